Background: an optimization exercise with open tools, aiming at small area. Do not read the settings as production practice. Where RTL was checked, it was by simulation tests only, not by an equivalence proof against the original. The runs stand in the order in which they began. Some may have run side by side, so a run need not build on the results above it, and the first need not be the original design. Some runs may be left out. An edit can pass the tests and still lose a function that they never use. No functional check of the RTL was part of run 1.

[design/flow/design.v]
package watch_pkg;
    localparam int CLOCKS_PER_TICK = 1000;   
    localparam int TICKS_PER_SECOND = 1000;
    localparam int SAMPLE_TICKS = 100;       
    localparam int MELODY_DEPTH = 80;
    localparam int LED_STEP = 10;
    localparam int HOUR_W = 5;
    localparam int MIN_W = 6;
    localparam int NOTE_W = 8;
    localparam int LEN_W = 7;
    localparam int MODE_W = 2;
    localparam int MODE_IN_W = 4;
    localparam int BUTTON_W = 12;
    localparam int LED_W = 8;
    localparam int TONE_W = 12;
    localparam logic [HOUR_W-1:0] HOURS_PER_DAY = 5'd24;
    localparam logic [MIN_W-1:0] MINUTES_PER_HOUR = 6'd60;
    localparam logic [MODE_W-1:0] MODE_RUN = 2'd0;
    localparam logic [MODE_W-1:0] MODE_SET_TIME = 2'd1;
    localparam logic [MODE_W-1:0] MODE_SET_ALARM = 2'd2;
    localparam logic [MODE_W-1:0] MODE_RECORD = 2'd3;
    localparam logic [TONE_W-1:0] TONE_PERIOD_C2 = 12'd3830;
    localparam logic [TONE_W-1:0] TONE_PERIOD_D2 = 12'd3400;
    localparam logic [TONE_W-1:0] TONE_PERIOD_E2 = 12'd3038;
    localparam logic [TONE_W-1:0] TONE_PERIOD_F2 = 12'd2864;
    localparam logic [TONE_W-1:0] TONE_PERIOD_G2 = 12'd2550;
    localparam logic [TONE_W-1:0] TONE_PERIOD_A2 = 12'd2272;
    localparam logic [TONE_W-1:0] TONE_PERIOD_B2 = 12'd2028;
    localparam logic [TONE_W-1:0] TONE_PERIOD_C3 = 12'd1912;
    localparam int KEY_HOUR_DOWN = 11;
    localparam int KEY_HOUR_UP = 9;
    localparam int KEY_MIN_DOWN = 8;
    localparam int KEY_MIN_UP = 6;
    localparam int KEY_SEC_DOWN = 5;
    localparam int KEY_SEC_UP = 3;
    localparam int KEY_ALARM_TOGGLE = 0;
    localparam int KEY_PLAY = 11;
    localparam int KEY_CLEAR = 10;
    typedef union packed {
        logic [BUTTON_W-1:0] keys;
        struct packed {
            logic [BUTTON_W-NOTE_W-1:0] ctrl;
            logic [NOTE_W-1:0] notes;
        } tune;
    } button_word_u;
endpackage
`timescale 1ns/1ps
module panel_input (
    input  logic clock,
    input  logic reset,
    input  logic [watch_pkg::MODE_IN_W-1:0] mode,
    input  logic [watch_pkg::BUTTON_W-1:0] button,
    output logic tick,
    output logic [watch_pkg::MODE_W-1:0] active_mode,
    output watch_pkg::button_word_u key_pulse,
    output logic [watch_pkg::NOTE_W-1:0] note_level
);
    logic [$clog2(watch_pkg::CLOCKS_PER_TICK)-1:0] div_count;
    watch_pkg::button_word_u btn_sync;
    logic [watch_pkg::BUTTON_W-1:0] btn_prev;
    assign tick = (div_count == watch_pkg::CLOCKS_PER_TICK - 1);
    assign note_level = btn_sync.tune.notes;
    always_ff @(posedge clock or negedge reset) begin
        if (!reset) begin
            div_count <= '0;
            btn_sync <= '0;
            btn_prev <= '0;
        end else if (tick) begin
            div_count <= '0;
            btn_sync.keys <= button;
            btn_prev <= btn_sync.keys;   
        end else begin
            div_count <= div_count + 1'b1;
        end
    end
    always_comb begin
        key_pulse.keys = tick ? (btn_sync.keys & ~btn_prev) : '0;
        if (mode[3]) active_mode = watch_pkg::MODE_SET_TIME;
        else if (mode[2]) active_mode = watch_pkg::MODE_SET_ALARM;
        else if (mode[1]) active_mode = watch_pkg::MODE_RECORD;
        else active_mode = watch_pkg::MODE_RUN;
    end
endmodule
`timescale 1ns/1ps
module time_keeper (
    input  logic clock,
    input  logic reset,
    input  logic tick,
    input  logic [watch_pkg::MODE_W-1:0] active_mode,
    input  watch_pkg::button_word_u key_pulse,
    output logic [watch_pkg::HOUR_W-1:0] hour,
    output logic [watch_pkg::MIN_W-1:0] minute,
    output logic [watch_pkg::MIN_W-1:0] second
);
    logic [$clog2(watch_pkg::TICKS_PER_SECOND)-1:0] ms_count;
    always_ff @(posedge clock or negedge reset) begin
        if (!reset) begin
            ms_count <= '0;
            hour <= '0;
            minute <= '0;
            second <= '0;
        end else if (active_mode == watch_pkg::MODE_RUN) begin
            if (tick) begin
                if (ms_count == watch_pkg::TICKS_PER_SECOND - 1) begin
                    ms_count <= '0;
                    if (second == watch_pkg::MINUTES_PER_HOUR - 1'b1) begin
                        second <= '0;
                        if (minute == watch_pkg::MINUTES_PER_HOUR - 1'b1) begin
                            minute <= '0;
                            hour <= (hour == watch_pkg::HOURS_PER_DAY - 1'b1) ? '0 : hour + 1'b1;
                        end else begin
                            minute <= minute + 1'b1;
                        end
                    end else begin
                        second <= second + 1'b1;
                    end
                end else begin
                    ms_count <= ms_count + 1'b1;
                end
            end
        end else if (active_mode == watch_pkg::MODE_SET_TIME) begin
            if (key_pulse.keys[watch_pkg::KEY_HOUR_DOWN]) begin
                hour <= (hour == '0) ? watch_pkg::HOURS_PER_DAY - 1'b1 : hour - 1'b1;
            end else if (key_pulse.keys[watch_pkg::KEY_HOUR_UP]) begin
                hour <= (hour == watch_pkg::HOURS_PER_DAY - 1'b1) ? '0 : hour + 1'b1;
            end
            if (key_pulse.keys[watch_pkg::KEY_MIN_DOWN]) begin
                minute <= (minute == '0) ? watch_pkg::MINUTES_PER_HOUR - 1'b1 : minute - 1'b1;
            end else if (key_pulse.keys[watch_pkg::KEY_MIN_UP]) begin
                minute <= (minute == watch_pkg::MINUTES_PER_HOUR - 1'b1) ? '0 : minute + 1'b1;
            end
            if (key_pulse.keys[watch_pkg::KEY_SEC_DOWN]) begin
                second <= (second == '0) ? watch_pkg::MINUTES_PER_HOUR - 1'b1 : second - 1'b1;
            end else if (key_pulse.keys[watch_pkg::KEY_SEC_UP]) begin
                second <= (second == watch_pkg::MINUTES_PER_HOUR - 1'b1) ? '0 : second + 1'b1;
            end
        end
    end
endmodule
`timescale 1ns/1ps
module alarm_unit (
    input  logic clock,
    input  logic reset,
    input  logic [watch_pkg::MODE_W-1:0] active_mode,
    input  watch_pkg::button_word_u key_pulse,
    input  logic [watch_pkg::HOUR_W-1:0] hour,
    input  logic [watch_pkg::MIN_W-1:0] minute,
    input  logic [watch_pkg::MIN_W-1:0] second,
    output logic alarm_start,
    output logic alarm_enabled
);
    logic [watch_pkg::HOUR_W-1:0] alarm_hour;
    logic [watch_pkg::MIN_W-1:0] alarm_minute;
    logic triggered;
    logic set_mode;
    assign set_mode = (active_mode == watch_pkg::MODE_SET_ALARM);
    assign alarm_start = (active_mode != watch_pkg::MODE_RECORD) && alarm_enabled && !triggered &&
                         (hour == alarm_hour) && (minute == alarm_minute) && (second == '0);
    always_ff @(posedge clock or negedge reset) begin
        if (!reset) begin
            alarm_hour <= '0;
            alarm_minute <= '0;
            alarm_enabled <= 1'b0;
            triggered <= 1'b0;
        end else begin
            if (alarm_start) begin
                triggered <= 1'b1;
            end else if (second != '0) begin
                triggered <= 1'b0;   
            end
            if (set_mode && key_pulse.keys[watch_pkg::KEY_HOUR_DOWN]) begin
                alarm_hour <= (alarm_hour == '0) ? watch_pkg::HOURS_PER_DAY - 1'b1 : alarm_hour - 1'b1;
            end else if (set_mode && key_pulse.keys[watch_pkg::KEY_HOUR_UP]) begin
                alarm_hour <= (alarm_hour == watch_pkg::HOURS_PER_DAY - 1'b1) ? '0 : alarm_hour + 1'b1;
            end
            if (set_mode && key_pulse.keys[watch_pkg::KEY_MIN_DOWN]) begin
                alarm_minute <= (alarm_minute == '0) ? watch_pkg::MINUTES_PER_HOUR - 1'b1 :
                                alarm_minute - 1'b1;
            end else if (set_mode && key_pulse.keys[watch_pkg::KEY_MIN_UP]) begin
                alarm_minute <= (alarm_minute == watch_pkg::MINUTES_PER_HOUR - 1'b1) ? '0 :
                                alarm_minute + 1'b1;
            end
            if (set_mode && key_pulse.keys[watch_pkg::KEY_ALARM_TOGGLE]) begin
                alarm_enabled <= !alarm_enabled;
            end
        end
    end
endmodule
`timescale 1ns/1ps
module melody_recorder (
    input  logic clock,
    input  logic reset,
    input  logic tick,
    input  logic [watch_pkg::MODE_W-1:0] active_mode,
    input  watch_pkg::button_word_u key_pulse,
    input  logic [watch_pkg::NOTE_W-1:0] note_level,
    input  logic alarm_start,
    input  logic alarm_enabled,
    output logic [watch_pkg::NOTE_W-1:0] play_note,
    output logic [watch_pkg::LED_W-1:0] led
);
    logic [watch_pkg::NOTE_W-1:0] melody [watch_pkg::MELODY_DEPTH];
    logic [watch_pkg::LEN_W-1:0] length;
    logic [watch_pkg::LEN_W-1:0] play_idx;
    logic [$clog2(watch_pkg::SAMPLE_TICKS)-1:0] sample_count;
    logic playing;
    logic record_mode;
    logic sample_done;
    logic clear_req;
    logic start_req;
    logic recording;
    logic store;
    logic [watch_pkg::LED_W-1:0] level_bar;
    assign record_mode = (active_mode == watch_pkg::MODE_RECORD);
    assign sample_done = (sample_count == watch_pkg::SAMPLE_TICKS - 1);
    assign clear_req = record_mode && key_pulse.keys[watch_pkg::KEY_CLEAR];
    assign start_req = (alarm_start || (record_mode && key_pulse.keys[watch_pkg::KEY_PLAY])) &&
                       !playing && (length != '0);
    assign recording = record_mode && !playing && (|note_level) &&
                       (length < watch_pkg::MELODY_DEPTH);
    assign store = tick && recording && sample_done && !clear_req && !start_req;
    always_ff @(posedge clock or negedge reset) begin
        if (!reset) begin
            length <= '0;
            play_idx <= '0;
            sample_count <= '0;
            playing <= 1'b0;
        end else if (clear_req) begin
            length <= '0;   
            play_idx <= '0;
            sample_count <= '0;
            playing <= 1'b0;
        end else if (start_req) begin
            play_idx <= '0;
            sample_count <= '0;
            playing <= 1'b1;
        end else if (tick) begin
            if (playing) begin
                if (sample_done) begin
                    sample_count <= '0;
                    if (play_idx == length - 1'b1) begin
                        playing <= 1'b0;
                        play_idx <= '0;
                    end else begin
                        play_idx <= play_idx + 1'b1;
                    end
                end else begin
                    sample_count <= sample_count + 1'b1;
                end
            end else if (recording) begin
                if (sample_done) begin
                    sample_count <= '0;
                    length <= length + 1'b1;
                end else begin
                    sample_count <= sample_count + 1'b1;
                end
            end else begin
                sample_count <= '0;   
            end
        end
    end
    always_ff @(posedge clock) begin
        if (store) begin
            melody[length] <= note_level;
        end
    end
    always_comb begin
        for (int i = 0; i < watch_pkg::LED_W; i++) begin
            level_bar[i] = (length != '0) && (length >= i * watch_pkg::LED_STEP);
        end
        if (playing) play_note = melody[play_idx];
        else if (record_mode) play_note = note_level;
        else play_note = '0;
    end
    always_ff @(posedge clock or negedge reset) begin
        if (!reset) led <= '0;
        else if (record_mode) led <= level_bar;
        else led <= {{(watch_pkg::LED_W-1){1'b0}}, alarm_enabled};
    end
endmodule
`timescale 1ns/1ps
module tone_generator (
    input  logic clock,
    input  logic reset,
    input  logic [watch_pkg::NOTE_W-1:0] play_note,
    output logic piezo
);
    logic [watch_pkg::TONE_W-1:0] period;
    logic [watch_pkg::TONE_W-1:0] count;
    always_comb begin
        casez (play_note)   
            8'b1???????: period = watch_pkg::TONE_PERIOD_C3;
            8'b01??????: period = watch_pkg::TONE_PERIOD_B2;
            8'b001?????: period = watch_pkg::TONE_PERIOD_A2;
            8'b0001????: period = watch_pkg::TONE_PERIOD_G2;
            8'b00001???: period = watch_pkg::TONE_PERIOD_F2;
            8'b000001??: period = watch_pkg::TONE_PERIOD_E2;
            8'b0000001?: period = watch_pkg::TONE_PERIOD_D2;
            8'b00000001: period = watch_pkg::TONE_PERIOD_C2;
            default: period = '0;
        endcase
    end
    always_ff @(posedge clock or negedge reset) begin
        if (!reset) begin
            piezo <= 1'b0;
            count <= '0;
        end else if (period == '0) begin
            piezo <= 1'b0;
            count <= '0;
        end else if (count >= (period >> 1)) begin
            piezo <= ~piezo;   
            count <= '0;
        end else begin
            count <= count + 1'b1;
        end
    end
endmodule
`timescale 1ns/1ps
module watch_top (
    input  logic clock,
    input  logic reset,
    input  logic [watch_pkg::MODE_IN_W-1:0] mode,
    input  logic [watch_pkg::BUTTON_W-1:0] button,
    output logic [watch_pkg::HOUR_W-1:0] hour,
    output logic [watch_pkg::MIN_W-1:0] minute,
    output logic [watch_pkg::MIN_W-1:0] second,
    output logic [watch_pkg::LED_W-1:0] led,
    output logic piezo
);
    logic tick;
    logic [watch_pkg::MODE_W-1:0] active_mode;
    watch_pkg::button_word_u key_pulse;
    logic [watch_pkg::NOTE_W-1:0] note_level;
    logic alarm_start;
    logic alarm_enabled;
    logic [watch_pkg::NOTE_W-1:0] play_note;
    panel_input panel0 (
        .clock(clock),
        .reset(reset),
        .mode(mode),
        .button(button),
        .tick(tick),
        .active_mode(active_mode),
        .key_pulse(key_pulse),
        .note_level(note_level)
    );
    time_keeper keeper0 (
        .clock(clock),
        .reset(reset),
        .tick(tick),
        .active_mode(active_mode),
        .key_pulse(key_pulse),
        .hour(hour),
        .minute(minute),
        .second(second)
    );
    alarm_unit alarm0 (
        .clock(clock),
        .reset(reset),
        .active_mode(active_mode),
        .key_pulse(key_pulse),
        .hour(hour),
        .minute(minute),
        .second(second),
        .alarm_start(alarm_start),
        .alarm_enabled(alarm_enabled)
    );
    melody_recorder recorder0 (
        .clock(clock),
        .reset(reset),
        .tick(tick),
        .active_mode(active_mode),
        .key_pulse(key_pulse),
        .note_level(note_level),
        .alarm_start(alarm_start),
        .alarm_enabled(alarm_enabled),
        .play_note(play_note),
        .led(led)
    );
    tone_generator tone0 (
        .clock(clock),
        .reset(reset),
        .play_note(play_note),
        .piezo(piezo)
    );
endmodule
[design/flow/run.sh]
#!/bin/bash
# synth_recipe.tcl (not shown) runs the flow's synth.tcl, then flattens the netlist and writes it again
# the make line also repeats each setting of config.mk as NAME=value (left out here)
make -C /OpenROAD-flow-scripts/flow DESIGN_CONFIG=/design/flow/config.mk WORK_HOME=/design/flow/orfs CLKGATE_MAP_FILE= SYNTH_SCRIPT=/design/flow/synth_recipe.tcl finish
[design/flow/config.mk]
export PLATFORM = sky130hd
export DESIGN_NAME = watch_top
export DESIGN_NICKNAME = watch_top
export VERILOG_FILES = /design/flow/design.v
export SDC_FILE = /design/flow/constraint.sdc
export NUM_CORES = 4
export LEC_CHECK = 0
export CAP_MARGIN = 20
export CORE_MARGIN = 2
export CORE_UTILIZATION = 40
export SLEW_MARGIN = 20
[design/flow/constraint.sdc]
create_clock -name core_clock -period 10.0 [get_ports {clock}]
set_input_delay 2.0000 -clock core_clock [delete_from_list [all_inputs] [get_ports {clock}]]
set_output_delay 2.0000 -clock core_clock [all_outputs]
set_load 0.01 [all_outputs]
==> results.py, run 1 <==
metrics = {
    "timing": {
        "timing.hold.ws_ns": 0.468,
        "finalCriticalPeriod_ns": 6.45,
        "fin_crit_sh": 0.645,
        "hold_violations": 0,
        "fin_skew_ns": 0.0304,
        "fin_setup_tns_ns": 0,
        "drv_slew": 0,
        "tightest_slew_ns": 1.22,
        "slew_headroom": 0.186,
        "setup_violations": 0,
        "maxClockFrequency_ghz": 0.155,
        "rsz0062_at_grt": "false",
    },
    "clock_tree": {
        "cts_root_buf": "clkbuf_16",
        "cts_resized": 0,
        "cts_tree": "built",
        "post_cts_buffers": 0,
        "path_clk_slew_ns": 0.06,
        "cts.path.max_buffers": 3,
        "clkSinkCount": 753,
        "cts_buffers": 78,
        "hold_buffers": 0,
        "cts_max_level": 3,
        "clock_latency_ns": 0.64,
    },
    "synth": {
        "ys_types": 73,
        "synth_ff_type": "edfxtp_1",
        "synth_edf_count": 640,
        "yosysTopAreaCell": "edfxtp_1",
        "ys_ff_latch": 753,
        "async_flop_share": 0.150,
        "yosys_warnings": 5,
        "synth.avg_cell_area_um2": 15.4,
        "synth.top_cells.by_area": "edfxtp_1 60%, dfrtp_1 8.8%, mux4_2 7.6%",
        "syn_area_um2": 32200,
        "ys_seq_area_frac": 0.685,
        "syn_nets": 2144,
        "postSynthCellCount": 2095,
        "synth_top_area_share": 0.597,
    },
    "placed_design": {
        "dp_cells": 3094,
        "hpwl_um": 47300,
        "gp_congestion": 0.846,
        "port_buffers": 42,
    },
    "finish": {
        "postLayoutCoreUtil": 0.456,
        "n_antenna_cell": 0,
        "nets": 2173,
        "syn2layout_area_growth_pct": 12.2,
        "drive_gt1_frac": 0.139,
        "fin_cells": 3236,
    },
    "floorplan": {
        "die_width_um": 288,
        "core_area_um2": 79300,
        "io_pins": 44,
        "die_y_um": 288,
        "row_count": 103,
        "dieArea_um2": 82700,
        "initial_core_util": 0.406,
    },
    "critical_path": {
        "crit_type": "register to register",
        "cp-start-kind": "register",
        "required_ns": 10.55,
        "crit_path_end_kind": "register",
        "crit_arrival_ns": 7.00,
        "cp_max_fo": 49,
    },
    "worst_hold_path": {
        "min_path_type": "register to register",
    },
    "run": {
        "maxCapViolations": 0,
    },
    "global_route": {
        "grt_pass1_vias": 18053,
        "grt_pass1_wl_um": 114000,
        "grt.overflow.total": 0,
        "grt_use_total": 0.184,
        "grt_max_degree": 98,
        "antenna_found_initial": 0,
    },
    "routing": {
        "drt_iter0_drc": 1813,
        "wl_per_cell_um": 23.5,
        "drc_errors": 0,
        "viasPerCell": 5.69,
        "dr.pass1.iters": 8,
        "drt_wl_total_um": 76200,
        "vias": 18415,
        "ant_nets": 0,
    },
    "run_status": {
        "status": "complete, no violations",
    },
}
[metrics by stage]
| stage | area (um^2) | setup WS [ns] |
|---|---|---|
| after floorplan | 32200 | 4.32 |
| after global placement | 33500 | 3.31 |
| after detailed placement | 33500 | 3.28 |
| after CTS | 36100 | 3.47 |
| after global routing | 36100 | 3.17 |
| final | 36100 | 3.55 |
[sequential cells by signal, indices dropped and copies added (netlist names)]
register                count
recorder0.sample_count      7
recorder0.length            7
alarm0.alarm_enabled        1
keeper0.minute              6
recorder0.playing           1
alarm0.triggered            1
tone0.piezo                 1
keeper0.ms_count           10
recorder0.melody          640
panel0.div_count           10
recorder0.led               8
tone0.count                12
panel0.btn_sync            12
keeper0.second              6
recorder0.play_idx          7
panel0.btn_prev             8
alarm0.alarm_minute         6
alarm0.alarm_hour           5
keeper0.hour                5
[cells in the final DEF (no fill, tap or decap), drive strengths merged, types with 34 or more instances in the layout]
| cell type | synthesis | layout |
|---|---|---|
| nand3 | 59 | 59 |
| dfrtp | 113 | 113 |
| edfxtp | 640 | 640 |
| clkbuf | 66 | 95 |
| clkdlybuf4s50 | 0 | 41 |
| mux2i | 109 | 109 |
| nor2 | 183 | 183 |
| xnor2 | 34 | 34 |
| o21ai | 87 | 87 |
| a21oi | 50 | 50 |
| mux4 | 113 | 113 |
| nand2 | 163 | 163 |
| a22oi | 36 | 36 |
[layer usage]
metal / global-route usage / part of all wire
met3: 0.0305 / 0.063
met2: 0.306 / 0.50
met4: 0.0447 / 0.019
met1: 0.253 / 0.42
met5: 0 / 0
[path summary, 6_finish.rpt]
kind                                                   start                                    end  slack, ns  depth (start not counted)
setup reg to reg           recorder0.play_idx[1]$_DFFE_PN0P_               tone0.count[8]$_DFF_PN0_       3.55                         20
max in group asynchronous                              reset         panel0.btn_sync[4]$_DFFE_PN0N_       7.20                          2
min in group asynchronous                              reset  recorder0.sample_count[4]$_DFFE_PN0P_       1.40                          1
hold / removal                panel0.btn_prev[8]$_DFFE_PN0N_         panel0.btn_prev[8]$_DFFE_PN0N_       0.47                          2
setup / recovery           recorder0.play_idx[1]$_DFFE_PN0P_               tone0.count[8]$_DFF_PN0_       3.55                         20
hold reg to reg               panel0.btn_prev[8]$_DFFE_PN0N_         panel0.btn_prev[8]$_DFFE_PN0N_       0.47                          2
[worst max-delay path, cell delays in order, from the launching register on]
cell	delay [ns]
dfrtp_4	0.85
buf_4	0.72
nand3b_1	0.64
o22ai_1	0.29
or4_1	0.60
a32oi_1	0.22
o21ai_0	0.21
nor2_1	0.27
inv_1	0.14
nor2_1	0.15
and2_1	0.15
ha_1	0.22
nand2b_1	0.14
a21o_1	0.17
a21o_1	0.16
a21o_1	0.17
a211oi_1	0.24
o21bai_1	0.10
a31oi_1	0.37
o41ai_4	0.31
nor2_2	0.18
[synthesized netlist by cell type, drive strengths merged (13+ instances only)]
master and number:
a21oi 50, a22oi 36, a31oi 21, and3 17, buf 47, clkbuf 66
dfrtp 113, edfxtp 640, ha 31, inv 29, mux2 13, mux2i 109
mux4 113, nand2 163, nand3 59, nand4 22, nor2 183, nor2b 21
nor3 27, o21ai 87, xnor2 34, xor2 25
[kinds of logic (layout without fill, tap and decap cells)]
| kind of cell | after synthesis | count (layout) | synth area share |
|---|---|---|---|
| DFF | 753 | 753 | 0.685 |
| and+or+nand+nor | 569 | 569 | 0.0840 |
| AOI/OAI and AO/OA | 306 | 306 | 0.0628 |
| muxes | 235 | 235 | 0.118 |
| buffers and inverters | 142 | 233 | 0.0218 |
| xor gates and xnor gates | 59 | 59 | 0.0161 |
| adders and majority gates | 31 | 31 | 0.0121 |
[layout make-up]
class                      instances  area [um^2]
fill                            6892        43200
sequential                       753        22100
multi-input combinational       1200         9450
clock buffer                      95         2060
tap                             1050         1310
timing repair buffer              62          593
clock inverter                    47          514
inverter                          29          109
Power of run 1 is not shown: the default activity estimate is doubtful for this run.
==> run 2, diff against run 1 <==
==> design/flow/design.v (replaced) <==
package watch_pkg;
    localparam int CLOCKS_PER_TICK = 1000;   
    localparam int TICKS_PER_SECOND = 1000;
    localparam int SAMPLE_TICKS = 100;       
    localparam int MELODY_DEPTH = 80;
    localparam int LED_STEP = 10;
    localparam int HOUR_W = 5;
    localparam int MIN_W = 6;
    localparam int NOTE_W = 8;
    localparam int NIDX_W = 3;               
    localparam int LEN_W = 7;
    localparam int MODE_W = 2;
    localparam int MODE_IN_W = 4;
    localparam int BUTTON_W = 12;
    localparam int LED_W = 8;
    localparam int CNT_W = 11;               
    localparam logic [HOUR_W-1:0] HOURS_PER_DAY = 5'd24;
    localparam logic [MIN_W-1:0] MINUTES_PER_HOUR = 6'd60;
    localparam logic [MODE_W-1:0] MODE_RUN = 2'd0;
    localparam logic [MODE_W-1:0] MODE_SET_TIME = 2'd1;
    localparam logic [MODE_W-1:0] MODE_SET_ALARM = 2'd2;
    localparam logic [MODE_W-1:0] MODE_RECORD = 2'd3;
    localparam int KEY_HOUR_DOWN = 11;
    localparam int KEY_HOUR_UP = 9;
    localparam int KEY_MIN_DOWN = 8;
    localparam int KEY_MIN_UP = 6;
    localparam int KEY_SEC_DOWN = 5;
    localparam int KEY_SEC_UP = 3;
    localparam int KEY_ALARM_TOGGLE = 0;
    localparam int KEY_PLAY = 11;
    localparam int KEY_CLEAR = 10;
    function automatic logic [CNT_W-1:0] half_period(input logic [NIDX_W-1:0] idx);
        case (idx)
            3'd0: half_period = 11'd1915;   
            3'd1: half_period = 11'd1700;   
            3'd2: half_period = 11'd1519;   
            3'd3: half_period = 11'd1432;   
            3'd4: half_period = 11'd1275;   
            3'd5: half_period = 11'd1136;   
            3'd6: half_period = 11'd1014;   
            default: half_period = 11'd956;  
        endcase
    endfunction
endpackage
`timescale 1ns/1ps
module panel_input (
    input  logic clock,
    input  logic reset,
    input  logic [watch_pkg::MODE_IN_W-1:0] mode,
    input  logic [watch_pkg::BUTTON_W-1:0] button,
    output logic tick,
    output logic [watch_pkg::MODE_W-1:0] active_mode,
    output logic [watch_pkg::BUTTON_W-1:0] key_pulse,
    output logic note_any,
    output logic [watch_pkg::NIDX_W-1:0] note_idx
);
    logic [$clog2(watch_pkg::CLOCKS_PER_TICK)-1:0] div_count;
    logic [watch_pkg::BUTTON_W-1:0] btn_sync;
    logic [watch_pkg::BUTTON_W-1:0] btn_prev;
    assign tick = (div_count == watch_pkg::CLOCKS_PER_TICK - 1);
    always_ff @(posedge clock or negedge reset) begin
        if (!reset) begin
            div_count <= '0;
            btn_sync <= '0;
            btn_prev <= '0;
        end else if (tick) begin
            div_count <= '0;
            btn_sync <= button;
            btn_prev <= btn_sync;
        end else begin
            div_count <= div_count + 1'b1;
        end
    end
    always_comb begin
        key_pulse = tick ? (btn_sync & ~btn_prev) : '0;
        if (mode[3]) active_mode = watch_pkg::MODE_SET_TIME;
        else if (mode[2]) active_mode = watch_pkg::MODE_SET_ALARM;
        else if (mode[1]) active_mode = watch_pkg::MODE_RECORD;
        else active_mode = watch_pkg::MODE_RUN;
        note_any = |btn_sync[7:0];
        note_idx = '0;
        for (int i = 1; i < watch_pkg::NOTE_W; i++) begin
            if (btn_sync[i]) note_idx = 3'(i);
        end
    end
endmodule
`timescale 1ns/1ps
module time_keeper (
    input  logic clock,
    input  logic reset,
    input  logic tick,
    input  logic [watch_pkg::MODE_W-1:0] active_mode,
    input  logic [watch_pkg::BUTTON_W-1:0] key_pulse,
    output logic [watch_pkg::HOUR_W-1:0] hour,
    output logic [watch_pkg::MIN_W-1:0] minute,
    output logic [watch_pkg::MIN_W-1:0] second
);
    logic [$clog2(watch_pkg::TICKS_PER_SECOND)-1:0] ms_count;
    always_ff @(posedge clock or negedge reset) begin
        if (!reset) begin
            ms_count <= '0;
            hour <= '0;
            minute <= '0;
            second <= '0;
        end else if (active_mode == watch_pkg::MODE_RUN) begin
            if (tick) begin
                if (ms_count == watch_pkg::TICKS_PER_SECOND - 1) begin
                    ms_count <= '0;
                    if (second == watch_pkg::MINUTES_PER_HOUR - 1'b1) begin
                        second <= '0;
                        if (minute == watch_pkg::MINUTES_PER_HOUR - 1'b1) begin
                            minute <= '0;
                            hour <= (hour == watch_pkg::HOURS_PER_DAY - 1'b1) ? '0 : hour + 1'b1;
                        end else begin
                            minute <= minute + 1'b1;
                        end
                    end else begin
                        second <= second + 1'b1;
                    end
                end else begin
                    ms_count <= ms_count + 1'b1;
                end
            end
        end else if (active_mode == watch_pkg::MODE_SET_TIME) begin
            if (key_pulse[watch_pkg::KEY_HOUR_DOWN]) begin
                hour <= (hour == '0) ? watch_pkg::HOURS_PER_DAY - 1'b1 : hour - 1'b1;
            end else if (key_pulse[watch_pkg::KEY_HOUR_UP]) begin
                hour <= (hour == watch_pkg::HOURS_PER_DAY - 1'b1) ? '0 : hour + 1'b1;
            end
            if (key_pulse[watch_pkg::KEY_MIN_DOWN]) begin
                minute <= (minute == '0) ? watch_pkg::MINUTES_PER_HOUR - 1'b1 : minute - 1'b1;
            end else if (key_pulse[watch_pkg::KEY_MIN_UP]) begin
                minute <= (minute == watch_pkg::MINUTES_PER_HOUR - 1'b1) ? '0 : minute + 1'b1;
            end
            if (key_pulse[watch_pkg::KEY_SEC_DOWN]) begin
                second <= (second == '0) ? watch_pkg::MINUTES_PER_HOUR - 1'b1 : second - 1'b1;
            end else if (key_pulse[watch_pkg::KEY_SEC_UP]) begin
                second <= (second == watch_pkg::MINUTES_PER_HOUR - 1'b1) ? '0 : second + 1'b1;
            end
        end
    end
endmodule
`timescale 1ns/1ps
module alarm_unit (
    input  logic clock,
    input  logic reset,
    input  logic [watch_pkg::MODE_W-1:0] active_mode,
    input  logic [watch_pkg::BUTTON_W-1:0] key_pulse,
    input  logic [watch_pkg::HOUR_W-1:0] hour,
    input  logic [watch_pkg::MIN_W-1:0] minute,
    input  logic [watch_pkg::MIN_W-1:0] second,
    output logic alarm_start,
    output logic alarm_enabled
);
    logic [watch_pkg::HOUR_W-1:0] alarm_hour;
    logic [watch_pkg::MIN_W-1:0] alarm_minute;
    logic triggered;
    logic set_mode;
    assign set_mode = (active_mode == watch_pkg::MODE_SET_ALARM);
    assign alarm_start = (active_mode != watch_pkg::MODE_RECORD) && alarm_enabled && !triggered &&
                         (hour == alarm_hour) && (minute == alarm_minute) && (second == '0);
    always_ff @(posedge clock or negedge reset) begin
        if (!reset) begin
            alarm_hour <= '0;
            alarm_minute <= '0;
            alarm_enabled <= 1'b0;
            triggered <= 1'b0;
        end else begin
            if (alarm_start) begin
                triggered <= 1'b1;
            end else if (second != '0) begin
                triggered <= 1'b0;   
            end
            if (set_mode && key_pulse[watch_pkg::KEY_HOUR_DOWN]) begin
                alarm_hour <= (alarm_hour == '0) ? watch_pkg::HOURS_PER_DAY - 1'b1 : alarm_hour - 1'b1;
            end else if (set_mode && key_pulse[watch_pkg::KEY_HOUR_UP]) begin
                alarm_hour <= (alarm_hour == watch_pkg::HOURS_PER_DAY - 1'b1) ? '0 : alarm_hour + 1'b1;
            end
            if (set_mode && key_pulse[watch_pkg::KEY_MIN_DOWN]) begin
                alarm_minute <= (alarm_minute == '0) ? watch_pkg::MINUTES_PER_HOUR - 1'b1 :
                                alarm_minute - 1'b1;
            end else if (set_mode && key_pulse[watch_pkg::KEY_MIN_UP]) begin
                alarm_minute <= (alarm_minute == watch_pkg::MINUTES_PER_HOUR - 1'b1) ? '0 :
                                alarm_minute + 1'b1;
            end
            if (set_mode && key_pulse[watch_pkg::KEY_ALARM_TOGGLE]) begin
                alarm_enabled <= !alarm_enabled;
            end
        end
    end
endmodule
`timescale 1ns/1ps
module melody_recorder (
    input  logic clock,
    input  logic reset,
    input  logic tick,
    input  logic [watch_pkg::MODE_W-1:0] active_mode,
    input  logic [watch_pkg::BUTTON_W-1:0] key_pulse,
    input  logic note_any,
    input  logic [watch_pkg::NIDX_W-1:0] note_idx,
    input  logic alarm_start,
    input  logic alarm_enabled,
    output logic tone_on,
    output logic [watch_pkg::NIDX_W-1:0] tone_idx,
    output logic [watch_pkg::LED_W-1:0] led
);
    localparam int DEPTH = watch_pkg::MELODY_DEPTH;
    localparam logic [watch_pkg::LEN_W-1:0] NONE = '1;
    logic [watch_pkg::NIDX_W-1:0] ring [DEPTH];
    logic [watch_pkg::LEN_W-1:0] ring_pos;    
    logic [watch_pkg::NIDX_W-1:0] last_note;  
    logic [watch_pkg::NIDX_W-1:0] first_note;
    logic [watch_pkg::NIDX_W-1:0] cur_note;
    logic [watch_pkg::NIDX_W-1:0] next_note;
    logic [watch_pkg::LEN_W-1:0] last_idx;    
    logic [watch_pkg::LEN_W-1:0] play_idx;
    logic [$clog2(watch_pkg::SAMPLE_TICKS)-1:0] sample_count;
    logic playing;
    logic record_mode;
    logic sample_done;
    logic clear_req;
    logic start_req;
    logic recording;
    logic store;
    logic empty;
    logic [watch_pkg::LED_W-1:0] level_bar;
    assign empty = (last_idx == NONE);
    assign record_mode = (active_mode == watch_pkg::MODE_RECORD);
    assign sample_done = (sample_count == watch_pkg::SAMPLE_TICKS - 1);
    assign clear_req = record_mode && key_pulse[watch_pkg::KEY_CLEAR];
    assign start_req = (alarm_start || (record_mode && key_pulse[watch_pkg::KEY_PLAY])) &&
                       !playing && !empty;
    assign recording = record_mode && !playing && note_any &&
                       (empty || last_idx < DEPTH - 1);
    assign store = tick && recording && sample_done && !clear_req && !start_req;
    always_ff @(posedge clock or negedge reset) begin
        if (!reset) begin
            last_idx <= NONE;
            play_idx <= '0;
            sample_count <= '0;
            playing <= 1'b0;
        end else if (clear_req) begin
            last_idx <= NONE;
            play_idx <= '0;
            sample_count <= '0;
            playing <= 1'b0;
        end else if (start_req) begin
            play_idx <= '0;
            sample_count <= '0;
            playing <= 1'b1;
        end else if (tick) begin
            if (playing) begin
                if (sample_done) begin
                    sample_count <= '0;
                    if (play_idx == last_idx) begin
                        playing <= 1'b0;
                        play_idx <= '0;
                    end else begin
                        play_idx <= play_idx + 1'b1;
                    end
                end else begin
                    sample_count <= sample_count + 1'b1;
                end
            end else if (recording) begin
                if (sample_done) begin
                    sample_count <= '0;
                    last_idx <= last_idx + 1'b1;
                end else begin
                    sample_count <= sample_count + 1'b1;
                end
            end else begin
                sample_count <= '0;   
            end
        end
    end
    always_ff @(posedge clock or negedge reset) begin
        if (!reset) ring_pos <= '0;
        else ring_pos <= (ring_pos == DEPTH - 1) ? '0 : ring_pos + 1'b1;
    end
    always_ff @(posedge clock) begin
        for (int i = 0; i < DEPTH - 2; i++) ring[i] <= ring[i + 1];
        ring[DEPTH - 2] <= (ring_pos == last_idx) ? last_note : ring[DEPTH - 1];
        ring[DEPTH - 1] <= ring[0];
        if (store) begin
            last_note <= note_idx;
            if (empty) first_note <= note_idx;
        end
        if (ring_pos == play_idx) next_note <= ring[0];
        if (start_req) cur_note <= first_note;
        else if (tick && playing && sample_done) cur_note <= next_note;
    end
    always_comb begin
        for (int i = 0; i < watch_pkg::LED_W; i++) begin
            level_bar[i] = !empty && (i == 0 || last_idx >= i * watch_pkg::LED_STEP - 1);
        end
        tone_on = playing || (record_mode && note_any);
        tone_idx = playing ? cur_note : note_idx;
    end
    always_ff @(posedge clock or negedge reset) begin
        if (!reset) led <= '0;
        else if (record_mode) led <= level_bar;
        else led <= {{(watch_pkg::LED_W-1){1'b0}}, alarm_enabled};
    end
endmodule
`timescale 1ns/1ps
module tone_generator (
    input  logic clock,
    input  logic reset,
    input  logic tone_on,
    input  logic [watch_pkg::NIDX_W-1:0] tone_idx,
    output logic piezo
);
    logic [watch_pkg::CNT_W-1:0] count;
    always_ff @(posedge clock or negedge reset) begin
        if (!reset) begin
            piezo <= 1'b0;
            count <= '0;
        end else if (!tone_on) begin
            piezo <= 1'b0;
            count <= '0;
        end else if (count >= watch_pkg::half_period(tone_idx)) begin
            piezo <= ~piezo;   
            count <= '0;
        end else begin
            count <= count + 1'b1;
        end
    end
endmodule
`timescale 1ns/1ps
module watch_top (
    input  logic clock,
    input  logic reset,
    input  logic [watch_pkg::MODE_IN_W-1:0] mode,
    input  logic [watch_pkg::BUTTON_W-1:0] button,
    output logic [watch_pkg::HOUR_W-1:0] hour,
    output logic [watch_pkg::MIN_W-1:0] minute,
    output logic [watch_pkg::MIN_W-1:0] second,
    output logic [watch_pkg::LED_W-1:0] led,
    output logic piezo
);
    logic tick;
    logic [watch_pkg::MODE_W-1:0] active_mode;
    logic [watch_pkg::BUTTON_W-1:0] key_pulse;
    logic note_any;
    logic [watch_pkg::NIDX_W-1:0] note_idx;
    logic alarm_start;
    logic alarm_enabled;
    logic tone_on;
    logic [watch_pkg::NIDX_W-1:0] tone_idx;
    panel_input panel0 (
        .clock(clock),
        .reset(reset),
        .mode(mode),
        .button(button),
        .tick(tick),
        .active_mode(active_mode),
        .key_pulse(key_pulse),
        .note_any(note_any),
        .note_idx(note_idx)
    );
    time_keeper keeper0 (
        .clock(clock),
        .reset(reset),
        .tick(tick),
        .active_mode(active_mode),
        .key_pulse(key_pulse),
        .hour(hour),
        .minute(minute),
        .second(second)
    );
    alarm_unit alarm0 (
        .clock(clock),
        .reset(reset),
        .active_mode(active_mode),
        .key_pulse(key_pulse),
        .hour(hour),
        .minute(minute),
        .second(second),
        .alarm_start(alarm_start),
        .alarm_enabled(alarm_enabled)
    );
    melody_recorder recorder0 (
        .clock(clock),
        .reset(reset),
        .tick(tick),
        .active_mode(active_mode),
        .key_pulse(key_pulse),
        .note_any(note_any),
        .note_idx(note_idx),
        .alarm_start(alarm_start),
        .alarm_enabled(alarm_enabled),
        .tone_on(tone_on),
        .tone_idx(tone_idx),
        .led(led)
    );
    tone_generator tone0 (
        .clock(clock),
        .reset(reset),
        .tone_on(tone_on),
        .tone_idx(tone_idx),
        .piezo(piezo)
    );
endmodule
==> run 2 against run 1 <==
Net effect: still clean on timing, DRC and antenna; critical endpoint is now recorder0.last_note[1]$_DFFE_PP_; largest cell class unchanged; clock skew down 0.021 ns; synthesized cell count down 45%; utilization up 1.7 points; non-clock buffer count down 14; fmax up 48%.
==> results.py, run 2 <==
metrics = {
    "placed_design": {
        "hpwl_um": 14900,
        "gp_congestion": 0.840,
        "port_buffers": 42,
        "dp_cells": 1563,
    },
    "critical_path": {
        "crit_arrival_ns": 4.61,
        "cp-start-kind": "input pin",
        "crit_path_end_kind": "register",
        "slowest_delay_ns": 0.68,
        "regToRegSetupSlack_ns": 6.12,
        "crit_type": "input pin to register",
        "required_ns": 10.26,
        "crit_path_cell_trace": "clkdlybuf4s50_1 > or3b_1 > nand3_1 > nor4b_1 > nand3_1 > nand2_1 > nor2_1",
        "r2r_cells": 14,
        "path_common_cell": "nand3_1",
        "cp_max_fo": 12,
        "crit_slowest_cell": "clkdlybuf4s50_1",
    },
    "routing": {
        "drt_iter0_drc": 405,
        "dr.pass1.iters": 5,
        "route.met2.wl_um": 10500,
        "wl_per_cell_um": 14.3,
        "viasPerCell": 5.00,
        "vias": 8132,
        "drc_errors": 0,
        "route.met3.wl_um": 906,
        "wl_met1_um": 11600,
        "ant_nets": 0,
        "drt_wl_total_um": 23400,
        "top_layer": "met4",
    },
    "run_status": {
        "status": "complete, no violations",
    },
    "finish": {
        "mostFrequentLayoutCell": "dfxtp_1",
        "n_fill_cell": 2894,
        "nets": 1249,
        "regMostFlops": "recorder0.ring",
        "fin_cells": 1628,
        "syn2layout_area_growth_pct": 16.3,
        "n_antenna_cell": 0,
        "top_regs": "recorder0.ring (240), panel0.btn_sync (12), tone0.count (11)",
        "largest_reg_flops": 240,
        "drive_gt1_frac": 0.0832,
        "mostFrequentLayoutCells": "240 x dfxtp_1, 118 x nand2_1, 112 x dfrtp_1",
    },
    "floorplan": {
        "core_area_um2": 31600,
        "die_width_um": 183,
        "dieArea_um2": 33500,
        "io_pins": 44,
        "row_count": 65,
        "die_y_um": 183,
        "initial_core_util": 0.406,
    },
    "synth": {
        "synth.avg_cell_area_um2": 11.1,
        "ys_ff_latch": 371,
        "synth-compound-area-share": 0.0909,
        "yosysMostFrequentCell": "dfxtp_1",
        "synth_comb_area_leader": "simple AND/OR/NAND/NOR gates",
        "yosysTopAreaCell": "dfxtp_1",
        "synth_xor_area_frac": 0.0465,
        "synth_top_area_share": 0.375,
        "synth_mux_area_frac": 0.0150,
        "syn_area_um2": 12800,
        "syn_nets": 1204,
        "yosys_warnings": 6,
        "async_flop_share": 0.321,
        "synthSimpleGateAreaFrac": 0.159,
        "synth-adder-area-share": 0.0303,
        "synth_edf_count": 12,
        "synth_common_cells": "240 x dfxtp_1, 118 x nand2_1, 112 x dfrtp_1",
        "synth.top_cells.by_area": "dfxtp_1 37%, dfrtp_1 22%, nand2_1 3.5%",
        "postSynthCellCount": 1155,
        "ys_seq_area_frac": 0.636,
        "ys_types": 74,
        "synth_ff_type": "dfxtp_1",
    },
    "global_route": {
        "grt_pass1_vias": 7868,
        "antenna_found_initial": 0,
        "grt_pass1_wl_um": 39600,
        "grt_max_degree": 66,
        "grt_use_total": 0.144,
        "grt.overflow.total": 0,
    },
    "timing": {
        "finalCriticalPeriod_ns": 4.36,
        "timing.hold.ws_ns": 0.319,
        "fin_setup_tns_ns": 0,
        "fin_skew_ns": 0.00899,
        "tightest_slew_ns": 1.06,
        "slew_headroom": 0.286,
        "setup_violations": 0,
        "drv_slew": 0,
        "rsz0062_at_grt": "false",
        "maxClockFrequency_ghz": 0.230,
        "fin_crit_sh": 0.436,
        "hold_violations": 0,
    },
    "clock_tree": {
        "cts_resized": 0,
        "cts_max_level": 2,
        "cts_buffers": 37,
        "post_cts_buffers": 0,
        "cts_tree": "built",
        "hold_buffers": 0,
        "cts_root_buf": "clkbuf_16",
        "path_clk_slew_ns": 0.06,
        "cts.path.max_buffers": 3,
        "clock_latency_ns": 0.52,
        "clkSinkCount": 371,
    },
    "worst_hold_path": {
        "min_path_type": "register to register",
        "whs_path_depth": 0,
    },
    "run": {
        "maxCapViolations": 0,
    },
}
run 2: cell count changes in the layout (fill, tap and decap cells not counted), sizes merged, moves of 21 or more:
| cell | previous run | this run |
|---|---|---|
| nor2 | 183 | 88 |
| mux2i | 109 | 8 |
| nand2 | 163 | 118 |
| clkinv | 33 | 12 |
| a22oi | 36 | 1 |
| edfxtp | 640 | 12 |
| dfxtp | 0 | 240 |
| clkbuf | 95 | 45 |
| mux4 | 113 | 0 |
run 2: metal layers:
metal,GRT usage,up-vias
met4,0.0419,0
met2,0.228,127
met5,0,-
li1,-,4078
met3,0.0286,36
met1,0.200,3891
run 2: metrics by stage:
stage	setup WS, ns	cell area [um^2]	util
after floorplan	6.36	12800	-
after global placement	5.14	13600	0.431
after global routing	5.47	14900	0.473
after detailed placement	5.10	13600	0.431
after CTS	5.65	14900	0.473
final	5.64	14900	0.473
run 2: cell families (layout without fill, tap and decap cells):
kind of cell	after synthesis	after routing
adders and majority gates	31	31
muxes	18	18
and+or+nand+nor	411	411
AOI/OAI and AO/OA	187	187
xor gates and xnor gates	68	68
DFF	371	371
buffers and inverters	69	140
run 2: cell type report:
cell class / instances / area, um^2 / area share
multi-input combinational: 715 / 4390 / 0.294
sequential: 371 / 8150 / 0.547
tap: 402 / 503 / 0.0337
clock inverter: 20 / 273 / 0.0183
clock buffer: 45 / 1040 / 0.0696
timing repair buffer: 48 / 463 / 0.0310
inverter: 27 / 101 / 0.00679
run 2: path summary, 6_finish.rpt:
kind,startpoint,end
max in group asynchronous,reset,alarm0.alarm_minute[2]$_DFFE_PN0P_
worst min-delay path,recorder0.ring[7][1]$_DFF_P_,recorder0.ring[6][1]$_DFF_P_
worst max-delay path,mode[3],recorder0.last_note[1]$_DFFE_PP_
min in group asynchronous,reset,tone0.count[1]$_DFF_PN0_
worst max register to register,panel0.btn_sync[3]$_DFFE_PN0N_,tone0.count[2]$_DFF_PN0_
worst min register to register,recorder0.ring[7][1]$_DFF_P_,recorder0.ring[6][1]$_DFF_P_
run 2: worst max-delay path: cells and delay by family:
| family | cells | cell delay, ns |
|---|---|---|
| and+or+nand+nor | 6 | 1.93 |
| buffers and inverters | 1 | 0.68 |
Power of run 2 is not shown: the default activity estimate is doubtful for this run.
==> run 3, diff against run 2 <==
==> design/flow/design.v (replaced) <==
package watch_pkg;
    localparam int CLOCKS_PER_TICK = 1000;   
    localparam int TICKS_PER_SECOND = 1000;
    localparam int SAMPLE_TICKS = 100;       
    localparam int MELODY_DEPTH = 80;
    localparam int LED_STEP = 10;
    localparam int HOUR_W = 5;
    localparam int MIN_W = 6;
    localparam int NOTE_W = 8;
    localparam int NIDX_W = 3;               
    localparam int LEN_W = 7;
    localparam int MODE_W = 2;
    localparam int MODE_IN_W = 4;
    localparam int BUTTON_W = 12;
    localparam int LED_W = 8;
    localparam int CNT_W = 11;               
    localparam logic [HOUR_W-1:0] HOURS_PER_DAY = 5'd24;
    localparam logic [MIN_W-1:0] MINUTES_PER_HOUR = 6'd60;
    localparam logic [MODE_W-1:0] MODE_RUN = 2'd0;
    localparam logic [MODE_W-1:0] MODE_SET_TIME = 2'd1;
    localparam logic [MODE_W-1:0] MODE_SET_ALARM = 2'd2;
    localparam logic [MODE_W-1:0] MODE_RECORD = 2'd3;
    localparam int KEY_HOUR_DOWN = 11;
    localparam int KEY_HOUR_UP = 9;
    localparam int KEY_MIN_DOWN = 8;
    localparam int KEY_MIN_UP = 6;
    localparam int KEY_SEC_DOWN = 5;
    localparam int KEY_SEC_UP = 3;
    localparam int KEY_ALARM_TOGGLE = 0;
    localparam int KEY_PLAY = 11;
    localparam int KEY_CLEAR = 10;
    localparam logic [9:0] DIV_FIRST = 10'b1110001111;
    localparam logic [9:0] DIV_LAST = 10'b0111000111;
    localparam logic [6:0] WIN_FIRST = 7'b0011100;
    localparam logic [6:0] WIN_LAST = 7'b0001110;
    function automatic logic [9:0] div_step(input logic [9:0] s);
        div_step = {s[8:0], ~(s[9] ^ s[6]) ^ (s == DIV_LAST)};
    endfunction
    function automatic logic [6:0] win_step(input logic [6:0] s);
        win_step = {s[5:0], ~(s[6] ^ s[5]) ^ (s == WIN_LAST)};
    endfunction
    function automatic logic [5:0] step_field(input logic [5:0] v, input logic dn,
                                              input logic [5:0] top);
        logic [5:0] r;
        logic c;
        if (dn ? (v == '0) : (v == top)) begin
            r = dn ? top : '0;
        end else begin
            c = 1'b1;
            for (int i = 0; i < 6; i++) begin
                r[i] = v[i] ^ c;
                c = c & (v[i] ^ dn);
            end
        end
        step_field = r;
    endfunction
    function automatic logic [CNT_W-1:0] half_period(input logic [NIDX_W-1:0] idx);
        case (idx)
            3'd0: half_period = 11'd1915;   
            3'd1: half_period = 11'd1700;   
            3'd2: half_period = 11'd1519;   
            3'd3: half_period = 11'd1432;   
            3'd4: half_period = 11'd1275;   
            3'd5: half_period = 11'd1136;   
            3'd6: half_period = 11'd1014;   
            default: half_period = 11'd956;  
        endcase
    endfunction
endpackage
`timescale 1ns/1ps
module panel_input (
    input  logic clock,
    input  logic reset,
    input  logic [watch_pkg::MODE_IN_W-1:0] mode,
    input  logic [watch_pkg::BUTTON_W-1:0] button,
    output logic tick,
    output logic [watch_pkg::MODE_W-1:0] active_mode,
    output logic [watch_pkg::BUTTON_W-1:0] key_pulse,
    output logic note_any,
    output logic [watch_pkg::NIDX_W-1:0] note_idx
);
    logic [9:0] div_state;
    logic [watch_pkg::BUTTON_W-1:0] btn_sync;
    logic [watch_pkg::BUTTON_W-1:0] btn_prev;
    assign tick = (div_state == watch_pkg::DIV_LAST);
    always_ff @(posedge clock or negedge reset) begin
        if (!reset) begin
            div_state <= watch_pkg::DIV_FIRST;
            btn_sync <= '0;
            btn_prev <= '0;
        end else begin
            div_state <= watch_pkg::div_step(div_state);
            if (tick) begin
                btn_sync <= button;
                btn_prev <= btn_sync;   
            end
        end
    end
    always_comb begin
        key_pulse = tick ? (btn_sync & ~btn_prev) : '0;
        if (mode[3]) active_mode = watch_pkg::MODE_SET_TIME;
        else if (mode[2]) active_mode = watch_pkg::MODE_SET_ALARM;
        else if (mode[1]) active_mode = watch_pkg::MODE_RECORD;
        else active_mode = watch_pkg::MODE_RUN;
        note_any = |btn_sync[7:0];
        note_idx = '0;
        for (int i = 1; i < watch_pkg::NOTE_W; i++) begin
            if (btn_sync[i]) note_idx = 3'(i);
        end
    end
endmodule
`timescale 1ns/1ps
module time_keeper (
    input  logic clock,
    input  logic reset,
    input  logic tick,
    input  logic [watch_pkg::MODE_W-1:0] active_mode,
    input  logic [watch_pkg::BUTTON_W-1:0] key_pulse,
    output logic [watch_pkg::HOUR_W-1:0] hour,
    output logic [watch_pkg::MIN_W-1:0] minute,
    output logic [watch_pkg::MIN_W-1:0] second,
    output logic [watch_pkg::HOUR_W-1:0] alarm_hour,
    output logic [watch_pkg::MIN_W-1:0] alarm_minute
);
    logic [9:0] ms_state;
    logic run, set_time, set_alarm, set_any;
    logic sec_tick, sec_wrap, min_wrap;
    logic sec_up, sec_dn, min_up, min_dn, hour_up, hour_dn;
    logic [watch_pkg::HOUR_W-1:0] hour_in, hour_nx;
    logic [watch_pkg::MIN_W-1:0] min_in, min_nx, sec_nx;
    logic [5:0] hour_nx6;
    assign run = (active_mode == watch_pkg::MODE_RUN);
    assign set_time = (active_mode == watch_pkg::MODE_SET_TIME);
    assign set_alarm = (active_mode == watch_pkg::MODE_SET_ALARM);
    assign set_any = set_time || set_alarm;
    assign sec_tick = run && tick && (ms_state == watch_pkg::DIV_LAST);
    assign sec_wrap = (second == watch_pkg::MINUTES_PER_HOUR - 1'b1);
    assign min_wrap = (minute == watch_pkg::MINUTES_PER_HOUR - 1'b1);
    assign sec_dn = set_time && key_pulse[watch_pkg::KEY_SEC_DOWN];
    assign sec_up = sec_tick || (set_time && key_pulse[watch_pkg::KEY_SEC_UP]);
    assign min_dn = set_any && key_pulse[watch_pkg::KEY_MIN_DOWN];
    assign min_up = (sec_tick && sec_wrap) || (set_any && key_pulse[watch_pkg::KEY_MIN_UP]);
    assign hour_dn = set_any && key_pulse[watch_pkg::KEY_HOUR_DOWN];
    assign hour_up = (sec_tick && sec_wrap && min_wrap) ||
                     (set_any && key_pulse[watch_pkg::KEY_HOUR_UP]);
    assign hour_in = set_alarm ? alarm_hour : hour;
    assign min_in = set_alarm ? alarm_minute : minute;
    assign hour_nx6 = watch_pkg::step_field({1'b0, hour_in}, hour_dn, 6'd23);
    assign hour_nx = hour_nx6[watch_pkg::HOUR_W-1:0];
    assign min_nx = watch_pkg::step_field(min_in, min_dn, watch_pkg::MINUTES_PER_HOUR - 1'b1);
    assign sec_nx = watch_pkg::step_field(second, sec_dn, watch_pkg::MINUTES_PER_HOUR - 1'b1);
    always_ff @(posedge clock or negedge reset) begin
        if (!reset) begin
            ms_state <= watch_pkg::DIV_FIRST;
            hour <= '0;
            minute <= '0;
            second <= '0;
            alarm_hour <= '0;
            alarm_minute <= '0;
        end else begin
            if (run && tick) ms_state <= watch_pkg::div_step(ms_state);
            if (sec_up || sec_dn) second <= sec_nx;
            if (hour_up || hour_dn) begin
                if (set_alarm) alarm_hour <= hour_nx;
                else hour <= hour_nx;
            end
            if (min_up || min_dn) begin
                if (set_alarm) alarm_minute <= min_nx;
                else minute <= min_nx;
            end
        end
    end
endmodule
`timescale 1ns/1ps
module alarm_unit (
    input  logic clock,
    input  logic reset,
    input  logic [watch_pkg::MODE_W-1:0] active_mode,
    input  logic [watch_pkg::BUTTON_W-1:0] key_pulse,
    input  logic [watch_pkg::HOUR_W-1:0] hour,
    input  logic [watch_pkg::MIN_W-1:0] minute,
    input  logic [watch_pkg::MIN_W-1:0] second,
    input  logic [watch_pkg::HOUR_W-1:0] alarm_hour,
    input  logic [watch_pkg::MIN_W-1:0] alarm_minute,
    output logic alarm_start,
    output logic alarm_enabled
);
    logic triggered;
    logic set_mode;
    assign set_mode = (active_mode == watch_pkg::MODE_SET_ALARM);
    assign alarm_start = (active_mode != watch_pkg::MODE_RECORD) && alarm_enabled && !triggered &&
                         (hour == alarm_hour) && (minute == alarm_minute) && (second == '0);
    always_ff @(posedge clock or negedge reset) begin
        if (!reset) begin
            alarm_enabled <= 1'b0;
            triggered <= 1'b0;
        end else begin
            if (alarm_start) begin
                triggered <= 1'b1;
            end else if (second != '0) begin
                triggered <= 1'b0;   
            end
            if (set_mode && key_pulse[watch_pkg::KEY_ALARM_TOGGLE]) begin
                alarm_enabled <= !alarm_enabled;
            end
        end
    end
endmodule
`timescale 1ns/1ps
module melody_recorder (
    input  logic clock,
    input  logic reset,
    input  logic tick,
    input  logic [watch_pkg::MODE_W-1:0] active_mode,
    input  logic [watch_pkg::BUTTON_W-1:0] key_pulse,
    input  logic note_any,
    input  logic [watch_pkg::NIDX_W-1:0] note_idx,
    input  logic alarm_start,
    input  logic alarm_enabled,
    output logic tone_on,
    output logic [watch_pkg::NIDX_W-1:0] tone_idx,
    output logic [watch_pkg::LED_W-1:0] led
);
    localparam int DEPTH = watch_pkg::MELODY_DEPTH;
    logic [watch_pkg::NIDX_W-1:0] ring [DEPTH];
    logic [watch_pkg::LEN_W-1:0] ring_pos;
    logic [watch_pkg::LEN_W-1:0] next_idx;
    logic [watch_pkg::LEN_W-1:0] length;
    logic [watch_pkg::NIDX_W-1:0] last_note;
    logic [watch_pkg::NIDX_W-1:0] first_note;
    logic [watch_pkg::NIDX_W-1:0] cur_note;
    logic [watch_pkg::NIDX_W-1:0] next_note;
    logic [6:0] win_state;
    logic playing;
    logic record_mode;
    logic sample_done;
    logic clear_req;
    logic start_req;
    logic recording;
    logic store;
    logic advance;
    logic [watch_pkg::LED_W-1:0] level_bar;
    assign record_mode = (active_mode == watch_pkg::MODE_RECORD);
    assign sample_done = (win_state == watch_pkg::WIN_LAST);
    assign clear_req = record_mode && key_pulse[watch_pkg::KEY_CLEAR];
    assign start_req = (alarm_start || (record_mode && key_pulse[watch_pkg::KEY_PLAY])) &&
                       !playing && (length != '0);
    assign recording = record_mode && !playing && note_any && (length < DEPTH);
    assign store = tick && recording && sample_done && !clear_req && !start_req;
    assign advance = tick && playing && sample_done && !clear_req;
    always_ff @(posedge clock or negedge reset) begin
        if (!reset) begin
            length <= '0;
            next_idx <= 7'd1;
            win_state <= watch_pkg::WIN_FIRST;
            playing <= 1'b0;
        end else if (clear_req) begin
            length <= '0;   
            next_idx <= 7'd1;
            win_state <= watch_pkg::WIN_FIRST;
            playing <= 1'b0;
        end else if (start_req) begin
            next_idx <= 7'd1;
            win_state <= watch_pkg::WIN_FIRST;
            playing <= 1'b1;
        end else if (tick) begin
            if (playing || recording) begin
                win_state <= watch_pkg::win_step(win_state);
            end else begin
                win_state <= watch_pkg::WIN_FIRST;   
            end
            if (playing && sample_done) begin
                if (next_idx == length) begin
                    playing <= 1'b0;
                    next_idx <= 7'd1;
                end else begin
                    next_idx <= next_idx + 1'b1;
                end
            end
            if (store) length <= length + 1'b1;
        end
    end
    always_ff @(posedge clock or negedge reset) begin
        if (!reset) ring_pos <= 7'd1;
        else ring_pos <= (ring_pos == DEPTH) ? 7'd1 : ring_pos + 1'b1;
    end
    always_ff @(posedge clock) begin
        for (int i = 0; i < DEPTH - 2; i++) ring[i] <= ring[i + 1];
        ring[DEPTH - 2] <= (ring_pos == length) ? last_note : ring[DEPTH - 1];
        ring[DEPTH - 1] <= ring[0];
        if (store) begin
            last_note <= note_idx;
            if (length == '0) first_note <= note_idx;
        end
        if (ring_pos == next_idx) next_note <= ring[0];
        if (start_req) cur_note <= first_note;
        else if (advance) cur_note <= next_note;
    end
    always_comb begin
        for (int i = 0; i < watch_pkg::LED_W; i++) begin
            level_bar[i] = (length != '0) && (length >= i * watch_pkg::LED_STEP);
        end
        tone_on = playing || (record_mode && note_any);
        tone_idx = playing ? cur_note : note_idx;
    end
    always_ff @(posedge clock or negedge reset) begin
        if (!reset) led <= '0;
        else if (record_mode) led <= level_bar;
        else led <= {{(watch_pkg::LED_W-1){1'b0}}, alarm_enabled};
    end
endmodule
`timescale 1ns/1ps
module tone_generator (
    input  logic clock,
    input  logic reset,
    input  logic tone_on,
    input  logic [watch_pkg::NIDX_W-1:0] tone_idx,
    output logic piezo
);
    logic [watch_pkg::CNT_W-1:0] count;
    always_ff @(posedge clock or negedge reset) begin
        if (!reset) begin
            piezo <= 1'b0;
            count <= '0;
        end else if (!tone_on) begin
            piezo <= 1'b0;
            count <= '0;
        end else if (count >= watch_pkg::half_period(tone_idx)) begin
            piezo <= ~piezo;   
            count <= '0;
        end else begin
            count <= count + 1'b1;
        end
    end
endmodule
`timescale 1ns/1ps
module watch_top (
    input  logic clock,
    input  logic reset,
    input  logic [watch_pkg::MODE_IN_W-1:0] mode,
    input  logic [watch_pkg::BUTTON_W-1:0] button,
    output logic [watch_pkg::HOUR_W-1:0] hour,
    output logic [watch_pkg::MIN_W-1:0] minute,
    output logic [watch_pkg::MIN_W-1:0] second,
    output logic [watch_pkg::LED_W-1:0] led,
    output logic piezo
);
    logic tick;
    logic [watch_pkg::MODE_W-1:0] active_mode;
    logic [watch_pkg::BUTTON_W-1:0] key_pulse;
    logic note_any;
    logic [watch_pkg::NIDX_W-1:0] note_idx;
    logic [watch_pkg::HOUR_W-1:0] alarm_hour;
    logic [watch_pkg::MIN_W-1:0] alarm_minute;
    logic alarm_start;
    logic alarm_enabled;
    logic tone_on;
    logic [watch_pkg::NIDX_W-1:0] tone_idx;
    panel_input panel0 (
        .clock(clock),
        .reset(reset),
        .mode(mode),
        .button(button),
        .tick(tick),
        .active_mode(active_mode),
        .key_pulse(key_pulse),
        .note_any(note_any),
        .note_idx(note_idx)
    );
    time_keeper keeper0 (
        .clock(clock),
        .reset(reset),
        .tick(tick),
        .active_mode(active_mode),
        .key_pulse(key_pulse),
        .hour(hour),
        .minute(minute),
        .second(second),
        .alarm_hour(alarm_hour),
        .alarm_minute(alarm_minute)
    );
    alarm_unit alarm0 (
        .clock(clock),
        .reset(reset),
        .active_mode(active_mode),
        .key_pulse(key_pulse),
        .hour(hour),
        .minute(minute),
        .second(second),
        .alarm_hour(alarm_hour),
        .alarm_minute(alarm_minute),
        .alarm_start(alarm_start),
        .alarm_enabled(alarm_enabled)
    );
    melody_recorder recorder0 (
        .clock(clock),
        .reset(reset),
        .tick(tick),
        .active_mode(active_mode),
        .key_pulse(key_pulse),
        .note_any(note_any),
        .note_idx(note_idx),
        .alarm_start(alarm_start),
        .alarm_enabled(alarm_enabled),
        .tone_on(tone_on),
        .tone_idx(tone_idx),
        .led(led)
    );
    tone_generator tone0 (
        .clock(clock),
        .reset(reset),
        .tone_on(tone_on),
        .tone_idx(tone_idx),
        .piezo(piezo)
    );
endmodule
==> run 3 against run 2 <==
Net effect: hold slack improved by 0.0016 ns; synthesized cell count fell by 15%; critical path depth rose by 3; utilization rose by 0.47 points; count of clock-buffer cells in the layout rose by 9; still clean on timing, DRC and antenna; non-clock buffer count rose by 1; clock skew barely moved; flip-flop and latch count did not move; wire length fell by 9.7%; sequential share of layout area rose by 3.1 points; die area fell by 5.8%.
==> results.py, run 3 <==
metrics = {
    "synth": {
        "postSynthCellCount": 980,
        "ys_seq_area_frac": 0.677,
        "synth_ff_type": "dfxtp_1",
        "yosysMostFrequentCell": "dfxtp_1",
        "syn_area_um2": 12100,
        "yosys_warnings": 6,
        "ys_types": 76,
        "async_flop_share": 0.321,
        "ys_ff_latch": 371,
        "synth.top_cells.by_area": "dfxtp_1 40%, dfrtp_1 21%, dfstp_2 4.1%",
        "synth.avg_cell_area_um2": 12.3,
        "yosysTopAreaCell": "dfxtp_1",
        "synth_edf_count": 12,
        "syn_nets": 1019,
        "synth_top_area_share": 0.398,
        "synth_common_cells": "240 x dfxtp_1, 115 x nand2_1, 100 x dfrtp_1",
    },
    "critical_path": {
        "required_ns": 10.26,
        "cp_max_fo": 9,
        "crit_type": "input pin to register",
        "crit_path_end_kind": "register",
        "cp-start-kind": "input pin",
        "crit_arrival_ns": 5.17,
    },
    "clock_tree": {
        "cts_root_buf": "clkbuf_16",
        "path_clk_slew_ns": 0.06,
        "cts_buffers": 37,
        "clkSinkCount": 371,
        "cts_tree": "built",
        "hold_buffers": 0,
        "cts.path.max_buffers": 3,
        "clock_latency_ns": 0.52,
        "post_cts_buffers": 0,
        "cts_max_level": 2,
        "cts_resized": 0,
    },
    "finish": {
        "largest_reg_flops": 240,
        "top_regs": "recorder0.ring (240), panel0.btn_sync (12), tone0.count (11)",
        "syn2layout_area_growth_pct": 17.3,
        "mostFrequentLayoutCell": "dfxtp_1",
        "nets": 1074,
        "regMostFlops": "recorder0.ring",
        "fin_area_um2": 14100,
        "n_fill_cell": 2698,
        "drive_gt1_frac": 0.126,
        "n_antenna_cell": 0,
        "mostFrequentLayoutCells": "240 x dfxtp_1, 115 x nand2_1, 100 x dfrtp_1",
    },
    "floorplan": {
        "core_area_um2": 29600,
        "row_count": 63,
        "dieArea_um2": 31600,
        "die_y_um": 178,
        "io_pins": 44,
        "initial_core_util": 0.407,
        "die_width_um": 178,
    },
    "routing": {
        "dr.pass1.iters": 5,
        "viasPerCell": 4.81,
        "drc_errors": 0,
        "vias": 6999,
        "ant_nets": 0,
        "wl_per_cell_um": 14.5,
        "drt_iter0_drc": 400,
        "drt_wl_total_um": 21100,
    },
    "placed_design": {
        "gp_congestion": 0.796,
        "hpwl_um": 13400,
        "placed_area_um2": 12900,
        "port_buffers": 42,
    },
    "timing": {
        "fin_setup_tns_ns": 0,
        "maxClockFrequency_ghz": 0.204,
        "fin_skew_ns": 0.00918,
        "hold_violations": 0,
        "finalCriticalPeriod_ns": 4.91,
        "setup_violations": 0,
        "drv_slew": 0,
        "rsz0062_at_grt": "false",
        "fin_crit_sh": 0.491,
        "tightest_slew_ns": 0.895,
        "slew_headroom": 0.398,
    },
    "run": {
        "maxCapViolations": 0,
    },
    "global_route": {
        "grt_pass1_wl_um": 35400,
        "grt.overflow.total": 0,
        "grt_max_degree": 66,
        "grt_use_total": 0.139,
        "grt_pass1_vias": 6742,
        "antenna_found_initial": 0,
    },
    "run_status": {
        "status": "complete, no violations",
    },
    "worst_hold_path": {
        "min_path_type": "register to register",
    },
}
## run 3: final timing paths
check / from / cells after the start / slack [ns] / endpoint
setup / recovery: mode[2] / 10 / 5.09 / recorder0.cur_note[2]$_DFFE_PP_
hold / removal: recorder0.ring[61][0]$_DFF_P_ / 0 / 0.32 / recorder0.ring[60][0]$_DFF_P_
setup reg to reg: panel0.btn_sync[6]$_DFFE_PN0P_ / 12 / 6.14 / tone0.piezo$_DFFE_PN0P_
hold reg to reg: recorder0.ring[61][0]$_DFF_P_ / 0 / 0.32 / recorder0.ring[60][0]$_DFF_P_
max in group asynchronous: reset / 2 / 7.16 / recorder0.led[7]$_DFF_PN0_
min in group asynchronous: reset / 1 / 1.53 / panel0.btn_sync[8]$_DFFE_PN0P_
## run 3: final cells by class
| type | count | area [um^2] | area share |
|---|---|---|---|
| clock inverter | 14 | 223 | 0.0157 |
| multi-input combinational | 557 | 3680 | 0.260 |
| sequential | 371 | 8170 | 0.577 |
| tap | 390 | 488 | 0.0345 |
| inverter | 19 | 71.3 | 0.00504 |
| timing repair buffer | 49 | 470 | 0.0333 |
| clock buffer | 54 | 1050 | 0.0744 |
## run 3: worst max-delay path, cell delays in order
cell,delay (ns)
clkdlybuf4s50_1,0.47
inv_1,0.04
a21oi_1,0.32
inv_1,0.12
ha_1,0.36
nor3b_2,0.22
nand4_1,0.14
or4_4,0.57
a211oi_4,0.52
mux2_2,0.40
## run 3: kinds of logic after synthesis
logic type / share of synthesized area
flip-flops: 0.677
AO/OA/AOI/OAI: 0.0606
XOR/XNOR: 0.0508
AND/OR/NAND/NOR: 0.136
buffers and inverters: 0.0185
multiplexers: 0.0353
adder cells (fa/ha/maj): 0.0218
## run 3: through the flow
step / instances / utilization / hold slack, ns / setup slack [ns]
4_1_cts: 1454 / 0.477 / 0.320 / 5.08
5_1_grt: 1454 / 0.477 / 0.324 / 4.91
2_1_floorplan: 980 / - / 0.310 / 5.52
3_5_place_dp: 1386 / 0.434 / 0.312 / 4.54
3_3_place_gp: 1386 / 0.434 / 0.311 / 4.58
6_report: 1454 / 0.477 / 0.321 / 5.09
## run 3: metal layers
metal  vias to the layer above  GRT usage  part of all wire
met4                         0     0.0434             0.021
met2                       131      0.199              0.41
met5                         -          0                 0
li1                       3472          -                 -
met3                        38     0.0289             0.045
met1                      3358      0.209              0.52
Power of run 3 is not shown: the default activity estimate is doubtful for this run.
==> run 4, diff against run 3 <==
--- a/design/flow/config.mk
+++ b/design/flow/config.mk
@@ -8,4 +8,5 @@
 export CAP_MARGIN = 20
 export CORE_MARGIN = 2
 export CORE_UTILIZATION = 40
+export CTS_BUF_LIST = sky130_fd_sc_hd__clkbuf_4
 export SLEW_MARGIN = 20
==> run 4 against run 3 <==
Net effect: die area unchanged; setup slack better by 0.17 ns; first-iteration DRC count down 12%; critical path type unchanged.
==> results.py, run 4 <==
metrics = {
    "finish": {
        "largest_reg_flops": 240,
        "regMostFlops": "recorder0.ring",
        "top_regs": "recorder0.ring (240), panel0.btn_sync (12), tone0.count (11)",
        "mostFrequentLayoutCells": "240 x dfxtp_1, 140 x clkbuf_4, 115 x nand2_1",
        "n_fill_cell": 2776,
        "mostFrequentLayoutCell": "dfxtp_1",
        "nets": 1129,
        "drive_gt1_frac": 0.197,
        "syn2layout_area_growth_pct": 16.5,
        "fin_area_um2": 14100,
        "fin_cells": 1551,
    },
    "critical_path": {
        "required_ns": 10.42,
        "crit_slowest_cell": "or4_4",
        "cp-start-kind": "input pin",
        "crit_type": "input pin to register",
        "path_delay_family": "simple AND/OR/NAND/NOR gates",
        "crit_path_cell_trace": "clkdlybuf4s50_1 > inv_1 > a21oi_1 > inv_1 > ha_1 > nor3b_2 > nand4_1 > or4_4 > a211oi_4 > mux2_2",
        "slowest_delay_ns": 0.57,
        "path_common_cell": "inv_1",
        "crit_path_end_kind": "register",
        "crit_arrival_ns": 5.16,
        "cp_max_fo": 9,
        "path_buf_inv": 3,
    },
    "clock_tree": {
        "cts_max_level": 3,
        "cts_tree": "built",
        "cts_buffers": 92,
        "hold_buffers": 0,
        "cts_resized": 0,
        "cts.path.max_buffers": 3,
        "clock_latency_ns": 0.69,
        "cts_root_buf": "clkbuf_4",
        "post_cts_buffers": 0,
        "clkSinkCount": 371,
        "path_clk_slew_ns": 0.06,
    },
    "floorplan": {
        "dieArea_um2": 31600,
        "io_pins": 44,
        "die_y_um": 178,
        "initial_core_util": 0.407,
        "die_width_um": 178,
        "core_area_um2": 29600,
        "row_count": 63,
    },
    "placed_design": {
        "placed_area_um2": 12900,
        "gp_congestion": 0.796,
        "port_buffers": 42,
        "dp_cells": 1386,
        "hpwl_um": 13400,
    },
    "run": {
        "maxCapViolations": 0,
    },
    "timing": {
        "finalCriticalPeriod_ns": 4.74,
        "fin_crit_sh": 0.474,
        "setup_violations": 0,
        "fin_setup_tns_ns": 0,
        "slew_headroom": 0.406,
        "maxClockFrequency_ghz": 0.211,
        "hold_violations": 0,
        "drv_slew": 0,
        "fin_skew_ns": 0.0415,
        "tightest_slew_ns": 0.883,
        "rsz0062_at_grt": "false",
    },
    "synth": {
        "yosysMostFrequentCell": "dfxtp_1",
        "syn_nets": 1019,
        "ys_ff_latch": 371,
        "synth_top_area_share": 0.398,
        "postSynthCellCount": 980,
        "synth.avg_cell_area_um2": 12.3,
        "ys_types": 76,
        "synth.top_cells.by_area": "dfxtp_1 40%, dfrtp_1 21%, dfstp_2 4.1%",
        "synth_ff_type": "dfxtp_1",
        "yosysTopAreaCell": "dfxtp_1",
        "yosys_warnings": 6,
        "synth_common_cells": "240 x dfxtp_1, 115 x nand2_1, 100 x dfrtp_1",
        "ys_seq_area_frac": 0.677,
        "async_flop_share": 0.321,
        "synth_edf_count": 12,
        "syn_area_um2": 12100,
    },
    "routing": {
        "wl_per_cell_um": 13.7,
        "ant_nets": 0,
        "dr.pass1.iters": 5,
        "drt_iter0_drc": 353,
        "drc_errors": 0,
        "vias": 7262,
        "drt_wl_total_um": 21300,
        "viasPerCell": 4.68,
    },
    "global_route": {
        "grt_pass1_vias": 7189,
        "grt_use_total": 0.141,
        "grt_pass1_wl_um": 35900,
        "antenna_found_initial": 2,
        "grt_max_degree": 66,
        "grt.overflow.total": 0,
    },
    "worst_hold_path": {
        "min_path_type": "register to register",
    },
    "run_status": {
        "status": "complete, no violations",
    },
}
-- run 4: cell count changes in the layout (fill, tap and decap cells not counted), sizes merged --
cell    change
clkbuf     +86
clkinv     +10
bufinv      -5
inv         +4
diode       +2
-- run 4: logic make-up (layout without fill, tap and decap cells) --
kind of cell	Yosys count	count (layout)	synth area share
adders and majority gates	21	21	0.0218
buffers and inverters	52	231	0.0185
muxes	39	39	0.0353
DFF	371	371	0.677
AOI/OAI and AO/OA	110	110	0.0606
other	0	2	0
xor gates and xnor gates	70	70	0.0508
and+or+nand+nor	317	317	0.136
-- run 4: layer usage --
layer,global-route usage,part of all wire,up-vias
li1,-,-,3646
met1,0.207,0.52,3448
met2,0.196,0.42,141
met3,0.0379,0.047,27
met4,0.0553,0.016,0
met5,0,0,-
-- run 4: final timing paths --
| check | startpoint | to | slack [ns] | cells past startpoint |
|---|---|---|---|---|
| min in group asynchronous | reset | panel0.btn_prev[11]$_DFFE_PN0P_ | 1.37 | 1 |
| worst max register to register | panel0.btn_sync[6]$_DFFE_PN0P_ | tone0.piezo$_DFFE_PN0P_ | 6.16 | 12 |
| worst max-delay path | mode[2] | recorder0.cur_note[0]$_DFFE_PP_ | 5.26 | 10 |
| worst min-delay path | recorder0.ring[26][1]$_DFF_P_ | recorder0.ring[25][1]$_DFF_P_ | 0.29 | 0 |
| worst min register to register | recorder0.ring[26][1]$_DFF_P_ | recorder0.ring[25][1]$_DFF_P_ | 0.29 | 0 |
| max in group asynchronous | reset | recorder0.led[4]$_DFF_PN0_ | 7.31 | 2 |
-- run 4: area by class of cell --
type	instances	area (um^2)	share of cell area
timing repair buffer	49	470	0.0335
clock buffer	140	1050	0.0748
inverter	19	71.3	0.00507
sequential	371	8170	0.581
clock inverter	23	126	0.00899
antenna	2	5.00	0.000356
multi-input combinational	557	3680	0.262
tap	390	488	0.0347
-- run 4: metrics by stage --
stage	util	worst slack (ns)	hold slack, ns
floorplan	-	5.52	0.310
global placement	0.434	4.58	0.311
detailed placement	0.434	4.54	0.312
CTS	0.474	5.28	0.281
global route	0.474	5.11	0.273
finish	0.474	5.26	0.294
Power of run 4 is not shown: the default activity estimate is doubtful for this run.
==> run 5, diff against run 4 <==
--- a/design/flow/config.mk
+++ b/design/flow/config.mk
@@ -8,5 +8,6 @@
 export CAP_MARGIN = 20
 export CORE_MARGIN = 2
 export CORE_UTILIZATION = 40
-export CTS_BUF_LIST = sky130_fd_sc_hd__clkbuf_4
+export CTS_CLUSTER_DIAMETER = 50
+export CTS_CLUSTER_SIZE = 24
 export SLEW_MARGIN = 20
==> run 5 against run 4 <==
Net effect: still clean; via count shrank 4.4%; final cell count shrank 6.9%; non-clock buffer count is the same; hold slack gained 0.023 ns; flip-flop and latch count is the same; design area is essentially flat; count of clock-buffer cells in the layout shrank 97; setup slack lost 0.18 ns; die area is the same; clock skew shrank 0.016 ns; sequential share of layout area is essentially flat; critical path type unchanged; highest routed layer unchanged.
==> results.py, run 5 <==
metrics = {
    "floorplan": {
        "row_count": 63,
        "core_area_um2": 29600,
        "die_y_um": 178,
        "io_pins": 44,
        "initial_core_util": 0.407,
        "dieArea_um2": 31600,
        "die_width_um": 178,
    },
    "finish": {
        "n_antenna_cell": 0,
        "regMostFlops": "recorder0.ring",
        "nets": 1071,
        "drive_gt1_frac": 0.127,
        "mostFrequentLayoutCell": "dfxtp_1",
        "syn2layout_area_growth_pct": 16.5,
        "mostFrequentLayoutCells": "240 x dfxtp_1, 115 x nand2_1, 100 x dfrtp_1",
        "top_regs": "recorder0.ring (240), panel0.btn_sync (12), tone0.count (11)",
        "largest_reg_flops": 240,
    },
    "timing": {
        "rsz0062_at_grt": "false",
        "maxClockFrequency_ghz": 0.203,
        "fin_skew_ns": 0.0256,
        "tightest_slew_ns": 0.890,
        "hold_violations": 0,
        "fin_crit_sh": 0.493,
        "setup_violations": 0,
        "drv_slew": 0,
        "fin_setup_tns_ns": 0,
        "finalCriticalPeriod_ns": 4.93,
        "slew_headroom": 0.401,
    },
    "global_route": {
        "grt_pass1_wl_um": 34900,
        "grt_use_total": 0.137,
        "antenna_found_initial": 0,
        "grt_max_degree": 66,
        "grt_pass1_vias": 6630,
        "grt.overflow.total": 0,
    },
    "clock_tree": {
        "cts_resized": 0,
        "path_clk_slew_ns": 0.08,
        "cts_root_buf": "clkbuf_16",
        "clock_latency_ns": 0.51,
        "cts_max_level": 2,
        "cts_buffers": 34,
        "cts.path.max_buffers": 3,
        "post_cts_buffers": 0,
        "clkSinkCount": 371,
        "hold_buffers": 0,
        "cts_tree": "built",
    },
    "critical_path": {
        "cp-start-kind": "input pin",
        "crit_path_start": "mode[2]",
        "crit_arrival_ns": 5.17,
        "r2r_cells": 12,
        "crit_type": "input pin to register",
        "cp_max_fo": 9,
        "required_ns": 10.24,
        "crit_path_end_kind": "register",
        "r2r_start": "panel0.btn_sync[4]$_DFFE_PN0P_",
    },
    "placed_design": {
        "port_buffers": 42,
        "gp_congestion": 0.796,
        "hpwl_um": 13400,
    },
    "synth": {
        "synth.avg_cell_area_um2": 12.3,
        "synth_common_cells": "240 x dfxtp_1, 115 x nand2_1, 100 x dfrtp_1",
        "ys_ff_latch": 371,
        "ys_seq_area_frac": 0.677,
        "async_flop_share": 0.321,
        "ys_types": 76,
        "synth_ff_type": "dfxtp_1",
        "synth_top_area_share": 0.398,
        "synth_edf_count": 12,
        "postSynthCellCount": 980,
        "synth.top_cells.by_area": "dfxtp_1 40%, dfrtp_1 21%, dfstp_2 4.1%",
        "yosys_warnings": 6,
        "syn_nets": 1019,
        "syn_area_um2": 12100,
        "yosysMostFrequentCell": "dfxtp_1",
        "yosysTopAreaCell": "dfxtp_1",
    },
    "worst_hold_path": {
        "min_from": "recorder0.ring[40][1]$_DFF_P_",
        "min_path_type": "register to register",
        "whs_path_depth": 0,
    },
    "routing": {
        "top_layer": "met4",
        "wl_met1_um": 10800,
        "route.met3.wl_um": 951,
        "viasPerCell": 4.81,
        "drt_iter0_drc": 382,
        "ant_nets": 0,
        "wl_per_cell_um": 14.4,
        "drt_wl_total_um": 20800,
        "vias": 6940,
        "route.met2.wl_um": 8590,
        "drc_errors": 0,
        "dr.pass1.iters": 5,
    },
    "run": {
        "maxCapViolations": 0,
    },
    "run_status": {
        "status": "complete, no violations",
    },
}
[run 5: layout make-up]
cell class              instances  area (um^2)
clock inverters                15          225
well taps                     390          488
repair buffers                 49          470
multi-input cells             557         3680
flip-flops and latches        371         8170
clock buffers                  43          956
inverters                      19         71.3
fillers                      2721        15600
[run 5: final timing paths]
path / to / slack, ns
min: recorder0.ring[39][1]$_DFF_P_ / 0.32
max reg2reg: tone0.piezo$_DFFE_PN0P_ / 6.15
max: recorder0.cur_note[0]$_DFFE_PP_ / 5.07
max in group asynchronous: recorder0.led[6]$_DFF_PN0_ / 7.13
min in group asynchronous: panel0.btn_prev[6]$_DFFE_PN0P_ / 1.52
min reg2reg: recorder0.ring[39][1]$_DFF_P_ / 0.32
[run 5: through the flow]
step	std cells	hold WS, ns	setup WS [ns]	util	cell area [um^2]
after floorplan	980	0.310	5.52	-	12100
after global placement	1386	0.311	4.58	0.434	12900
after detailed placement	1386	0.312	4.54	0.434	12900
after CTS	1444	0.319	5.07	0.474	14100
after global routing	1444	0.315	4.89	0.474	14100
final	1444	0.317	5.07	0.474	14100
[run 5: cell families (layout without fill, tap and decap cells)]
group | Yosys count | count (layout) | share of synthesized area
buffers and inverters | 52 | 126 | 0.0185
AOI/OAI and AO/OA | 110 | 110 | 0.0606
adders and majority gates | 21 | 21 | 0.0218
muxes | 39 | 39 | 0.0353
DFF | 371 | 371 | 0.677
and+or+nand+nor | 317 | 317 | 0.136
xor gates and xnor gates | 70 | 70 | 0.0508
[run 5: routing by layer]
metal / GRT usage / up-vias
li1: - / 3454
met1: 0.209 / 3325
met2: 0.194 / 123
met3: 0.0278 / 38
met4: 0.0406 / 0
met5: 0 / -
[run 5: critical path, stage by stage]
cell and delay (ns):
clkdlybuf4s50_1 0.47, inv_1 0.04, a21oi_1 0.32, inv_1 0.12, ha_1 0.36, nor3b_2 0.22
nand4_1 0.14, or4_4 0.57, a211oi_4 0.52, mux2_2 0.39
Power of run 5 is not shown: the default activity estimate is doubtful for this run.
==> run 6, diff against run 5 <==
--- a/design/flow/config.mk
+++ b/design/flow/config.mk
@@ -8,6 +8,6 @@
 export CAP_MARGIN = 20
 export CORE_MARGIN = 2
 export CORE_UTILIZATION = 40
-export CTS_CLUSTER_DIAMETER = 50
-export CTS_CLUSTER_SIZE = 24
+export CTS_CLUSTER_DIAMETER = 60
+export CTS_CLUSTER_SIZE = 30
 export SLEW_MARGIN = 20
==> run 6 against run 5 <==
Net effect: global-route usage shrank 0.064 points; via count shrank 1.6%; synthesized area is the same; count of clock-buffer cells in the layout shrank 12; die area is the same; setup slack gained 0.046 ns; first-iteration DRC count shrank 4.7%; wire length shrank 0.49%; sequential share of layout area grew 1.4 points; synthesized cell count is the same; utilization shrank 1.1 points.
==> results.py, run 6 <==
metrics = {
    "routing": {
        "drc_errors": 0,
        "dr.pass1.iters": 5,
        "ant_nets": 0,
        "drt_wl_total_um": 20700,
        "drt_iter0_drc": 364,
        "wl_per_cell_um": 14.5,
        "viasPerCell": 4.78,
        "vias": 6832,
    },
    "timing": {
        "slew_headroom": 0.410,
        "fin_setup_tns_ns": 0,
        "fin_skew_ns": 0.0353,
        "rsz0062_at_grt": "false",
        "finalCriticalPeriod_ns": 4.88,
        "tightest_slew_ns": 0.877,
        "hold_violations": 0,
        "drv_slew": 0,
        "fin_crit_sh": 0.488,
        "setup_violations": 0,
        "setup_slack_ns": 5.12,
        "maxClockFrequency_ghz": 0.205,
    },
    "global_route": {
        "grt_pass1_vias": 6580,
        "antenna_found_initial": 0,
        "grt_max_degree": 66,
        "grt_use_total": 0.136,
        "grt.overflow.total": 0,
        "grt_pass1_wl_um": 34800,
    },
    "synth": {
        "yosys_warnings": 6,
        "syn_area_um2": 12100,
        "syn_nets": 1019,
        "ys_seq_area_frac": 0.677,
        "synth.avg_cell_area_um2": 12.3,
        "synth_common_cells": "240 x dfxtp_1, 115 x nand2_1, 100 x dfrtp_1",
        "synth_edf_count": 12,
        "yosysTopAreaCell": "dfxtp_1",
        "synth_ff_type": "dfxtp_1",
        "yosysMostFrequentCell": "dfxtp_1",
        "synth_top_area_share": 0.398,
        "async_flop_share": 0.321,
        "ys_types": 76,
        "synth.top_cells.by_area": "dfxtp_1 40%, dfrtp_1 21%, dfstp_2 4.1%",
        "postSynthCellCount": 980,
        "ys_ff_latch": 371,
    },
    "finish": {
        "syn2layout_area_growth_pct": 13.8,
        "drive_gt1_frac": 0.114,
        "top_regs": "recorder0.ring (240), panel0.btn_sync (12), tone0.count (11)",
        "nets": 1062,
        "n_antenna_cell": 0,
        "regMostFlops": "recorder0.ring",
        "n_fill_cell": 2737,
        "multi_input_area_um2": 3680,
        "mostFrequentLayoutCell": "dfxtp_1",
        "mostFrequentLayoutCells": "240 x dfxtp_1, 115 x nand2_1, 100 x dfrtp_1",
        "seq_area_um2": 8170,
        "largest_reg_flops": 240,
    },
    "critical_path": {
        "path_delay_family": "simple AND/OR/NAND/NOR gates",
        "cp-start-kind": "input pin",
        "cp_max_fo": 9,
        "crit_path_end_kind": "register",
        "path_common_cell": "inv_1",
        "crit_arrival_ns": 5.16,
        "slowest_delay_ns": 0.57,
        "crit_path_cell_trace": "clkdlybuf4s50_1 > inv_1 > a21oi_1 > inv_1 > ha_1 > nor3b_2 > nand4_1 > or4_4 > a211oi_4 > mux2_2",
        "path_buf_inv": 3,
        "crit_type": "input pin to register",
        "crit_slowest_cell": "or4_4",
        "required_ns": 10.28,
    },
    "run": {
        "maxCapViolations": 0,
    },
    "worst_hold_path": {
        "min_path_type": "register to register",
    },
    "floorplan": {
        "dieArea_um2": 31600,
        "initial_core_util": 0.407,
        "io_pins": 44,
        "row_count": 63,
        "die_y_um": 178,
        "die_width_um": 178,
        "core_area_um2": 29600,
    },
    "clock_tree": {
        "clock_latency_ns": 0.55,
        "cts_max_level": 1,
        "cts_buffers": 25,
        "cts_root_buf": "clkbuf_16",
        "cts_tree": "built",
        "post_cts_buffers": 0,
        "path_clk_slew_ns": 0.10,
        "hold_buffers": 0,
        "cts.path.max_buffers": 3,
        "cts_resized": 0,
        "clkSinkCount": 371,
    },
    "run_status": {
        "status": "complete, no violations",
    },
    "placed_design": {
        "place_ws_ns": 4.54,
        "port_buffers": 42,
        "hpwl_um": 13400,
        "gp_congestion": 0.796,
    },
}
-- run 6: cell types whose count changed in the layout (fill, tap and decap cells not counted) --
| cell | previous run | this run |
|---|---|---|
| clkinv_8 | 7 | 1 |
| clkinvlp_4 | 1 | 4 |
| clkinv_4 | 1 | 0 |
| inv_12 | 1 | 0 |
| clkinv_2 | 0 | 1 |
| clkbuf_8 | 5 | 1 |
| clkbuf_16 | 35 | 26 |
| inv_16 | 1 | 3 |
| clkbuf_1 | 3 | 4 |
-- run 6: metal layers --
layer / vias to the layer above / global-route usage / part of all wire
met5: - / 0 / 0
met4: 0 / 0.0359 / 0.021
met3: 27 / 0.0249 / 0.038
met2: 101 / 0.196 / 0.41
met1: 3272 / 0.209 / 0.53
li1: 3432 / - / -
-- run 6: per-stage QoR --
stage | utilization | instance area [um^2] | hold WS, ns | cells
2_1_floorplan | - | 12100 | 0.310 | 980
3_3_place_gp | 0.434 | 12900 | 0.311 | 1386
3_5_place_dp | 0.434 | 12900 | 0.312 | 1386
4_1_cts | 0.463 | 13700 | 0.320 | 1430
5_1_grt | 0.463 | 13700 | 0.323 | 1430
6_report | 0.463 | 13700 | 0.319 | 1430
-- run 6: area by class of cell --
class	instances	area share
tap	390	0.0356
clock buffer	31	0.0495
clock inverter	13	0.0124
sequential	371	0.595
inverter	19	0.00520
multi-input combinational	557	0.268
timing repair buffer	49	0.0343
-- run 6: worst register-to-register path, stage by stage, from the launching register on --
cell,delay [ns]
dfrtp_1,0.45
nor4_1,0.71
inv_1,0.22
mux2_2,0.38
or2_2,0.31
xnor2_1,0.14
ha_1,0.34
o21ai_0,0.09
a211oi_1,0.25
a311oi_1,0.08
o21ai_0,0.17
buf_4,0.22
mux2_2,0.34
-- run 6: cell families (layout without fill, tap and decap cells) --
logic type / Yosys count / count (layout) / share of synthesized area
AOI/OAI and AO/OA: 110 / 110 / 0.0606
xor gates and xnor gates: 70 / 70 / 0.0508
adders and majority gates: 21 / 21 / 0.0218
buffers and inverters: 52 / 112 / 0.0185
DFF: 371 / 371 / 0.677
muxes: 39 / 39 / 0.0353
and+or+nand+nor: 317 / 317 / 0.136
-- run 6: final timing paths --
path	cells after the start	end	from	slack, ns
max	10	recorder0.cur_note[1]$_DFFE_PP_	mode[2]	5.12
min	0	recorder0.ring[21][1]$_DFF_P_	recorder0.ring[22][1]$_DFF_P_	0.32
min reg2reg	0	recorder0.ring[21][1]$_DFF_P_	recorder0.ring[22][1]$_DFF_P_	0.32
min in group asynchronous	1	panel0.btn_prev[6]$_DFFE_PN0P_	reset	1.48
max reg2reg	12	tone0.piezo$_DFFE_PN0P_	panel0.btn_sync[6]$_DFFE_PN0P_	6.17
max in group asynchronous	2	panel0.div_state[6]$_DFF_PN0_	reset	7.17
Power of run 6 is not shown: the default activity estimate is doubtful for this run.
==> run 7, diff against run 6 <==
--- a/design/flow/design.v
+++ b/design/flow/design.v
@@ -227,7 +227,6 @@
     logic [watch_pkg::LEN_W-1:0] next_idx;
     logic [watch_pkg::LEN_W-1:0] length;
     logic [watch_pkg::NIDX_W-1:0] last_note;
-    logic [watch_pkg::NIDX_W-1:0] first_note;
     logic [watch_pkg::NIDX_W-1:0] cur_note;
     logic [watch_pkg::NIDX_W-1:0] next_note;
     logic [6:0] win_state;
@@ -239,6 +238,7 @@
     logic recording;
     logic store;
     logic advance;
+    logic [watch_pkg::LEN_W-1:0] next_inc;
     logic [watch_pkg::LED_W-1:0] level_bar;
     assign record_mode = (active_mode == watch_pkg::MODE_RECORD);
     assign sample_done = (win_state == watch_pkg::WIN_LAST);
@@ -248,19 +248,17 @@
     assign recording = record_mode && !playing && note_any && (length < DEPTH);
     assign store = tick && recording && sample_done && !clear_req && !start_req;
     assign advance = tick && playing && sample_done && !clear_req;
+    assign next_inc = next_idx + 1'b1;
     always_ff @(posedge clock or negedge reset) begin
         if (!reset) begin
             length <= '0;
-            next_idx <= 7'd1;
             win_state <= watch_pkg::WIN_FIRST;
             playing <= 1'b0;
         end else if (clear_req) begin
             length <= '0;   
-            next_idx <= 7'd1;
             win_state <= watch_pkg::WIN_FIRST;
             playing <= 1'b0;
         end else if (start_req) begin
-            next_idx <= 7'd1;
             win_state <= watch_pkg::WIN_FIRST;
             playing <= 1'b1;
         end else if (tick) begin
@@ -269,14 +267,7 @@
             end else begin
                 win_state <= watch_pkg::WIN_FIRST;   
             end
-            if (playing && sample_done) begin
-                if (next_idx == length) begin
-                    playing <= 1'b0;
-                    next_idx <= 7'd1;
-                end else begin
-                    next_idx <= next_idx + 1'b1;
-                end
-            end
+            if (playing && sample_done && next_idx == DEPTH) playing <= 1'b0;
             if (store) length <= length + 1'b1;
         end
     end
@@ -288,12 +279,11 @@
         for (int i = 0; i < DEPTH - 2; i++) ring[i] <= ring[i + 1];
         ring[DEPTH - 2] <= (ring_pos == length) ? last_note : ring[DEPTH - 1];
         ring[DEPTH - 1] <= ring[0];
-        if (store) begin
-            last_note <= note_idx;
-            if (length == '0) first_note <= note_idx;
-        end
+        if (start_req) next_idx <= (length == 7'd1) ? 7'(DEPTH) : 7'd1;
+        else if (advance) next_idx <= (next_inc == length) ? 7'(DEPTH) : next_inc;
+        if (store) last_note <= note_idx;
         if (ring_pos == next_idx) next_note <= ring[0];
-        if (start_req) cur_note <= first_note;
+        if (store && length == '0) cur_note <= note_idx;
         else if (advance) cur_note <= next_note;
     end
     always_comb begin
==> design/flow/flow/run.sh (new file) <==
#!/bin/bash
set -euo pipefail
work=$(pwd)
rm -rf "$work/scripts_area"
cp -r "$FLOW_HOME/scripts" "$work/scripts_area"
cp "$work/flow/abc_area.script" "$work/scripts_area/abc_area.script"
vars=(
  "SCRIPTS_DIR=$work/scripts_area"
  "ABC_AREA=1"
  "BUFFER_PORTS_ARGS=-buffer_cell sky130_fd_sc_hd__buf_1"
  "CTS_ARGS=-sink_clustering_enable -repair_clock_nets -dont_use_dummy_load -sink_clustering_size 30 -sink_clustering_max_diameter 60"
)
bash standard.sh "${vars[@]}" synth > "$work/synth.log" 2>&1
bash standard.sh "${vars[@]}" finish > "$work/layout.log" 2>&1
==> design/flow/flow/abc_area.script (new file) <==
&get -n
&st
&dch -f
&nf -R 1000 -p
&put
strash
dch -f
amap
==> design/flow/standard.sh (new file) <==
#!/bin/bash
# synth_recipe.tcl (not shown) runs the flow's synth.tcl, then flattens the netlist and writes it again
# the make line also repeats each setting of config.mk as NAME=value (left out here)
make -C /OpenROAD-flow-scripts/flow DESIGN_CONFIG=/design/flow/config.mk WORK_HOME=/design/flow/orfs CLKGATE_MAP_FILE= SYNTH_SCRIPT=/design/flow/synth_recipe.tcl "${@:-finish}"
--- a/design/flow/config.mk
+++ b/design/flow/config.mk
@@ -8,6 +8,4 @@
 export CAP_MARGIN = 20
 export CORE_MARGIN = 2
 export CORE_UTILIZATION = 40
-export CTS_CLUSTER_DIAMETER = 60
-export CTS_CLUSTER_SIZE = 30
 export SLEW_MARGIN = 20
removed: design/flow/run.sh
==> run 7 against run 6 <==
Net effect: via count is 1.8% higher; first-iteration DRC count is 15% lower; flip-flop and latch count is 3 lower; setup slack worse by 0.19 ns.
==> results.py, run 7 <==
metrics = {
    "synth": {
        "synth-adder-area-share": 0.0253,
        "syn_nets": 1004,
        "synth_mux_area_frac": 0,
        "yosys_warnings": 6,
        "postSynthCellCount": 963,
        "yosysMostFrequentCell": "dfxtp_1",
        "async_flop_share": 0.304,
        "ys_ff_latch": 368,
        "ys_types": 42,
        "syn_area_um2": 11400,
        "ys_seq_area_frac": 0.714,
        "synth.top_cells.by_area": "dfxtp_1 42%, dfrtp_1 21%, edfxtp_1 4.2%",
        "synth_common_cells": "240 x dfxtp_1, 115 x clkinv_1, 114 x nor2_1",
        "synth_ff_type": "dfxtp_1",
        "synthSimpleGateAreaFrac": 0.0928,
        "synth_top_area_share": 0.423,
        "yosysTopAreaCell": "dfxtp_1",
        "synth_edf_count": 16,
        "synth_comb_area_leader": "compound AO/OA/AOI/OAI gates",
        "synth.avg_cell_area_um2": 11.8,
        "synth_xor_area_frac": 0,
        "synth-compound-area-share": 0.129,
    },
    "clock_tree": {
        "cts_buffers": 22,
        "post_cts_buffers": 0,
        "cts_max_level": 1,
        "cts.path.max_buffers": 3,
        "cts_resized": 0,
        "clock_latency_ns": 0.54,
        "clkSinkCount": 368,
        "cts_tree": "built",
        "path_clk_slew_ns": 0.09,
        "hold_buffers": 0,
        "cts_root_buf": "clkbuf_16",
    },
    "routing": {
        "drc_errors": 0,
        "top_layer": "met4",
        "route.met2.wl_um": 8410,
        "vias": 6956,
        "viasPerCell": 4.93,
        "dr.pass1.iters": 4,
        "wl_per_cell_um": 13.5,
        "route.met3.wl_um": 732,
        "drt_wl_total_um": 19100,
        "ant_nets": 0,
        "wl_met1_um": 9420,
        "drt_iter0_drc": 309,
    },
    "critical_path": {
        "crit_path_end_kind": "register",
        "required_ns": 10.41,
        "crit_type": "input pin to register",
        "cp-start-kind": "input pin",
        "cp_max_fo": 7,
        "crit_arrival_ns": 5.47,
    },
    "global_route": {
        "grt_pass1_vias": 6364,
        "grt_use_total": 0.131,
        "grt_max_degree": 79,
        "antenna_found_initial": 0,
        "grt_pass1_wl_um": 31400,
        "grt.overflow.total": 0,
    },
    "timing": {
        "finalCriticalPeriod_ns": 5.07,
        "drv_slew": 0,
        "fin_crit_sh": 0.507,
        "hold_violations": 0,
        "setup_violations": 0,
        "rsz0062_at_grt": "false",
        "tightest_slew_ns": 0.801,
        "maxClockFrequency_ghz": 0.197,
        "fin_skew_ns": 0.0768,
        "fin_setup_tns_ns": 0,
        "slew_headroom": 0.461,
    },
    "finish": {
        "largest_reg_flops": 240,
        "regMostFlops": "recorder0.ring",
        "nets": 1075,
        "mostFrequentLayoutCell": "dfxtp_1",
        "n_antenna_cell": 0,
        "mostFrequentLayoutCells": "240 x dfxtp_1, 115 x clkinv_1, 114 x nor2_1",
        "drive_gt1_frac": 0.0465,
        "syn2layout_area_growth_pct": 11.1,
        "top_regs": "recorder0.ring (240), panel0.btn_sync (12), tone0.count (11)",
    },
    "run_status": {
        "status": "complete, no violations",
    },
    "placed_design": {
        "gp_congestion": 0.831,
        "hpwl_um": 12700,
        "port_buffers": 42,
    },
    "floorplan": {
        "die_y_um": 172,
        "dieArea_um2": 29700,
        "core_area_um2": 27900,
        "row_count": 61,
        "io_pins": 44,
        "die_width_um": 172,
        "initial_core_util": 0.408,
    },
    "run": {
        "maxCapViolations": 0,
    },
    "worst_hold_path": {
        "min_path_type": "register to register",
    },
}
==> run 7: final timing paths <==
kind	cells after the start	slack, ns	start	end
max	14	4.93	mode[1]	recorder0.length[4]$_DFFE_PN0P_
min	0	0.28	recorder0.ring[56][0]$_DFF_P_	recorder0.ring[55][0]$_DFF_P_
max reg2reg	23	5.34	panel0.btn_sync[4]$_DFFE_PN0P_	tone0.count[7]$_DFF_PN0_
min reg2reg	0	0.28	recorder0.ring[56][0]$_DFF_P_	recorder0.ring[55][0]$_DFF_P_
max in group asynchronous	3	7.41	reset	recorder0.ring_pos[0]$_DFF_PN1_
min in group asynchronous	1	1.45	reset	tone0.count[3]$_DFF_PN0_
==> run 7: cell type report <==
type	instances	area, um^2
clock buffers	22	551
flip-flops and latches	368	8110
inverters	115	432
well taps	378	473
multi-input cells	480	2820
repair buffers	47	219
fillers	2580	15300
==> run 7: metal layers <==
metal	up-vias	track usage
met5	-	0
met4	0	0.0384
met3	38	0.0222
met2	129	0.203
met1	3278	0.188
li1	3511	-
==> run 7: critical path, cell delays in order <==
cell      delay [ns]
buf_1           0.08
o21ai_0         0.37
clkinv_1        0.20
ha_1            0.29
nor2_1          0.17
nand2_1         0.07
or4_1           0.50
or4_1           0.41
o32a_1          0.34
nor2_1          0.14
nor2_1          0.15
o21ai_0         0.38
nor3_1          0.12
a211oi_1        0.25
==> run 7: kinds of logic (layout without fill, tap and decap cells) <==
group / count (synthesis) / after routing
flip-flops: 368 / 368
AND/OR/NAND/NOR: 238 / 238
AO/OA/AOI/OAI: 219 / 219
buffers and inverters: 115 / 184
adder cells (fa/ha/maj): 23 / 23
==> run 7: per-stage QoR <==
step | cell area, um^2 | setup WS (ns) | utilization | std cells | hold WS [ns]
after floorplan | 11400 | 4.28 | - | 963 | 0.310
after global placement | 12000 | 4.46 | 0.432 | 1387 | 0.312
after detailed placement | 12000 | 4.35 | 0.432 | 1387 | 0.312
after CTS | 12600 | 4.90 | 0.452 | 1409 | 0.277
after global routing | 12600 | 4.63 | 0.453 | 1410 | 0.279
final | 12600 | 4.93 | 0.453 | 1410 | 0.282
Power of run 7 is not shown: the default activity estimate is doubtful for this run.
==> run 8, diff against run 7 <==
==> design/flow/run.sh (new file) <==
#!/bin/bash
# synth_recipe.tcl (not shown) runs the flow's synth.tcl, then flattens the netlist and writes it again
# the make line also repeats each setting of config.mk as NAME=value (left out here)
make -C /OpenROAD-flow-scripts/flow DESIGN_CONFIG=/design/flow/config.mk WORK_HOME=/design/flow/orfs CLKGATE_MAP_FILE= SYNTH_SCRIPT=/design/flow/synth_recipe.tcl finish
--- a/design/flow/config.mk
+++ b/design/flow/config.mk
@@ -8,4 +8,6 @@
 export CAP_MARGIN = 20
 export CORE_MARGIN = 2
 export CORE_UTILIZATION = 40
+export CTS_CLUSTER_DIAMETER = 60
+export CTS_CLUSTER_SIZE = 30
 export SLEW_MARGIN = 20
removed: design/flow/flow/run.sh
removed: design/flow/flow/abc_area.script
removed: design/flow/standard.sh
==> run 8 against run 7 <==
Net effect: still clean; setup slack gained 0.14 ns; synthesized area increased by 6.2%; utilization rose by 0.75 points; register-to-register slack gained 0.78 ns; global-route usage barely moved; non-clock buffer count fell by 2; via count is 4.4% lower; hold slack improved by 0.040 ns; first-iteration DRC count rose by 47%; die area is 6.1% higher; largest cell class unchanged; highest routed layer unchanged.
==> results.py, run 8 <==
metrics = {
    "run_status": {
        "status": "complete, no violations",
    },
    "floorplan": {
        "row_count": 63,
        "initial_core_util": 0.407,
        "die_width_um": 178,
        "die_y_um": 178,
        "dieArea_um2": 31500,
        "io_pins": 44,
        "core_area_um2": 29600,
    },
    "global_route": {
        "grt_max_degree": 65,
        "grt.overflow.total": 0,
        "antenna_found_initial": 0,
        "grt_use_total": 0.130,
        "grt_pass1_wl_um": 33500,
        "grt_pass1_vias": 6488,
    },
    "critical_path": {
        "required_ns": 10.41,
        "r2r_end": "tone0.piezo$_DFFE_PN0P_",
        "cp_max_fo": 12,
        "r2r_cells": 11,
        "regToRegSetupSlack_ns": 6.12,
        "cp-start-kind": "input pin",
        "crit_path_end_kind": "register",
        "r2r_start": "panel0.btn_sync[5]$_DFFE_PN0P_",
        "crit_type": "input pin to register",
        "crit_arrival_ns": 5.34,
    },
    "synth": {
        "yosysMostFrequentCell": "dfxtp_1",
        "synth_edf_count": 16,
        "yosysTopAreaCell": "dfxtp_1",
        "synth.top_cells.by_area": "dfxtp_1 40%, dfrtp_1 20%, edfxtp_1 4.0%",
        "syn_nets": 1001,
        "ys_seq_area_frac": 0.673,
        "synth.avg_cell_area_um2": 12.6,
        "ys_ff_latch": 368,
        "ys_types": 75,
        "synth_ff_type": "dfxtp_1",
        "postSynthCellCount": 960,
        "synth_top_area_share": 0.399,
        "synth_common_cells": "240 x dfxtp_1, 94 x dfrtp_1, 90 x nand2_1",
        "async_flop_share": 0.304,
        "syn_area_um2": 12100,
        "yosys_warnings": 6,
    },
    "clock_tree": {
        "clock_latency_ns": 0.56,
        "post_cts_buffers": 0,
        "cts_tree": "built",
        "cts_buffers": 23,
        "cts_root_buf": "clkbuf_16",
        "cts_max_level": 1,
        "path_clk_slew_ns": 0.10,
        "clkSinkCount": 368,
        "cts_resized": 0,
        "cts.path.max_buffers": 3,
        "hold_buffers": 0,
    },
    "timing": {
        "fin_skew_ns": 0.0383,
        "setup_violations": 0,
        "fin_setup_tns_ns": 0,
        "maxClockFrequency_ghz": 0.203,
        "fin_crit_sh": 0.492,
        "finalCriticalPeriod_ns": 4.92,
        "hold_violations": 0,
        "timing.hold.ws_ns": 0.322,
        "tightest_slew_ns": 1.05,
        "setup_slack_ns": 5.08,
        "rsz0062_at_grt": "false",
        "drv_slew": 0,
        "slew_headroom": 0.300,
    },
    "routing": {
        "vias": 6648,
        "dr.pass1.iters": 4,
        "drt_wl_total_um": 19900,
        "viasPerCell": 4.75,
        "drt_iter0_drc": 454,
        "ant_nets": 0,
        "drc_errors": 0,
        "wl_per_cell_um": 14.2,
    },
    "finish": {
        "fin_area_um2": 13600,
        "regMostFlops": "recorder0.ring",
        "drive_gt1_frac": 0.115,
        "mostFrequentLayoutCell": "dfxtp_1",
        "top_regs": "recorder0.ring (240), panel0.btn_sync (12), tone0.count (11)",
        "nets": 1038,
        "largest_reg_flops": 240,
        "mostFrequentLayoutCells": "240 x dfxtp_1, 94 x dfrtp_1, 90 x nand2_1",
        "n_antenna_cell": 0,
        "syn2layout_area_growth_pct": 13.1,
    },
    "placed_design": {
        "gp_congestion": 0.777,
        "placed_area_um2": 12800,
        "place_ws_ns": 4.58,
        "port_buffers": 42,
        "hpwl_um": 13400,
    },
    "worst_hold_path": {
        "whs_path_depth": 0,
        "hold_end": "recorder0.ring[23][2]$_DFF_P_",
        "min_path_type": "register to register",
        "min_from": "recorder0.ring[24][2]$_DFF_P_",
    },
    "run": {
        "maxCapViolations": 0,
    },
}
==> run 8: cell count changes after synthesis, moves of 20 or more <==
cell,change
nor2_1,-49
mux2_2,+33
nand3_1,+20
xnor2_1,+47
o22ai_1,-56
clkinv_1,-115
nand2_1,+37
xor2_1,+31
==> run 8: area by class of cell <==
type	instances	area, um^2
Multi-Input combinational cell	540	3720
Clock inverter	12	183
Timing Repair Buffer	45	440
Fill cell	2734	16000
Clock buffer	27	622
Tap cell	390	488
Sequential cell	368	8110
Inverter	19	71.3
==> run 8: how the worst max path moves through the flow <==
| stage | start | endpoint | slack (ns) |
|---|---|---|---|
| after global placement | mode[2] | keeper0.minute[2]$_DFFE_PN0P_ | 4.58 |
| after CTS | mode[2] | keeper0.hour[4]$_DFFE_PN0P_ | 5.14 |
| final | mode[2] | keeper0.minute[4]$_DFFE_PN0P_ | 5.08 |
| after global routing | mode[2] | keeper0.minute[4]$_DFFE_PN0P_ | 4.81 |
| after floorplan | mode[1] | keeper0.hour[4]$_DFFE_PN0P_ | 5.90 |
| after detailed placement | mode[2] | keeper0.hour[4]$_DFFE_PN0P_ | 4.58 |
==> run 8: cells by family (layout without fill, tap and decap cells) <==
group | Yosys count | in the layout | synth area share
AO/OA/AOI/OAI | 97 | 97 | 0.0583
XOR/XNOR | 78 | 78 | 0.0567
adder cells (fa/ha/maj) | 23 | 23 | 0.0239
buffers and inverters | 52 | 103 | 0.0187
flip-flops | 368 | 368 | 0.673
multiplexers | 46 | 46 | 0.0416
AND/OR/NAND/NOR | 296 | 296 | 0.128
==> run 8: stage by stage <==
stage,instances,utilization
after floorplan,960,-
after global placement,1362,0.433
after detailed placement,1362,0.433
after CTS,1401,0.460
after global routing,1401,0.460
final,1401,0.460
==> run 8: worst max-delay path, cell delays in order <==
cell             delay [ns]
clkdlybuf4s50_1        0.47
inv_1                  0.04
a21oi_1                0.32
ha_1                   0.20
nor2b_1                0.15
nand4_1                0.54
nor4_1                 0.79
nor2_1                 0.12
nor2_1                 0.32
mux2_2                 0.38
==> run 8: metal layers <==
metal  track usage  wire length (um)  up-vias
met5             0                 0        -
met4        0.0301               421        0
met3        0.0201               739       28
met2         0.196              8340       92
met1         0.198             10400     3173
li1              -                 -     3355
Power of run 8 is not shown: the default activity estimate is doubtful for this run.
==> run 9, diff against run 8 <==
--- a/design/flow/design.v
+++ b/design/flow/design.v
@@ -239,7 +239,8 @@
     logic store;
     logic advance;
     logic [watch_pkg::LEN_W-1:0] next_inc;
-    logic [watch_pkg::LED_W-1:0] level_bar;
+    logic [3:0] bar_count;
+    logic [3:0] led_level;   
     assign record_mode = (active_mode == watch_pkg::MODE_RECORD);
     assign sample_done = (win_state == watch_pkg::WIN_LAST);
     assign clear_req = record_mode && key_pulse[watch_pkg::KEY_CLEAR];
@@ -287,16 +288,18 @@
         else if (advance) cur_note <= next_note;
     end
     always_comb begin
+        bar_count = '0;
         for (int i = 0; i < watch_pkg::LED_W; i++) begin
-            level_bar[i] = (length != '0) && (length >= i * watch_pkg::LED_STEP);
+            if ((length != '0) && (length >= i * watch_pkg::LED_STEP)) bar_count = 4'(i + 1);
         end
+        for (int i = 0; i < watch_pkg::LED_W; i++) led[i] = (led_level > i);
         tone_on = playing || (record_mode && note_any);
         tone_idx = playing ? cur_note : note_idx;
     end
     always_ff @(posedge clock or negedge reset) begin
-        if (!reset) led <= '0;
-        else if (record_mode) led <= level_bar;
-        else led <= {{(watch_pkg::LED_W-1){1'b0}}, alarm_enabled};
+        if (!reset) led_level <= '0;
+        else if (record_mode) led_level <= bar_count;
+        else led_level <= {3'b000, alarm_enabled};
     end
 endmodule
 `timescale 1ns/1ps
==> design/flow/flow/run.sh (new file) <==
#!/bin/bash
set -euo pipefail
work=$(pwd)
rm -rf "$work/scripts_area"
cp -r "$FLOW_HOME/scripts" "$work/scripts_area"
cp "$work/flow/abc_area.script" "$work/scripts_area/abc_area.script"
vars=(
  "SCRIPTS_DIR=$work/scripts_area"
  "ABC_AREA=1"
  "BUFFER_PORTS_ARGS=-buffer_cell sky130_fd_sc_hd__buf_1"
  "CTS_ARGS=-sink_clustering_enable -repair_clock_nets -dont_use_dummy_load -sink_clustering_size 30 -sink_clustering_max_diameter 60"
)
bash standard.sh "${vars[@]}" synth > "$work/synth.log" 2>&1
bash standard.sh "${vars[@]}" finish > "$work/layout.log" 2>&1
==> design/flow/flow/abc_area.script (new file) <==
strash
dch -f
amap
strash
dch -f
amap
strash
dch -f
amap
==> design/flow/standard.sh (new file) <==
#!/bin/bash
# synth_recipe.tcl (not shown) runs the flow's synth.tcl, then flattens the netlist and writes it again
# the make line also repeats each setting of config.mk as NAME=value (left out here)
make -C /OpenROAD-flow-scripts/flow DESIGN_CONFIG=/design/flow/config.mk WORK_HOME=/design/flow/orfs CLKGATE_MAP_FILE= SYNTH_SCRIPT=/design/flow/synth_recipe.tcl "${@:-finish}"
--- a/design/flow/config.mk
+++ b/design/flow/config.mk
@@ -8,6 +8,4 @@
 export CAP_MARGIN = 20
 export CORE_MARGIN = 2
 export CORE_UTILIZATION = 40
-export CTS_CLUSTER_DIAMETER = 60
-export CTS_CLUSTER_SIZE = 30
 export SLEW_MARGIN = 20
removed: design/flow/run.sh
==> run 9 against run 8 <==
Net effect: non-clock buffer count grew 1; sequential share of layout area grew 4.7 points; design area decreased by 8.5%; die area is 6.6% lower; clock skew is 0.0056 ns higher; flip-flop and latch count shrank 4; fmax fell by 2.2%; setup slack got worse by 0.11 ns; hold slack worse by 0.029 ns; via count is 3.5% higher; wire length shrank 2.1%; global-route usage grew 0.52 points.
==> results.py, run 9 <==
metrics = {
    "routing": {
        "drt_iter0_drc": 516,
        "drc_errors": 0,
        "viasPerCell": 4.91,
        "vias": 6884,
        "drt_wl_total_um": 19500,
        "ant_nets": 0,
        "wl_per_cell_um": 13.9,
        "dr.pass1.iters": 5,
    },
    "floorplan": {
        "row_count": 61,
        "die_width_um": 172,
        "core_area_um2": 27700,
        "initial_core_util": 0.406,
        "die_y_um": 172,
        "io_pins": 44,
        "dieArea_um2": 29500,
    },
    "clock_tree": {
        "path_clk_slew_ns": 0.10,
        "clock_latency_ns": 0.52,
        "cts.path.max_buffers": 3,
        "cts_tree": "built",
        "cts_resized": 0,
        "clkSinkCount": 364,
        "cts_root_buf": "clkbuf_16",
        "post_cts_buffers": 0,
        "cts_buffers": 23,
        "cts_max_level": 1,
        "hold_buffers": 0,
    },
    "placed_design": {
        "port_buffers": 42,
        "gp_congestion": 0.862,
        "hpwl_um": 13200,
        "dp_cells": 1379,
    },
    "worst_hold_path": {
        "min_from": "recorder0.ring[58][0]$_DFF_P_",
        "whs_path_depth": 0,
        "min_path_type": "register to register",
        "hold_end": "recorder0.ring[57][0]$_DFF_P_",
    },
    "critical_path": {
        "path_delay_family": "compound AO/OA/AOI/OAI gates",
        "regToRegSetupSlack_ns": 5.55,
        "crit_type": "input pin to register",
        "cp-start-kind": "input pin",
        "path_common_cell": "clkinv_1",
        "r2r_start": "panel0.btn_sync[5]$_DFFE_PN0P_",
        "crit_slowest_cell": "or3_1",
        "r2r_end": "tone0.count[10]$_DFF_PN0_",
        "required_ns": 10.41,
        "path_buf_inv": 5,
        "cp.depth": 15,
        "crit_path_cell_trace": "buf_1 > clkinv_1 > o21ai_0 > clkinv_1 > ha_1 > clkinv_1 > o22ai_1 > or3_1 > o21ai_0 > o221ai_1 > clkinv_1 > o221ai_1 > a211oi_1 > nor2_1 > a21oi_1",
        "cp_max_fo": 14,
        "r2r_cells": 21,
        "slowest_delay_ns": 0.45,
        "crit_path_end_kind": "register",
        "crit_arrival_ns": 5.44,
    },
    "timing": {
        "timing.hold.ws_ns": 0.293,
        "setup_violations": 0,
        "slew_headroom": 0.399,
        "maxClockFrequency_ghz": 0.199,
        "finalCriticalPeriod_ns": 5.03,
        "tightest_slew_ns": 0.895,
        "hold_violations": 0,
        "rsz0062_at_grt": "false",
        "fin_crit_sh": 0.503,
        "fin_skew_ns": 0.0439,
        "drv_slew": 0,
        "fin_setup_tns_ns": 0,
    },
    "finish": {
        "fin_cells": 1403,
        "regMostFlops": "recorder0.ring",
        "mostFrequentLayoutCells": "240 x dfxtp_1, 117 x nor2_1, 107 x clkinv_1",
        "nets": 1068,
        "mostFrequentLayoutCell": "dfxtp_1",
        "largest_reg_flops": 240,
        "syn2layout_area_growth_pct": 11.1,
        "drive_gt1_frac": 0.0459,
        "top_regs": "recorder0.ring (240), panel0.btn_sync (12), tone0.count (11)",
        "n_antenna_cell": 0,
    },
    "synth": {
        "synth_common_cells": "240 x dfxtp_1, 117 x nor2_1, 107 x clkinv_1",
        "ys_ff_latch": 364,
        "synth_edf_count": 16,
        "synth.top_cells.by_area": "dfxtp_1 43%, dfrtp_1 20%, edfxtp_1 4.3%",
        "ys_seq_area_frac": 0.713,
        "yosysTopAreaCell": "dfxtp_1",
        "synth_top_area_share": 0.428,
        "yosys_warnings": 6,
        "postSynthCellCount": 957,
        "yosysMostFrequentCell": "dfxtp_1",
        "synth.avg_cell_area_um2": 11.7,
        "ys_types": 46,
        "synth_ff_type": "dfxtp_1",
        "async_flop_share": 0.297,
        "syn_nets": 998,
        "syn_area_um2": 11200,
    },
    "global_route": {
        "antenna_found_initial": 0,
        "grt_pass1_vias": 6548,
        "grt_pass1_wl_um": 32500,
        "grt_max_degree": 83,
        "grt.overflow.total": 0,
        "grt_use_total": 0.136,
    },
    "run": {
        "maxCapViolations": 0,
    },
    "run_status": {
        "status": "complete, no violations",
    },
}
-- run 9: cell count changes in the layout (fill, tap and decap cells not counted), sizes merged, moves of 33 or more --
cell	previous run	this run
buf	4	44
clkdlybuf4s50	41	0
clkinv	4	107
mux2	33	0
nand2	90	43
nor2	65	117
o22ai	5	46
xnor2	47	0
-- run 9: area by class of cell --
| type | instances | area [um^2] |
|---|---|---|
| Multi-Input combinational cell | 485 | 2830 |
| Clock buffer | 23 | 576 |
| Tap cell | 378 | 473 |
| Fill cell | 2559 | 15200 |
| Inverter | 107 | 402 |
| Timing Repair Buffer | 46 | 193 |
| Sequential cell | 364 | 8010 |
-- run 9: metal layers --
metal  vias up  GRT usage  wire length (um)
li1       3462          -                 -
met3        39     0.0239               797
met2       129      0.204              8310
met4         0     0.0479               574
met1      3254      0.197              9800
met5         -          0                 0
-- run 9: worst max-delay path by stage --
stage	startpoint	slack, ns	endpoint
after floorplan	panel0.div_state[7]$_DFF_PN1_	3.91	keeper0.minute[5]$_DFFE_PN0P_
after global placement	mode[1]	4.41	keeper0.alarm_minute[1]$_DFFE_PN0P_
after detailed placement	mode[1]	4.39	keeper0.alarm_minute[1]$_DFFE_PN0P_
after CTS	mode[1]	4.92	keeper0.alarm_minute[1]$_DFFE_PN0P_
after global routing	mode[1]	4.58	keeper0.minute[5]$_DFFE_PN0P_
final	mode[1]	4.97	keeper0.minute[5]$_DFFE_PN0P_
-- run 9: per-stage QoR --
step	setup slack, ns	util	area, um^2
2_1_floorplan	3.91	-	11200
3_3_place_gp	4.41	0.429	11900
3_5_place_dp	4.39	0.429	11900
4_1_cts	4.92	0.450	12500
5_1_grt	4.58	0.450	12500
6_report	4.97	0.450	12500
-- run 9: kinds of logic (layout without fill, tap and decap cells) --
logic type               after synthesis  count (layout)  share of synthesized area
AO/OA/AOI/OAI                        218             218                      0.128
XOR/XNOR                               1               1                   0.000780
buffers and inverters                108             176                     0.0361
AND/OR/NAND/NOR                      243             243                     0.0965
flip-flops                           364             364                      0.713
adder cells (fa/ha/maj)               23              23                     0.0256
Power of run 9 is not shown: the default activity estimate is doubtful for this run.
==> run 10, diff against run 9 <==
==> design/flow/flow/run.sh (replaced) <==
#!/bin/bash
set -euo pipefail
work=$(pwd)
rm -rf "$work/scripts_area"
cp -r "$FLOW_HOME/scripts" "$work/scripts_area"
cp "$work/flow/abc_area.script" "$work/scripts_area/abc_area.script"
vars=(
  "SCRIPTS_DIR=$work/scripts_area"
  "ABC_AREA=1"
  "BUFFER_PORTS_ARGS=-buffer_cell sky130_fd_sc_hd__buf_1"
  "CTS_ARGS=-sink_clustering_enable -repair_clock_nets -dont_use_dummy_load -sink_clustering_size 40 -sink_clustering_max_diameter 80"
)
bash standard.sh "${vars[@]}" synth > "$work/synth.log" 2>&1
bash standard.sh "${vars[@]}" finish > "$work/layout.log" 2>&1
==> run 10 against run 9 <==
Net effect: still clean on timing, DRC and antenna; highest routed layer unchanged; register-to-register slack worse by 0.02 ns; critical path type unchanged; hold slack improved by 0.0066 ns; flip-flop and latch count unchanged.
==> results.py, run 10 <==
metrics = {
    "timing": {
        "fin_setup_tns_ns": 0,
        "finalCriticalPeriod_ns": 5.04,
        "rsz0062_at_grt": "false",
        "hold_violations": 0,
        "drv_slew": 0,
        "timing.hold.ws_ns": 0.299,
        "maxClockFrequency_ghz": 0.198,
        "slew_headroom": 0.400,
        "tightest_slew_ns": 0.893,
        "fin_crit_sh": 0.504,
        "setup_violations": 0,
        "fin_skew_ns": 0.0720,
    },
    "floorplan": {
        "dieArea_um2": 29500,
        "die_y_um": 172,
        "core_area_um2": 27700,
        "initial_core_util": 0.406,
        "io_pins": 44,
        "row_count": 61,
        "die_width_um": 172,
    },
    "clock_tree": {
        "hold_buffers": 0,
        "cts_buffers": 15,
        "clock_latency_ns": 0.51,
        "cts_root_buf": "clkbuf_16",
        "post_cts_buffers": 0,
        "path_clk_slew_ns": 0.12,
        "cts_tree": "built",
        "cts_resized": 0,
        "clkSinkCount": 364,
        "cts.path.max_buffers": 3,
        "cts_max_level": 1,
    },
    "critical_path": {
        "crit_path_end_kind": "register",
        "crit_path_start": "mode[1]",
        "cp_max_fo": 14,
        "required_ns": 10.38,
        "crit_arrival_ns": 5.43,
        "r2r_start": "panel0.btn_sync[5]$_DFFE_PN0P_",
        "crit_type": "input pin to register",
        "cp-start-kind": "input pin",
    },
    "placed_design": {
        "gp_congestion": 0.862,
        "port_buffers": 42,
        "hpwl_um": 13200,
        "placed_area_um2": 11900,
    },
    "routing": {
        "drt_iter0_drc": 451,
        "drt_wl_total_um": 19300,
        "drc_errors": 0,
        "wl_per_cell_um": 13.8,
        "viasPerCell": 4.91,
        "dr.pass1.iters": 5,
        "vias": 6848,
        "ant_nets": 0,
    },
    "run": {
        "maxCapViolations": 0,
    },
    "synth": {
        "async_flop_share": 0.297,
        "synth_top_area_share": 0.428,
        "yosysTopAreaCell": "dfxtp_1",
        "postSynthCellCount": 957,
        "synth-compound-area-share": 0.128,
        "synthSimpleGateAreaFrac": 0.0965,
        "ys_types": 46,
        "synth-adder-area-share": 0.0256,
        "synth_edf_count": 16,
        "ys_seq_area_frac": 0.713,
        "yosysMostFrequentCell": "dfxtp_1",
        "synth_mux_area_frac": 0,
        "synth.avg_cell_area_um2": 11.7,
        "yosys_warnings": 6,
        "synth_xor_area_frac": 0.000779,
        "synth_comb_area_leader": "compound AO/OA/AOI/OAI gates",
        "ys_ff_latch": 364,
        "synth.top_cells.by_area": "dfxtp_1 43%, dfrtp_1 20%, edfxtp_1 4.3%",
        "syn_nets": 998,
        "synth_ff_type": "dfxtp_1",
        "syn_area_um2": 11200,
        "synth_common_cells": "240 x dfxtp_1, 117 x nor2_1, 107 x clkinv_1",
    },
    "finish": {
        "largest_reg_flops": 240,
        "nets": 1060,
        "mostFrequentLayoutCells": "240 x dfxtp_1, 117 x nor2_1, 107 x clkinv_1",
        "n_fill_cell": 2571,
        "drive_gt1_frac": 0.0383,
        "n_antenna_cell": 0,
        "top_regs": "recorder0.ring (240), panel0.btn_sync (12), tone0.count (11)",
        "fin_area_um2": 12300,
        "syn2layout_area_growth_pct": 9.29,
        "mostFrequentLayoutCell": "dfxtp_1",
        "regMostFlops": "recorder0.ring",
    },
    "global_route": {
        "antenna_found_initial": 0,
        "grt_max_degree": 83,
        "grt_use_total": 0.134,
        "grt_pass1_wl_um": 32200,
        "grt.overflow.total": 0,
        "grt_pass1_vias": 6427,
    },
    "worst_hold_path": {
        "min_path_type": "register to register",
        "min_from": "recorder0.ring[77][1]$_DFF_P_",
    },
    "run_status": {
        "status": "complete, no violations",
    },
}
==> run 10: final cells by class <==
cell class                 count  area (um^2)  share of cell area
clock buffer                  15          375              0.0306
inverter                     107          402              0.0327
multi-input combinational    485         2830               0.230
sequential                   364         8010               0.652
tap                          378          473              0.0385
timing repair buffer          46          193              0.0157
==> run 10: cells by family (layout without fill, tap and decap cells) <==
kind of cell	Yosys count	in the layout
fa+ha+maj	23	23
flops	364	364
compound gates	218	218
simple gates	243	243
xor+xnor	1	1
buf+inv	108	168
==> run 10: final timing paths <==
kind                                            endpoint  slack, ns  cells after the start
min in group asynchronous  keeper0.second[0]$_DFFE_PN0P_       1.46                      1
max in group asynchronous       tone0.count[5]$_DFF_PN0_       7.45                      2
max reg2reg                    tone0.count[10]$_DFF_PN0_       5.53                     21
max                        keeper0.minute[5]$_DFFE_PN0P_       4.96                     15
min reg2reg                recorder0.ring[76][1]$_DFF_P_       0.30                      0
min                        recorder0.ring[76][1]$_DFF_P_       0.30                      0
==> run 10: routing by layer <==
metal	share of wire	track usage
met1	0.51	0.197
met2	0.43	0.201
met3	0.038	0.0239
met4	0.020	0.0405
met5	0	0
==> run 10: per-stage QoR <==
stage                     setup slack [ns]  instances   util
after floorplan                       3.91        957      -
after global placement                4.41       1379  0.429
after detailed placement              4.39       1379  0.429
after CTS                             4.91       1394  0.443
after global routing                  4.56       1395  0.443
final                                 4.96       1395  0.443
==> run 10: worst max-delay path: stages <==
cell and delay [ns]:
buf_1 0.09, clkinv_1 0.05, o21ai_0 0.36, clkinv_1 0.18, ha_1 0.44, clkinv_1 0.37, o22ai_1 0.19, or3_1 0.45
o21ai_0 0.32, o221ai_1 0.21, clkinv_1 0.09, o221ai_1 0.13, a211oi_1 0.35, nor2_1 0.08, a21oi_1 0.12
Power of run 10 is not shown: the default activity estimate is doubtful for this run.
==> run 11, diff against run 10 <==
==> design/flow/flow/run.sh (replaced) <==
#!/bin/bash
set -euo pipefail
work=$(pwd)
rm -rf "$work/scripts_area"
cp -r "$FLOW_HOME/scripts" "$work/scripts_area"
cp "$work/flow/abc_area.script" "$work/scripts_area/abc_area.script"
vars=(
  "SCRIPTS_DIR=$work/scripts_area"
  "ABC_AREA=1"
  "BUFFER_PORTS_ARGS=-buffer_cell sky130_fd_sc_hd__buf_1"
  "CTS_ARGS=-sink_clustering_enable -repair_clock_nets -dont_use_dummy_load -buf_list sky130_fd_sc_hd__clkbuf_8 -sink_clustering_size 20 -sink_clustering_max_diameter 50"
)
bash standard.sh "${vars[@]}" synth > "$work/synth.log" 2>&1
bash standard.sh "${vars[@]}" finish > "$work/layout.log" 2>&1
==> run 11 against run 10 <==
Net effect: synthesized cell count did not move; utilization rose by 0.33 points; count of clock-buffer cells in the layout rose by 19.
==> results.py, run 11 <==
metrics = {
    "critical_path": {
        "slowest_delay_ns": 0.45,
        "crit_slowest_cell": "or3_1",
        "crit_path_end_kind": "register",
        "crit_arrival_ns": 5.43,
        "required_ns": 10.42,
        "crit_type": "input pin to register",
        "path_delay_family": "compound AO/OA/AOI/OAI gates",
        "cp_max_fo": 14,
        "crit_path_cell_trace": "buf_1 > clkinv_1 > o21ai_0 > clkinv_1 > ha_1 > clkinv_1 > o22ai_1 > or3_1 > o21ai_0 > o221ai_1 > clkinv_1 > o221ai_1 > a211oi_1 > nor2_1 > a21oi_1",
        "path_buf_inv": 5,
        "path_common_cell": "clkinv_1",
        "cp-start-kind": "input pin",
    },
    "clock_tree": {
        "cts_buffers": 34,
        "cts_resized": 0,
        "post_cts_buffers": 0,
        "clock_latency_ns": 0.54,
        "cts.path.max_buffers": 3,
        "cts_max_level": 2,
        "clkSinkCount": 364,
        "cts_tree": "built",
        "cts_root_buf": "clkbuf_8",
        "hold_buffers": 0,
        "path_clk_slew_ns": 0.10,
    },
    "global_route": {
        "use_met1": 0.196,
        "grt.overflow.total": 0,
        "busiest_layer": "met2",
        "grt_use_total": 0.138,
        "antenna_found_initial": 0,
        "use_met3": 0.0315,
        "grt_pass1_vias": 6666,
        "grt_pass1_wl_um": 32800,
        "grt_max_degree": 83,
        "grt.met2_usage": 0.205,
    },
    "routing": {
        "drt_iter0_drc": 444,
        "vias": 6974,
        "dr.pass1.iters": 5,
        "drc_errors": 0,
        "wl_per_cell_um": 13.9,
        "ant_nets": 0,
        "viasPerCell": 4.93,
        "drt_wl_total_um": 19600,
    },
    "timing": {
        "setup_violations": 0,
        "setup_slack_ns": 4.99,
        "maxClockFrequency_ghz": 0.200,
        "tightest_slew_ns": 0.955,
        "slew_headroom": 0.358,
        "fin_setup_tns_ns": 0,
        "fin_crit_sh": 0.501,
        "fin_skew_ns": 0.0807,
        "drv_slew": 0,
        "rsz0062_at_grt": "false",
        "finalCriticalPeriod_ns": 5.01,
        "hold_violations": 0,
    },
    "synth": {
        "syn_nets": 998,
        "postSynthCellCount": 957,
        "synth.top_cells.by_area": "dfxtp_1 43%, dfrtp_1 20%, edfxtp_1 4.3%",
        "yosysMostFrequentCell": "dfxtp_1",
        "synth_ff_type": "dfxtp_1",
        "syn_area_um2": 11200,
        "yosysTopAreaCell": "dfxtp_1",
        "yosys_warnings": 6,
        "ys_ff_latch": 364,
        "ys_seq_area_frac": 0.713,
        "synth_top_area_share": 0.428,
        "async_flop_share": 0.297,
        "ys_types": 46,
        "synth_edf_count": 16,
        "synth_common_cells": "240 x dfxtp_1, 117 x nor2_1, 107 x clkinv_1",
        "synth.avg_cell_area_um2": 11.7,
    },
    "placed_design": {
        "port_buffers": 42,
        "hpwl_um": 13200,
        "gp_congestion": 0.862,
        "place_ws_ns": 4.39,
    },
    "finish": {
        "syn2layout_area_growth_pct": 10.1,
        "regMostFlops": "recorder0.ring",
        "drive_gt1_frac": 0.0560,
        "postLayoutCoreUtil": 0.447,
        "n_fill_cell": 2575,
        "mostFrequentLayoutCell": "dfxtp_1",
        "top_regs": "recorder0.ring (240), panel0.btn_sync (12), tone0.count (11)",
        "largest_reg_flops": 240,
        "n_antenna_cell": 0,
        "multi_input_area_um2": 2830,
        "seq_area_um2": 8010,
        "nets": 1079,
        "mostFrequentLayoutCells": "240 x dfxtp_1, 117 x nor2_1, 107 x clkinv_1",
    },
    "run": {
        "maxCapViolations": 0,
    },
    "floorplan": {
        "die_y_um": 172,
        "die_width_um": 172,
        "row_count": 61,
        "core_area_um2": 27700,
        "initial_core_util": 0.406,
        "io_pins": 44,
        "dieArea_um2": 29500,
    },
    "run_status": {
        "status": "complete, no violations",
    },
    "worst_hold_path": {
        "min_path_type": "register to register",
    },
}
[run 11: cell counts after synthesis]
Identical to the previous run, type by type.
[run 11: kinds of logic (layout without fill, tap and decap cells)]
kind of cell / after synthesis / count (layout) / share of synthesized area
buffers and inverters: 108 / 187 / 0.0361
XOR/XNOR: 1 / 1 / 0.000780
AND/OR/NAND/NOR: 243 / 243 / 0.0965
adder cells (fa/ha/maj): 23 / 23 / 0.0256
flip-flops: 364 / 364 / 0.713
AO/OA/AOI/OAI: 218 / 218 / 0.128
[run 11: per-layer routing]
metal  vias to the layer above  routed length (um)
li1                       3479                   -
met2                       145                8430
met1                      3312                9800
met5                         -                   0
met3                        38                 917
met4                         0                 469
[run 11: area by class of cell]
class                   instances  share of cell area
flip-flops and latches        364               0.647
repair buffers                 46              0.0156
inverters                     107              0.0325
well taps                     378              0.0382
clock buffers                  34              0.0378
multi-input cells             485               0.229
[run 11: worst paths after layout]
check                                               start                              end  slack [ns]  cells past startpoint
max                                               mode[1]    keeper0.minute[5]$_DFFE_PN0P_        4.99                     15
min reg2reg                 recorder0.ring[76][0]$_DFF_P_    recorder0.ring[75][0]$_DFF_P_        0.28                      0
max in group asynchronous                           reset  recorder0.length[3]$_DFFE_PN0P_        7.48                      2
min in group asynchronous                           reset  keeper0.ms_state[4]$_DFFE_PN0P_        1.41                      1
max reg2reg                panel0.btn_sync[5]$_DFFE_PN0P_        tone0.count[10]$_DFF_PN0_        5.53                     21
min                         recorder0.ring[76][0]$_DFF_P_    recorder0.ring[75][0]$_DFF_P_        0.28                      0
[run 11: metrics by stage]
step	cell area, um^2	cells	hold WS (ns)
final	12400	1414	0.281
after global routing	12400	1414	0.279
after CTS	12400	1413	0.280
after detailed placement	11900	1379	0.312
after global placement	11900	1379	0.311
after floorplan	11200	957	0.310
Power of run 11 is not shown: the default activity estimate is doubtful for this run.
==> run 12, diff against run 11 <==
==> design/flow/flow/run.sh (replaced) <==
#!/bin/bash
set -euo pipefail
work=$(pwd)
rm -rf "$work/scripts_area"
cp -r "$FLOW_HOME/scripts" "$work/scripts_area"
cp "$work/flow/abc_area.script" "$work/scripts_area/abc_area.script"
vars=(
  "SCRIPTS_DIR=$work/scripts_area"
  "ABC_AREA=1"
  "BUFFER_PORTS_ARGS=-buffer_cell sky130_fd_sc_hd__buf_1"
  "CTS_ARGS=-sink_clustering_enable -repair_clock_nets -dont_use_dummy_load -sink_clustering_size 35 -sink_clustering_max_diameter 70"
)
bash standard.sh "${vars[@]}" synth > "$work/synth.log" 2>&1
bash standard.sh "${vars[@]}" finish > "$work/layout.log" 2>&1
==> run 12 against run 11 <==
Net effect: still clean; sequential share of layout area grew 0.092 points; non-clock buffer count unchanged; via count shrank 1.7%; count of clock-buffer cells in the layout decreased by 16; first-iteration DRC count shrank 11%; die area unchanged; synthesized area unchanged; critical endpoint unchanged.
==> results.py, run 12 <==
metrics = {
    "synth": {
        "ys_types": 46,
        "ys_ff_latch": 364,
        "yosys_warnings": 6,
        "ys_seq_area_frac": 0.713,
        "synth.top_cells.by_area": "dfxtp_1 43%, dfrtp_1 20%, edfxtp_1 4.3%",
        "async_flop_share": 0.297,
        "synth_ff_type": "dfxtp_1",
        "synth.avg_cell_area_um2": 11.7,
        "syn_area_um2": 11200,
        "postSynthCellCount": 957,
        "synth_edf_count": 16,
        "yosysTopAreaCell": "dfxtp_1",
        "synth_common_cells": "240 x dfxtp_1, 117 x nor2_1, 107 x clkinv_1",
        "yosysMostFrequentCell": "dfxtp_1",
        "synth_top_area_share": 0.428,
        "syn_nets": 998,
    },
    "timing": {
        "drv_slew": 0,
        "fin_skew_ns": 0.0705,
        "fin_setup_tns_ns": 0,
        "fin_crit_sh": 0.504,
        "slew_headroom": 0.382,
        "tightest_slew_ns": 0.920,
        "rsz0062_at_grt": "false",
        "finalCriticalPeriod_ns": 5.04,
        "hold_violations": 0,
        "maxClockFrequency_ghz": 0.198,
        "setup_violations": 0,
    },
    "finish": {
        "drive_gt1_frac": 0.0412,
        "n_antenna_cell": 0,
        "mostFrequentLayoutCells": "240 x dfxtp_1, 117 x nor2_1, 107 x clkinv_1",
        "fin_area_um2": 12400,
        "largest_reg_flops": 240,
        "top_regs": "recorder0.ring (240), panel0.btn_sync (12), tone0.count (11)",
        "regMostFlops": "recorder0.ring",
        "n_fill_cell": 2565,
        "mostFrequentLayoutCell": "dfxtp_1",
        "nets": 1063,
        "syn2layout_area_growth_pct": 9.95,
    },
    "critical_path": {
        "crit_arrival_ns": 5.45,
        "crit_type": "input pin to register",
        "cp-start-kind": "input pin",
        "cp_max_fo": 14,
        "required_ns": 10.40,
        "crit_path_end_kind": "register",
    },
    "clock_tree": {
        "cts_tree": "built",
        "cts.path.max_buffers": 3,
        "cts_max_level": 1,
        "post_cts_buffers": 0,
        "clock_latency_ns": 0.52,
        "path_clk_slew_ns": 0.11,
        "clkSinkCount": 364,
        "cts_buffers": 18,
        "cts_resized": 0,
        "hold_buffers": 0,
        "cts_root_buf": "clkbuf_16",
    },
    "placed_design": {
        "port_buffers": 42,
        "hpwl_um": 13200,
        "placed_area_um2": 11900,
        "gp_congestion": 0.862,
    },
    "routing": {
        "drt_wl_total_um": 19300,
        "dr.pass1.iters": 5,
        "drt_iter0_drc": 396,
        "ant_nets": 0,
        "viasPerCell": 4.90,
        "wl_per_cell_um": 13.8,
        "vias": 6853,
        "drc_errors": 0,
    },
    "floorplan": {
        "dieArea_um2": 29500,
        "row_count": 61,
        "initial_core_util": 0.406,
        "io_pins": 44,
        "die_width_um": 172,
        "core_area_um2": 27700,
        "die_y_um": 172,
    },
    "global_route": {
        "grt_use_total": 0.135,
        "grt_pass1_wl_um": 32400,
        "busiest_layer": "met2",
        "use_met3": 0.0249,
        "grt.overflow.total": 0,
        "grt_pass1_vias": 6455,
        "grt_max_degree": 83,
        "use_met1": 0.198,
        "grt.met2_usage": 0.201,
        "antenna_found_initial": 0,
    },
    "run_status": {
        "status": "complete, no violations",
    },
    "run": {
        "maxCapViolations": 0,
    },
    "worst_hold_path": {
        "min_path_type": "register to register",
    },
}
[run 12: cell counts after synthesis]
Identical to the previous run, type by type.
[run 12: area by class of cell]
class / count / area [um^2] / share of cell area
well taps: 378 / 473 / 0.0383
flip-flops and latches: 364 / 8010 / 0.648
inverters: 107 / 402 / 0.0325
multi-input cells: 485 / 2830 / 0.229
clock buffers: 18 / 450 / 0.0365
repair buffers: 46 / 193 / 0.0156
[run 12: cell families (layout without fill, tap and decap cells)]
kind of cell	count (synthesis)	count (layout)	share of synthesized area
DFF	364	364	0.713
buffers and inverters	108	171	0.0361
and+or+nand+nor	243	243	0.0965
xor gates and xnor gates	1	1	0.000780
adders and majority gates	23	23	0.0256
AOI/OAI and AO/OA	218	218	0.128
[run 12: metrics by stage]
stage          utilization  instances  setup slack [ns]  hold slack, ns
6_report             0.446       1398              4.96           0.278
3_5_place_dp         0.429       1379              4.39           0.312
3_3_place_gp         0.429       1379              4.41           0.311
5_1_grt              0.446       1398              4.58           0.285
4_1_cts              0.446       1397              4.91           0.280
2_1_floorplan            -        957              3.91           0.310
[run 12: critical path, cell delays in order]
cell,delay (ns)
buf_1,0.09
clkinv_1,0.05
o21ai_0,0.36
clkinv_1,0.18
ha_1,0.44
clkinv_1,0.37
o22ai_1,0.19
or3_1,0.45
o21ai_0,0.32
o221ai_1,0.21
clkinv_1,0.09
o221ai_1,0.13
a211oi_1,0.36
nor2_1,0.09
a21oi_1,0.12
[run 12: final timing paths]
path                                                start                               to  slack (ns)  depth (start not counted)
max                                               mode[1]    keeper0.minute[5]$_DFFE_PN0P_        4.96                         15
min                         recorder0.ring[58][0]$_DFF_P_    recorder0.ring[57][0]$_DFF_P_        0.28                          0
max reg2reg                panel0.btn_sync[5]$_DFFE_PN0P_        tone0.count[10]$_DFF_PN0_        5.56                         21
min reg2reg                 recorder0.ring[58][0]$_DFF_P_    recorder0.ring[57][0]$_DFF_P_        0.28                          0
max in group asynchronous                           reset  recorder0.length[0]$_DFFE_PN0P_        7.47                          2
min in group asynchronous                           reset  keeper0.ms_state[4]$_DFFE_PN0P_        1.46                          1
[run 12: layer usage]
layer	part of all wire	vias up	wire (um)
met5	0	-	0
met4	0.024	0	472
met3	0.042	31	809
met2	0.43	116	8290
met1	0.50	3252	9750
li1	-	3454	-
Power of run 12 is not shown: the default activity estimate is doubtful for this run.
==> run 13, diff against run 12 <==
==> design/flow/flow/run.sh (replaced) <==
#!/bin/bash
set -euo pipefail
work=$(pwd)
rm -rf "$work/scripts_area"
cp -r "$FLOW_HOME/scripts" "$work/scripts_area"
cp "$work/flow/abc_area.script" "$work/scripts_area/abc_area.script"
vars=(
  "SCRIPTS_DIR=$work/scripts_area"
  "ABC_AREA=1"
  "BUFFER_PORTS_ARGS=-buffer_cell sky130_fd_sc_hd__buf_1"
  "CTS_ARGS=-sink_clustering_enable -repair_clock_nets -dont_use_dummy_load -sink_clustering_size 40 -sink_clustering_max_diameter 60"
)
bash standard.sh "${vars[@]}" synth > "$work/synth.log" 2>&1
bash standard.sh "${vars[@]}" finish > "$work/layout.log" 2>&1
==> run 13 against run 12 <==
Net effect: clock skew down 0.0072 ns; setup slack better by 0.016 ns; design area up 0.81%; final cell count up 0.29%; first-iteration DRC count up 2.3%; via count about the same; die area unchanged; fmax up 0.31%; register-to-register slack about the same; flip-flop and latch count unchanged; synthesized cell count unchanged.
==> results.py, run 13 <==
metrics = {
    "synth": {
        "synth.avg_cell_area_um2": 11.7,
        "yosysMostFrequentCell": "dfxtp_1",
        "postSynthCellCount": 957,
        "ys_seq_area_frac": 0.713,
        "yosys_warnings": 6,
        "synth.top_cells.by_area": "dfxtp_1 43%, dfrtp_1 20%, edfxtp_1 4.3%",
        "syn_nets": 998,
        "synth_ff_type": "dfxtp_1",
        "synth_top_area_share": 0.428,
        "ys_ff_latch": 364,
        "synth_common_cells": "240 x dfxtp_1, 117 x nor2_1, 107 x clkinv_1",
        "synth_edf_count": 16,
        "syn_area_um2": 11200,
        "yosysTopAreaCell": "dfxtp_1",
        "async_flop_share": 0.297,
        "ys_types": 46,
    },
    "timing": {
        "setup_violations": 0,
        "timing.hold.ws_ns": 0.267,
        "slew_headroom": 0.346,
        "fin_skew_ns": 0.0634,
        "fin_setup_tns_ns": 0,
        "finalCriticalPeriod_ns": 5.03,
        "maxClockFrequency_ghz": 0.199,
        "fin_crit_sh": 0.503,
        "hold_violations": 0,
        "tightest_slew_ns": 0.974,
        "rsz0062_at_grt": "false",
        "drv_slew": 0,
    },
    "clock_tree": {
        "hold_buffers": 0,
        "cts_buffers": 22,
        "path_clk_slew_ns": 0.13,
        "cts_max_level": 1,
        "post_cts_buffers": 0,
        "cts_resized": 0,
        "cts_root_buf": "clkbuf_16",
        "clock_latency_ns": 0.55,
        "cts.path.max_buffers": 3,
        "clkSinkCount": 364,
        "cts_tree": "built",
    },
    "routing": {
        "vias": 6852,
        "wl_per_cell_um": 13.9,
        "viasPerCell": 4.89,
        "drt_wl_total_um": 19400,
        "drc_errors": 0,
        "dr.pass1.iters": 5,
        "ant_nets": 0,
        "drt_iter0_drc": 405,
    },
    "placed_design": {
        "gp_congestion": 0.862,
        "port_buffers": 42,
        "hpwl_um": 13200,
        "placed_area_um2": 11900,
    },
    "finish": {
        "n_antenna_cell": 0,
        "mostFrequentLayoutCell": "dfxtp_1",
        "mostFrequentLayoutCells": "240 x dfxtp_1, 117 x nor2_1, 107 x clkinv_1",
        "largest_reg_flops": 240,
        "fin_area_um2": 12500,
        "drive_gt1_frac": 0.0449,
        "nets": 1067,
        "syn2layout_area_growth_pct": 10.8,
        "top_regs": "recorder0.ring (240), panel0.btn_sync (12), tone0.count (11)",
        "regMostFlops": "recorder0.ring",
    },
    "run_status": {
        "status": "complete, no violations",
    },
    "critical_path": {
        "cp-start-kind": "input pin",
        "crit_type": "input pin to register",
        "cp_max_fo": 14,
        "required_ns": 10.41,
        "crit_path_end_kind": "register",
        "crit_arrival_ns": 5.44,
    },
    "floorplan": {
        "die_y_um": 172,
        "initial_core_util": 0.406,
        "die_width_um": 172,
        "core_area_um2": 27700,
        "io_pins": 44,
        "row_count": 61,
        "dieArea_um2": 29500,
    },
    "worst_hold_path": {
        "min_path_type": "register to register",
    },
    "global_route": {
        "grt_pass1_vias": 6514,
        "grt_pass1_wl_um": 32600,
        "antenna_found_initial": 0,
        "grt_max_degree": 83,
        "grt_use_total": 0.136,
        "grt.overflow.total": 0,
    },
    "run": {
        "maxCapViolations": 0,
    },
}
## run 13: cell counts after synthesis
Identical to the previous run, type by type.
## run 13: logic make-up after synthesis
| kind of cell | after synthesis | synth area share |
|---|---|---|
| flops | 364 | 0.713 |
| simple gates | 243 | 0.0965 |
| compound gates | 218 | 0.128 |
| buf+inv | 108 | 0.0361 |
| fa+ha+maj | 23 | 0.0256 |
| xor+xnor | 1 | 0.000780 |
## run 13: layer usage
layer	wire length, um	GRT usage	vias up
met4	436	0.0442	0
met1	9800	0.197	3234
met3	884	0.0272	32
met5	0	0	-
met2	8320	0.203	123
li1	-	-	3463
## run 13: worst paths after layout
path | start | endpoint | slack (ns) | cells past startpoint
max in group asynchronous | reset | keeper0.alarm_minute[5]$_DFFE_PN0P_ | 7.50 | 2
setup reg to reg | panel0.btn_sync[5]$_DFFE_PN0P_ | tone0.count[10]$_DFF_PN0_ | 5.55 | 21
setup / recovery | mode[1] | keeper0.minute[5]$_DFFE_PN0P_ | 4.97 | 15
hold reg to reg | recorder0.ring[58][0]$_DFF_P_ | recorder0.ring[57][0]$_DFF_P_ | 0.27 | 0
hold / removal | recorder0.ring[58][0]$_DFF_P_ | recorder0.ring[57][0]$_DFF_P_ | 0.27 | 0
min in group asynchronous | reset | keeper0.ms_state[4]$_DFFE_PN0P_ | 1.42 | 1
## run 13: critical path, stage by stage
cell      delay, ns
buf_1          0.09
clkinv_1       0.05
o21ai_0        0.36
clkinv_1       0.17
ha_1           0.44
clkinv_1       0.37
o22ai_1        0.19
or3_1          0.45
o21ai_0        0.32
o221ai_1       0.21
clkinv_1       0.09
o221ai_1       0.13
a211oi_1       0.35
nor2_1         0.08
a21oi_1        0.12
## run 13: through the flow
stage	worst slack, ns	std cells	utilization
after floorplan	3.91	957	-
after global placement	4.41	1379	0.429
after CTS	4.92	1401	0.449
final	4.97	1402	0.450
after global routing	4.59	1402	0.450
after detailed placement	4.39	1379	0.429
## run 13: cell type report
type	count	area, um^2
multi-input combinational	485	2830
timing repair buffer	46	193
clock buffer	22	551
inverter	107	402
fill	2564	15200
tap	378	473
sequential	364	8010
Power of run 13 is not shown: the default activity estimate is doubtful for this run.
==> run 14, diff against run 13 <==
--- a/design/flow/design.v
+++ b/design/flow/design.v
@@ -311,6 +311,13 @@
     output logic piezo
 );
     logic [watch_pkg::CNT_W-1:0] count;
+    logic at_half;
+    always_comb begin
+        at_half = 1'b0;
+        for (int i = 0; i < 8; i++) begin
+            if (tone_idx == 3'(i) && count >= watch_pkg::half_period(3'(i))) at_half = 1'b1;
+        end
+    end
     always_ff @(posedge clock or negedge reset) begin
         if (!reset) begin
             piezo <= 1'b0;
@@ -318,7 +325,7 @@
         end else if (!tone_on) begin
             piezo <= 1'b0;
             count <= '0;
-        end else if (count >= watch_pkg::half_period(tone_idx)) begin
+        end else if (at_half) begin
             piezo <= ~piezo;   
             count <= '0;
         end else begin
==> design/flow/flow/run.sh (replaced) <==
#!/bin/bash
set -euo pipefail
work=$(pwd)
rm -rf "$work/scripts_area"
cp -r "$FLOW_HOME/scripts" "$work/scripts_area"
cp "$work/flow/abc_area.script" "$work/scripts_area/abc_area.script"
vars=(
  "SCRIPTS_DIR=$work/scripts_area"
  "ABC_AREA=1"
  "BUFFER_PORTS_ARGS=-buffer_cell sky130_fd_sc_hd__buf_1"
  "CTS_ARGS=-sink_clustering_enable -repair_clock_nets -dont_use_dummy_load -sink_clustering_size 35 -sink_clustering_max_diameter 70"
)
bash standard.sh "${vars[@]}" synth > "$work/synth.log" 2>&1
bash standard.sh "${vars[@]}" finish > "$work/layout.log" 2>&1
==> run 14 against run 13 <==
Net effect: fmax down 2.6%; largest cell class unchanged; still clean on timing, DRC and antenna; setup slack lost 0.14 ns; first-iteration DRC count grew 26%; critical endpoint unchanged; highest routed layer unchanged.
==> results.py, run 14 <==
metrics = {
    "global_route": {
        "antenna_found_initial": 0,
        "grt.overflow.total": 0,
        "busiest_layer": "met1",
        "use_met1": 0.215,
        "grt_max_degree": 84,
        "grt_pass1_wl_um": 32900,
        "grt.met2_usage": 0.198,
        "use_met3": 0.0216,
        "grt_pass1_vias": 6450,
        "grt_use_total": 0.137,
    },
    "worst_hold_path": {
        "min_path_type": "register to register",
        "min_from": "recorder0.ring[31][1]$_DFF_P_",
        "whs_path_depth": 0,
    },
    "clock_tree": {
        "cts_resized": 0,
        "post_cts_buffers": 0,
        "clkSinkCount": 364,
        "cts_max_level": 1,
        "path_clk_slew_ns": 0.11,
        "clock_latency_ns": 0.52,
        "cts_tree": "built",
        "hold_buffers": 0,
        "cts_root_buf": "clkbuf_16",
        "cts.path.max_buffers": 3,
        "cts_buffers": 17,
    },
    "routing": {
        "wl_per_cell_um": 13.9,
        "vias": 6847,
        "drc_errors": 0,
        "ant_nets": 0,
        "viasPerCell": 4.92,
        "dr.pass1.iters": 5,
        "drt_wl_total_um": 19300,
        "drt_iter0_drc": 511,
    },
    "finish": {
        "regMostFlops": "recorder0.ring",
        "fin_area_um2": 12300,
        "n_antenna_cell": 0,
        "drive_gt1_frac": 0.0404,
        "fin_cells": 1393,
        "syn2layout_area_growth_pct": 9.79,
        "mostFrequentLayoutCells": "240 x dfxtp_1, 115 x clkinv_1, 111 x nor2_1",
        "nets": 1048,
        "top_regs": "recorder0.ring (240), panel0.btn_sync (12), tone0.count (11)",
        "largest_reg_flops": 240,
        "mostFrequentLayoutCell": "dfxtp_1",
    },
    "synth": {
        "yosys_warnings": 6,
        "synth_edf_count": 16,
        "synth_top_area_share": 0.429,
        "yosysMostFrequentCell": "dfxtp_1",
        "yosysTopAreaCell": "dfxtp_1",
        "synth.top_cells.by_area": "dfxtp_1 43%, dfrtp_1 20%, edfxtp_1 4.3%",
        "synth_common_cells": "240 x dfxtp_1, 115 x clkinv_1, 111 x nor2_1",
        "ys_types": 52,
        "postSynthCellCount": 953,
        "syn_nets": 984,
        "synth.avg_cell_area_um2": 11.7,
        "syn_area_um2": 11200,
        "synth_ff_type": "dfxtp_1",
        "ys_seq_area_frac": 0.716,
        "async_flop_share": 0.297,
        "ys_ff_latch": 364,
    },
    "critical_path": {
        "crit_path_cell_trace": "buf_1 > clkinv_1 > o21ai_0 > clkinv_1 > ha_1 > clkinv_1 > o22ai_1 > nand2_1 > nor4_1 > o22ai_1 > clkinv_1 > o221ai_1 > clkinv_1 > o221ai_1 > a211oi_1 > nor2_1 > a21oi_1",
        "path_buf_inv": 6,
        "cp_max_fo": 14,
        "crit_slowest_cell": "clkinv_1",
        "crit_path_end_kind": "register",
        "crit_type": "input pin to register",
        "path_common_cell": "clkinv_1",
        "slowest_delay_ns": 0.54,
        "regToRegSetupSlack_ns": 5.98,
        "r2r_cells": 12,
        "crit_arrival_ns": 5.54,
        "cp.depth": 17,
        "required_ns": 10.38,
        "crit_path_start": "mode[1]",
        "path_delay_family": "compound AO/OA/AOI/OAI gates",
        "r2r_start": "panel0.div_state[2]$_DFF_PN1_",
        "cp-start-kind": "input pin",
    },
    "timing": {
        "slew_headroom": 0.427,
        "finalCriticalPeriod_ns": 5.16,
        "fin_setup_tns_ns": 0,
        "fin_crit_sh": 0.516,
        "fin_skew_ns": 0.0619,
        "setup_violations": 0,
        "tightest_slew_ns": 0.852,
        "rsz0062_at_grt": "false",
        "maxClockFrequency_ghz": 0.194,
        "drv_slew": 0,
        "hold_violations": 0,
    },
    "floorplan": {
        "core_area_um2": 27600,
        "die_width_um": 171,
        "die_y_um": 171,
        "initial_core_util": 0.405,
        "row_count": 61,
        "io_pins": 44,
        "dieArea_um2": 29300,
    },
    "placed_design": {
        "hpwl_um": 13200,
        "port_buffers": 42,
        "placed_area_um2": 11900,
        "dp_cells": 1376,
        "gp_congestion": 0.891,
    },
    "run_status": {
        "status": "complete, no violations",
    },
    "run": {
        "maxCapViolations": 0,
    },
}
==> run 14: layer usage <==
layer | up-vias | part of all wire
li1 | 3458 | -
met1 | 3231 | 0.52
met2 | 128 | 0.42
met3 | 30 | 0.040
met4 | 0 | 0.022
met5 | - | 0
==> run 14: area by class of cell <==
| type | instances | area, um^2 |
|---|---|---|
| Multi-Input combinational cell | 473 | 2750 |
| Timing Repair Buffer | 46 | 195 |
| Clock buffer | 17 | 425 |
| Tap cell | 378 | 473 |
| Sequential cell | 364 | 8010 |
| Inverter | 115 | 432 |
| Fill cell | 2623 | 15300 |
==> run 14: final timing paths <==
check                                                       end
worst min-delay path              recorder0.ring[30][1]$_DFF_P_
max in group asynchronous           keeper0.hour[4]$_DFFE_PN0P_
min in group asynchronous       keeper0.ms_state[4]$_DFFE_PN0P_
worst max-delay path              keeper0.minute[5]$_DFFE_PN0P_
worst min register to register    recorder0.ring[30][1]$_DFF_P_
worst max register to register    keeper0.second[5]$_DFFE_PN0P_
==> run 14: logic make-up after synthesis <==
family                   share of synthesized area
AO/OA/AOI/OAI                                0.133
flip-flops                                   0.716
adder cells (fa/ha/maj)                     0.0145
AND/OR/NAND/NOR                             0.0963
XOR/XNOR                                  0.000783
buffers and inverters                       0.0389
==> run 14: metrics by stage <==
| stage | worst slack, ns | utilization | hold slack (ns) |
|---|---|---|---|
| CTS | 4.91 | 0.444 | 0.308 |
| global route | 4.54 | 0.445 | 0.303 |
| detailed placement | 4.43 | 0.429 | 0.312 |
| floorplan | 5.28 | - | 0.310 |
| global placement | 4.49 | 0.429 | 0.311 |
| finish | 4.84 | 0.445 | 0.312 |
Power of run 14 is not shown: the default activity estimate is doubtful for this run.
==> run 15, diff against run 14 <==
--- a/design/flow/config.mk
+++ b/design/flow/config.mk
@@ -7,5 +7,6 @@
 export LEC_CHECK = 0
 export CAP_MARGIN = 20
 export CORE_MARGIN = 2
-export CORE_UTILIZATION = 40
+export CORE_UTILIZATION = 60
+export PLACE_DENSITY = 0.75
 export SLEW_MARGIN = 20
==> run 15 against run 14 <==
Net effect: sequential share of layout area grew 0.98 points; first-iteration DRC count shrank 19%; utilization rose by 22 points; wire length shrank 1.9%; critical path depth stayed put; fmax increased by 1.4%; setup slack better by 0.073 ns; critical path type unchanged; critical endpoint unchanged; largest cell class unchanged; highest routed layer unchanged.
==> results.py, run 15 <==
metrics = {
    "clock_tree": {
        "cts_resized": 0,
        "cts_root_buf": "clkbuf_16",
        "cts_max_level": 1,
        "cts_buffers": 17,
        "cts.path.max_buffers": 3,
        "cts_tree": "built",
        "clkSinkCount": 364,
        "clock_latency_ns": 0.52,
        "hold_buffers": 0,
        "post_cts_buffers": 0,
        "path_clk_slew_ns": 0.11,
    },
    "synth": {
        "synth_top_area_share": 0.429,
        "synth.avg_cell_area_um2": 11.7,
        "synth_common_cells": "240 x dfxtp_1, 115 x clkinv_1, 111 x nor2_1",
        "ys_seq_area_frac": 0.716,
        "ys_types": 52,
        "syn_area_um2": 11200,
        "synth_edf_count": 16,
        "yosysTopAreaCell": "dfxtp_1",
        "ys_ff_latch": 364,
        "async_flop_share": 0.297,
        "synth_ff_type": "dfxtp_1",
        "yosys_warnings": 6,
        "syn_nets": 984,
        "postSynthCellCount": 953,
        "synth.top_cells.by_area": "dfxtp_1 43%, dfrtp_1 20%, edfxtp_1 4.3%",
        "yosysMostFrequentCell": "dfxtp_1",
    },
    "floorplan": {
        "io_pins": 44,
        "die_width_um": 141,
        "row_count": 49,
        "initial_core_util": 0.616,
        "die_y_um": 141,
        "dieArea_um2": 19800,
        "core_area_um2": 18100,
    },
    "global_route": {
        "grt.overflow.total": 0,
        "grt_use_total": 0.197,
        "use_met3": 0.0304,
        "grt_pass1_vias": 6553,
        "grt_pass1_wl_um": 31800,
        "use_met1": 0.298,
        "grt.met2_usage": 0.298,
        "grt_max_degree": 76,
        "busiest_layer": "met2",
        "antenna_found_initial": 0,
    },
    "routing": {
        "dr.pass1.iters": 5,
        "drt_iter0_drc": 412,
        "ant_nets": 0,
        "drc_errors": 0,
        "drt_wl_total_um": 19000,
        "wl_per_cell_um": 15.2,
        "vias": 6861,
        "viasPerCell": 5.51,
    },
    "finish": {
        "nets": 1049,
        "syn2layout_area_growth_pct": 8.15,
        "mostFrequentLayoutCells": "240 x dfxtp_1, 115 x clkinv_1, 111 x nor2_1",
        "n_antenna_cell": 0,
        "regMostFlops": "recorder0.ring",
        "top_regs": "recorder0.ring (240), panel0.btn_sync (12), tone0.count (11)",
        "largest_reg_flops": 240,
        "drive_gt1_frac": 0.0413,
        "mostFrequentLayoutCell": "dfxtp_1",
    },
    "worst_hold_path": {
        "min_path_type": "register to register",
    },
    "timing": {
        "drv_slew": 0,
        "fin_skew_ns": 0.0636,
        "maxClockFrequency_ghz": 0.196,
        "hold_violations": 0,
        "setup_violations": 0,
        "finalCriticalPeriod_ns": 5.09,
        "tightest_slew_ns": 0.901,
        "slew_headroom": 0.400,
        "rsz0062_at_grt": "false",
        "fin_crit_sh": 0.509,
        "fin_setup_tns_ns": 0,
    },
    "critical_path": {
        "crit_type": "input pin to register",
        "cp_max_fo": 14,
        "crit_path_end_kind": "register",
        "cp-start-kind": "input pin",
        "crit_arrival_ns": 5.47,
        "required_ns": 10.38,
    },
    "run_status": {
        "status": "complete, no violations",
    },
    "placed_design": {
        "port_buffers": 42,
        "gp_congestion": 0.901,
        "hpwl_um": 12700,
    },
    "run": {
        "maxCapViolations": 0,
    },
}
==> run 15: cell counts after synthesis <==
Identical to the previous run, type by type.
==> run 15: final cells by class <==
cell class / count / area (um^2)
multi-input combinational: 473 / 2750
timing repair buffer: 47 / 199
inverter: 115 / 432
fill: 1344 / 6050
sequential: 364 / 8010
tap: 229 / 287
clock buffer: 17 / 425
==> run 15: per-layer routing <==
layer / share of wire / up-vias
met4: 0.023 / 0
li1: - / 3457
met3: 0.045 / 38
met2: 0.43 / 152
met5: 0 / -
met1: 0.50 / 3214
==> run 15: worst paths after layout <==
check	endpoint	cells past startpoint	from	slack, ns
max in group asynchronous	panel0.btn_sync[6]$_DFFE_PN0P_	2	reset	7.24
min in group asynchronous	keeper0.alarm_hour[0]$_DFFE_PN0P_	1	reset	1.46
worst min register to register	recorder0.ring[62][1]$_DFF_P_	0	recorder0.ring[63][1]$_DFF_P_	0.31
worst max register to register	keeper0.second[5]$_DFFE_PN0P_	12	panel0.div_state[2]$_DFF_PN1_	6.19
worst max-delay path	keeper0.minute[5]$_DFFE_PN0P_	17	mode[1]	4.91
worst min-delay path	recorder0.ring[62][1]$_DFF_P_	0	recorder0.ring[63][1]$_DFF_P_	0.31
==> run 15: metrics by stage <==
step | area, um^2 | std cells | util | setup slack, ns | hold slack [ns]
5_1_grt | 12100 | 1245 | 0.667 | 4.53 | 0.296
3_3_place_gp | 11700 | 1228 | 0.643 | 4.53 | 0.310
2_1_floorplan | 11200 | 953 | - | 5.28 | 0.310
4_1_cts | 12100 | 1245 | 0.667 | 5.00 | 0.299
6_report | 12100 | 1245 | 0.667 | 4.91 | 0.307
3_5_place_dp | 11700 | 1228 | 0.643 | 4.53 | 0.312
==> run 15: worst max-delay path, stage by stage <==
cell      delay [ns]
buf_1           0.09
clkinv_1        0.04
o21ai_0         0.16
clkinv_1        0.11
ha_1            0.51
clkinv_1        0.54
o22ai_1         0.36
nand2_1         0.14
nor4_1          0.33
o22ai_1         0.17
clkinv_1        0.08
o221ai_1        0.13
clkinv_1        0.10
o221ai_1        0.13
a211oi_1        0.35
nor2_1          0.09
a21oi_1         0.13
==> run 15: logic make-up after synthesis <==
kind of cell               count (synthesis)  share of synthesized area
and+or+nand+nor                          239                     0.0963
DFF                                      364                      0.716
xor gates and xnor gates                   1                   0.000783
adders and majority gates                 13                     0.0145
buffers and inverters                    116                     0.0389
AOI/OAI and AO/OA                        220                      0.133
Power of run 15 is not shown: the default activity estimate is doubtful for this run.
==> run 16, diff against run 15 <==
--- a/design/flow/design.v
+++ b/design/flow/design.v
@@ -31,11 +31,16 @@
     localparam int KEY_CLEAR = 10;
     localparam logic [9:0] DIV_FIRST = 10'b1110001111;
     localparam logic [9:0] DIV_LAST = 10'b0111000111;
+    localparam logic [6:0] CYC_FIRST = 7'b1010100;
+    localparam logic [6:0] CYC_LAST = 7'b1101010;
     localparam logic [6:0] WIN_FIRST = 7'b0011100;
     localparam logic [6:0] WIN_LAST = 7'b0001110;
     function automatic logic [9:0] div_step(input logic [9:0] s);
         div_step = {s[8:0], ~(s[9] ^ s[6]) ^ (s == DIV_LAST)};
     endfunction
+    function automatic logic [6:0] cyc_step(input logic [6:0] s);
+        cyc_step = {s[5:0], ~(s[6] ^ s[5]) ^ (s == CYC_LAST)};
+    endfunction
     function automatic logic [6:0] win_step(input logic [6:0] s);
         win_step = {s[5:0], ~(s[6] ^ s[5]) ^ (s == WIN_LAST)};
     endfunction
@@ -74,22 +79,25 @@
     input  logic [watch_pkg::MODE_IN_W-1:0] mode,
     input  logic [watch_pkg::BUTTON_W-1:0] button,
     output logic tick,
+    output logic [watch_pkg::LEN_W-1:0] ring_pos,
     output logic [watch_pkg::MODE_W-1:0] active_mode,
     output logic [watch_pkg::BUTTON_W-1:0] key_pulse,
     output logic note_any,
     output logic [watch_pkg::NIDX_W-1:0] note_idx
 );
-    logic [9:0] div_state;
+    logic [6:0] cyc_state;
     logic [watch_pkg::BUTTON_W-1:0] btn_sync;
     logic [watch_pkg::BUTTON_W-1:0] btn_prev;
-    assign tick = (div_state == watch_pkg::DIV_LAST);
+    assign tick = (cyc_state == watch_pkg::CYC_LAST) && (ring_pos[2:0] == 3'd0);
     always_ff @(posedge clock or negedge reset) begin
         if (!reset) begin
-            div_state <= watch_pkg::DIV_FIRST;
+            cyc_state <= watch_pkg::CYC_FIRST;
+            ring_pos <= 7'd1;
             btn_sync <= '0;
             btn_prev <= '0;
         end else begin
-            div_state <= watch_pkg::div_step(div_state);
+            cyc_state <= watch_pkg::cyc_step(cyc_state);
+            ring_pos <= (ring_pos == watch_pkg::MELODY_DEPTH) ? 7'd1 : ring_pos + 1'b1;
             if (tick) begin
                 btn_sync <= button;
                 btn_prev <= btn_sync;   
@@ -211,6 +219,7 @@
     input  logic clock,
     input  logic reset,
     input  logic tick,
+    input  logic [watch_pkg::LEN_W-1:0] ring_pos,
     input  logic [watch_pkg::MODE_W-1:0] active_mode,
     input  logic [watch_pkg::BUTTON_W-1:0] key_pulse,
     input  logic note_any,
@@ -223,7 +232,6 @@
 );
     localparam int DEPTH = watch_pkg::MELODY_DEPTH;
     logic [watch_pkg::NIDX_W-1:0] ring [DEPTH];
-    logic [watch_pkg::LEN_W-1:0] ring_pos;
     logic [watch_pkg::LEN_W-1:0] next_idx;
     logic [watch_pkg::LEN_W-1:0] length;
     logic [watch_pkg::NIDX_W-1:0] last_note;
@@ -272,10 +280,6 @@
             if (store) length <= length + 1'b1;
         end
     end
-    always_ff @(posedge clock or negedge reset) begin
-        if (!reset) ring_pos <= 7'd1;
-        else ring_pos <= (ring_pos == DEPTH) ? 7'd1 : ring_pos + 1'b1;
-    end
     always_ff @(posedge clock) begin
         for (int i = 0; i < DEPTH - 2; i++) ring[i] <= ring[i + 1];
         ring[DEPTH - 2] <= (ring_pos == length) ? last_note : ring[DEPTH - 1];
@@ -346,6 +350,7 @@
     output logic piezo
 );
     logic tick;
+    logic [watch_pkg::LEN_W-1:0] ring_pos;
     logic [watch_pkg::MODE_W-1:0] active_mode;
     logic [watch_pkg::BUTTON_W-1:0] key_pulse;
     logic note_any;
@@ -362,6 +367,7 @@
         .mode(mode),
         .button(button),
         .tick(tick),
+        .ring_pos(ring_pos),
         .active_mode(active_mode),
         .key_pulse(key_pulse),
         .note_any(note_any),
@@ -396,6 +402,7 @@
         .clock(clock),
         .reset(reset),
         .tick(tick),
+        .ring_pos(ring_pos),
         .active_mode(active_mode),
         .key_pulse(key_pulse),
         .note_any(note_any),
==> run 16 against run 15 <==
Net effect: wire length down 2.6%; non-clock buffer count down 2; global-route usage down 0.48 points; synthesized cell count down 2.0%; via count down 3.4%; utilization down 0.82 points; first-iteration DRC count up 10%; count of clock-buffer cells in the layout down 2; fmax up 2.3%; design area down 1.9%; hold slack better by 0.019 ns; setup slack better by 0.12 ns; critical path type unchanged.
==> results.py, run 16 <==
metrics = {
    "run_status": {
        "status": "complete, no violations",
    },
    "clock_tree": {
        "post_cts_buffers": 0,
        "hold_buffers": 0,
        "cts_buffers": 15,
        "cts_root_buf": "clkbuf_16",
        "cts_resized": 0,
        "cts_max_level": 1,
        "clock_latency_ns": 0.51,
        "cts_tree": "built",
        "cts.path.max_buffers": 3,
        "clkSinkCount": 361,
        "path_clk_slew_ns": 0.11,
    },
    "floorplan": {
        "initial_core_util": 0.612,
        "core_area_um2": 18000,
        "dieArea_um2": 19500,
        "row_count": 49,
        "io_pins": 44,
        "die_width_um": 140,
        "die_y_um": 140,
    },
    "routing": {
        "top_layer": "met4",
        "wl_per_cell_um": 15.1,
        "viasPerCell": 5.43,
        "route.met3.wl_um": 776,
        "drt_wl_total_um": 18500,
        "wl_met1_um": 9310,
        "ant_nets": 0,
        "dr.pass1.iters": 4,
        "route.met2.wl_um": 7990,
        "drc_errors": 0,
        "drt_iter0_drc": 455,
        "vias": 6630,
    },
    "global_route": {
        "grt.overflow.total": 0,
        "grt_pass1_vias": 6411,
        "grt_max_degree": 75,
        "grt_use_total": 0.192,
        "antenna_found_initial": 0,
        "grt_pass1_wl_um": 31000,
    },
    "timing": {
        "finalCriticalPeriod_ns": 4.97,
        "hold_violations": 0,
        "maxClockFrequency_ghz": 0.201,
        "fin_setup_tns_ns": 0,
        "timing.hold.ws_ns": 0.327,
        "setup_violations": 0,
        "tightest_slew_ns": 0.921,
        "fin_crit_sh": 0.497,
        "slew_headroom": 0.386,
        "drv_slew": 0,
        "rsz0062_at_grt": "false",
        "fin_skew_ns": 0.0640,
    },
    "critical_path": {
        "r2r_end": "keeper0.hour[4]$_DFFE_PN0P_",
        "cp-start-kind": "input pin",
        "crit_path_end_kind": "register",
        "crit_type": "input pin to register",
        "cp_max_fo": 14,
        "required_ns": 10.37,
        "crit_path_start": "mode[1]",
        "r2r_cells": 12,
        "regToRegSetupSlack_ns": 5.98,
        "r2r_start": "panel0.cyc_state[6]$_DFF_PN1_",
        "endpoint": "keeper0.minute[5]$_DFFE_PN0P_",
        "crit_arrival_ns": 5.34,
    },
    "synth": {
        "ys_ff_latch": 361,
        "synth.avg_cell_area_um2": 11.8,
        "syn_area_um2": 11000,
        "synth_ff_type": "dfxtp_1",
        "ys_types": 48,
        "synth_edf_count": 16,
        "yosysMostFrequentCell": "dfxtp_1",
        "ys_seq_area_frac": 0.719,
        "synth.top_cells.by_area": "dfxtp_1 44%, dfrtp_1 21%, edfxtp_1 4.4%",
        "async_flop_share": 0.291,
        "synth_common_cells": "240 x dfxtp_1, 112 x nor2_1, 109 x clkinv_1",
        "synth_top_area_share": 0.436,
        "yosys_warnings": 6,
        "syn_nets": 965,
        "postSynthCellCount": 934,
        "yosysTopAreaCell": "dfxtp_1",
    },
    "finish": {
        "nets": 1026,
        "drive_gt1_frac": 0.0332,
        "n_antenna_cell": 0,
        "largest_reg_flops": 240,
        "mostFrequentLayoutCell": "dfxtp_1",
        "top_regs": "recorder0.ring (240), panel0.btn_sync (12), tone0.count (11)",
        "syn2layout_area_growth_pct": 7.64,
        "regMostFlops": "recorder0.ring",
        "mostFrequentLayoutCells": "240 x dfxtp_1, 112 x nor2_1, 109 x clkinv_1",
    },
    "worst_hold_path": {
        "min_path_type": "register to register",
        "whs_path_depth": 0,
    },
    "run": {
        "maxCapViolations": 0,
    },
    "placed_design": {
        "gp_congestion": 0.871,
        "hpwl_um": 12300,
        "port_buffers": 42,
    },
}
[run 16: changes by cell type after synthesis, moves of 3 or more]
cell / previous run / this run
nor3_1: 30 / 22
clkinv_1: 115 / 109
a31oi_1: 7 / 3
dfstp_2: 18 / 14
o21ai_0: 38 / 34
or3_1: 3 / 7
nand4b_1: 3 / 0
o32ai_1: 4 / 1
or2_0: 7 / 10
or4_1: 1 / 4
[run 16: cell families after synthesis]
group,count (synthesis),share of synthesized area
flip-flops,361,0.719
AND/OR/NAND/NOR,236,0.0961
AO/OA/AOI/OAI,211,0.130
buffers and inverters,110,0.0374
adder cells (fa/ha/maj),13,0.0147
XOR/XNOR,3,0.00238
[run 16: final cells by class]
type,instances,area (um^2)
repair buffers,45,184
multi-input cells,463,2690
flip-flops and latches,361,7930
well taps,229,287
fillers,1405,6150
inverters,109,409
clock buffers,15,375
[run 16: worst min path at each step]
stage	start	to	slack [ns]
2_1_floorplan	recorder0.ring[1][0]$_DFF_P_	recorder0.ring[0][0]$_DFF_P_	0.31
3_3_place_gp	recorder0.ring[5][0]$_DFF_P_	recorder0.ring[4][0]$_DFF_P_	0.31
3_5_place_dp	recorder0.ring[44][0]$_DFF_P_	recorder0.ring[43][0]$_DFF_P_	0.31
4_1_cts	recorder0.ring[13][0]$_DFF_P_	recorder0.ring[12][0]$_DFF_P_	0.33
5_1_grt	recorder0.ring[64][0]$_DFF_P_	recorder0.ring[63][0]$_DFF_P_	0.33
6_report	recorder0.ring[13][0]$_DFF_P_	recorder0.ring[12][0]$_DFF_P_	0.33
[run 16: through the flow]
step                      instances   util  area, um^2  setup slack [ns]
after detailed placement       1207  0.638       11500              4.60
final                          1222  0.659       11900              5.03
after CTS                      1222  0.659       11900              5.08
after global placement         1207  0.638       11500              4.62
after global routing           1222  0.659       11900              4.65
after floorplan                 934      -       11000              5.32
[run 16: routing by layer]
| layer | global-route usage | vias up |
|---|---|---|
| met5 | 0 | - |
| met4 | 0.0516 | 0 |
| met3 | 0.0282 | 27 |
| met2 | 0.292 | 133 |
| met1 | 0.293 | 3099 |
| li1 | - | 3371 |
[run 16: critical path, stage by stage]
cell and delay (ns):
buf_1 0.09, clkinv_1 0.06, o21ai_0 0.43, clkinv_1 0.19
ha_1 0.43, clkinv_1 0.34, o22ai_1 0.19, nor2_1 0.17
nand2_1 0.12, o21ai_0 0.32, o221ai_1 0.22, clkinv_1 0.09
o221ai_1 0.13, a211oi_1 0.34, nor2_1 0.09, a21oi_1 0.12
Power of run 16 is not shown: the default activity estimate is doubtful for this run.
==> run 17, diff against run 16 <==
--- a/design/flow/config.mk
+++ b/design/flow/config.mk
@@ -7,6 +7,6 @@
 export LEC_CHECK = 0
 export CAP_MARGIN = 20
 export CORE_MARGIN = 2
-export CORE_UTILIZATION = 60
-export PLACE_DENSITY = 0.75
+export CORE_UTILIZATION = 70
+export PLACE_DENSITY = 0.85
 export SLEW_MARGIN = 20
==> run 17 against run 16 <==
Net effect: still clean on timing, DRC and antenna; final cell count shrank 1.5%; sequential share of layout area grew 0.13 points; non-clock buffer count is the same; largest cell class unchanged; clock skew shrank 0.018 ns; hold slack lost 0.031 ns; synthesized cell count is the same; via count grew 3.6%; fmax is essentially flat.
==> results.py, run 17 <==
metrics = {
    "run_status": {
        "status": "complete, no violations",
    },
    "timing": {
        "maxClockFrequency_ghz": 0.201,
        "setup_violations": 0,
        "finalCriticalPeriod_ns": 4.98,
        "fin_crit_sh": 0.498,
        "hold_violations": 0,
        "fin_skew_ns": 0.0461,
        "drv_slew": 0,
        "tightest_slew_ns": 0.917,
        "rsz0062_at_grt": "false",
        "slew_headroom": 0.383,
        "fin_setup_tns_ns": 0,
    },
    "synth": {
        "yosys_warnings": 6,
        "yosysMostFrequentCell": "dfxtp_1",
        "synth_common_cells": "240 x dfxtp_1, 112 x nor2_1, 109 x clkinv_1",
        "synth.top_cells.by_area": "dfxtp_1 44%, dfrtp_1 21%, edfxtp_1 4.4%",
        "async_flop_share": 0.291,
        "postSynthCellCount": 934,
        "ys_ff_latch": 361,
        "yosysTopAreaCell": "dfxtp_1",
        "synth_ff_type": "dfxtp_1",
        "syn_area_um2": 11000,
        "ys_seq_area_frac": 0.719,
        "synth_top_area_share": 0.436,
        "syn_nets": 965,
        "synth_edf_count": 16,
        "synth.avg_cell_area_um2": 11.8,
        "ys_types": 48,
    },
    "global_route": {
        "grt.overflow.total": 0,
        "grt_pass1_wl_um": 33500,
        "grt_pass1_vias": 6521,
        "grt_use_total": 0.254,
        "antenna_found_initial": 0,
        "grt_max_degree": 70,
    },
    "floorplan": {
        "dieArea_um2": 16800,
        "io_pins": 44,
        "die_width_um": 130,
        "row_count": 45,
        "initial_core_util": 0.720,
        "die_y_um": 130,
        "core_area_um2": 15300,
    },
    "clock_tree": {
        "clock_latency_ns": 0.52,
        "hold_buffers": 0,
        "cts_root_buf": "clkbuf_16",
        "cts_buffers": 15,
        "cts_resized": 0,
        "cts_max_level": 1,
        "clkSinkCount": 361,
        "path_clk_slew_ns": 0.11,
        "cts.path.max_buffers": 3,
        "cts_tree": "built",
        "post_cts_buffers": 0,
    },
    "worst_hold_path": {
        "min_from": "recorder0.ring[27][0]$_DFF_P_",
        "min_path_type": "register to register",
    },
    "critical_path": {
        "crit_path_end_kind": "register",
        "crit_slowest_cell": "clkinv_1",
        "slowest_delay_ns": 0.58,
        "crit_type": "input pin to register",
        "required_ns": 10.40,
        "crit_arrival_ns": 5.38,
        "r2r_start": "panel0.cyc_state[6]$_DFF_PN1_",
        "crit_path_start": "mode[1]",
        "cp-start-kind": "input pin",
        "path_common_cell": "clkinv_1",
        "crit_path_cell_trace": "buf_1 > clkinv_1 > o21ai_0 > clkinv_1 > ha_1 > clkinv_1 > o22ai_1 > nand3_1 > clkinv_1 > nand2_1 > o21ai_0 > o221ai_1 > clkinv_1 > o221ai_1 > a211oi_1 > nor2_1 > a21oi_1",
        "cp_max_fo": 14,
    },
    "routing": {
        "drt_wl_total_um": 20600,
        "ant_nets": 0,
        "dr.pass1.iters": 5,
        "drc_errors": 0,
        "viasPerCell": 5.71,
        "drt_iter0_drc": 531,
        "vias": 6871,
        "wl_per_cell_um": 17.1,
    },
    "finish": {
        "n_antenna_cell": 0,
        "fin_area_um2": 11800,
        "drive_gt1_frac": 0.0332,
        "mostFrequentLayoutCell": "dfxtp_1",
        "nets": 1026,
        "syn2layout_area_growth_pct": 7.43,
        "top_regs": "recorder0.ring (240), panel0.btn_sync (12), tone0.count (11)",
        "largest_reg_flops": 240,
        "regMostFlops": "recorder0.ring",
        "mostFrequentLayoutCells": "240 x dfxtp_1, 112 x nor2_1, 109 x clkinv_1",
    },
    "placed_design": {
        "hpwl_um": 13100,
        "placed_area_um2": 11500,
        "gp_congestion": 0.933,
        "port_buffers": 42,
    },
    "run": {
        "maxCapViolations": 0,
    },
}
==> run 17: cell counts after synthesis <==
Identical to the previous run, type by type.
==> run 17: worst paths after layout <==
path / endpoint / slack [ns] / cells after the start
setup / recovery: keeper0.minute[5]$_DFFE_PN0P_ / 5.02 / 17
hold / removal: recorder0.ring[26][0]$_DFF_P_ / 0.30 / 0
setup reg to reg: keeper0.hour[4]$_DFFE_PN0P_ / 6.05 / 12
hold reg to reg: recorder0.ring[26][0]$_DFF_P_ / 0.30 / 0
max in group asynchronous: panel0.btn_sync[7]$_DFFE_PN0P_ / 7.27 / 2
min in group asynchronous: tone0.count[8]$_DFF_PN0_ / 1.47 / 1
==> run 17: metrics by stage <==
| step | std cells | hold WS [ns] | util | worst slack, ns |
|---|---|---|---|---|
| 6_report | 1204 | 0.296 | 0.774 | 5.02 |
| 5_1_grt | 1204 | 0.303 | 0.774 | 4.73 |
| 4_1_cts | 1204 | 0.294 | 0.774 | 5.09 |
| 3_5_place_dp | 1189 | 0.312 | 0.749 | 4.61 |
| 3_3_place_gp | 1189 | 0.311 | 0.749 | 4.71 |
| 2_1_floorplan | 934 | 0.310 | - | 5.32 |
==> run 17: metal layers <==
metal  vias to the layer above  track usage  routed length (um)  share of wire
met1                      3262        0.366                9330           0.45
met2                       218        0.418                9910           0.48
met4                         0       0.0601                 311          0.015
li1                       3358            -                   -              -
met3                        33       0.0334                1090          0.053
met5                         -            0                   0              0
==> run 17: area by class of cell <==
type / instances / area [um^2]
Inverter: 109 / 409
Multi-Input combinational cell: 463 / 2690
Clock buffer: 15 / 375
Fill cell: 923 / 3470
Timing Repair Buffer: 45 / 184
Tap cell: 211 / 264
Sequential cell: 361 / 7930
==> run 17: kinds of logic after synthesis <==
group,Yosys count,share of synthesized area
flip-flops,361,0.719
AO/OA/AOI/OAI,211,0.130
XOR/XNOR,3,0.00238
buffers and inverters,110,0.0374
adder cells (fa/ha/maj),13,0.0147
AND/OR/NAND/NOR,236,0.0961
==> run 17: critical path: cells and delay by family <==
family	cells	cell delay, ns
AO/OA/AOI/OAI	7	1.52
adder cells (fa/ha/maj)	1	0.51
buffers and inverters	6	1.02
AND/OR/NAND/NOR	3	0.32
Power of run 17 is not shown: the default activity estimate is doubtful for this run.

re-timing with driven ports:
Ports are ideal in the flow. The routed layouts listed here were re-timed in OpenROAD. Step 1: set_driving_cell puts a clkbuf_16 on clock and a buf_2 on each other input, an assumption about the parent block. Step 2 adds t to the input delays and takes it off the output delays; t is the mean of the earliest and latest rising clock arrival at the registers after step 1. Input paths then give back, and output paths get back, about the clock's delay inside the block. a / b / c = no drivers / after step 1 / after step 2; a / b = the first two.
run | t, ns | slack for setup (ns) | worst register clock-pin slew, ns
run 1 | 0.687 | 3.547 / 3.547 / 3.204 | 0.06 / 0.06
run 2 | 0.560 | 5.645 / 5.664 / 5.104 | 0.06 / 0.06
run 3 | 0.559 | 5.088 / 5.112 / 4.553 | 0.06 / 0.06
run 4 | 0.712 | 5.260 / 5.278 / 4.566 | 0.07 / 0.07
run 5 | 0.546 | 5.075 / 5.099 / 4.553 | 0.09 / 0.09
run 6 | 0.587 | 5.121 / 5.149 / 4.562 | 0.10 / 0.10
run 7 | 0.553 | 4.934 / 4.961 / 4.408 | 0.10 / 0.10
run 8 | 0.581 | 5.075 / 5.095 / 4.514 | 0.10 / 0.10
run 9 | 0.557 | 4.966 / 4.990 / 4.433 | 0.10 / 0.10
run 10 | 0.527 | 4.955 / 4.979 / 4.452 | 0.13 / 0.13
run 11 | 0.537 | 4.990 / 5.007 / 4.469 | 0.11 / 0.11
run 12 | 0.538 | 4.957 / 4.981 / 4.443 | 0.12 / 0.12
run 13 | 0.565 | 4.972 / 4.996 / 4.431 | 0.13 / 0.13
run 14 | 0.536 | 4.837 / 4.863 / 4.326 | 0.12 / 0.12
run 15 | 0.538 | 4.910 / 4.935 / 4.397 | 0.11 / 0.11
run 16 | 0.520 | 5.026 / 5.047 / 4.527 | 0.12 / 0.12
run 17 | 0.538 | 5.024 / 5.047 / 4.509 | 0.12 / 0.12
After both steps every run listed still meets setup and hold. For run 4, which loses most, drivers alone change the setup slack by +0.018 ns; drivers and shift together by -0.694 ns.
